This design comes from an exercise in tuning for small area, a short achievable clock period and few clock cycles per item on the open sky130 flow, not from production work. RTL that was checked went through simulation tests only; none was proved equivalent to the original. The runs stand in the order in which they began. Some may have run side by side, so a run need not build on the results above it, and the first need not be the original design. Some runs may be left out. An edit can pass the tests and still lose a function that they never use. Function not checked in runs 4 to 6: the RTL went through the layout flow alone. Power is estimated from default activity; no workload was simulated.

==> design/flow/design.v <==
package srr_pkg;
  localparam int SRR_WINDOW_DEPTH = 16;
  localparam int SRR_MAX_PAYLOAD  = 1024;
  localparam int SEQ_W = 16;
  localparam int LEN_W = 11;
  localparam int REF_W = 32;
  typedef enum logic [1:0] {
    KIND_ACK     = 2'd0,
    KIND_DUP     = 2'd1,
    KIND_DELIVER = 2'd2
  } kind_t;
  typedef enum logic [1:0] {
    ALU_SUB = 2'd0,
    ALU_INC = 2'd1,
    ALU_DEC = 2'd2
  } alu_op_t;
  typedef enum logic [2:0] {
    ST_IDLE,
    ST_AHEAD,
    ST_BEHIND,
    ST_CLASS,
    ST_OLD,
    ST_READ,
    ST_DELIVER
  } state_t;
  typedef struct packed {
    logic             last;
    logic [LEN_W-1:0] length;
    logic [REF_W-1:0] pref;
  } slot_entry_t;
endpackage
module srr_alu (
  input  logic [15:0] seq,
  input  logic [15:0] exp_n,
  output logic        win,
  output logic        beh,
  output logic        head
);
  logic        brw;
  logic [11:0] s_hi, e_hi, s_hi_p1, e_hi_p1;
  logic        eq0, eqp, eqm;
  assign s_hi    = seq[15:4];
  assign e_hi    = exp_n[15:4];
  assign s_hi_p1 = s_hi + 12'd1;
  assign e_hi_p1 = e_hi + 12'd1;
  assign brw     = seq[3:0] < exp_n[3:0];
  assign eq0     = (s_hi == e_hi);
  assign eqp     = (s_hi == e_hi_p1);
  assign eqm     = (s_hi_p1 == e_hi);
  assign win     = brw ? eqp : eq0;
  assign beh     = brw ? eq0 : eqm;
  assign head    = eq0 && (seq[3:0] == exp_n[3:0]);
endmodule
module srr_slot_store (
  input  logic        clk,
  input  logic        rst_n,
  input  logic        wr_en,
  input  logic [3:0]  wr_idx,
  input  logic [43:0] wr_data,
  input  logic        clr_en,
  input  logic [3:0]  rd_idx,
  output logic [43:0] rd_data,
  output logic [15:0] valid
);
  logic [43:0] mem [16];
  always_ff @(posedge clk) begin
    if (!rst_n) begin
      valid <= '0;
    end else begin
      if (wr_en)  valid[wr_idx] <= 1'b1;
      if (clr_en) valid[rd_idx] <= 1'b0;
    end
  end
  always_ff @(posedge clk) begin
    if (wr_en) mem[wr_idx] <= wr_data;
  end
  assign rd_data = mem[rd_idx];
endmodule
module selective_repeat_receiver_core #(
  parameter int WINDOW_DEPTH = srr_pkg::SRR_WINDOW_DEPTH
) (
  input  logic                      clk,
  input  logic                      rst_n,
  input  logic                      in_valid,
  output logic                      in_ready,
  input  logic [15:0]               in_seq_num,
  input  logic                      in_last_flag,
  input  logic [10:0]               in_payload_length,
  input  logic [31:0]               in_payload_ref,
  output logic                      out_valid,
  input  logic                      out_ready,
  output logic [1:0]                out_kind,
  output logic [15:0]               out_ack_num,
  output logic                      out_last,
  output logic [10:0]               out_length,
  output logic [31:0]               out_ref,
  output logic                      out_end_of_run,
  output logic                      out_transfer_done
);
  logic        dv_r;
  logic [15:0] seq_r;
  logic        last_r;
  logic [10:0] len_r;
  logic [31:0] ref_r;
  logic [15:0] exp_r;
  logic        done_r;
  logic        drain_r;
  logic        ov_r;
  logic [1:0]  kind_r;
  logic [15:0] num_r;
  logic        olast_r;
  logic [10:0] olen_r;
  logic [31:0] oref_r;
  logic        oend_r;
  logic        odone_r;
  logic        out_free, take, step_cls, step_dlv, store;
  logic        win, beh, head;
  logic [15:0] valid;
  logic [43:0] rd_data;
  logic        rd_last;
  logic [3:0]  exp_nx;
  logic        more;
  logic [15:0] exp_m1;
  logic [10:0] len_c;
  srr_alu u_cls (
    .seq   (seq_r),
    .exp_n (exp_r),
    .win   (win),
    .beh   (beh),
    .head  (head)
  );
  assign out_free = !ov_r || out_ready;
  assign step_dlv = out_free && drain_r;
  assign step_cls = out_free && !drain_r && dv_r;
  assign store    = !done_r && win && !valid[seq_r[3:0]];
  assign in_ready = !dv_r || (out_free && !drain_r);
  assign take     = in_valid && in_ready;
  srr_slot_store u_store (
    .clk     (clk),
    .rst_n   (rst_n),
    .wr_en   (step_cls && store),
    .wr_idx  (seq_r[3:0]),
    .wr_data ({last_r, len_r, ref_r}),
    .clr_en  (step_dlv),
    .rd_idx  (exp_r[3:0]),
    .rd_data (rd_data),
    .valid   (valid)
  );
  assign rd_last = rd_data[43];
  assign exp_nx  = exp_r[3:0] + 4'd1;
  assign more    = !rd_last && valid[exp_nx];
  assign exp_m1  = (exp_r == 16'd0) ? 16'd0 : exp_r - 16'd1;
  assign len_c   = (in_payload_length[10] && (in_payload_length[9:0] != 10'd0))
                   ? 11'd1024 : in_payload_length;
  always_ff @(posedge clk) begin
    if (!rst_n) begin
      dv_r    <= 1'b0;
      exp_r   <= '0;
      done_r  <= 1'b0;
      drain_r <= 1'b0;
      ov_r    <= 1'b0;
    end else begin
      if (take)          dv_r <= 1'b1;
      else if (step_cls) dv_r <= 1'b0;
      if (step_dlv) begin
        exp_r   <= exp_r + 16'd1;
        done_r  <= done_r || rd_last;
        drain_r <= more;
      end else if (step_cls) begin
        drain_r <= store && head;
      end
      if (step_dlv || step_cls) ov_r <= 1'b1;
      else if (out_ready)       ov_r <= 1'b0;
    end
  end
  always_ff @(posedge clk) begin
    if (take) begin
      seq_r  <= in_seq_num;
      last_r <= in_last_flag;
      len_r  <= len_c;
      ref_r  <= in_payload_ref;
    end
  end
  always_ff @(posedge clk) begin
    if (step_dlv) begin
      kind_r  <= srr_pkg::KIND_DELIVER;
      num_r   <= exp_r;
      olast_r <= rd_last;
      olen_r  <= rd_data[42:32];
      oref_r  <= rd_data[31:0];
      oend_r  <= !more;
      odone_r <= done_r || rd_last;
    end else if (step_cls) begin
      kind_r  <= store ? srr_pkg::KIND_ACK : srr_pkg::KIND_DUP;
      num_r   <= (done_r || win || beh) ? seq_r : exp_m1;
      olast_r <= last_r;
      olen_r  <= '0;
      oref_r  <= '0;
      oend_r  <= !(store && head);
      odone_r <= done_r;
    end
  end
  assign out_valid         = ov_r;
  assign out_kind          = kind_r;
  assign out_ack_num       = num_r;
  assign out_last          = olast_r;
  assign out_length        = olen_r;
  assign out_ref           = oref_r;
  assign out_end_of_run    = oend_r;
  assign out_transfer_done = odone_r;
endmodule
==> design/flow/run.sh <==
#!/bin/bash
# synth_recipe.tcl (not shown) runs the flow's synth.tcl, then flattens the netlist and writes it again
# the make line also repeats each setting of config.mk as NAME=value (left out here)
make -C /OpenROAD-flow-scripts/flow DESIGN_CONFIG=/design/flow/config.mk WORK_HOME=/design/flow/orfs CLKGATE_MAP_FILE= SYNTH_SCRIPT=/design/flow/synth_recipe.tcl finish
==> design/flow/config.mk <==
export PLATFORM = sky130hd
export DESIGN_NAME = selective_repeat_receiver_core
export DESIGN_NICKNAME = selective_repeat_receiver_core
export VERILOG_FILES = /design/flow/design.v
export SDC_FILE = /design/flow/constraint.sdc
export NUM_CORES = 4
export LEC_CHECK = 0
export CAP_MARGIN = 20
export CORE_MARGIN = 2
export CORE_UTILIZATION = 40
export SLEW_MARGIN = 20
==> design/flow/constraint.sdc <==
create_clock -name core_clock -period 5.0 [get_ports {clk}]
set_input_delay 1.0000 -clock core_clock [delete_from_list [all_inputs] [get_ports {clk}]]
set_output_delay 1.0000 -clock core_clock [all_outputs]
set_load 0.01 [all_outputs]
==> results of run 1 <==
-- synthesized netlist by cell type (12+ instances only) --
master	count	area (um2)
nor3_1	24	120
mux4_2	227	5110
o21ai_0	31	155
nor2_1	51	191
nand4_1	12	75.1
a31oi_1	16	100
dfxtp_1	42	841
inv_1	15	56.3
a21oi_1	13	65.1
xor2_1	21	184
and2_1	63	394
nand2_1	38	143
clkbuf_1	59	221
edfxtp_1	826	24800
buf_2	19	95.1
nand3_1	18	90.1
xnor2_1	29	254
nor2b_1	14	87.6
ha_1	19	238
-- per-stage QoR --
step | area (um2) | hold slack (ns) | utilization [%]
2_1_floorplan | 34200 | 0.445 | -
3_3_place_gp | 37200 | 0.460 | 43.7
3_5_place_dp | 37200 | 0.469 | 43.7
4_1_cts | 40100 | 0.495 | 47.2
5_1_grt | 40100 | 0.518 | 47.2
6_report | 40100 | 0.492 | 47.2
-- state kept, by name (all words and copies together), names as in the netlist, 2 cells and up, named ones only --
name / cells
exp_r: 16
seq_r: 16
num_r: 16
len_r: 11
u_store.valid: 16
ref_r: 32
olen_r: 11
oref_r: 32
u_store.mem: 704
kind_r: 2
-- cells by family after synthesis --
group | share of synthesized area (%)
adder cells (fa/ha/maj) | 0.695
flip-flops | 74.9
multiplexers | 15.2
AO/OA/AOI/OAI | 2.23
AND/OR/NAND/NOR | 4.16
XOR/XNOR | 1.33
buffers and inverters | 1.41
-- area by class of cell --
class	instances	share of cell area [%]
clock inverter	61	1.49
timing repair buffer	166	4.46
tap	1144	3.57
multi-input combinational	683	20.5
sequential	868	63.9
inverter	15	0.140
clock buffer	108	5.89
-- power by group through the flow --
stage / Combinational [uW] / Sequential, uW / Clock [uW]
2_1_floorplan: 115 / 8240 / 0
3_3_place_gp: 269 / 8270 / 0
3_5_place_dp: 267 / 8280 / 0
4_1_cts: 268 / 8120 / 6770
5_1_grt: 285 / 8130 / 7030
6_report: 264 / 8120 / 6610
-- metal layers --
layer  up-vias  wire length [um]  GRT usage, %  part of all wire (%)
met5         -                 0             0                     0
met4         0              1690          4.43                   2.2
met3       124              3900          2.89                   5.2
met2       532             37500          29.0                    50
met1      8732             32100          23.8                    43
li1       7189                 -             -                     -
-- critical path: stages (launching register included) --
cell      delay, ns
edfxtp_1       0.63
mux4_1         0.62
mux4_2         0.49
or2_1          0.25
a211oi_2       0.41
nand2_1        0.36
nor2_4         0.61
buf_4          0.33
-- path summary, 6_finish.rpt --
path / startpoint / to / slack (ns)
setup / recovery: seq_r[0] / u_store.mem[4][14] / 1.02
hold / removal: u_store.valid[12] / u_store.valid[12] / 0.49
setup reg to reg: seq_r[0] / u_store.mem[4][14] / 1.02
hold reg to reg: u_store.valid[12] / u_store.valid[12] / 0.49
==> flow_metrics.env, run 1 <==
export IMPL_fin_total_pwr_uw=15000
export IMPL_worst_pin_slew_ns=0.997
export IMPL_initial_core_util_pct=40.3
export IMPL_seq_area_um2=25700
export IMPL_post_cts_resized=0
export IMPL_cts_htree_levels=3
export IMPL_ant_nets=0
export IMPL_crit_fanout=15
export IMPL_hold_depth=2
export IMPL_worst_setup_path_type="reg -> reg"
export IMPL_setup_slack_ns=1.02
export IMPL_drive_gt1_share_pct=22.7
export IMPL_rows=107
export IMPL_period_share_pct=79.6
export IMPL_avgSynthCellArea_um2=20.6
export IMPL_diodes=0
export IMPL_die_width_um=297
export IMPL_numCtsBuffers=91
export IMPL_clockBufferDepth=3
export IMPL_cts_hold_buf=0
export IMPL_finalSetupTns_ns=0
export IMPL_place_ws_ns=0.915
export IMPL_r2r_cells=7
export IMPL_grt_overflow=0
export IMPL_netlist_instances=1660
export IMPL_p_int_uw=11900
export IMPL_synth_seq_area_share_pct=74.9
export IMPL_p_per_area_nw_per_um2=374
export IMPL_leakagePower_uw=0.0124
export IMPL_drtIter0Drc=1500
export IMPL_p_switching_uw=3070
export IMPL_clk_latency_ns=0.66
export IMPL_grt_pass1_wl_mm=112
export IMPL_netlist_area_um2=34200
export IMPL_antenna_found_initial=0
export IMPL_wl_per_cell_um=24.7
export IMPL_slew_viol_final=0
export IMPL_place_inst=2876
export IMPL_cts_root_buf="clkbuf_16"
export IMPL_power_frac_comb_pct=1.8
export IMPL_rsz0062_at_grt="false"
export IMPL_slew_headroom_pct=33.5
export IMPL_min_path_type="reg -> reg"
export IMPL_grt_pass1_vias=17190
export IMPL_critPathCaptureType="register"
export IMPL_vdd_drop_max_v=0.000265
export IMPL_seqPwrFrac_pct=54.2
export IMPL_die_h_um=297
export IMPL_multiInputGateArea_um2=8240
export IMPL_synth_flop_cell="edfxtp_1"
export IMPL_outcome="timing/DRC/antenna clean"
export IMPL_cp_required_ns=5.35
export IMPL_dieArea_um2=87900
export IMPL_vias=16577
export IMPL_nets=1908
export IMPL_setup_viol=0
export IMPL_drv_cap=0
export IMPL_cp_arrival_ns=4.34
export IMPL_grt_total_usage_pct=17.3
export IMPL_dp_hpwl_mm=41.2
export IMPL_most_common_layout_cells="edfxtp_1 (826), mux4_2 (227), clkdlybuf4s50_1 (128)"
export IMPL_period_needed_ns=3.98
export IMPL_fill_cells=6994
export IMPL_clk_pin_slew_ns=0.06
export IMPL_coreArea_um2=85000
export IMPL_fmax_mhz=251
export IMPL_fin_skew_ns=0.0477
export IMPL_ys_types=64
export IMPL_layout_commonest_cell="edfxtp_1"
export IMPL_via_per_inst=5.44
export IMPL_cts_tree="done"
export IMPL_syn_to_final_growth_pct=17.3
export IMPL_grt_max_degree=77
export IMPL_cts_setup_buffers=0
export IMPL_syn_nets=1743
export IMPL_synth_seq_cells=868
export IMPL_drt_total_wl_mm=75.2
export IMPL_cts_sinks=868
export IMPL_stdcell_count=3045
export IMPL_dr_pass1_iters=7
export IMPL_swShare_pct=20.5
export IMPL_yosysWarningCount=2
export IMPL_place_congestion=0.902
export IMPL_synth_edff_count=826
export IMPL_hold_violations=0
export IMPL_p_clk_share_pct=44.1
export IMPL_crit_path_start_kind="register"
export IMPL_async_reset_ff_share_pct=0
export IMPL_io_buffers=129
export IMPL_top_level_ports=130
export IMPL_drc=0
Testbench counts, summed over its fixed seeds: cycles 21,945, items 12,000.
==> run 2, diff against run 1 <==
==> design/flow/design.v (replaced) <==
package srr_pkg;
  localparam int SRR_WINDOW_DEPTH = 16;
  localparam int SRR_MAX_PAYLOAD  = 1024;
  localparam int SEQ_W = 16;
  localparam int LEN_W = 11;
  localparam int REF_W = 32;
  typedef enum logic [1:0] {
    KIND_ACK     = 2'd0,
    KIND_DUP     = 2'd1,
    KIND_DELIVER = 2'd2
  } kind_t;
  typedef enum logic [1:0] {
    ALU_SUB = 2'd0,
    ALU_INC = 2'd1,
    ALU_DEC = 2'd2
  } alu_op_t;
  typedef enum logic [2:0] {
    ST_IDLE,
    ST_AHEAD,
    ST_BEHIND,
    ST_CLASS,
    ST_OLD,
    ST_READ,
    ST_DELIVER
  } state_t;
  typedef struct packed {
    logic             last;
    logic [LEN_W-1:0] length;
    logic [REF_W-1:0] pref;
  } slot_entry_t;
endpackage
module srr_alu (
  input  logic [15:0] seq,
  input  logic [15:0] exp_n,
  output logic        win,
  output logic        beh,
  output logic        head
);
  logic [15:0] d;
  assign d    = seq - exp_n;
  assign win  = (d[15:4] == 12'h000);
  assign beh  = (d[15:4] == 12'hfff);
  assign head = (d == 16'd0);
endmodule
module srr_slot_store (
  input  logic        clk,
  input  logic        wr_en,
  input  logic [3:0]  wr_idx,
  input  logic [43:0] wr_data,
  input  logic [15:0] rd_sel,
  output logic [43:0] rd_data
);
  logic [43:0] mem [16];
  always_ff @(posedge clk) begin
    if (wr_en) mem[wr_idx] <= wr_data;
  end
  always_comb begin
    rd_data = '0;
    for (int k = 0; k < 16; k++) begin
      rd_data = rd_data | (mem[k] & {44{rd_sel[k]}});
    end
  end
endmodule
module selective_repeat_receiver_core #(
  parameter int WINDOW_DEPTH = srr_pkg::SRR_WINDOW_DEPTH
) (
  input  logic                      clk,
  input  logic                      rst_n,
  input  logic                      in_valid,
  output logic                      in_ready,
  input  logic [15:0]               in_seq_num,
  input  logic                      in_last_flag,
  input  logic [10:0]               in_payload_length,
  input  logic [31:0]               in_payload_ref,
  output logic                      out_valid,
  input  logic                      out_ready,
  output logic [1:0]                out_kind,
  output logic [15:0]               out_ack_num,
  output logic                      out_last,
  output logic [10:0]               out_length,
  output logic [31:0]               out_ref,
  output logic                      out_end_of_run,
  output logic                      out_transfer_done
);
  logic        dv_r;       
  logic [15:0] num_r;      
  logic        last_r;     
  logic        st_r;       
  logic        hd_r;       
  logic [15:0] exp_r;
  logic        done_r;
  logic [15:0] held_r;     
  logic [15:0] rsel_r;     
  logic        drain_r;
  logic        cls_xfer, dlv_xfer, fin, take, more, rd_last;
  logic [43:0] rd_data;
  logic [15:0] exp_p1, exp_n, exp_n_m1;
  logic        done_n;
  logic [15:0] held_n, rsel_rot;
  logic        win_n, beh_n, head_n, free_n;
  logic [10:0] len_c;
  assign cls_xfer = out_ready && dv_r;
  assign dlv_xfer = out_ready && drain_r;
  srr_slot_store u_store (
    .clk     (clk),
    .wr_en   (take && free_n),
    .wr_idx  (in_seq_num[3:0]),
    .wr_data ({in_last_flag, len_c, in_payload_ref}),
    .rd_sel  (rsel_r),
    .rd_data (rd_data)
  );
  assign rd_last  = rd_data[43];
  assign rsel_rot = {rsel_r[14:0], rsel_r[15]};
  assign more     = !rd_last && ((rsel_rot & held_r) != 16'd0);
  assign fin      = (cls_xfer && !(st_r && hd_r)) || (dlv_xfer && !more);
  assign in_ready = !(dv_r || drain_r) || fin;
  assign take     = in_valid && in_ready;
  assign exp_p1   = exp_r + 16'd1;
  assign exp_n    = dlv_xfer ? exp_p1 : exp_r;
  assign exp_n_m1 = dlv_xfer ? ((exp_r == 16'hffff) ? 16'd0 : exp_r)
                             : ((exp_r == 16'd0) ? 16'd0 : exp_r - 16'd1);
  assign done_n   = done_r || (dlv_xfer && rd_last);
  always_comb begin
    held_n = held_r;
    if (dlv_xfer) held_n = held_n & ~rsel_r;
    if (cls_xfer && st_r) held_n[num_r[3:0]] = 1'b1;
  end
  srr_alu u_cls (
    .seq   (in_seq_num),
    .exp_n (exp_n),
    .win   (win_n),
    .beh   (beh_n),
    .head  (head_n)
  );
  assign free_n = !held_n[in_seq_num[3:0]];
  assign len_c  = (in_payload_length[10] && (in_payload_length[9:0] != 10'd0))
                  ? 11'd1024 : in_payload_length;
  always_ff @(posedge clk) begin
    if (!rst_n) begin
      dv_r    <= 1'b0;
      exp_r   <= '0;
      done_r  <= 1'b0;
      held_r  <= '0;
      rsel_r  <= '0;
      drain_r <= 1'b0;
    end else begin
      held_r <= held_n;
      done_r <= done_n;
      exp_r  <= exp_n;
      if (take)          dv_r <= 1'b1;
      else if (cls_xfer) dv_r <= 1'b0;
      if (cls_xfer && st_r && hd_r) begin
        drain_r <= 1'b1;
        for (int k = 0; k < 16; k++) rsel_r[k] <= (exp_r[3:0] == k[3:0]);
      end else if (dlv_xfer) begin
        drain_r <= more;
        rsel_r  <= more ? rsel_rot : 16'd0;
      end
    end
  end
  always_ff @(posedge clk) begin
    if (take) begin
      num_r  <= (done_n || win_n || beh_n) ? in_seq_num : exp_n_m1;
      last_r <= in_last_flag;
      st_r   <= !done_n && win_n && free_n;
      hd_r   <= head_n;
    end
  end
  assign out_valid         = dv_r || drain_r;
  assign out_kind          = {drain_r, !drain_r && !st_r};
  assign out_ack_num       = drain_r ? exp_r : num_r;
  assign out_last          = drain_r ? rd_last : last_r;
  assign out_length        = rd_data[42:32];
  assign out_ref           = rd_data[31:0];
  assign out_end_of_run    = drain_r ? !more : !(st_r && hd_r);
  assign out_transfer_done = done_r || rd_last;
endmodule
==> flow_metrics.env, run 2 <==
export IMPL_outcome="timing/DRC/antenna clean"
export IMPL_ant_nets=0
export IMPL_coreArea_um2=74300
export IMPL_drv_cap=0
export IMPL_crit_top_cell="buf_4"
export IMPL_placed_area_um2=33400
export IMPL_drive_gt1_share_pct=15.5
export IMPL_numCtsBuffers=80
export IMPL_top_level_ports=130
export IMPL_final_area_um2=36200
export IMPL_fin_skew_ns=0.0574
export IMPL_fmax_mhz=213
export IMPL_clk_pin_slew_ns=0.06
export IMPL_cts_sinks=774
export IMPL_critPathCaptureType="register"
export IMPL_grt_max_degree=47
export IMPL_grt_overflow=0
export IMPL_critPathSlowestCell="clkdlybuf4s50_1"
export IMPL_rows=100
export IMPL_place_ws_ns=-0.538
export IMPL_antenna_found_initial=4
export IMPL_finalSetupTns_ns=0
export IMPL_slew_viol_final=0
export IMPL_vias=18790
export IMPL_route_met3_wl_mm=6.74
export IMPL_period_needed_ns=4.70
export IMPL_clk_latency_ns=0.65
export IMPL_die_width_um=278
export IMPL_synth_most_common_cell="edfxtp_1"
export IMPL_cp_required_ns=5.38
export IMPL_p_clk_share_pct=43.8
export IMPL_ys_types=73
export IMPL_netlist_area_um2=30000
export IMPL_power_frac_comb_pct=4.8
export IMPL_top_register="u_store.mem"
export IMPL_cts_root_buf="clkbuf_16"
export IMPL_grt_total_usage_pct=22.5
export IMPL_cts_htree_levels=3
export IMPL_drc=0
export IMPL_netlist_instances=1811
export IMPL_via_per_inst=6.12
export IMPL_grt_pass1_wl_mm=127
export IMPL_setup_viol=0
export IMPL_syn_nets=1899
export IMPL_synth_top_area_share_pct=72.4
export IMPL_clockBufferDepth=3
export IMPL_swShare_pct=21.3
export IMPL_netlist_top_cells_count="edfxtp_1 (723), a22o_1 (192), a221oi_1 (181)"
export IMPL_seqPwrFrac_pct=51.5
export IMPL_cp_arrival_ns=5.08
export IMPL_worst_pin_slew_ns=1.04
export IMPL_synth_flop_cell="edfxtp_1"
export IMPL_p_per_area_nw_per_um2=386
export IMPL_wl_met2_mm=43.0
export IMPL_yosys_top_cells_area="edfxtp_1 (72%), a22o_1 (5.6%), a221oi_1 (5.3%)"
export IMPL_async_reset_ff_share_pct=0
export IMPL_drt_total_wl_mm=88.4
export IMPL_grt_pass1_vias=18580
export IMPL_drtIter0Drc=1951
export IMPL_place_congestion=0.841
export IMPL_wl_per_cell_um=28.8
export IMPL_most_common_layout_cells="edfxtp_1 (723), a22o_1 (192), a221oi_1 (181)"
export IMPL_p_switching_uw=2970
export IMPL_slew_headroom_pct=30.1
export IMPL_largest_register_ffs=704
export IMPL_period_share_pct=94.1
export IMPL_wl_met1_mm=36.5
export IMPL_cts_setup_buffers=0
export IMPL_min_path_type="reg -> reg"
export IMPL_synth_seq_cells=774
export IMPL_synth_edff_count=723
export IMPL_cts_tree="done"
export IMPL_synth_area_leader_cell="edfxtp_1"
export IMPL_io_buffers=129
export IMPL_yosysWarningCount=2
export IMPL_layout_commonest_cell="edfxtp_1"
export IMPL_highest_layer="met5"
export IMPL_dieArea_um2=77100
export IMPL_final_util_pct=48.6
export IMPL_syn_to_final_growth_pct=20.6
export IMPL_vdd_drop_max_v=0.000354
export IMPL_die_h_um=278
export IMPL_worst_setup_path_type="in -> reg"
export IMPL_cts_hold_buf=0
export IMPL_setup_slack_ns=0.297
export IMPL_dp_hpwl_mm=47.2
export IMPL_hold_ws_ns=0.484
export IMPL_initial_core_util_pct=40.3
export IMPL_p_int_uw=11000
export IMPL_post_cts_resized=0
export IMPL_hold_violations=0
export IMPL_leakagePower_uw=0.0118
export IMPL_critical_path_max_stage_delay_ns=0.57
export IMPL_crit_path_start_kind="input port"
export IMPL_avgSynthCellArea_um2=16.6
export IMPL_dr_pass1_iters=8
export IMPL_nets=2121
export IMPL_crit_chain="clkdlybuf4s50_1, nand2_1, nor3_2, buf_4, nand3_1, xor2_1, ha_1, a21o_1, a31oi_1, a21oi_1, buf_4, or2_1, nor4bb_1, nand4b_1, nor4b_2, a311oi_2, buf_12, mux2_1"
export IMPL_synth_seq_area_share_pct=75.8
export IMPL_crit_fanout=16
==> run 2: changes by cell type after synthesis, sizes merged, moves of 36 or more <==
cell    before  now
mux4       229    2
a22o         0  192
a221oi       0  181
edfxtp     826  723
and2        64   24
nand4       12   51
nor2        51   89
clkbuf      60   96
==> run 2: kinds of logic (layout without fill, tap and decap cells) <==
group	count (synthesis)	in the layout	share of synthesized area [%]
adder cells (fa/ha/maj)	24	24	1.03
other	0	1	0
multiplexers	36	36	1.42
AO/OA/AOI/OAI	492	492	13.6
flip-flops	774	774	75.8
AND/OR/NAND/NOR	318	318	5.52
buffers and inverters	140	427	1.79
XOR/XNOR	27	27	0.789
==> run 2: stage by stage <==
step | power (uW) | cells
2_1_floorplan | 7570 | 1811
5_1_grt | 14300 | 3068
6_report | 14000 | 3068
3_3_place_gp | 7970 | 2920
3_5_place_dp | 7980 | 2920
4_1_cts | 14000 | 3067
==> run 2: routing by layer <==
layer  track usage [%]  up-vias
li1                  -     7969
met1              30.6     9819
met2              37.2      853
met3              3.75      143
met4              6.49        6
met5                 0        -
==> run 2: critical path, delay by kind of cell <==
kind / cells / cell delay, ns
buf+inv: 4 / 1.08
compound gates: 4 / 0.79
simple gates: 7 / 1.40
fa+ha+maj: 1 / 0.33
xor+xnor: 1 / 0.18
mux: 1 / 0.32
==> run 2: layout make-up <==
type / instances / area, um2
diodes: 1 / 2.50
multi-input cells: 897 / 6870
flip-flops and latches: 774 / 22800
fillers: 6216 / 38200
clock buffers: 99 / 2120
inverters: 18 / 67.6
repair buffers: 262 / 2520
clock inverters: 48 / 614
well taps: 969 / 1210
==> run 2: power by group through the flow <==
stage          combinational, uW  clock (uW)  sequential (uW)
2_1_floorplan                260           0             7310
3_3_place_gp                 652           0             7310
3_5_place_dp                 659           0             7320
4_1_cts                      664        6190             7180
5_1_grt                      709        6440             7180
6_report                     664        6110             7180
==> run 2: final timing paths <==
kind	start	end	slack, ns	depth (start not counted)
min	held_r[2]	held_r[2]	0.48	2
min reg2reg	held_r[2]	held_r[2]	0.48	2
max reg2reg	exp_r[0]	num_r[5]	0.50	15
max	out_ready	num_r[14]	0.30	18
Testbench counts for the RTL of run 2, summed over its fixed seeds: cycles 21,937, items 12,000.
==> run 3, diff against run 2 <==
--- a/design/flow/config.mk
+++ b/design/flow/config.mk
@@ -5,7 +5,9 @@
 export SDC_FILE = /design/flow/constraint.sdc
 export NUM_CORES = 4
 export LEC_CHECK = 0
+export ABC_CLOCK_PERIOD_IN_PS = 2000
 export CAP_MARGIN = 20
 export CORE_MARGIN = 2
 export CORE_UTILIZATION = 40
+export SETUP_SLACK_MARGIN = 2.5
 export SLEW_MARGIN = 20
==> flow_metrics.env, run 3 <==
export IMPL_outcome="timing/DRC/antenna clean"
export IMPL_grt_total_usage_pct=25.1
export IMPL_grt_pass1_wl_mm=139
export IMPL_drive_gt1_share_pct=37.2
export IMPL_critPathCaptureType="register"
export IMPL_drv_cap=0
export IMPL_setup_viol=0
export IMPL_ys_types=73
export IMPL_netlist_top_cells_count="edfxtp_1 (723), a22o_1 (192), a221oi_1 (181)"
export IMPL_synth_seq_area_share_pct=75.8
export IMPL_clockBufferDepth=3
export IMPL_cp_depth=17
export IMPL_ant_nets=0
export IMPL_cts_root_buf="clkbuf_16"
export IMPL_initial_core_util_pct=40.3
export IMPL_die_width_um=278
export IMPL_startpoint="exp_r[1]"
export IMPL_syn_to_final_growth_pct=40.8
export IMPL_highest_layer="met5"
export IMPL_drt_total_wl_mm=115
export IMPL_crit_family="simple AND/OR/NAND/NOR gates"
export IMPL_top_register="u_store.mem"
export IMPL_nets=2391
export IMPL_timing_rr_start="exp_r[1]"
export IMPL_fin_total_pwr_uw=14300
export IMPL_largest_register_ffs=704
export IMPL_clk_pin_slew_ns=0.06
export IMPL_cts_htree_levels=3
export IMPL_critPathSlowestCell="dfxtp_4"
export IMPL_drc=0
export IMPL_synth_flop_cell="edfxtp_1"
export IMPL_fin_skew_ns=0.0409
export IMPL_fmax_mhz=243
export IMPL_leakagePower_uw=0.0146
export IMPL_critical_path_max_stage_delay_ns=0.38
export IMPL_async_reset_ff_share_pct=0
export IMPL_yosys_top_cells_area="edfxtp_1 (72%), a22o_1 (5.6%), a221oi_1 (5.3%)"
export IMPL_period_needed_ns=4.11
export IMPL_grt_overflow=0
export IMPL_vdd_drop_max_v=0.000334
export IMPL_synth_edff_count=723
export IMPL_synth_most_common_cell="edfxtp_1"
export IMPL_grt_pass1_vias=19321
export IMPL_netlist_instances=1811
export IMPL_slew_headroom_pct=24.1
export IMPL_die_h_um=278
export IMPL_rows=100
export IMPL_endpoint="num_r[14]"
export IMPL_drtIter0Drc=2806
export IMPL_clk_latency_ns=0.66
export IMPL_period_share_pct=82.2
export IMPL_cp_arrival_ns=4.50
export IMPL_cts_hold_buf=0
export IMPL_wl_met1_mm=41.2
export IMPL_hold_violations=0
export IMPL_stdcell_count=3335
export IMPL_vias=21443
export IMPL_synth_seq_cells=774
export IMPL_most_common_layout_cells="edfxtp_1 (723), a22o_1 (192), buf_4 (143)"
export IMPL_dieArea_um2=77100
export IMPL_synth_area_leader_cell="edfxtp_1"
export IMPL_wl_per_cell_um=34.5
export IMPL_io_buffers=129
export IMPL_top_level_ports=130
export IMPL_worst_setup_path_type="reg -> reg"
export IMPL_dp_hpwl_mm=45.6
export IMPL_cts_sinks=774
export IMPL_cts_tree="done"
export IMPL_slew_viol_final=0
export IMPL_coreArea_um2=74300
export IMPL_dr_pass1_iters=6
export IMPL_final_util_pct=56.8
export IMPL_layout_commonest_cell="edfxtp_1"
export IMPL_avgSynthCellArea_um2=16.6
export IMPL_crit_fanout=8
export IMPL_synth_top_area_share_pct=72.4
export IMPL_min_from="held_r[2]"
export IMPL_route_met3_wl_mm=13.6
export IMPL_cp_required_ns=5.38
export IMPL_yosysWarningCount=2
export IMPL_crit_path_start_kind="register"
export IMPL_worst_pin_slew_ns=1.14
export IMPL_min_path_type="reg -> reg"
export IMPL_rsz0062_at_grt="true"
export IMPL_antenna_found_initial=4
export IMPL_via_per_inst=6.43
export IMPL_reg2reg_to="num_r[14]"
export IMPL_critPathBufInv=5
export IMPL_netlist_area_um2=30000
export IMPL_wl_met2_mm=52.6
export IMPL_place_congestion=0.847
export IMPL_numCtsBuffers=79
export IMPL_r2r_cells=17
export IMPL_place_inst=2899
export IMPL_crit_chain="clkinvlp_4, nor3_4, nand3_2, xor2_2, ha_1, a21o_1, a21oi_2, buf_4, inv_2, or3_4, a2111oi_4, nand4_1, nor4_4, a311oi_4, buf_6, buf_12, mux2_4"
export IMPL_p_per_area_nw_per_um2=338
export IMPL_syn_nets=1899
export IMPL_regToRegSetupSlack_ns=0.89
export IMPL_grt_max_degree=47
==> run 3: changes by cell type in the layout (fill, tap and decap cells not counted), sizes merged, moves of 2 or more <==
cell,change
clkdlybuf4s50,-67
clkbuf,+62
bufinv,+2
buf,+268
dlymetal6s2s,+4
clkinv,-4
==> run 3: timing repair <==
item / CTS / global route
setup endpoints to repair: 885 / 970
cloned: 21 / 83
setup buffers: 79 / 109
pin swaps: 65 / 93
resized for setup: 455 / 352
==> run 3: worst min-delay path by stage <==
| stage | endpoint | slack (ns) | cells past startpoint |
|---|---|---|---|
| finish | held_r[2] | 0.53 | 2 |
| global route | held_r[2] | 0.56 | 2 |
| CTS | held_r[2] | 0.52 | 2 |
| detailed placement | held_r[2] | 0.51 | 2 |
| global placement | held_r[2] | 0.48 | 2 |
| floorplan | held_r[2] | 0.45 | 2 |
==> run 3: kinds of logic after synthesis <==
| logic type | count (synthesis) | synth area share (%) |
|---|---|---|
| flip-flops | 774 | 75.8 |
| AO/OA/AOI/OAI | 492 | 13.6 |
| AND/OR/NAND/NOR | 318 | 5.52 |
| buffers and inverters | 140 | 1.79 |
| multiplexers | 36 | 1.42 |
| XOR/XNOR | 27 | 0.789 |
| adder cells (fa/ha/maj) | 24 | 1.03 |
==> run 3: layout make-up <==
| cell class | instances | area, um2 |
|---|---|---|
| Fill cell | 5489 | 32100 |
| Sequential cell | 774 | 22800 |
| Multi-Input combinational cell | 897 | 8290 |
| Timing Repair Buffer | 533 | 7120 |
| Clock buffer | 96 | 2080 |
| Tap cell | 969 | 1210 |
| Clock inverter | 47 | 628 |
| Inverter | 18 | 77.6 |
| Antenna cell | 1 | 2.50 |
==> run 3: worst min-delay path, stage by stage, from the launching register on <==
cell and delay (ns):
dfxtp_1 0.35, nand2_1 0.08, a21oi_1 0.06
==> run 3: power breakdown <==
part / internal (uW) / switching [uW] / total, uW
clock network: 3620 / 2590 / 6220
registers: 7140 / 28.0 / 7170
logic: 381 / 503 / 884
total: 11100 / 3120 / 14300
==> run 3: stage by stage <==
step                      TNS, ns  cell area [um2]  setup slack [ns]  hold slack [ns]
after detailed placement   -10.79            33300            -0.815            0.509
after global placement     -12.16            33300            -0.906            0.485
after floorplan                 0            30200             0.478            0.445
after global routing            0            42200             0.738            0.557
final                           0            42200             0.888            0.533
after CTS                       0            38400             0.866            0.515
==> run 3: routing by layer <==
metal  GRT usage, %  vias to the layer above
met5              0                        -
met4           8.97                        6
met3           5.98                      375
met2           40.2                     1616
met1           33.3                    10865
li1               -                     8581
==> run 4, diff against run 3 <==
==> design/flow/design.v (replaced) <==
package srr_pkg;
  localparam int SRR_WINDOW_DEPTH = 16;
  localparam int SRR_MAX_PAYLOAD  = 1024;
  localparam int SEQ_W = 16;
  localparam int LEN_W = 11;
  localparam int REF_W = 32;
  typedef enum logic [1:0] {
    KIND_ACK     = 2'd0,
    KIND_DUP     = 2'd1,
    KIND_DELIVER = 2'd2
  } kind_t;
  typedef enum logic [1:0] {
    ALU_SUB = 2'd0,
    ALU_INC = 2'd1,
    ALU_DEC = 2'd2
  } alu_op_t;
  typedef enum logic [2:0] {
    ST_IDLE,
    ST_AHEAD,
    ST_BEHIND,
    ST_CLASS,
    ST_OLD,
    ST_READ,
    ST_DELIVER
  } state_t;
  typedef struct packed {
    logic             last;
    logic [LEN_W-1:0] length;
    logic [REF_W-1:0] pref;
  } slot_entry_t;
endpackage
module srr_alu (
  input  logic [15:0] seq,
  input  logic [15:0] exp_n,
  output logic        win,
  output logic        beh,
  output logic        head
);
  logic [15:0] d;
  assign d    = seq - exp_n;
  assign win  = (d[15:4] == 12'h000);
  assign beh  = (d[15:4] == 12'hfff);
  assign head = (d == 16'd0);
endmodule
module srr_slot_store (
  input  logic        clk,
  input  logic        wr_en,
  input  logic [3:0]  wr_idx,
  input  logic [43:0] wr_data,
  input  logic [15:0] rd_sel,
  output logic [43:0] rd_data
);
  logic [43:0] mem [16];
  always_ff @(posedge clk) begin
    if (wr_en) mem[wr_idx] <= wr_data;
  end
  always_comb begin
    rd_data = '0;
    for (int k = 0; k < 16; k++) begin
      rd_data = rd_data | (mem[k] & {44{rd_sel[k]}});
    end
  end
endmodule
module selective_repeat_receiver_core #(
  parameter int WINDOW_DEPTH = srr_pkg::SRR_WINDOW_DEPTH
) (
  input  logic                      clk,
  input  logic                      rst_n,
  input  logic                      in_valid,
  output logic                      in_ready,
  input  logic [15:0]               in_seq_num,
  input  logic                      in_last_flag,
  input  logic [10:0]               in_payload_length,
  input  logic [31:0]               in_payload_ref,
  output logic                      out_valid,
  input  logic                      out_ready,
  output logic [1:0]                out_kind,
  output logic [15:0]               out_ack_num,
  output logic                      out_last,
  output logic [10:0]               out_length,
  output logic [31:0]               out_ref,
  output logic                      out_end_of_run,
  output logic                      out_transfer_done
);
  logic [15:0] exp_r;
  logic        done_r;
  logic [15:0] held_r;
  logic        ov_r;
  logic [1:0]  kind_r;
  logic [15:0] num_r;
  logic        olast_r;
  logic [42:0] odata_r;
  logic        oend_r;
  logic        adv, dlv, take;
  logic [15:0] eoh, eoh1, rsel;
  logic [43:0] rd_data;
  logic        rd_last, held_nx;
  logic        win, beh, head, free, st, go;
  logic [15:0] exp_m1;
  logic [10:0] len_c;
  assign adv      = out_ready || !ov_r;
  assign dlv      = adv && ov_r && !oend_r;
  assign in_ready = !ov_r || (out_ready && oend_r);
  assign take     = in_valid && in_ready;
  always_comb begin
    for (int k = 0; k < 16; k++) eoh[k] = (exp_r[3:0] == k[3:0]);
  end
  assign eoh1 = {eoh[14:0], eoh[15]};
  assign rsel = (ov_r && !oend_r) ? eoh : 16'd0;
  srr_slot_store u_store (
    .clk     (clk),
    .wr_en   (take && free),
    .wr_idx  (in_seq_num[3:0]),
    .wr_data ({in_last_flag, len_c, in_payload_ref}),
    .rd_sel  (rsel),
    .rd_data (rd_data)
  );
  assign rd_last = rd_data[43];
  assign held_nx = (held_r & eoh1) != 16'd0;
  srr_alu u_cls (
    .seq   (in_seq_num),
    .exp_n (exp_r),
    .win   (win),
    .beh   (beh),
    .head  (head)
  );
  assign free   = !held_r[in_seq_num[3:0]];
  assign st     = !done_r && win && free;
  assign go     = !done_r && head;
  assign exp_m1 = (exp_r == 16'd0) ? 16'd0 : exp_r - 16'd1;
  assign len_c  = (in_payload_length[10] && (in_payload_length[9:0] != 10'd0))
                  ? 11'd1024 : in_payload_length;
  always_ff @(posedge clk) begin
    if (!rst_n) begin
      ov_r   <= 1'b0;
      exp_r  <= '0;
      done_r <= 1'b0;
      held_r <= '0;
    end else begin
      if (dlv) begin
        ov_r   <= 1'b1;
        exp_r  <= exp_r + 16'd1;
        done_r <= done_r || rd_last;
        held_r <= held_r & ~eoh;
      end else if (take) begin
        ov_r <= 1'b1;
        if (st) held_r[in_seq_num[3:0]] <= 1'b1;
      end else if (adv) begin
        ov_r <= 1'b0;
      end
    end
  end
  always_ff @(posedge clk) begin
    if (dlv) begin
      kind_r  <= srr_pkg::KIND_DELIVER;
      num_r   <= exp_r;
      olast_r <= rd_last;
      oend_r  <= rd_last || !held_nx;
    end else if (take) begin
      kind_r  <= st ? srr_pkg::KIND_ACK : srr_pkg::KIND_DUP;
      num_r   <= (done_r || win || beh) ? in_seq_num : exp_m1;
      olast_r <= in_last_flag;
      oend_r  <= !go;
    end
    if (adv) odata_r <= rd_data[42:0];
  end
  assign out_valid         = ov_r;
  assign out_kind          = kind_r;
  assign out_ack_num       = num_r;
  assign out_last          = olast_r;
  assign out_length        = odata_r[42:32];
  assign out_ref           = odata_r[31:0];
  assign out_end_of_run    = oend_r;
  assign out_transfer_done = done_r;
endmodule
--- a/design/flow/config.mk
+++ b/design/flow/config.mk
@@ -5,9 +5,7 @@
 export SDC_FILE = /design/flow/constraint.sdc
 export NUM_CORES = 4
 export LEC_CHECK = 0
-export ABC_CLOCK_PERIOD_IN_PS = 2000
 export CAP_MARGIN = 20
 export CORE_MARGIN = 2
 export CORE_UTILIZATION = 40
-export SETUP_SLACK_MARGIN = 2.5
 export SLEW_MARGIN = 20
==> flow_metrics.env, run 4 <==
export IMPL_outcome="timing/DRC/antenna clean"
export IMPL_nets=2029
export IMPL_grt_overflow=0
export IMPL_diodes=0
export IMPL_drc=0
export IMPL_hold_ws_ns=0.466
export IMPL_clk_pin_slew_ns=0.06
export IMPL_netlist_area_um2=30500
export IMPL_dp_hpwl_mm=44.7
export IMPL_setup_viol=0
export IMPL_fmax_mhz=233
export IMPL_clockBufferDepth=3
export IMPL_cts_tree="done"
export IMPL_netlist_instances=1772
export IMPL_synth_edff_count=765
export IMPL_fill_cells=6324
export IMPL_period_share_pct=85.8
export IMPL_fin_skew_ns=0.0284
export IMPL_crit_fanout=14
export IMPL_cts_root_buf="clkbuf_16"
export IMPL_slew_viol_final=0
export IMPL_antenna_found_initial=1
export IMPL_synth_top_area_share_pct=75.2
export IMPL_ant_nets=0
export IMPL_syn_to_final_growth_pct=18.8
export IMPL_dr_pass1_iters=7
export IMPL_largest_register_ffs=704
export IMPL_rsz0062_at_grt="false"
export IMPL_cts_hold_buf=0
export IMPL_vias=17975
export IMPL_critPathSlowestCell="clkdlybuf4s50_1"
export IMPL_dieArea_um2=78600
export IMPL_synth_seq_cells=801
export IMPL_cp_arrival_ns=4.66
export IMPL_finalSetupTns_ns=0
export IMPL_top_register="u_store.mem"
export IMPL_cts_htree_levels=3
export IMPL_setup_slack_ns=0.709
export IMPL_clk_latency_ns=0.63
export IMPL_place_inst=2831
export IMPL_synth_area_leader_cell="edfxtp_1"
export IMPL_wl_per_cell_um=28.6
export IMPL_placed_area_um2=33600
export IMPL_layout_commonest_cell="edfxtp_1"
export IMPL_yosys_top_cells_area="edfxtp_1 (75%), a221oi_1 (5.0%), a22o_1 (5.0%)"
export IMPL_top_level_ports=130
export IMPL_ys_types=75
export IMPL_netlist_top_cells_count="edfxtp_1 (765), a221oi_1 (176), a22o_1 (176)"
export IMPL_crit_chain="clkdlybuf4s50_1, inv_1, ha_1, fa_1, and2b_1, o2111ai_1, a31oi_1, nor2_1, a311oi_1, nor2b_1, a41o_1, o21a_1, buf_4, a32o_1, a221o_1"
export IMPL_post_cts_resized=0
export IMPL_worst_setup_path_type="in -> reg"
export IMPL_initial_core_util_pct=40.3
export IMPL_critPathCaptureType="register"
export IMPL_critical_path_max_stage_delay_ns=0.48
export IMPL_numCtsBuffers=83
export IMPL_place_congestion=0.848
export IMPL_async_reset_ff_share_pct=0
export IMPL_cts_sinks=801
export IMPL_crit_path_start_kind="input port"
export IMPL_grt_pass1_vias=17514
export IMPL_period_needed_ns=4.29
export IMPL_cts_setup_buffers=0
export IMPL_yosysWarningCount=2
export IMPL_rows=101
export IMPL_vdd_drop_max_v=0.000274
export IMPL_die_width_um=280
export IMPL_grt_pass1_wl_mm=123
export IMPL_io_buffers=129
export IMPL_avgSynthCellArea_um2=17.2
export IMPL_worst_pin_slew_ns=1.04
export IMPL_grt_max_degree=45
export IMPL_synth_most_common_cell="edfxtp_1"
export IMPL_top_regs="u_store.mem: 704 flops, odata_r: 43 flops"
export IMPL_via_per_inst=6.02
export IMPL_drv_cap=0
export IMPL_p_per_area_nw_per_um2=385
export IMPL_hold_violations=0
export IMPL_die_h_um=280
export IMPL_most_common_layout_cells="edfxtp_1 (765), a22o_1 (176), a221oi_1 (176)"
export IMPL_grt_total_usage_pct=21.6
export IMPL_drive_gt1_share_pct=11.9
export IMPL_place_ws_ns=0.146
export IMPL_stdcell_count=2984
export IMPL_cp_required_ns=5.37
export IMPL_drt_total_wl_mm=85.3
export IMPL_synth_flop_cell="edfxtp_1"
export IMPL_syn_nets=1863
export IMPL_min_path_type="reg -> reg"
export IMPL_synth_seq_area_share_pct=77.6
export IMPL_slew_headroom_pct=30.4
export IMPL_final_area_um2=36300
export IMPL_coreArea_um2=75800
export IMPL_leakagePower_uw=0.0116
export IMPL_drtIter0Drc=1929
run 4: layout make-up:
class	instances	area, um2	share of cell area (%)
sequential	801	23700	65.3
multi-input combinational	837	6510	17.9
clock buffer	107	2230	6.14
timing repair buffer	193	2070	5.71
tap	978	1220	3.37
clock inverter	46	489	1.35
inverter	22	82.6	0.228
run 4: report_power, final:
| part | total (uW) | switching (uW) | internal [uW] |
|---|---|---|---|
| combinational | 403 | 260 | 143 |
| clock | 6120 | 2570 | 3540 |
| sequential | 7460 | 25.1 | 7440 |
run 4: path summary, 6_finish.rpt:
path | start | endpoint | slack [ns] | depth (start not counted)
setup / recovery | in_seq_num[0] | num_r[10] | 0.71 | 15
hold / removal | kind_r[1] | kind_r[1] | 0.47 | 2
setup reg to reg | exp_r[3] | num_r[10] | 0.83 | 14
hold reg to reg | kind_r[1] | kind_r[1] | 0.47 | 2
run 4: critical path: cells and delay by family:
| family | cells | cell delay [ns] |
|---|---|---|
| compound gates | 7 | 1.84 |
| buf+inv | 3 | 0.73 |
| fa+ha+maj | 2 | 0.62 |
| simple gates | 3 | 0.45 |
run 4: logic make-up after synthesis:
family	Yosys count	synth area share (%)
AO/OA/AOI/OAI	501	13.4
XOR/XNOR	26	0.746
adder cells (fa/ha/maj)	27	1.13
buffers and inverters	134	1.71
multiplexers	9	0.504
AND/OR/NAND/NOR	274	4.91
flip-flops	801	77.6
run 4: stage by stage:
step	utilization (%)	total power [uW]
detailed placement	44.3	8010
global placement	44.3	8000
global route	47.9	14400
floorplan	-	7750
CTS	47.9	14100
finish	47.9	14000
run 4: metal layers:
metal / track usage (%) / part of all wire (%) / vias to the layer above
met1: 28.6 / 41 / 9311
met2: 36.7 / 50 / 744
met3: 3.19 / 6.8 / 135
met4: 6.65 / 2.5 / 2
li1: - / - / 7783
met5: 0 / 0.013 / -
==> run 5, diff against run 4 <==
--- a/design/flow/design.v
+++ b/design/flow/design.v
@@ -32,27 +32,34 @@
 module srr_alu (
   input  logic [15:0] seq,
   input  logic [15:0] exp_n,
+  input  logic [11:0] e_hi_p1,    
+  input  logic [11:0] e_hi_m1,    
   output logic        win,
   output logic        beh,
   output logic        head
 );
-  logic [15:0] d;
-  assign d    = seq - exp_n;
-  assign win  = (d[15:4] == 12'h000);
-  assign beh  = (d[15:4] == 12'hfff);
-  assign head = (d == 16'd0);
+  logic        brw;
+  logic        eq0, eqp, eqm;
+  assign brw     = seq[3:0] < exp_n[3:0];
+  assign eq0     = (seq[15:4] == exp_n[15:4]);
+  assign eqp     = (seq[15:4] == e_hi_p1);
+  assign eqm     = (seq[15:4] == e_hi_m1);
+  assign win     = brw ? eqp : eq0;
+  assign beh     = brw ? eq0 : eqm;
+  assign head    = eq0 && (seq[3:0] == exp_n[3:0]);
 endmodule
 module srr_slot_store (
   input  logic        clk,
-  input  logic        wr_en,
-  input  logic [3:0]  wr_idx,
+  input  logic [15:0] wr_en,
   input  logic [43:0] wr_data,
   input  logic [15:0] rd_sel,
   output logic [43:0] rd_data
 );
   logic [43:0] mem [16];
   always_ff @(posedge clk) begin
-    if (wr_en) mem[wr_idx] <= wr_data;
+    for (int k = 0; k < 16; k++) begin
+      if (wr_en[k]) mem[k] <= wr_data;
+    end
   end
   always_comb begin
     rd_data = '0;
@@ -83,6 +90,8 @@
   output logic                      out_transfer_done
 );
   logic [15:0] exp_r;
+  logic [11:0] ehp1_r, ehm1_r;    
+  logic [15:0] eoh_r;             
   logic        done_r;
   logic [15:0] held_r;
   logic        ov_r;
@@ -92,7 +101,8 @@
   logic [42:0] odata_r;
   logic        oend_r;
   logic        adv, dlv, take;
-  logic [15:0] eoh, eoh1, rsel;
+  logic [15:0] sdec, wen;
+  logic [15:0] eoh1, rsel;
   logic [43:0] rd_data;
   logic        rd_last, held_nx;
   logic        win, beh, head, free, st, go;
@@ -102,15 +112,15 @@
   assign dlv      = adv && ov_r && !oend_r;
   assign in_ready = !ov_r || (out_ready && oend_r);
   assign take     = in_valid && in_ready;
+  assign eoh1 = {eoh_r[14:0], eoh_r[15]};
+  assign rsel = (ov_r && !oend_r) ? eoh_r : 16'd0;
   always_comb begin
-    for (int k = 0; k < 16; k++) eoh[k] = (exp_r[3:0] == k[3:0]);
+    for (int k = 0; k < 16; k++) sdec[k] = (in_seq_num[3:0] == k[3:0]);
   end
-  assign eoh1 = {eoh[14:0], eoh[15]};
-  assign rsel = (ov_r && !oend_r) ? eoh : 16'd0;
+  assign wen = {16{take}} & sdec & ~held_r;
   srr_slot_store u_store (
     .clk     (clk),
-    .wr_en   (take && free),
-    .wr_idx  (in_seq_num[3:0]),
+    .wr_en   (wen),
     .wr_data ({in_last_flag, len_c, in_payload_ref}),
     .rd_sel  (rsel),
     .rd_data (rd_data)
@@ -119,7 +129,9 @@
   assign held_nx = (held_r & eoh1) != 16'd0;
   srr_alu u_cls (
     .seq   (in_seq_num),
-    .exp_n (exp_r),
+    .exp_n   (exp_r),
+    .e_hi_p1 (ehp1_r),
+    .e_hi_m1 (ehm1_r),
     .win   (win),
     .beh   (beh),
     .head  (head)
@@ -134,14 +146,22 @@
     if (!rst_n) begin
       ov_r   <= 1'b0;
       exp_r  <= '0;
+      ehp1_r <= 12'h001;
+      ehm1_r <= 12'hfff;
+      eoh_r  <= 16'h0001;
       done_r <= 1'b0;
       held_r <= '0;
     end else begin
       if (dlv) begin
         ov_r   <= 1'b1;
         exp_r  <= exp_r + 16'd1;
+        eoh_r  <= eoh1;
+        if (exp_r[3:0] == 4'hf) begin
+          ehp1_r <= ehp1_r + 12'd1;
+          ehm1_r <= exp_r[15:4];
+        end
         done_r <= done_r || rd_last;
-        held_r <= held_r & ~eoh;
+        held_r <= held_r & ~eoh_r;
       end else if (take) begin
         ov_r <= 1'b1;
         if (st) held_r[in_seq_num[3:0]] <= 1'b1;
==> design/flow/flow/run.sh (new file) <==
#!/bin/bash
# Layout flow: the standard flow, with small port buffers.
# 1. the standard synthesis, unchanged
# 2. the rest of the standard ORFS flow, with buffer_ports using buf_2 cells
#    instead of the delay cells it picks by default
set -euo pipefail
bash standard.sh synth > flow_synth.log 2>&1
export BUFFER_PORTS_ARGS="-buffer_cell sky130_fd_sc_hd__buf_2"
bash standard.sh > flow_layout.log 2>&1
==> design/flow/standard.sh (new file) <==
#!/bin/bash
# synth_recipe.tcl (not shown) runs the flow's synth.tcl, then flattens the netlist and writes it again
# the make line also repeats each setting of config.mk as NAME=value (left out here)
make -C /OpenROAD-flow-scripts/flow DESIGN_CONFIG=/design/flow/config.mk WORK_HOME=/design/flow/orfs CLKGATE_MAP_FILE= SYNTH_SCRIPT=/design/flow/synth_recipe.tcl "${@:-finish}"
--- a/design/flow/config.mk
+++ b/design/flow/config.mk
@@ -8,4 +8,5 @@
 export CAP_MARGIN = 20
 export CORE_MARGIN = 2
 export CORE_UTILIZATION = 40
+export SETUP_SLACK_MARGIN = 2.5
 export SLEW_MARGIN = 20
removed: design/flow/run.sh
==> flow_metrics.env, run 5 <==
export IMPL_outcome="timing/DRC/antenna clean"
export IMPL_rsz0062_at_grt="true"
export IMPL_hold_path_end="kind_r[1]"
export IMPL_synth_most_common_cell="edfxtp_1"
export IMPL_grt_pass1_vias=18389
export IMPL_grt_overflow=0
export IMPL_cp_required_ns=4.00
export IMPL_synth_area_leader_cell="edfxtp_1"
export IMPL_cp_arrival_ns=1.58
export IMPL_async_reset_ff_share_pct=0
export IMPL_grt_max_degree=45
export IMPL_crit_fanout=5
export IMPL_p_int_uw=11700
export IMPL_swShare_pct=20.9
export IMPL_worst_setup_path_type="reg -> out"
export IMPL_p_clk_share_pct=45.1
export IMPL_critPathCaptureType="output pin"
export IMPL_cts_sinks=841
export IMPL_place_inst=2958
export IMPL_final_area_um2=37400
export IMPL_rows=103
export IMPL_fill_cells=6614
export IMPL_synth_seq_area_share_pct=77.4
export IMPL_grt_total_usage_pct=21.6
export IMPL_setup_viol=0
export IMPL_min_path_type="reg -> reg"
export IMPL_ys_types=68
export IMPL_fin_skew_ns=0.0455
export IMPL_seqPwrFrac_pct=52.8
export IMPL_p_per_area_nw_per_um2=394
export IMPL_ant_nets=0
export IMPL_placed_area_um2=33700
export IMPL_dr_pass1_iters=5
export IMPL_finalSetupTns_ns=0
export IMPL_netlist_top_cells_count="edfxtp_1 (765), a221oi_1 (179), a22o_1 (179)"
export IMPL_slew_viol_final=0
export IMPL_most_common_layout_cells="edfxtp_1 (765), a22o_1 (179), a221oi_1 (178)"
export IMPL_reg2reg_to="num_r[11]"
export IMPL_fin_total_pwr_uw=14700
export IMPL_io_buffers=129
export IMPL_min_from="kind_r[1]"
export IMPL_netlist_instances=1859
export IMPL_nets=2108
export IMPL_synth_top_area_share_pct=72.6
export IMPL_worst_pin_slew_ns=0.974
export IMPL_synth_flop_cell="edfxtp_1"
export IMPL_yosysWarningCount=3
export IMPL_stdcell_count=3154
export IMPL_yosys_top_cells_area="edfxtp_1 (73%), a221oi_1 (5.0%), a22o_1 (5.0%)"
export IMPL_die_h_um=285
export IMPL_top_regs="u_store.mem: 704 flops, odata_r: 43 flops"
export IMPL_period_share_pct=51.5
export IMPL_cts_htree_levels=3
export IMPL_coreArea_um2=78600
export IMPL_largest_register_ffs=704
export IMPL_place_congestion=0.851
export IMPL_drv_cap=0
export IMPL_via_per_inst=6.04
export IMPL_clockBufferDepth=3
export IMPL_drc=0
export IMPL_drive_gt1_share_pct=21.1
export IMPL_clk_pin_slew_ns=0.06
export IMPL_syn_to_final_growth_pct=18.2
export IMPL_fmax_mhz=388
export IMPL_timing_rr_start="exp_r[1]"
export IMPL_slew_headroom_pct=35.0
export IMPL_avgSynthCellArea_um2=17.0
export IMPL_r2r_cells=11
export IMPL_numCtsBuffers=88
export IMPL_vdd_drop_max_v=0.000352
export IMPL_layout_commonest_cell="edfxtp_1"
export IMPL_dieArea_um2=81400
export IMPL_drt_total_wl_mm=90.7
export IMPL_top_register="u_store.mem"
export IMPL_power_frac_comb_pct=2.2
export IMPL_startpoint="oend_r"
export IMPL_top_level_ports=130
export IMPL_die_width_um=285
export IMPL_hold_depth=2
export IMPL_hold_violations=0
export IMPL_netlist_area_um2=31600
export IMPL_leakagePower_uw=0.0123
export IMPL_synth_edff_count=765
export IMPL_antenna_found_initial=8
export IMPL_dp_hpwl_mm=44.8
export IMPL_period_needed_ns=2.58
export IMPL_grt_pass1_wl_mm=128
export IMPL_cts_tree="done"
export IMPL_crit_path_start_kind="register"
export IMPL_vias=19055
export IMPL_p_switching_uw=3080
export IMPL_drtIter0Drc=2409
export IMPL_regToRegSetupSlack_ns=2.49
export IMPL_initial_core_util_pct=40.2
export IMPL_wl_per_cell_um=28.7
export IMPL_syn_nets=1935
export IMPL_synth_seq_cells=841
export IMPL_clk_latency_ns=0.67
export IMPL_cts_root_buf="clkbuf_16"
-- run 5: critical path, cell delays in order, from the launching register on --
cell	delay, ns
edfxtp_1	0.52
buf_12	0.19
nand2_8	0.05
nand2_4	0.06
buf_6	0.13
-- run 5: through the flow --
stage	hold slack (ns)	utilization [%]	setup slack, ns
after floorplan	0.444	-	1.90
after global placement	0.431	42.9	1.24
after detailed placement	0.434	42.9	1.21
after CTS	0.446	47.1	2.40
after global routing	0.462	47.6	2.39
final	0.444	47.6	2.42
-- run 5: layer usage --
metal  vias up  routed length (um)  part of all wire (%)  track usage, %
met5         -                  80                 0.088               0
met4        12                1910                   2.1            5.92
met3       142                7900                   8.7            3.45
met2      1008               44000                    49            35.3
met1      9879               36800                    41            30.2
li1       8014                   -                     -               -
-- run 5: final cells by class --
type	count	area, um2	share of cell area (%)
clock buffer	111	2370	6.34
clock inverter	49	616	1.65
timing repair buffer	207	1470	3.92
tap	1050	1310	3.51
sequential	841	24500	65.5
antenna	2	5.00	0.0134
inverter	14	75.1	0.201
multi-input combinational	880	7050	18.8
-- run 5: cell families after synthesis --
group | count (synthesis) | synth area share (%)
DFF | 841 | 77.4
buffers and inverters | 142 | 2.07
muxes | 5 | 0.316
AOI/OAI and AO/OA | 464 | 12.3
xor gates and xnor gates | 54 | 1.49
adders and majority gates | 12 | 0.475
and+or+nand+nor | 341 | 5.97
-- run 5: worst max path at each step --
stage,end,depth (start not counted),slack (ns)
4_1_cts,in_ready,4,2.40
5_1_grt,in_ready,4,2.39
6_report,in_ready,4,2.42
3_3_place_gp,num_r[12],10,1.24
2_1_floorplan,u_store.mem[11][0],5,1.90
3_5_place_dp,num_r[11],10,1.21
-- run 5: repair_timing --
| item | 4_1_cts | 5_1_grt |
|---|---|---|
| setup endpoints to repair | 238 | 318 |
| hold buffers | 0 | 0 |
| setup buffers | 11 | 19 |
| pin swaps | 8 | 28 |
| gates cloned | 2 | 2 |
| gates resized for setup | 59 | 53 |
-- run 5: power groups by stage --
stage | logic (uW) | registers, uW | clock network (uW)
6_report | 320 | 7780 | 6650
5_1_grt | 343 | 7780 | 6990
4_1_cts | 311 | 7780 | 6730
3_5_place_dp | 306 | 7930 | 0
3_3_place_gp | 296 | 7930 | 0
2_1_floorplan | 116 | 7940 | 0
==> run 6, diff against run 5 <==
==> design/flow/run.sh (new file) <==
#!/bin/bash
# synth_recipe.tcl (not shown) runs the flow's synth.tcl, then flattens the netlist and writes it again
# the make line also repeats each setting of config.mk as NAME=value (left out here)
make -C /OpenROAD-flow-scripts/flow DESIGN_CONFIG=/design/flow/config.mk WORK_HOME=/design/flow/orfs CLKGATE_MAP_FILE= SYNTH_SCRIPT=/design/flow/synth_recipe.tcl finish
removed: design/flow/flow/run.sh
removed: design/flow/standard.sh
==> flow_metrics.env, run 6 <==
export IMPL_outcome="timing/DRC/antenna clean"
export IMPL_netlist_instances=1859
export IMPL_crit_top_cell="buf_6"
export IMPL_synth_edff_count=765
export IMPL_synth_top_area_share_pct=72.6
export IMPL_yosysWarningCount=3
export IMPL_clk_pin_slew_ns=0.06
export IMPL_grt_pass1_wl_mm=127
export IMPL_finalSetupTns_ns=0
export IMPL_crit_path_start_kind="register"
export IMPL_largest_register_ffs=704
export IMPL_slew_headroom_pct=25.2
export IMPL_grt_overflow=0
export IMPL_synth_area_leader_cell="edfxtp_1"
export IMPL_seq_area_um2=24500
export IMPL_grt_pass1_vias=18492
export IMPL_synth_seq_area_share_pct=77.4
export IMPL_critPathCaptureType="output pin"
export IMPL_critPathSlowestCell="edfxtp_1"
export IMPL_cts_tree="done"
export IMPL_layout_commonest_cell="edfxtp_1"
export IMPL_top_register="u_store.mem"
export IMPL_yosys_top_cells_area="edfxtp_1 (73%), a221oi_1 (5.0%), a22o_1 (5.0%)"
export IMPL_rows=103
export IMPL_netlist_area_um2=31600
export IMPL_dieArea_um2=81400
export IMPL_crit_chain="buf_6, nand2_8, nand2_4, buf_6"
export IMPL_cp_arrival_ns=1.53
export IMPL_die_width_um=285
export IMPL_io_buffers=129
export IMPL_final_util_pct=47.9
export IMPL_dr_pass1_iters=5
export IMPL_die_h_um=285
export IMPL_cp_required_ns=4.00
export IMPL_period_share_pct=50.5
export IMPL_dp_hpwl_mm=44.2
export IMPL_cts_root_buf="clkbuf_16"
export IMPL_antenna_found_initial=6
export IMPL_syn_nets=1935
export IMPL_fmax_mhz=396
export IMPL_nets=2107
export IMPL_vdd_drop_max_v=0.000234
export IMPL_worst_pin_slew_ns=1.12
export IMPL_p_per_area_nw_per_um2=381
export IMPL_initial_core_util_pct=40.2
export IMPL_synth_seq_cells=841
export IMPL_top_regs="u_store.mem: 704 flops, odata_r: 43 flops"
export IMPL_crit_fanout=5
export IMPL_setup_viol=0
export IMPL_cts_hold_buf=0
export IMPL_coreArea_um2=78600
export IMPL_cts_htree_levels=3
export IMPL_critical_path_max_stage_delay_ns=0.48
export IMPL_ys_types=68
export IMPL_leakagePower_uw=0.0124
export IMPL_place_congestion=0.896
export IMPL_slew_viol_final=0
export IMPL_via_per_inst=5.97
export IMPL_numCtsBuffers=85
export IMPL_crit_family="flip-flops"
export IMPL_drc=0
export IMPL_synth_flop_cell="edfxtp_1"
export IMPL_syn_to_final_growth_pct=19.1
export IMPL_drive_gt1_share_pct=15.8
export IMPL_avgSynthCellArea_um2=17.0
export IMPL_critPathBufInv=2
export IMPL_wl_per_cell_um=28.5
export IMPL_synth_most_common_cell="edfxtp_1"
export IMPL_most_common_layout_cells="edfxtp_1 (765), a22o_1 (179), a221oi_1 (179)"
export IMPL_clockBufferDepth=3
export IMPL_period_needed_ns=2.53
export IMPL_clk_latency_ns=0.63
export IMPL_hold_violations=0
export IMPL_top_level_ports=130
export IMPL_worst_setup_path_type="reg -> out"
export IMPL_async_reset_ff_share_pct=0
export IMPL_drt_total_wl_mm=89.9
export IMPL_fill_cells=6570
export IMPL_fin_skew_ns=0.0273
export IMPL_multiInputGateArea_um2=7000
export IMPL_grt_total_usage_pct=21.4
export IMPL_rsz0062_at_grt="true"
export IMPL_drv_cap=0
export IMPL_cts_sinks=841
export IMPL_min_path_type="reg -> reg"
export IMPL_ant_nets=0
export IMPL_drtIter0Drc=2162
export IMPL_netlist_top_cells_count="edfxtp_1 (765), a221oi_1 (179), a22o_1 (179)"
export IMPL_grt_max_degree=51
export IMPL_vias=18819
[run 6: layer usage]
layer / vias up / track usage, % / part of all wire (%)
met5: - / 0 / 0.068
met4: 10 / 6.27 / 2.1
met3: 127 / 4.17 / 8.3
met2: 932 / 34.8 / 48
met1: 9733 / 29.3 / 42
li1: 8017 / - / -
[run 6: repair_timing]
item                       CTS  global route
resized for setup          161            86
gates cloned                 2             3
pin swaps                   18            26
setup buffers               15            13
setup endpoints to repair  967           235
[run 6: through the flow]
step	hold slack [ns]	std cells	cell area, um2	worst slack [ns]	power [uW]
finish	0.450	3151	37700	2.47	14400
global placement	0.435	2961	34400	1.01	8280
floorplan	0.444	1859	32000	1.90	8050
detailed placement	0.441	2961	34400	0.934	8290
global route	0.493	3150	37700	2.41	14800
CTS	0.451	3134	37500	2.17	14500
[run 6: final timing paths]
path	slack, ns	start	to	cells after the start
max reg2reg	2.50	oend_r	exp_r[13]	7
max	2.47	oend_r	in_ready	4
min reg2reg	0.45	kind_r[1]	kind_r[1]	2
min	0.45	kind_r[1]	kind_r[1]	2
[run 6: power breakdown]
part | internal [uW] | switching (uW)
registers | 7750 | 26.0
logic | 109 | 242
clock network | 3600 | 2640
total | 11500 | 2910
[run 6: layout make-up]
type	count	share of cell area, %
Inverter	14	0.199
Clock buffer	110	6.03
Timing Repair Buffer	209	5.42
Tap cell	1050	3.49
Multi-Input combinational cell	880	18.6
Clock inverter	46	1.23
Antenna cell	1	0.00664
Sequential cell	841	65.1
[run 6: worst reg2reg max path, stage by stage (launching register included)]
cell,delay (ns)
edfxtp_1,0.48
and3b_4,0.59
and4_2,0.34
nand3_1,0.24
nor2_1,0.28
nand4_1,0.15
xnor2_1,0.15
and2_1,0.15
[run 6: kinds of logic (layout without fill, tap and decap cells)]
group	after synthesis	in the layout	synth area share, %
AOI/OAI and AO/OA	464	464	12.3
xor gates and xnor gates	54	54	1.49
adders and majority gates	12	12	0.475
buffers and inverters	142	379	2.07
DFF	841	841	77.4
muxes	5	5	0.316
other	0	1	0
and+or+nand+nor	341	345	5.97
==> run 7, diff against run 6 <==
--- a/design/flow/design.v
+++ b/design/flow/design.v
@@ -100,6 +100,9 @@
   logic        olast_r;
   logic [42:0] odata_r;
   logic        oend_r;
+  logic        odone_r;       
+  logic        rdy_idle_r;    
+  logic        rdy_end_r;     
   logic        adv, dlv, take;
   logic [15:0] sdec, wen;
   logic [15:0] eoh1, rsel;
@@ -108,12 +111,12 @@
   logic        win, beh, head, free, st, go;
   logic [15:0] exp_m1;
   logic [10:0] len_c;
-  assign adv      = out_ready || !ov_r;
-  assign dlv      = adv && ov_r && !oend_r;
-  assign in_ready = !ov_r || (out_ready && oend_r);
+  assign adv      = out_ready || rdy_idle_r;
+  assign dlv      = adv && !rdy_end_r;
+  assign in_ready = rdy_idle_r || (out_ready && rdy_end_r);
   assign take     = in_valid && in_ready;
   assign eoh1 = {eoh_r[14:0], eoh_r[15]};
-  assign rsel = (ov_r && !oend_r) ? eoh_r : 16'd0;
+  assign rsel = rdy_end_r ? 16'd0 : eoh_r;
   always_comb begin
     for (int k = 0; k < 16; k++) sdec[k] = (in_seq_num[3:0] == k[3:0]);
   end
@@ -145,6 +148,9 @@
   always_ff @(posedge clk) begin
     if (!rst_n) begin
       ov_r   <= 1'b0;
+      rdy_idle_r <= 1'b1;
+      rdy_end_r  <= 1'b1;
+      odone_r    <= 1'b0;
       exp_r  <= '0;
       ehp1_r <= 12'h001;
       ehm1_r <= 12'hfff;
@@ -154,6 +160,9 @@
     end else begin
       if (dlv) begin
         ov_r   <= 1'b1;
+        rdy_idle_r <= 1'b0;
+        rdy_end_r  <= rd_last || !held_nx;
+        odone_r    <= odone_r || rd_last;
         exp_r  <= exp_r + 16'd1;
         eoh_r  <= eoh1;
         if (exp_r[3:0] == 4'hf) begin
@@ -164,9 +173,13 @@
         held_r <= held_r & ~eoh_r;
       end else if (take) begin
         ov_r <= 1'b1;
+        rdy_idle_r <= 1'b0;
+        rdy_end_r  <= !go;
         if (st) held_r[in_seq_num[3:0]] <= 1'b1;
       end else if (adv) begin
         ov_r <= 1'b0;
+        rdy_idle_r <= 1'b1;
+        rdy_end_r  <= 1'b1;
       end
     end
   end
@@ -191,5 +204,5 @@
   assign out_length        = odata_r[42:32];
   assign out_ref           = odata_r[31:0];
   assign out_end_of_run    = oend_r;
-  assign out_transfer_done = done_r;
+  assign out_transfer_done = odone_r;
 endmodule
==> flow_metrics.env, run 7 <==
export IMPL_numCtsBuffers=88
export IMPL_layout_commonest_cell="edfxtp_1"
export IMPL_synth_seq_area_share_pct=77.7
export IMPL_dr_pass1_iters=7
export IMPL_seq_area_um2=24600
export IMPL_largest_register_ffs=704
export IMPL_coreArea_um2=78600
export IMPL_cts_sinks=844
export IMPL_grt_overflow=0
export IMPL_clockBufferDepth=3
export IMPL_final_util_pct=48.2
export IMPL_avgSynthCellArea_um2=17.0
export IMPL_finalSetupTns_ns=0
export IMPL_synth_flop_cell="edfxtp_1"
export IMPL_clk_pin_slew_ns=0.06
export IMPL_syn_to_final_growth_pct=19.9
export IMPL_critPathSlowestCell="nor2b_1"
export IMPL_die_h_um=285
export IMPL_vias=18799
export IMPL_top_register="u_store.mem"
export IMPL_cts_tree="done"
export IMPL_top_regs="u_store.mem: 704 flops, odata_r: 43 flops"
export IMPL_yosysWarningCount=3
export IMPL_worst_pin_slew_ns=1.12
export IMPL_place_ws_ns=1.12
export IMPL_crit_chain="clkdlybuf4s50_1, nor2b_1"
export IMPL_hold_path_end="kind_r[1]"
export IMPL_cts_root_buf="clkbuf_16"
export IMPL_via_per_inst=5.97
export IMPL_fin_skew_ns=0.0272
export IMPL_drt_total_wl_mm=88.9
export IMPL_slew_viol_final=0
export IMPL_min_from="kind_r[1]"
export IMPL_fill_cells=6623
export IMPL_crit_fanout=16
export IMPL_drv_cap=0
export IMPL_netlist_area_um2=31600
export IMPL_yosys_top_cells_area="edfxtp_1 (73%), dfxtp_1 (5.0%), a221oi_1 (4.8%)"
export IMPL_rows=103
export IMPL_clk_latency_ns=0.65
export IMPL_slew_headroom_pct=25.2
export IMPL_grt_max_degree=50
export IMPL_setup_viol=0
export IMPL_crit_path_start_kind="input port"
export IMPL_die_width_um=285
export IMPL_wl_per_cell_um=28.2
export IMPL_rsz0062_at_grt="true"
export IMPL_synth_edff_count=765
export IMPL_setup_slack_ns=2.28
export IMPL_ant_nets=0
export IMPL_critPathCaptureType="register"
export IMPL_stdcell_count=3148
export IMPL_cts_htree_levels=3
export IMPL_period_share_pct=54.4
export IMPL_critPathBufInv=1
export IMPL_async_reset_ff_share_pct=0
export IMPL_antenna_found_initial=4
export IMPL_outcome="timing/DRC/antenna clean"
export IMPL_worst_setup_path_type="in -> reg"
export IMPL_place_congestion=0.855
export IMPL_drtIter0Drc=2284
export IMPL_hold_depth=2
export IMPL_regToRegSetupSlack_ns=2.54
export IMPL_io_buffers=129
export IMPL_ys_types=58
export IMPL_place_inst=2961
export IMPL_period_needed_ns=2.72
export IMPL_hold_ws_ns=0.443
export IMPL_dp_hpwl_mm=42.1
export IMPL_reg2reg_to="num_r[15]"
export IMPL_min_path_type="reg -> reg"
export IMPL_cp_arrival_ns=3.03
export IMPL_most_common_layout_cells="edfxtp_1 (765), a22o_1 (173), a221oi_1 (173)"
export IMPL_crit_family="simple AND/OR/NAND/NOR gates"
export IMPL_timing_rr_start="exp_r[1]"
export IMPL_netlist_top_cells_count="edfxtp_1 (765), a221oi_1 (173), a22o_1 (173)"
export IMPL_dieArea_um2=81300
export IMPL_vdd_drop_max_v=0.000308
export IMPL_synth_most_common_cell="edfxtp_1"
export IMPL_synth_area_leader_cell="edfxtp_1"
export IMPL_r2r_cells=11
export IMPL_initial_core_util_pct=40.2
export IMPL_drc=0
export IMPL_cp_required_ns=5.31
export IMPL_netlist_instances=1862
export IMPL_fmax_mhz=368
export IMPL_synth_top_area_share_pct=72.7
export IMPL_nets=2106
export IMPL_drive_gt1_share_pct=15.1
export IMPL_grt_pass1_wl_mm=126
export IMPL_synth_seq_cells=844
export IMPL_p_per_area_nw_per_um2=382
export IMPL_grt_pass1_vias=18257
export IMPL_multiInputGateArea_um2=7100
export IMPL_grt_total_usage_pct=21.3
export IMPL_leakagePower_uw=0.0125
export IMPL_syn_nets=1938
export IMPL_hold_violations=0
export IMPL_critical_path_max_stage_delay_ns=1.01
export IMPL_top_level_ports=130
export IMPL_cts_hold_buf=0
-- run 7: worst max path at each step --
stage                          start                  to  slack, ns  cells after the start
2_1_floorplan              out_ready  u_store.mem[11][0]       1.56                      4
5_1_grt        in_payload_length[10]  u_store.mem[1][36]       2.17                      2
6_report       in_payload_length[10]  u_store.mem[9][41]       2.28                      2
3_3_place_gp           in_seq_num[0]            num_r[2]       1.13                     10
3_5_place_dp           in_seq_num[0]            num_r[2]       1.12                     10
4_1_cts        in_payload_length[10]  u_store.mem[4][38]       2.32                      2
-- run 7: timing repair --
item,in CTS,in global routing
gates cloned,3,1
pin swaps,13,24
endpoints found under the hold margin,0,0
setup endpoints to repair,1023,224
setup buffers,14,11
gates resized for setup,175,69
-- run 7: routing by layer --
metal,track usage [%],routed length (um),vias up
met4,6.23,1930,6
li1,-,-,8020
met5,0,35,-
met3,3.96,7320,136
met2,34.0,41700,880
met1,29.8,37900,9757
-- run 7: report_power, final --
part           total, uW  internal (uW)  switching [uW]
Clock               6330           3650            2680
Sequential          7800           7780            22.7
Combinational        351            110             241
-- run 7: layout make-up --
cell class / instances / share of cell area (%)
multi-input cells: 883 / 18.7
well taps: 1050 / 3.47
clock inverters: 43 / 1.02
repair buffers: 201 / 5.45
diodes: 1 / 0.00660
clock buffers: 114 / 6.32
flip-flops and latches: 844 / 64.8
inverters: 12 / 0.149
-- run 7: logic make-up after synthesis --
group	Yosys count	share of synthesized area (%)
buffers and inverters	136	1.69
AO/OA/AOI/OAI	460	12.2
XOR/XNOR	58	1.61
multiplexers	9	0.443
adder cells (fa/ha/maj)	12	0.475
AND/OR/NAND/NOR	343	5.86
flip-flops	844	77.7
-- run 7: worst min-delay path: cells and delay by family, from the launching register on --
family | cells | cell delay (ns)
DFF | 1 | 0.31
and+or+nand+nor | 2 | 0.09
-- run 7: stage by stage --
step                      total power [uW]  area [um2]
after global placement                8300       34600
final                                14500       37900
after global routing                 14900       37900
after detailed placement              8310       34600
after CTS                            14600       37700
after floorplan                       8070       31900
Testbench counts for the RTL of run 7, summed over its fixed seeds: cycles 21,937, items 12,000.
==> run 8, diff against run 7 <==
==> design/flow/flow/run.sh (new file) <==
#!/bin/bash
# Layout flow: the standard ORFS flow (standard.sh) with two changes after
# synthesis, passed to ORFS as its own variables:
#  - buffer_ports puts a buf_2 on each port instead of the delay cell it picks
#    by default
#  - clock tree synthesis adds no dummy loads
# 1. the standard synthesis, unchanged
# 2. floorplan to finish
set -euo pipefail
bash standard.sh synth > flow_synth.log 2>&1
export BUFFER_PORTS_ARGS="-buffer_cell sky130_fd_sc_hd__buf_2"
export CTS_ARGS="-sink_clustering_enable -repair_clock_nets -dont_use_dummy_load"
bash standard.sh > flow_layout.log 2>&1
==> design/flow/standard.sh (new file) <==
#!/bin/bash
# synth_recipe.tcl (not shown) runs the flow's synth.tcl, then flattens the netlist and writes it again
# the make line also repeats each setting of config.mk as NAME=value (left out here)
make -C /OpenROAD-flow-scripts/flow DESIGN_CONFIG=/design/flow/config.mk WORK_HOME=/design/flow/orfs CLKGATE_MAP_FILE= SYNTH_SCRIPT=/design/flow/synth_recipe.tcl "${@:-finish}"
removed: design/flow/run.sh
==> flow_metrics.env, run 8 <==
export IMPL_outcome="timing/DRC/antenna clean"
export IMPL_top_register="u_store.mem"
export IMPL_syn_to_final_growth_pct=15.0
export IMPL_netlist_top_cells_count="edfxtp_1 (765), a221oi_1 (173), a22o_1 (173)"
export IMPL_hold_ws_ns=0.442
export IMPL_fmax_mhz=406
export IMPL_yosys_top_cells_area="edfxtp_1 (73%), dfxtp_1 (5.0%), a221oi_1 (4.8%)"
export IMPL_synth_seq_cells=844
export IMPL_ant_nets=0
export IMPL_synth_xor_area_share_pct=1.61
export IMPL_leakagePower_uw=0.0119
export IMPL_layout_commonest_cell="edfxtp_1"
export IMPL_worst_pin_slew_ns=1.04
export IMPL_io_buffers=129
export IMPL_cts_sinks=844
export IMPL_dieArea_um2=81300
export IMPL_clk_pin_slew_ns=0.05
export IMPL_p_clk_share_pct=39.7
export IMPL_fill_cells=6698
export IMPL_critical_path_max_stage_delay_ns=0.33
export IMPL_swShare_pct=19.5
export IMPL_endpoint="num_r[2]"
export IMPL_synth_flop_cell="edfxtp_1"
export IMPL_die_width_um=285
export IMPL_grt_overflow=0
export IMPL_min_from="kind_r[1]"
export IMPL_coreArea_um2=78600
export IMPL_synth_area_leader_cell="edfxtp_1"
export IMPL_finalSetupTns_ns=0
export IMPL_drtIter0Drc=2269
export IMPL_clockBufferDepth=3
export IMPL_crit_top_cell="buf_4"
export IMPL_avgSynthCellArea_um2=17.0
export IMPL_drc=0
export IMPL_fin_total_pwr_uw=13500
export IMPL_p_per_area_nw_per_um2=370
export IMPL_drive_gt1_share_pct=17.3
export IMPL_seqPwrFrac_pct=58.0
export IMPL_rsz0062_at_grt="true"
export IMPL_place_congestion=0.858
export IMPL_rows=103
export IMPL_r2r_cells=8
export IMPL_fin_skew_ns=0.0822
export IMPL_numCtsBuffers=85
export IMPL_die_h_um=285
export IMPL_wl_per_cell_um=28.3
export IMPL_cts_root_buf="clkbuf_16"
export IMPL_cp_required_ns=5.34
export IMPL_dp_hpwl_mm=41.1
export IMPL_most_common_layout_cells="edfxtp_1 (765), a22o_1 (173), a221oi_1 (173)"
export IMPL_initial_core_util_pct=40.2
export IMPL_synth_compound_area_share_pct=12.2
export IMPL_hold_violations=0
export IMPL_cts_htree_levels=3
export IMPL_nets=2083
export IMPL_grt_total_usage_pct=21.0
export IMPL_critPathSlowestCell="a221o_1"
export IMPL_clk_latency_ns=0.66
export IMPL_crit_fanout=14
export IMPL_power_frac_comb_pct=2.3
export IMPL_synth_comb_area_leader="compound AO/OA/AOI/OAI gates"
export IMPL_synth_mux_area_share_pct=0.443
export IMPL_synth_most_common_cell="edfxtp_1"
export IMPL_crit_chain="buf_4, ha_1, a21oi_2, inv_1, o2111ai_2, o211ai_1, buf_4, buf_6, and2_4, a221o_1"
export IMPL_grt_max_degree=48
export IMPL_cp_depth=10
export IMPL_cts_hold_buf=0
export IMPL_synth_seq_area_share_pct=77.7
export IMPL_p_int_uw=10800
export IMPL_antenna_found_initial=6
export IMPL_yosysWarningCount=3
export IMPL_top_level_ports=130
export IMPL_startpoint="in_seq_num[2]"
export IMPL_syn_nets=1938
export IMPL_vias=18521
export IMPL_synth_edff_count=765
export IMPL_netlist_instances=1862
export IMPL_use_met2_pct=33.7
export IMPL_synth_simple_area_share_pct=5.86
export IMPL_timing_rr_start="rdy_end_r"
export IMPL_dr_pass1_iters=6
export IMPL_period_share_pct=49.3
export IMPL_globalRouteMet1Util_pct=30.1
export IMPL_regToRegSetupSlack_ns=2.54
export IMPL_drv_cap=0
export IMPL_crit_family="compound AO/OA/AOI/OAI gates"
export IMPL_grt_use_met3_pct=3.38
export IMPL_slew_viol_final=0
export IMPL_largest_register_ffs=704
export IMPL_p_switching_uw=2630
export IMPL_critPathCaptureType="register"
export IMPL_via_per_inst=6.06
export IMPL_synth_top_area_share_pct=72.7
export IMPL_hold_depth=2
export IMPL_min_path_type="reg -> reg"
export IMPL_cp_arrival_ns=2.81
export IMPL_period_needed_ns=2.47
export IMPL_vdd_drop_max_v=0.000297
export IMPL_reg2reg_to="rdy_end_r"
export IMPL_grt_pass1_vias=18069
export IMPL_busiest_layer="met2"
export IMPL_top_regs="u_store.mem: 704 flops, odata_r: 43 flops"
export IMPL_ys_types=58
export IMPL_setup_viol=0
export IMPL_netlist_area_um2=31600
export IMPL_drt_total_wl_mm=86.6
export IMPL_slew_headroom_pct=30.7
export IMPL_async_reset_ff_share_pct=0
export IMPL_grt_pass1_wl_mm=125
export IMPL_cts_tree="done"
export IMPL_worst_setup_path_type="in -> reg"
export IMPL_crit_path_start_kind="input port"
export IMPL_critPathBufInv=4
export IMPL_synthAdderAreaFrac_pct=0.475
[run 8: power by group through the flow]
| stage | clock network (uW) | logic (uW) | registers [uW] |
|---|---|---|---|
| 2_1_floorplan | 0 | 112 | 7960 |
| 3_3_place_gp | 0 | 296 | 7950 |
| 3_5_place_dp | 0 | 306 | 7950 |
| 4_1_cts | 5440 | 311 | 7810 |
| 5_1_grt | 5700 | 339 | 7810 |
| 6_report | 5340 | 313 | 7800 |
[run 8: area by class of cell]
type,instances,area (um2),share of cell area (%)
antenna,2,5.00,0.0138
multi-input combinational,883,7010,19.3
tap,1050,1310,3.61
sequential,844,24600,67.6
inverter,12,52.6,0.145
timing repair buffer,181,1270,3.49
clock buffer,85,2130,5.85
[run 8: worst min-delay path by stage]
stage	end	slack (ns)
final	kind_r[1]	0.44
after CTS	kind_r[1]	0.44
after global placement	kind_r[1]	0.44
after detailed placement	kind_r[1]	0.43
after floorplan	ehm1_r[11]	0.46
after global routing	kind_r[1]	0.47
[run 8: worst register-to-register path, cell delays in order (launching register included)]
cell	delay, ns
dfxtp_4	0.45
buf_12	0.16
nor2b_4	0.04
buf_8	0.25
a22oi_1	0.22
nand4_1	0.12
o31a_1	0.34
or3_1	0.48
o31a_1	0.30
[run 8: what timing repair did]
action | CTS | global route
resized for setup | 45 | 36
setup endpoints to repair | 797 | 178
setup buffers | 8 | 4
cloned | 0 | 2
pin swaps | 1 | 5
hold endpoints to repair | 0 | 0
[run 8: cell families after synthesis]
family	Yosys count
buf+inv	136
fa+ha+maj	12
compound gates	460
xor+xnor	58
simple gates	343
mux	9
flops	844
[run 8: layer usage]
| metal | wire length (um) | part of all wire, % | vias up |
|---|---|---|---|
| met5 | 27 | 0.031 | - |
| met4 | 1770 | 2.0 | 4 |
| met3 | 7030 | 8.1 | 137 |
| met2 | 40600 | 47 | 895 |
| met1 | 37100 | 43 | 9611 |
| li1 | - | - | 7874 |
[run 8: stage by stage]
step,cell area (um2),utilization (%),setup WS (ns),instances
floorplan,31900,-,1.56,1862
global placement,33700,42.9,1.23,2956
detailed placement,33700,42.9,1.20,2956
CTS,36100,46.0,2.50,3049
global route,36300,46.2,2.46,3055
finish,36300,46.2,2.53,3057
==> run 9, diff against run 8 <==
==> design/flow/flow/run.sh (replaced) <==
#!/bin/bash
# Layout flow: the standard ORFS flow (standard.sh) with two changes after
# synthesis, passed to ORFS as its own variables:
#  - buffer_ports puts a buf_2 on each port instead of the delay cell it picks
#    by default
#  - clock tree synthesis adds no dummy loads and clusters up to 22 sinks
#    within 90 um per leaf buffer, for a smaller clock tree
# 1. the standard synthesis, unchanged
# 2. floorplan to finish
set -euo pipefail
bash standard.sh synth > flow_synth.log 2>&1
export BUFFER_PORTS_ARGS="-buffer_cell sky130_fd_sc_hd__buf_2"
export CTS_ARGS="-sink_clustering_enable -repair_clock_nets -dont_use_dummy_load -sink_clustering_size 22 -sink_clustering_max_diameter 90"
bash standard.sh > flow_layout.log 2>&1
==> flow_metrics.env, run 9 <==
export IMPL_outcome="timing/DRC/antenna clean"
export IMPL_grt_overflow=0
export IMPL_dp_hpwl_mm=41.1
export IMPL_cts_tree="done"
export IMPL_swShare_pct=19.8
export IMPL_synth_most_common_cell="edfxtp_1"
export IMPL_min_from="kind_r[1]"
export IMPL_crit_path_start_kind="register"
export IMPL_critPathCaptureType="register"
export IMPL_slew_headroom_pct=31.6
export IMPL_final_area_um2=35300
export IMPL_timing_rr_start="rdy_end_r"
export IMPL_p_clk_share_pct=31.3
export IMPL_cts_sinks=844
export IMPL_synth_flop_cell="edfxtp_1"
export IMPL_cts_htree_levels=2
export IMPL_highest_layer="met5"
export IMPL_die_width_um=285
export IMPL_place_congestion=0.858
export IMPL_netlist_area_um2=31600
export IMPL_finalSetupTns_ns=0
export IMPL_hold_depth=2
export IMPL_largest_register_ffs=704
export IMPL_rsz0062_at_grt="true"
export IMPL_synth_area_leader_cell="edfxtp_1"
export IMPL_antenna_found_initial=5
export IMPL_worst_pin_slew_ns=1.03
export IMPL_wl_per_cell_um=28.5
export IMPL_period_needed_ns=2.44
export IMPL_drc=0
export IMPL_p_switching_uw=2340
export IMPL_top_level_ports=130
export IMPL_worst_setup_path_type="reg -> reg"
export IMPL_drt_total_wl_mm=85.8
export IMPL_fin_skew_ns=0.0584
export IMPL_synth_edff_count=765
export IMPL_grt_max_degree=48
export IMPL_io_buffers=129
export IMPL_synth_seq_area_share_pct=77.7
export IMPL_seq_area_um2=24600
export IMPL_slew_viol_final=0
export IMPL_min_path_type="reg -> reg"
export IMPL_hold_path_end="kind_r[1]"
export IMPL_fmax_mhz=409
export IMPL_dieArea_um2=81300
export IMPL_drive_gt1_share_pct=15.4
export IMPL_avgSynthCellArea_um2=17.0
export IMPL_cp_arrival_ns=2.92
export IMPL_layout_commonest_cell="edfxtp_1"
export IMPL_wl_met2_mm=40.6
export IMPL_syn_to_final_growth_pct=11.6
export IMPL_fill_cells=6818
export IMPL_clk_latency_ns=0.63
export IMPL_grt_pass1_vias=17721
export IMPL_reg2reg_to="rdy_end_r"
export IMPL_nets=2040
export IMPL_grt_total_usage_pct=20.7
export IMPL_top_regs="u_store.mem: 704 flops, odata_r: 43 flops"
export IMPL_r2r_cells=8
export IMPL_p_int_uw=9450
export IMPL_hold_violations=0
export IMPL_drtIter0Drc=2195
export IMPL_yosys_top_cells_area="edfxtp_1 (73%), dfxtp_1 (5.0%), a221oi_1 (4.8%)"
export IMPL_ant_nets=0
export IMPL_via_per_inst=6.04
export IMPL_top_register="u_store.mem"
export IMPL_period_share_pct=48.9
export IMPL_placed_area_um2=33700
export IMPL_netlist_top_cells_count="edfxtp_1 (765), a221oi_1 (173), a22o_1 (173)"
export IMPL_seqPwrFrac_pct=66.1
export IMPL_rows=103
export IMPL_die_h_um=285
export IMPL_p_per_area_nw_per_um2=334
export IMPL_vias=18224
export IMPL_vdd_drop_max_v=0.000224
export IMPL_numCtsBuffers=45
export IMPL_cts_root_buf="clkbuf_16"
export IMPL_initial_core_util_pct=40.2
export IMPL_grt_pass1_wl_mm=124
export IMPL_dr_pass1_iters=5
export IMPL_leakagePower_uw=0.0114
export IMPL_yosysWarningCount=3
export IMPL_cp_required_ns=5.48
export IMPL_clockBufferDepth=3
export IMPL_regToRegSetupSlack_ns=2.56
export IMPL_synth_seq_cells=844
export IMPL_clk_pin_slew_ns=0.09
export IMPL_syn_nets=1938
export IMPL_ys_types=58
export IMPL_netlist_instances=1862
export IMPL_wl_met1_mm=36.9
export IMPL_most_common_layout_cells="edfxtp_1 (765), a22o_1 (173), a221oi_1 (173)"
export IMPL_synth_top_area_share_pct=72.7
export IMPL_setup_viol=0
export IMPL_crit_fanout=44
export IMPL_multiInputGateArea_um2=6990
export IMPL_route_met3_wl_mm=6.91
export IMPL_async_reset_ff_share_pct=0
export IMPL_drv_cap=0
export IMPL_power_frac_comb_pct=2.7
export IMPL_coreArea_um2=78600
## run 9: cell counts after synthesis
Identical to the previous run, type by type.
## run 9: power by group through the flow
stage          combinational, uW  sequential, uW  clock (uW)
6_report                     313            7790        3680
5_1_grt                      338            7800        4000
4_1_cts                      312            7790        3760
3_5_place_dp                 306            7950           0
3_3_place_gp                 296            7950           0
2_1_floorplan                112            7960           0
## run 9: metrics by stage
stage | worst slack [ns] | hold WS (ns) | instances | utilization [%] | total power, uW
after floorplan | 1.56 | 0.459 | 1862 | - | 8070
after global placement | 1.23 | 0.442 | 2956 | 42.9 | 8250
after detailed placement | 1.20 | 0.435 | 2956 | 42.9 | 8260
after CTS | 2.50 | 0.448 | 3009 | 44.7 | 11900
after global routing | 2.43 | 0.478 | 3012 | 44.9 | 12100
final | 2.56 | 0.449 | 3015 | 44.9 | 11800
## run 9: per-layer routing
layer / GRT usage (%) / vias up
li1: - / 7794
met1: 30.0 / 9518
met2: 33.6 / 822
met3: 3.12 / 86
met4: 4.04 / 4
met5: 0 / -
## run 9: cells by family after synthesis
family                     after synthesis  share of synthesized area [%]
and+or+nand+nor                        343                           5.86
xor gates and xnor gates                58                           1.61
buffers and inverters                  136                           1.69
muxes                                    9                          0.443
DFF                                    844                           77.7
AOI/OAI and AO/OA                      460                           12.2
adders and majority gates               12                          0.475
## run 9: how the worst max path moves through the flow
stage / start / end / slack (ns) / cells after the start
floorplan: out_ready / u_store.mem[11][0] / 1.56 / 4
global placement: in_seq_num[1] / num_r[15] / 1.23 / 9
detailed placement: in_seq_num[1] / num_r[15] / 1.20 / 9
CTS: out_ready / u_store.mem[14][15] / 2.50 / 6
global route: exp_r[0] / num_r[3] / 2.43 / 8
finish: rdy_end_r / rdy_end_r / 2.56 / 8
## run 9: layout make-up
type                    count  share of cell area, %
diodes                      3                 0.0213
multi-input cells         883                   19.8
repair buffers            178                   3.45
well taps                1050                   3.72
inverters                  12                  0.149
clock buffers              45                   3.19
flip-flops and latches    844                   69.7
## run 9: critical path, stage by stage (launching register included)
cell and delay, ns:
dfxtp_4 0.46, buf_12 0.16, nor2b_4 0.05, buf_12 0.21, a22oi_1 0.22, nand4_1 0.12
o31a_1 0.34, or3_1 0.47, o31a_1 0.30
## run 9: what timing repair did
action	4_1_cts	5_1_grt
pin swaps	2	8
gates resized for setup	49	29
hold endpoints to repair	0	0
setup buffers	8	2
hold buffers	0	0
gates cloned	0	1
setup endpoints to repair	800	194
==> run 10, diff against run 9 <==
--- a/design/flow/config.mk
+++ b/design/flow/config.mk
@@ -8,5 +8,5 @@
 export CAP_MARGIN = 20
 export CORE_MARGIN = 2
 export CORE_UTILIZATION = 40
-export SETUP_SLACK_MARGIN = 2.5
+export SETUP_SLACK_MARGIN = 2.65
 export SLEW_MARGIN = 20
==> flow_metrics.env, run 10 <==
export IMPL_fin_skew_ns=0.0624
export IMPL_initial_core_util_pct=40.2
export IMPL_cts_sinks=844
export IMPL_clk_latency_ns=0.63
export IMPL_p_int_uw=9460
export IMPL_seqPwrFrac_pct=66.0
export IMPL_netlist_area_um2=31600
export IMPL_dp_hpwl_mm=41.1
export IMPL_top_register="u_store.mem"
export IMPL_drc=0
export IMPL_ys_types=58
export IMPL_period_share_pct=48.4
export IMPL_cts_htree_levels=2
export IMPL_drv_cap=0
export IMPL_synth_top_area_share_pct=72.7
export IMPL_clockBufferDepth=3
export IMPL_synth_area_leader_cell="edfxtp_1"
export IMPL_dieArea_um2=81300
export IMPL_crit_fanout=9
export IMPL_rows=103
export IMPL_dr_pass1_iters=5
export IMPL_drive_gt1_share_pct=17.3
export IMPL_nets=2062
export IMPL_setup_slack_ns=2.58
export IMPL_grt_pass1_vias=17789
export IMPL_clk_pin_slew_ns=0.09
export IMPL_synth_seq_cells=844
export IMPL_cp_arrival_ns=2.75
export IMPL_yosysWarningCount=3
export IMPL_cts_tree="done"
export IMPL_netlist_instances=1862
export IMPL_swShare_pct=19.9
export IMPL_syn_to_final_growth_pct=13.2
export IMPL_rsz0062_at_grt="true"
export IMPL_most_common_layout_cells="edfxtp_1 (765), a22o_1 (173), a221oi_1 (173)"
export IMPL_drtIter0Drc=2200
export IMPL_io_buffers=129
export IMPL_critPathCaptureType="register"
export IMPL_die_width_um=285
export IMPL_r2r_cells=8
export IMPL_synth_flop_cell="edfxtp_1"
export IMPL_regToRegSetupSlack_ns=2.62
export IMPL_layout_commonest_cell="edfxtp_1"
export IMPL_stdcell_count=3035
export IMPL_synth_most_common_cell="edfxtp_1"
export IMPL_avgSynthCellArea_um2=17.0
export IMPL_top_regs="u_store.mem: 704 flops, odata_r: 43 flops"
export IMPL_finalSetupTns_ns=0
export IMPL_p_clk_share_pct=31.3
export IMPL_numCtsBuffers=45
export IMPL_via_per_inst=6.08
export IMPL_hold_depth=2
export IMPL_largest_register_ffs=704
export IMPL_antenna_found_initial=5
export IMPL_slew_viol_final=0
export IMPL_grt_pass1_wl_mm=125
export IMPL_async_reset_ff_share_pct=0
export IMPL_leakagePower_uw=0.0116
export IMPL_cts_hold_buf=0
export IMPL_yosys_top_cells_area="edfxtp_1 (73%), dfxtp_1 (5.0%), a221oi_1 (4.8%)"
export IMPL_hold_violations=0
export IMPL_grt_total_usage_pct=20.8
export IMPL_setup_viol=0
export IMPL_place_congestion=0.858
export IMPL_cts_root_buf="clkbuf_16"
export IMPL_outcome="timing/DRC/antenna clean"
export IMPL_p_switching_uw=2350
export IMPL_slew_headroom_pct=31.0
export IMPL_p_per_area_nw_per_um2=330
export IMPL_netlist_top_cells_count="edfxtp_1 (765), a221oi_1 (173), a22o_1 (173)"
export IMPL_top_level_ports=130
export IMPL_vdd_drop_max_v=0.000227
export IMPL_timing_rr_start="exp_r[0]"
export IMPL_synth_seq_area_share_pct=77.7
export IMPL_hold_path_end="kind_r[1]"
export IMPL_power_frac_comb_pct=2.8
export IMPL_reg2reg_to="num_r[0]"
export IMPL_min_from="kind_r[1]"
export IMPL_cp_required_ns=5.33
export IMPL_die_h_um=285
export IMPL_synth_edff_count=765
export IMPL_min_path_type="reg -> reg"
export IMPL_grt_max_degree=48
export IMPL_wl_per_cell_um=28.6
export IMPL_fmax_mhz=413
export IMPL_place_ws_ns=1.20
export IMPL_worst_setup_path_type="in -> reg"
export IMPL_period_needed_ns=2.42
export IMPL_grt_overflow=0
export IMPL_crit_path_start_kind="input port"
export IMPL_worst_pin_slew_ns=1.03
export IMPL_ant_nets=0
export IMPL_coreArea_um2=78600
export IMPL_vias=18444
export IMPL_drt_total_wl_mm=86.7
export IMPL_syn_nets=1938
export IMPL_place_inst=2956
==> run 10: cell counts after synthesis <==
No cell type changed its count.
==> run 10: worst max-delay path, cell delays in order <==
cell and delay [ns]:
buf_12 0.11, ha_4 0.21, nor2b_4 0.12, o211a_1 0.22
o2111ai_2 0.16, o211ai_1 0.10, buf_4 0.17, buf_6 0.12
buf_16 0.13, and3_1 0.17, a211o_1 0.23
==> run 10: cell families after synthesis <==
kind of cell / count (synthesis) / share of synthesized area, %
AND/OR/NAND/NOR: 343 / 5.86
AO/OA/AOI/OAI: 460 / 12.2
buffers and inverters: 136 / 1.69
adder cells (fa/ha/maj): 12 / 0.475
multiplexers: 9 / 0.443
XOR/XNOR: 58 / 1.61
flip-flops: 844 / 77.7
==> run 10: worst max path at each step <==
| stage | start | endpoint | slack (ns) | cells past startpoint |
|---|---|---|---|---|
| 5_1_grt | exp_r[0] | num_r[0] | 2.53 | 8 |
| 6_report | in_seq_num[1] | num_r[12] | 2.58 | 11 |
| 3_3_place_gp | in_seq_num[1] | num_r[15] | 1.23 | 9 |
| 3_5_place_dp | in_seq_num[1] | num_r[15] | 1.20 | 9 |
| 2_1_floorplan | out_ready | u_store.mem[11][0] | 1.56 | 4 |
| 4_1_cts | out_ready | in_ready | 2.56 | 3 |
==> run 10: what timing repair did <==
| item | in CTS | in global routing |
|---|---|---|
| gates resized for setup | 99 | 57 |
| setup buffers | 17 | 13 |
| gates cloned | 1 | 2 |
| endpoints found under the setup margin | 823 | 198 |
| pin swaps | 18 | 18 |
==> run 10: cell type report <==
| class | count | area, um2 |
|---|---|---|
| diodes | 1 | 2.50 |
| clock buffers | 45 | 1130 |
| fillers | 6782 | 42800 |
| inverters | 12 | 56.3 |
| multi-input cells | 883 | 7130 |
| flip-flops and latches | 844 | 24600 |
| well taps | 1050 | 1310 |
| repair buffers | 200 | 1590 |
==> run 10: per-layer routing <==
layer  GRT usage [%]  routed length [um]
met4            4.10                1520
met1            29.9               37200
met5               0                  24
met2            33.8               41100
met3            3.30                6890
==> run 10: power by group through the flow <==
stage / registers [uW] / clock network, uW / logic [uW]
after global placement: 7950 / 0 / 296
final: 7790 / 3690 / 327
after global routing: 7800 / 4000 / 353
after floorplan: 7960 / 0 / 112
after CTS: 7790 / 3760 / 323
after detailed placement: 7950 / 0 / 306
==> run 10: through the flow <==
step,hold WS (ns),instance area (um2),total power (uW),util (%)
CTS,0.448,35400,11900,45.1
detailed placement,0.435,33700,8260,42.9
finish,0.450,35800,11800,45.5
global placement,0.442,33700,8250,42.9
global route,0.478,35800,12100,45.5
floorplan,0.459,31900,8070,-
==> run 11, diff against run 10 <==
--- a/design/flow/design.v
+++ b/design/flow/design.v
@@ -92,6 +92,7 @@
   logic [15:0] exp_r;
   logic [11:0] ehp1_r, ehm1_r;    
   logic [15:0] eoh_r;             
+  logic [15:0] em1_r;             
   logic        done_r;
   logic [15:0] held_r;
   logic        ov_r;
@@ -109,6 +110,7 @@
   logic [43:0] rd_data;
   logic        rd_last, held_nx;
   logic        win, beh, head, free, st, go;
+  logic        win_nd;
   logic [15:0] exp_m1;
   logic [10:0] len_c;
   assign adv      = out_ready || rdy_idle_r;
@@ -142,7 +144,8 @@
   assign free   = !held_r[in_seq_num[3:0]];
   assign st     = !done_r && win && free;
   assign go     = !done_r && head;
-  assign exp_m1 = (exp_r == 16'd0) ? 16'd0 : exp_r - 16'd1;
+  assign exp_m1 = em1_r;
+  assign win_nd = !done_r && win;
   assign len_c  = (in_payload_length[10] && (in_payload_length[9:0] != 10'd0))
                   ? 11'd1024 : in_payload_length;
   always_ff @(posedge clk) begin
@@ -155,6 +158,7 @@
       ehp1_r <= 12'h001;
       ehm1_r <= 12'hfff;
       eoh_r  <= 16'h0001;
+      em1_r  <= '0;
       done_r <= 1'b0;
       held_r <= '0;
     end else begin
@@ -164,6 +168,7 @@
         rdy_end_r  <= rd_last || !held_nx;
         odone_r    <= odone_r || rd_last;
         exp_r  <= exp_r + 16'd1;
+        em1_r  <= (exp_r == 16'hffff) ? 16'd0 : exp_r;
         eoh_r  <= eoh1;
         if (exp_r[3:0] == 4'hf) begin
           ehp1_r <= ehp1_r + 12'd1;
@@ -175,7 +180,7 @@
         ov_r <= 1'b1;
         rdy_idle_r <= 1'b0;
         rdy_end_r  <= !go;
-        if (st) held_r[in_seq_num[3:0]] <= 1'b1;
+        held_r <= held_r | ({16{win_nd}} & sdec);
       end else if (adv) begin
         ov_r <= 1'b0;
         rdy_idle_r <= 1'b1;
==> flow_metrics.env, run 11 <==
export IMPL_netlist_area_um2=32000
export IMPL_cts_root_buf="clkbuf_16"
export IMPL_drc=0
export IMPL_netlist_instances=1921
export IMPL_synth_top_area_share_pct=71.9
export IMPL_rows=103
export IMPL_synth_edff_count=765
export IMPL_cts_tree="done"
export IMPL_most_common_layout_cells="edfxtp_1 (765), a22o_1 (145), buf_2 (126)"
export IMPL_leakagePower_uw=0.0114
export IMPL_crit_fanout=5
export IMPL_setup_viol=0
export IMPL_syn_nets=1991
export IMPL_vdd_drop_max_v=0.000257
export IMPL_grt_total_usage_pct=22.1
export IMPL_finalSetupTns_ns=0
export IMPL_top_regs="u_store.mem: 704 flops, odata_r: 43 flops"
export IMPL_largest_register_ffs=704
export IMPL_cts_sinks=860
export IMPL_slew_headroom_pct=20.1
export IMPL_ys_types=48
export IMPL_yosysWarningCount=3
export IMPL_cts_hold_buf=0
export IMPL_p_int_uw=9600
export IMPL_hold_violations=0
export IMPL_synth_area_leader_cell="edfxtp_1"
export IMPL_cts_htree_levels=2
export IMPL_drv_cap=0
export IMPL_wl_per_cell_um=30.1
export IMPL_coreArea_um2=79000
export IMPL_p_clk_share_pct=31.4
export IMPL_ant_nets=0
export IMPL_critPathCaptureType="output pin"
export IMPL_slew_viol_final=0
export IMPL_p_switching_uw=2390
export IMPL_avgSynthCellArea_um2=16.6
export IMPL_grt_pass1_vias=18331
export IMPL_place_congestion=0.865
export IMPL_dr_pass1_iters=5
export IMPL_clockBufferDepth=3
export IMPL_cp_required_ns=4.00
export IMPL_vias=18936
export IMPL_synth_most_common_cell="edfxtp_1"
export IMPL_swShare_pct=19.9
export IMPL_top_register="u_store.mem"
export IMPL_nets=2139
export IMPL_power_frac_comb_pct=2.6
export IMPL_min_from="odone_r"
export IMPL_synth_seq_cells=860
export IMPL_antenna_found_initial=6
export IMPL_clk_latency_ns=0.65
export IMPL_yosys_top_cells_area="edfxtp_1 (72%), dfxtp_1 (6.0%), a22o_1 (4.0%)"
export IMPL_reg2reg_to="u_store.mem[0][23]"
export IMPL_grt_max_degree=58
export IMPL_via_per_inst=6.07
export IMPL_fmax_mhz=411
export IMPL_hold_ws_ns=0.470
export IMPL_netlist_top_cells_count="edfxtp_1 (765), a22o_1 (145), a22oi_1 (124)"
export IMPL_worst_pin_slew_ns=1.19
export IMPL_layout_commonest_cell="edfxtp_1"
export IMPL_drt_total_wl_mm=93.7
export IMPL_top_level_ports=130
export IMPL_synth_seq_area_share_pct=77.8
export IMPL_min_path_type="reg -> reg"
export IMPL_outcome="timing/DRC/antenna clean"
export IMPL_initial_core_util_pct=40.4
export IMPL_crit_path_start_kind="input port"
export IMPL_timing_rr_start="rdy_idle_r"
export IMPL_die_h_um=287
export IMPL_hold_path_end="odone_r"
export IMPL_hold_depth=1
export IMPL_drtIter0Drc=2296
export IMPL_r2r_cells=6
export IMPL_p_per_area_nw_per_um2=332
export IMPL_numCtsBuffers=46
export IMPL_rsz0062_at_grt="true"
export IMPL_period_share_pct=48.7
export IMPL_synth_flop_cell="edfxtp_1"
export IMPL_die_width_um=287
export IMPL_drive_gt1_share_pct=17.9
export IMPL_period_needed_ns=2.44
export IMPL_grt_overflow=0
export IMPL_grt_pass1_wl_mm=131
export IMPL_io_buffers=129
export IMPL_worst_setup_path_type="in -> out"
export IMPL_final_util_pct=45.8
export IMPL_clk_pin_slew_ns=0.06
export IMPL_cp_arrival_ns=1.44
export IMPL_dieArea_um2=82200
export IMPL_fin_skew_ns=0.0933
export IMPL_regToRegSetupSlack_ns=2.65
export IMPL_seqPwrFrac_pct=66.0
export IMPL_syn_to_final_growth_pct=13.1
export IMPL_async_reset_ff_share_pct=0
export IMPL_dp_hpwl_mm=49.8
run 11: worst max-delay path by stage:
stage          cells after the start  slack [ns]          start           endpoint
5_1_grt                            3        2.54      rdy_end_r           in_ready
2_1_floorplan                      5        1.44      out_ready  u_store.mem[3][0]
6_report                           3        2.56      out_ready           in_ready
4_1_cts                            5        2.58      out_ready           em1_r[0]
3_5_place_dp                       9        1.36  in_seq_num[3]           num_r[0]
3_3_place_gp                       9        1.43  in_seq_num[3]           num_r[0]
run 11: area by class of cell:
class                           instances  area (um2)
Antenna cell                            1        2.50
Clock buffer                           46        1150
Multi-Input combinational cell        924        7040
Fill cell                            6748       42900
Tap cell                             1050        1310
Inverter                               10        42.5
Timing Repair Buffer                  227        1700
Sequential cell                       860       24900
run 11: critical path: stages:
cell and delay, ns:
buf_8 0.11, a21o_1 0.18, buf_2 0.14
run 11: power groups by stage:
stage	Combinational (uW)	Sequential, uW	Clock [uW]
after floorplan	106	8090	0
after global placement	281	8080	0
after detailed placement	290	8080	0
after CTS	301	7910	3850
after global routing	334	7920	4070
final	310	7910	3770
run 11: logic make-up (layout without fill, tap and decap cells):
kind of cell	after synthesis	in the layout	synth area share (%)
XOR/XNOR	58	58	1.59
multiplexers	5	5	0.352
adder cells (fa/ha/maj)	6	6	0.235
buffers and inverters	143	283	1.81
flip-flops	860	860	77.8
AO/OA/AOI/OAI	512	513	12.6
AND/OR/NAND/NOR	337	342	5.59
other	0	1	0
run 11: routing by layer:
metal | routed length [um] | part of all wire (%) | up-vias | GRT usage, %
met5 | 48 | 0.051 | - | 0
met4 | 2850 | 3.0 | 8 | 6.68
met3 | 8180 | 8.7 | 173 | 3.89
met2 | 44500 | 47 | 947 | 36.3
met1 | 38100 | 41 | 9794 | 30.1
li1 | - | - | 8014 | -
run 11: timing repair:
| item | CTS | global route |
|---|---|---|
| setup buffers | 13 | 24 |
| pin swaps | 7 | 15 |
| hold endpoints to repair | 0 | 0 |
| endpoints found under the setup margin | 810 | 154 |
| gates resized for setup | 71 | 34 |
| gates cloned | 7 | 4 |
run 11: through the flow:
| stage | cell area (um2) | total power (uW) | std cells | worst slack (ns) |
|---|---|---|---|---|
| global placement | 34200 | 8360 | 3023 | 1.43 |
| global route | 36100 | 12300 | 3117 | 2.54 |
| CTS | 35700 | 12100 | 3089 | 2.58 |
| finish | 36100 | 12000 | 3118 | 2.56 |
| floorplan | 32200 | 8190 | 1921 | 1.44 |
| detailed placement | 34200 | 8370 | 3023 | 1.36 |
Testbench counts for the RTL of run 11, summed over its fixed seeds: cycles 21,937, items 12,000.
==> run 12, diff against run 11 <==
--- a/design/flow/design.v
+++ b/design/flow/design.v
@@ -104,6 +104,7 @@
   logic        odone_r;       
   logic        rdy_idle_r;    
   logic        rdy_end_r;     
+  logic        cont_r;        
   logic        adv, dlv, take;
   logic [15:0] sdec, wen;
   logic [15:0] eoh1, rsel;
@@ -113,12 +114,12 @@
   logic        win_nd;
   logic [15:0] exp_m1;
   logic [10:0] len_c;
-  assign adv      = out_ready || rdy_idle_r;
-  assign dlv      = adv && !rdy_end_r;
   assign in_ready = rdy_idle_r || (out_ready && rdy_end_r);
-  assign take     = in_valid && in_ready;
+  assign adv      = out_ready || !ov_r;
+  assign dlv      = adv && cont_r;
+  assign take     = in_valid && adv && !cont_r;
   assign eoh1 = {eoh_r[14:0], eoh_r[15]};
-  assign rsel = rdy_end_r ? 16'd0 : eoh_r;
+  assign rsel = cont_r ? eoh_r : 16'd0;
   always_comb begin
     for (int k = 0; k < 16; k++) sdec[k] = (in_seq_num[3:0] == k[3:0]);
   end
@@ -153,6 +154,7 @@
       ov_r   <= 1'b0;
       rdy_idle_r <= 1'b1;
       rdy_end_r  <= 1'b1;
+      cont_r     <= 1'b0;
       odone_r    <= 1'b0;
       exp_r  <= '0;
       ehp1_r <= 12'h001;
@@ -166,6 +168,7 @@
         ov_r   <= 1'b1;
         rdy_idle_r <= 1'b0;
         rdy_end_r  <= rd_last || !held_nx;
+        cont_r     <= !rd_last && held_nx;
         odone_r    <= odone_r || rd_last;
         exp_r  <= exp_r + 16'd1;
         em1_r  <= (exp_r == 16'hffff) ? 16'd0 : exp_r;
@@ -180,11 +183,13 @@
         ov_r <= 1'b1;
         rdy_idle_r <= 1'b0;
         rdy_end_r  <= !go;
+        cont_r     <= go;
         held_r <= held_r | ({16{win_nd}} & sdec);
       end else if (adv) begin
         ov_r <= 1'b0;
         rdy_idle_r <= 1'b1;
         rdy_end_r  <= 1'b1;
+        cont_r     <= 1'b0;
       end
     end
   end
==> flow_metrics.env, run 12 <==
export IMPL_rsz0062_at_grt="true"
export IMPL_grt_pass1_wl_mm=126
export IMPL_slew_headroom_pct=32.9
export IMPL_rows=103
export IMPL_final_util_pct=45.3
export IMPL_synth_seq_area_share_pct=77.8
export IMPL_grt_pass1_vias=18017
export IMPL_cts_root_buf="clkbuf_16"
export IMPL_period_share_pct=47.5
export IMPL_placed_area_um2=34200
export IMPL_cts_htree_levels=2
export IMPL_coreArea_um2=79100
export IMPL_netlist_top_cells_count="edfxtp_1 (765), a22o_1 (239), a221oi_1 (137)"
export IMPL_synth_most_common_cell="edfxtp_1"
export IMPL_crit_path_start_kind="input port"
export IMPL_drt_total_wl_mm=87.9
export IMPL_crit_fanout=2
export IMPL_critPathSlowestCell="a21o_1"
export IMPL_syn_nets=1966
export IMPL_grt_overflow=0
export IMPL_crit_chain="buf_6, a21o_1, buf_2"
export IMPL_dr_pass1_iters=7
export IMPL_syn_to_final_growth_pct=12.0
export IMPL_via_per_inst=6.03
export IMPL_hold_violations=0
export IMPL_die_h_um=287
export IMPL_worst_setup_path_type="in -> out"
export IMPL_clk_pin_slew_ns=0.09
export IMPL_synth_flop_cell="edfxtp_1"
export IMPL_synth_seq_cells=861
export IMPL_numCtsBuffers=46
export IMPL_wl_per_cell_um=28.8
export IMPL_final_area_um2=35900
export IMPL_grt_total_usage_pct=21.0
export IMPL_drv_cap=0
export IMPL_slew_viol_final=0
export IMPL_yosys_top_cells_area="edfxtp_1 (72%), a22o_1 (6.5%), dfxtp_1 (6.0%)"
export IMPL_ant_nets=0
export IMPL_yosysWarningCount=3
export IMPL_synth_edff_count=765
export IMPL_clockBufferDepth=3
export IMPL_cts_tree="done"
export IMPL_worst_pin_slew_ns=1.00
export IMPL_cts_sinks=861
export IMPL_fin_skew_ns=0.0863
export IMPL_netlist_area_um2=32000
export IMPL_most_common_layout_cells="edfxtp_1 (765), a22o_1 (239), a221oi_1 (136)"
export IMPL_nets=2077
export IMPL_die_width_um=287
export IMPL_clk_latency_ns=0.64
export IMPL_drtIter0Drc=2364
export IMPL_top_regs="u_store.mem: 704 flops, odata_r: 43 flops"
export IMPL_period_needed_ns=2.37
export IMPL_cp_required_ns=4.00
export IMPL_vias=18444
export IMPL_layout_commonest_cell="edfxtp_1"
export IMPL_dp_hpwl_mm=46.0
export IMPL_ys_types=43
export IMPL_critPathCaptureType="output pin"
export IMPL_async_reset_ff_share_pct=0
export IMPL_top_register="u_store.mem"
export IMPL_dieArea_um2=82300
export IMPL_io_buffers=129
export IMPL_cp_arrival_ns=1.37
export IMPL_hold_ws_ns=0.453
export IMPL_drc=0
export IMPL_fmax_mhz=421
export IMPL_initial_core_util_pct=40.4
export IMPL_critical_path_max_stage_delay_ns=0.15
export IMPL_min_path_type="reg -> reg"
export IMPL_drive_gt1_share_pct=15.8
export IMPL_p_per_area_nw_per_um2=335
export IMPL_synth_top_area_share_pct=71.8
export IMPL_vdd_drop_max_v=0.000263
export IMPL_place_congestion=0.853
export IMPL_avgSynthCellArea_um2=16.9
export IMPL_cts_hold_buf=0
export IMPL_leakagePower_uw=0.0116
export IMPL_setup_viol=0
export IMPL_netlist_instances=1896
export IMPL_top_level_ports=130
export IMPL_synth_area_leader_cell="edfxtp_1"
export IMPL_largest_register_ffs=704
export IMPL_finalSetupTns_ns=0
export IMPL_grt_max_degree=84
export IMPL_outcome="timing/DRC/antenna clean"
export IMPL_antenna_found_initial=6
## run 12: changes by cell type after synthesis, sizes merged, moves of 16 or more
cell | before | now
a22oi | 124 | 0
a22o | 151 | 239
a221oi | 101 | 137
o21ai | 24 | 60
nand2 | 107 | 74
o211ai | 32 | 1
nand4 | 30 | 58
nand4b | 26 | 1
a21oi | 45 | 26
and2 | 28 | 46
nor3 | 33 | 16
mux2i | 0 | 16
## run 12: path summary, 6_finish.rpt
kind | from | endpoint | slack, ns | cells after the start
worst max register to register | eoh_r[10] | odata_r[22] | 2.66 | 6
worst max-delay path | out_ready | in_ready | 2.63 | 3
worst min register to register | kind_r[1] | kind_r[1] | 0.45 | 2
worst min-delay path | kind_r[1] | kind_r[1] | 0.45 | 2
## run 12: logic make-up (layout without fill, tap and decap cells)
| family | Yosys count | in the layout | synth area share [%] |
|---|---|---|---|
| xor+xnor | 58 | 58 | 1.59 |
| compound gates | 503 | 503 | 12.7 |
| mux | 21 | 21 | 0.852 |
| flops | 861 | 861 | 77.8 |
| fa+ha+maj | 6 | 6 | 0.235 |
| buf+inv | 139 | 246 | 1.76 |
| simple gates | 308 | 310 | 5.07 |
| other cells | 0 | 2 | 0 |
## run 12: per-stage QoR
| step | power (uW) | instances | worst slack, ns |
|---|---|---|---|
| floorplan | 8220 | 1896 | 1.52 |
| global placement | 8390 | 2997 | 1.35 |
| detailed placement | 8400 | 2997 | 1.19 |
| CTS | 12100 | 3052 | 2.62 |
| global route | 12300 | 3055 | 2.61 |
| finish | 12000 | 3057 | 2.63 |
## run 12: area by class of cell
| class | count | area, um2 |
|---|---|---|
| Fill cell | 6820 | 43300 |
| Sequential cell | 861 | 24900 |
| Multi-Input combinational cell | 898 | 7030 |
| Timing Repair Buffer | 188 | 1390 |
| Tap cell | 1050 | 1310 |
| Clock buffer | 46 | 1150 |
| Inverter | 12 | 65.1 |
| Antenna cell | 2 | 5.00 |
## run 12: what timing repair did
item	4_1_cts	5_1_grt
cloned	5	1
setup buffers	4	2
resized for setup	60	31
setup endpoints to repair	840	94
pin swaps	8	7
## run 12: power breakdown
| group | switching (uW) | internal (uW) |
|---|---|---|
| registers | 23.5 | 7900 |
| logic | 242 | 79.2 |
| clock network | 2130 | 1640 |
| total | 2390 | 9620 |
## run 12: per-layer routing
metal  GRT usage (%)  routed length, um  vias up
met5               0                 58        -
met1            30.4              37300     9549
met2            33.9              41300      883
met4            5.07               1990        8
met3            2.84               7240      125
li1                -                  -     7879
## run 12: worst max-delay path: cells and delay by family
kind / cells / cell delay [ns]
AO/OA/AOI/OAI: 1 / 0.15
buffers and inverters: 2 / 0.23
Testbench counts for the RTL of run 12, summed over its fixed seeds: cycles 21,937, items 12,000.
==> run 13, diff against run 12 <==
--- a/design/flow/design.v
+++ b/design/flow/design.v
@@ -48,14 +48,16 @@
   assign beh     = brw ? eq0 : eqm;
   assign head    = eq0 && (seq[3:0] == exp_n[3:0]);
 endmodule
-module srr_slot_store (
+module srr_slot_store #(
+  parameter int W = 43
+) (
   input  logic        clk,
   input  logic [15:0] wr_en,
-  input  logic [43:0] wr_data,
+  input  logic [W-1:0] wr_data,
   input  logic [15:0] rd_sel,
-  output logic [43:0] rd_data
+  output logic [W-1:0] rd_data
 );
-  logic [43:0] mem [16];
+  logic [W-1:0] mem [16];
   always_ff @(posedge clk) begin
     for (int k = 0; k < 16; k++) begin
       if (wr_en[k]) mem[k] <= wr_data;
@@ -64,7 +66,7 @@
   always_comb begin
     rd_data = '0;
     for (int k = 0; k < 16; k++) begin
-      rd_data = rd_data | (mem[k] & {44{rd_sel[k]}});
+      rd_data = rd_data | (mem[k] & {W{rd_sel[k]}});
     end
   end
 endmodule
@@ -95,6 +97,8 @@
   logic [15:0] em1_r;             
   logic        done_r;
   logic [15:0] held_r;
+  logic        lv_r;
+  logic [3:0]  lp_r;
   logic        ov_r;
   logic [1:0]  kind_r;
   logic [15:0] num_r;
@@ -108,7 +112,8 @@
   logic        adv, dlv, take;
   logic [15:0] sdec, wen;
   logic [15:0] eoh1, rsel;
-  logic [43:0] rd_data;
+  logic [42:0] rd_data;
+  logic        lt_lp, ge_e_in, ge_e_lp, nearer;
   logic        rd_last, held_nx;
   logic        win, beh, head, free, st, go;
   logic        win_nd;
@@ -127,11 +132,15 @@
   srr_slot_store u_store (
     .clk     (clk),
     .wr_en   (wen),
-    .wr_data ({in_last_flag, len_c, in_payload_ref}),
+    .wr_data ({len_c, in_payload_ref}),
     .rd_sel  (rsel),
     .rd_data (rd_data)
   );
-  assign rd_last = rd_data[43];
+  assign rd_last = lv_r && (lp_r == exp_r[3:0]);
+  assign lt_lp   = in_seq_num[3:0] < lp_r;
+  assign ge_e_in = in_seq_num[3:0] >= exp_r[3:0];
+  assign ge_e_lp = lp_r >= exp_r[3:0];
+  assign nearer  = (ge_e_in == ge_e_lp) ? lt_lp : ge_e_in;
   assign held_nx = (held_r & eoh1) != 16'd0;
   srr_alu u_cls (
     .seq   (in_seq_num),
@@ -163,6 +172,7 @@
       em1_r  <= '0;
       done_r <= 1'b0;
       held_r <= '0;
+      lv_r   <= 1'b0;
     end else begin
       if (dlv) begin
         ov_r   <= 1'b1;
@@ -185,6 +195,10 @@
         rdy_end_r  <= !go;
         cont_r     <= go;
         held_r <= held_r | ({16{win_nd}} & sdec);
+        if (st && in_last_flag && (!lv_r || nearer)) begin
+          lv_r <= 1'b1;
+          lp_r <= in_seq_num[3:0];
+        end
       end else if (adv) begin
         ov_r <= 1'b0;
         rdy_idle_r <= 1'b1;
==> flow_metrics.env, run 13 <==
export IMPL_critPathCaptureType="output pin"
export IMPL_synth_seq_area_share_pct=77.0
export IMPL_fin_total_pwr_uw=11900
export IMPL_drive_gt1_share_pct=16.7
export IMPL_layout_commonest_cell="edfxtp_1"
export IMPL_synth_area_leader_cell="edfxtp_1"
export IMPL_cts_tree="done"
export IMPL_cts_hold_buf=0
export IMPL_netlist_top_cells_count="edfxtp_1 (753), a22o_1 (219), a221oi_1 (134)"
export IMPL_cts_sinks=850
export IMPL_drc=0
export IMPL_cp_required_ns=4.00
export IMPL_synth_most_common_cell="edfxtp_1"
export IMPL_yosys_top_cells_area="edfxtp_1 (71%), dfxtp_1 (6.1%), a22o_1 (6.0%)"
export IMPL_cp_depth=3
export IMPL_synth_edff_count=753
export IMPL_grt_pass1_wl_mm=126
export IMPL_outcome="timing/DRC/antenna clean"
export IMPL_vdd_drop_max_v=0.000254
export IMPL_rows=103
export IMPL_r2r_cells=5
export IMPL_dp_hpwl_mm=46.8
export IMPL_netlist_area_um2=31900
export IMPL_nets=2142
export IMPL_die_h_um=286
export IMPL_cts_root_buf="clkbuf_16"
export IMPL_antenna_found_initial=5
export IMPL_hold_depth=2
export IMPL_clk_pin_slew_ns=0.09
export IMPL_synth_flop_cell="edfxtp_1"
export IMPL_critical_path_max_stage_delay_ns=0.14
export IMPL_grt_overflow=0
export IMPL_via_per_inst=6.06
export IMPL_fmax_mhz=423
export IMPL_startpoint="out_ready"
export IMPL_largest_register_ffs=688
export IMPL_initial_core_util_pct=40.4
export IMPL_period_needed_ns=2.36
export IMPL_grt_max_degree=75
export IMPL_crit_path_start_kind="input port"
export IMPL_io_buffers=129
export IMPL_die_width_um=286
export IMPL_coreArea_um2=79000
export IMPL_finalSetupTns_ns=0
export IMPL_dr_pass1_iters=5
export IMPL_grt_total_usage_pct=21.1
export IMPL_yosysWarningCount=3
export IMPL_slew_viol_final=0
export IMPL_async_reset_ff_share_pct=0
export IMPL_crit_chain="buf_6, a21o_1, buf_2"
export IMPL_rsz0062_at_grt="true"
export IMPL_setup_viol=0
export IMPL_top_regs="u_store.mem: 688 flops, odata_r: 43 flops"
export IMPL_critPathSlowestCell="a21o_1"
export IMPL_drtIter0Drc=2686
export IMPL_vias=18884
export IMPL_grt_pass1_vias=18109
export IMPL_timing_rr_start="eoh_r[11]"
export IMPL_cts_htree_levels=2
export IMPL_ys_types=57
export IMPL_clockBufferDepth=3
export IMPL_leakagePower_uw=0.0117
export IMPL_period_share_pct=47.3
export IMPL_crit_fanout=2
export IMPL_min_path_type="reg -> reg"
export IMPL_min_from="rdy_idle_r"
export IMPL_numCtsBuffers=45
export IMPL_crit_family="buffers and inverters"
export IMPL_ant_nets=0
export IMPL_synth_top_area_share_pct=70.9
export IMPL_top_level_ports=130
export IMPL_worst_pin_slew_ns=0.983
export IMPL_top_register="u_store.mem"
export IMPL_fin_skew_ns=0.0759
export IMPL_synth_seq_cells=850
export IMPL_wl_per_cell_um=28.7
export IMPL_critPathBufInv=2
export IMPL_syn_to_final_growth_pct=12.8
export IMPL_most_common_layout_cells="edfxtp_1 (753), a22o_1 (219), a221oi_1 (132)"
export IMPL_p_per_area_nw_per_um2=331
export IMPL_slew_headroom_pct=34.3
export IMPL_hold_violations=0
export IMPL_syn_nets=2014
export IMPL_drv_cap=0
export IMPL_place_congestion=0.870
export IMPL_avgSynthCellArea_um2=16.5
export IMPL_worst_setup_path_type="in -> out"
export IMPL_netlist_instances=1937
export IMPL_drt_total_wl_mm=89.4
export IMPL_dieArea_um2=82000
export IMPL_cp_arrival_ns=1.36
export IMPL_clk_latency_ns=0.60
[run 13: metrics by stage]
| stage | cells | cell area [um2] | worst slack [ns] | hold slack, ns | util (%) |
|---|---|---|---|---|---|
| after floorplan | 1937 | 32100 | 1.75 | 0.423 | - |
| after detailed placement | 3035 | 33900 | 1.26 | 0.436 | 42.9 |
| after CTS | 3096 | 35600 | 2.63 | 0.450 | 45.1 |
| after global placement | 3035 | 33900 | 1.37 | 0.435 | 42.9 |
| after global routing | 3114 | 36000 | 2.56 | 0.468 | 45.5 |
| final | 3114 | 36000 | 2.64 | 0.450 | 45.5 |
[run 13: cell type report]
class                      count  area (um2)
tap                         1050        1310
antenna                        1        2.50
multi-input combinational    941        7090
fill                        6718       43000
inverter                      14        76.3
sequential                   850       24600
timing repair buffer         213        1770
clock buffer                  45        1130
[run 13: power by group]
part,switching (uW),internal (uW),leakage [uW]
clock network,2120,1600,0.000555
registers,23.9,7800,0.00769
logic,255,90.6,0.00347
total,2400,9490,0.0117
[run 13: worst register-to-register path: cells and delay by family, from the launching register on]
kind	cells	cell delay [ns]
DFF	1	0.88
and+or+nand+nor	2	0.72
buffers and inverters	1	0.37
AOI/OAI and AO/OA	2	0.24
[run 13: what timing repair did]
item                                    CTS  global route
setup buffers                            11            12
gates cloned                              5             5
pin swaps                                11            17
endpoints found under the setup margin  858           344
resized for setup                       104            32
[run 13: cells by family (layout without fill, tap and decap cells)]
group           Yosys count  after routing  share of synthesized area, %
compound gates          502            502                          12.5
xor+xnor                 62             62                          1.70
fa+ha+maj                13             13                         0.510
buf+inv                 147            272                          2.17
flops                   850            850                          77.0
mux                      21             21                         0.820
other cells               0              1                             0
simple gates            342            343                          5.29
[run 13: path summary, 6_finish.rpt]
path | to | slack, ns
worst max register to register | odata_r[14] | 2.67
worst max-delay path | in_ready | 2.64
worst min-delay path | rdy_idle_r | 0.45
worst min register to register | rdy_idle_r | 0.45
[run 13: layer usage]
| layer | vias up | share of wire (%) | track usage (%) |
|---|---|---|---|
| li1 | 8006 | - | - |
| met1 | 9793 | 41 | 29.8 |
| met2 | 942 | 47 | 33.8 |
| met3 | 137 | 8.7 | 3.43 |
| met4 | 6 | 2.6 | 6.06 |
| met5 | - | 0.045 | 0 |
Testbench counts for the RTL of run 13, summed over its fixed seeds: cycles 21,937, items 12,000.
==> run 14, diff against run 13 <==
==> design/flow/design.v: back to that of run 12 <==
==> design/flow/flow/run.sh (replaced) <==
#!/bin/bash
# Layout flow: the standard ORFS flow (standard.sh) with two changes after
# synthesis, passed to ORFS as its own variables:
#  - buffer_ports puts a buf_2 on each port instead of the delay cell it picks
#    by default
#  - clock tree synthesis adds no dummy loads and clusters up to 25 sinks
#    within 100 um per leaf buffer, for a smaller clock tree
# 1. the standard synthesis, unchanged
# 2. floorplan to finish
set -euo pipefail
bash standard.sh synth > flow_synth.log 2>&1
export BUFFER_PORTS_ARGS="-buffer_cell sky130_fd_sc_hd__buf_2"
export CTS_ARGS="-sink_clustering_enable -repair_clock_nets -dont_use_dummy_load -sink_clustering_size 25 -sink_clustering_max_diameter 100"
bash standard.sh > flow_layout.log 2>&1
==> flow_metrics.env, run 14 <==
export IMPL_grt_max_degree=84
export IMPL_cp_depth=3
export IMPL_diodes=0
export IMPL_synth_top_area_share_pct=71.8
export IMPL_p_switching_uw=2330
export IMPL_cp_required_ns=4.00
export IMPL_grt_overflow=0
export IMPL_leakagePower_uw=0.0116
export IMPL_seqPwrFrac_pct=67.3
export IMPL_cts_htree_levels=2
export IMPL_wl_per_cell_um=28.6
export IMPL_outcome="timing/DRC/antenna clean"
export IMPL_p_int_uw=9450
export IMPL_worst_pin_slew_ns=1.02
export IMPL_avgSynthCellArea_um2=16.9
export IMPL_cp_arrival_ns=1.38
export IMPL_crit_chain="buf_6, a21o_1, buf_2"
export IMPL_timing_rr_start="cont_r"
export IMPL_antenna_found_initial=6
export IMPL_slew_viol_final=0
export IMPL_numCtsBuffers=41
export IMPL_die_width_um=287
export IMPL_drc=0
export IMPL_fin_skew_ns=0.105
export IMPL_drtIter0Drc=2206
export IMPL_p_per_area_nw_per_um2=330
export IMPL_period_share_pct=47.6
export IMPL_grt_total_usage_pct=20.8
export IMPL_crit_fanout=2
export IMPL_fmax_mhz=420
export IMPL_dr_pass1_iters=8
export IMPL_multiInputGateArea_um2=7020
export IMPL_synth_area_leader_cell="edfxtp_1"
export IMPL_synth_flop_cell="edfxtp_1"
export IMPL_hold_violations=0
export IMPL_seq_area_um2=24900
export IMPL_critPathSlowestCell="a21o_1"
export IMPL_ys_types=43
export IMPL_reg2reg_to="odata_r[35]"
export IMPL_async_reset_ff_share_pct=0
export IMPL_clk_pin_slew_ns=0.10
export IMPL_dieArea_um2=82300
export IMPL_io_buffers=129
export IMPL_vdd_drop_max_v=0.000328
export IMPL_critical_path_max_stage_delay_ns=0.15
export IMPL_syn_to_final_growth_pct=11.5
export IMPL_setup_slack_ns=2.62
export IMPL_nets=2071
export IMPL_min_path_type="reg -> reg"
export IMPL_syn_nets=1966
export IMPL_r2r_cells=6
export IMPL_swShare_pct=19.8
export IMPL_drive_gt1_share_pct=15.4
export IMPL_place_ws_ns=1.19
export IMPL_clk_latency_ns=0.62
export IMPL_synth_seq_cells=861
export IMPL_power_frac_comb_pct=2.7
export IMPL_endpoint="in_ready"
export IMPL_layout_commonest_cell="edfxtp_1"
export IMPL_worst_setup_path_type="in -> out"
export IMPL_grt_pass1_wl_mm=125
export IMPL_synth_most_common_cell="edfxtp_1"
export IMPL_setup_viol=0
export IMPL_cts_root_buf="clkbuf_16"
export IMPL_drt_total_wl_mm=87.1
export IMPL_die_h_um=287
export IMPL_startpoint="out_ready"
export IMPL_slew_headroom_pct=32.1
export IMPL_clockBufferDepth=3
export IMPL_regToRegSetupSlack_ns=2.68
export IMPL_cts_sinks=861
export IMPL_grt_pass1_vias=17862
export IMPL_crit_family="buffers and inverters"
export IMPL_largest_register_ffs=704
export IMPL_place_congestion=0.853
export IMPL_rows=103
export IMPL_ant_nets=0
export IMPL_netlist_top_cells_count="edfxtp_1 (765), a22o_1 (239), a221oi_1 (137)"
export IMPL_synth_edff_count=765
export IMPL_coreArea_um2=79100
export IMPL_p_clk_share_pct=30.0
export IMPL_dp_hpwl_mm=46.0
export IMPL_fill_cells=6836
export IMPL_crit_path_start_kind="input port"
export IMPL_critPathCaptureType="output pin"
export IMPL_top_register="u_store.mem"
export IMPL_finalSetupTns_ns=0
export IMPL_period_needed_ns=2.38
export IMPL_most_common_layout_cells="edfxtp_1 (765), a22o_1 (239), a221oi_1 (136)"
export IMPL_yosys_top_cells_area="edfxtp_1 (72%), a22o_1 (6.5%), dfxtp_1 (6.0%)"
export IMPL_netlist_area_um2=32000
export IMPL_via_per_inst=6.02
export IMPL_initial_core_util_pct=40.4
export IMPL_netlist_instances=1896
export IMPL_top_regs="u_store.mem: 704 flops, odata_r: 43 flops"
export IMPL_critPathBufInv=2
export IMPL_vias=18346
export IMPL_top_level_ports=130
export IMPL_synth_seq_area_share_pct=77.8
export IMPL_yosysWarningCount=3
export IMPL_cts_tree="done"
export IMPL_drv_cap=0
export IMPL_rsz0062_at_grt="true"
run 14: repair_timing:
item	CTS	global route
gates resized for setup	70	18
pin swaps	8	3
setup buffers	4	2
hold buffers	0	0
cloned	4	1
setup endpoints to repair	842	85
run 14: cell families after synthesis:
group           after synthesis  synth area share [%]
xor+xnor                     58                  1.59
simple gates                308                  5.07
buf+inv                     139                  1.76
compound gates              503                  12.7
fa+ha+maj                     6                 0.235
flops                       861                  77.8
mux                          21                 0.852
run 14: worst min-delay path by stage:
stage | cells past startpoint | start | to | slack, ns
2_1_floorplan | 2 | rdy_idle_r | rdy_idle_r | 0.42
3_3_place_gp | 2 | kind_r[1] | kind_r[1] | 0.44
3_5_place_dp | 2 | kind_r[1] | kind_r[1] | 0.45
4_1_cts | 2 | kind_r[1] | kind_r[1] | 0.46
5_1_grt | 2 | kind_r[1] | kind_r[1] | 0.48
6_report | 2 | kind_r[1] | kind_r[1] | 0.45
run 14: stage by stage:
stage / power (uW) / instances / util [%] / hold WS, ns / cell area, um2
after floorplan: 8220 / 1896 / - / 0.423 / 32400
after CTS: 11900 / 3046 / 45.0 / 0.462 / 35600
final: 11800 / 3049 / 45.1 / 0.454 / 35700
after global routing: 12100 / 3049 / 45.1 / 0.479 / 35700
after global placement: 8390 / 2997 / 43.2 / 0.437 / 34200
after detailed placement: 8400 / 2997 / 43.2 / 0.448 / 34200
run 14: per-layer routing:
metal,GRT usage (%),wire length (um)
met1,30.3,36600
met2,33.6,40900
met3,2.72,7590
met4,4.80,1910
met5,0,57
run 14: worst register-to-register path, stage by stage, from the launching register on:
cell      delay [ns]
dfxtp_4         0.45
buf_4           0.27
and2_4          0.27
buf_6           0.22
a22o_1          0.25
a221oi_1        0.24
nand4_1         0.26
run 14: final cells by class:
type	count	share of cell area, %
Sequential cell	861	69.8
Multi-Input combinational cell	898	19.7
Timing Repair Buffer	187	3.81
Tap cell	1050	3.68
Clock buffer	41	2.87
Inverter	12	0.182
run 14: power groups by stage:
stage	Clock (uW)	Sequential [uW]	Combinational, uW
global route	3840	7940	345
CTS	3620	7930	320
finish	3540	7930	321
global placement	0	8090	297
floorplan	0	8100	123
detailed placement	0	8090	306
Testbench counts for the RTL of run 14, summed over its fixed seeds: cycles 21,937, items 12,000.
==> run 15, diff against run 14 <==
==> design/flow/design.v: back to that of run 13 <==
==> flow_metrics.env, run 15 <==
export IMPL_vias=18716
export IMPL_dr_pass1_iters=5
export IMPL_reg2reg_to="num_r[14]"
export IMPL_grt_total_usage_pct=20.9
export IMPL_syn_nets=2014
export IMPL_period_share_pct=47.4
export IMPL_grt_pass1_wl_mm=125
export IMPL_critical_path_max_stage_delay_ns=0.14
export IMPL_slew_viol_final=0
export IMPL_finalSetupTns_ns=0
export IMPL_ant_nets=0
export IMPL_netlist_instances=1937
export IMPL_min_path_type="reg -> reg"
export IMPL_synth_top_area_share_pct=70.9
export IMPL_synth_seq_area_share_pct=77.0
export IMPL_antenna_found_initial=3
export IMPL_cp_arrival_ns=1.37
export IMPL_startpoint="out_ready"
export IMPL_grt_max_degree=75
export IMPL_power_frac_comb_pct=2.8
export IMPL_p_switching_uw=2350
export IMPL_syn_to_final_growth_pct=11.5
export IMPL_via_per_inst=6.04
export IMPL_rsz0062_at_grt="true"
export IMPL_p_int_uw=9350
export IMPL_io_buffers=129
export IMPL_final_util_pct=45.0
export IMPL_r2r_cells=10
export IMPL_drt_total_wl_mm=87.5
export IMPL_dp_hpwl_mm=46.8
export IMPL_yosysWarningCount=3
export IMPL_diodes=0
export IMPL_cts_htree_levels=2
export IMPL_cp_required_ns=4.00
export IMPL_synth_most_common_cell="edfxtp_1"
export IMPL_initial_core_util_pct=40.4
export IMPL_netlist_top_cells_count="edfxtp_1 (753), a22o_1 (219), a221oi_1 (134)"
export IMPL_endpoint="in_ready"
export IMPL_crit_fanout=2
export IMPL_crit_chain="buf_6, a21o_1, buf_2"
export IMPL_outcome="timing/DRC/antenna clean"
export IMPL_period_needed_ns=2.37
export IMPL_cts_root_buf="clkbuf_16"
export IMPL_ys_types=57
export IMPL_clockBufferDepth=3
export IMPL_yosys_top_cells_area="edfxtp_1 (71%), dfxtp_1 (6.1%), a22o_1 (6.0%)"
export IMPL_worst_pin_slew_ns=0.992
export IMPL_layout_commonest_cell="edfxtp_1"
export IMPL_wl_per_cell_um=28.2
export IMPL_die_h_um=286
export IMPL_setup_viol=0
export IMPL_die_width_um=286
export IMPL_numCtsBuffers=41
export IMPL_synth_seq_cells=850
export IMPL_drive_gt1_share_pct=16.1
export IMPL_grt_overflow=0
export IMPL_synth_flop_cell="edfxtp_1"
export IMPL_top_register="u_store.mem"
export IMPL_timing_rr_start="exp_r[2]"
export IMPL_rows=103
export IMPL_cts_tree="done"
export IMPL_top_regs="u_store.mem: 688 flops, odata_r: 43 flops"
export IMPL_avgSynthCellArea_um2=16.5
export IMPL_nets=2126
export IMPL_clk_pin_slew_ns=0.10
export IMPL_grt_pass1_vias=18035
export IMPL_slew_headroom_pct=33.8
export IMPL_netlist_area_um2=31900
export IMPL_coreArea_um2=79000
export IMPL_place_congestion=0.870
export IMPL_hold_ws_ns=0.452
export IMPL_seqPwrFrac_pct=66.8
export IMPL_leakagePower_uw=0.0115
export IMPL_async_reset_ff_share_pct=0
export IMPL_synth_area_leader_cell="edfxtp_1"
export IMPL_p_clk_share_pct=30.3
export IMPL_cts_sinks=850
export IMPL_drtIter0Drc=2487
export IMPL_regToRegSetupSlack_ns=2.66
export IMPL_hold_violations=0
export IMPL_drv_cap=0
export IMPL_swShare_pct=20.1
export IMPL_fmax_mhz=422
export IMPL_vdd_drop_max_v=0.000238
export IMPL_p_per_area_nw_per_um2=329
export IMPL_most_common_layout_cells="edfxtp_1 (753), a22o_1 (219), a221oi_1 (132)"
export IMPL_fin_skew_ns=0.0634
export IMPL_dieArea_um2=82000
export IMPL_synth_edff_count=753
export IMPL_critPathCaptureType="output pin"
export IMPL_crit_path_start_kind="input port"
export IMPL_critPathSlowestCell="a21o_1"
export IMPL_worst_setup_path_type="in -> out"
export IMPL_top_level_ports=130
export IMPL_clk_latency_ns=0.59
export IMPL_drc=0
export IMPL_largest_register_ffs=688
-- run 15: critical path: cells and delay by family --
kind | cells | cell delay [ns]
buffers and inverters | 2 | 0.23
AO/OA/AOI/OAI | 1 | 0.14
-- run 15: how the worst min path moves through the flow --
stage	start	end	slack [ns]	depth (start not counted)
2_1_floorplan	rdy_idle_r	rdy_idle_r	0.42	2
3_3_place_gp	rdy_idle_r	rdy_idle_r	0.43	2
3_5_place_dp	rdy_idle_r	rdy_idle_r	0.44	2
4_1_cts	rdy_idle_r	rdy_idle_r	0.45	2
5_1_grt	rdy_idle_r	rdy_idle_r	0.47	2
6_report	rdy_idle_r	rdy_idle_r	0.45	2
-- run 15: logic make-up after synthesis --
| logic type | synth area share (%) |
|---|---|
| buffers and inverters | 2.17 |
| AO/OA/AOI/OAI | 12.5 |
| flip-flops | 77.0 |
| multiplexers | 0.820 |
| adder cells (fa/ha/maj) | 0.510 |
| XOR/XNOR | 1.70 |
| AND/OR/NAND/NOR | 5.29 |
-- run 15: final cells by class --
cell class / instances / area [um2]
Fill cell: 6764 / 43400
Sequential cell: 850 / 24600
Multi-Input combinational cell: 941 / 7060
Timing Repair Buffer: 201 / 1520
Tap cell: 1050 / 1310
Clock buffer: 41 / 1030
Inverter: 14 / 77.6
-- run 15: repair_timing --
| action | 4_1_cts | 5_1_grt |
|---|---|---|
| gates resized for setup | 95 | 23 |
| endpoints found under the setup margin | 859 | 66 |
| cloned | 3 | 1 |
| pin swaps | 10 | 17 |
| hold buffers | 0 | 0 |
| setup buffers | 11 | 6 |
-- run 15: per-layer routing --
layer	up-vias	share of wire [%]	wire [um]	GRT usage [%]
met1	9710	42	36600	29.7
met4	4	2.5	2170	4.86
met3	141	8.7	7650	3.69
met5	-	0.026	23	0
li1	7972	-	-	-
met2	889	47	41000	33.4
-- run 15: through the flow --
step	cell area [um2]	power, uW	cells	setup slack, ns
2_1_floorplan	32100	8110	1937	1.75
5_1_grt	35600	12000	3097	2.56
3_3_place_gp	33900	8280	3035	1.37
4_1_cts	35400	11800	3090	2.59
6_report	35600	11700	3097	2.63
3_5_place_dp	33900	8290	3035	1.26
-- run 15: power by group through the flow --
stage               registers (uW)  logic (uW)  clock network [uW]
floorplan                     8000         112                   0
global placement              7980         295                   0
detailed placement            7990         306                   0
CTS                           7820         329                3630
global route                  7830         356                3840
finish                        7820         330                3550
Testbench counts for the RTL of run 15, summed over its fixed seeds: cycles 21,937, items 12,000.

==> re-timing with driven ports <==
In the flow no input, the clock included, has a driving cell. The finished layouts below were timed again as built, in two steps.
Step 1, drivers: a clkbuf_16 drives clk and a buf_2 each remaining input, both assumed.
Step 2, shift: input delay + t, output delay - t, t = (earliest + latest rising clock arrival at the registers) / 2. This alone moves slack from input paths to output paths.
Three values: no drivers, after step 1, after step 2; two values: the first two.
run	t (ns)	slack for setup (ns)	hold WS [ns]	latest minus earliest clock arrival (ns)
run 1	0.693	1.019 / 1.019 / 1.019	0.492 / 0.492 / 0.492	0.047 / 0.048
run 2	0.692	0.297 / 0.334 / -0.357	0.484 / 0.484 / 0.484	0.059 / 0.059
run 3	0.708	0.888 / 0.888 / 0.221	0.533 / 0.533 / 0.533	0.041 / 0.041
run 4	0.681	0.709 / 0.741 / 0.060	0.466 / 0.466 / 0.466	0.029 / 0.030
run 5	0.717	2.423 / 2.357 / 1.737	0.444 / 0.444 / 0.444	0.049 / 0.048
run 6	0.690	2.473 / 2.406 / 1.837	0.450 / 0.450 / 0.450	0.031 / 0.030
run 7	0.701	2.280 / 2.321 / 1.621	0.443 / 0.443 / 0.443	0.029 / 0.029
run 8	0.682	2.535 / 2.522 / 1.840	0.442 / 0.442 / 0.442	0.083 / 0.082
run 9	0.659	2.556 / 2.533 / 1.885	0.449 / 0.449 / 0.449	0.068 / 0.068
run 10	0.657	2.579 / 2.538 / 1.920	0.450 / 0.450 / 0.450	0.072 / 0.072
run 11	0.660	2.564 / 2.522 / 2.038	0.470 / 0.470 / 0.470	0.108 / 0.109
run 12	0.651	2.625 / 2.593 / 2.070	0.453 / 0.453 / 0.453	0.106 / 0.106
run 13	0.650	2.637 / 2.593 / 1.960	0.450 / 0.450 / 0.450	0.121 / 0.121
run 14	0.631	2.622 / 2.590 / 2.101	0.454 / 0.454 / 0.454	0.107 / 0.108
run 15	0.644	2.628 / 2.593 / 2.004	0.452 / 0.452 / 0.452	0.102 / 0.102
With both steps, setup timing fails in run 2, where it was met with ideal ports. The setup slack of run 8, which loses most, moves by -0.013 ns with the drivers and by -0.695 ns with both steps.
